From an optimization exercise on the open Yosys and OpenROAD flow, aimed at small area and a short achievable clock period; shortcuts taken in it are not production practice. RTL that was checked went through simulation tests only; none was proved equivalent to the original. Order is by start time. A run may have started before the one above it ended, and the first run may already hold edits. Not every run is shown, and edits may drop behaviour that the tests do not exercise. Function not checked in run 2: the RTL went through the layout flow alone. No activity file was given, so power comes from the tool's default toggle rates.

### flow/design.v
`timescale 1ns/1ps
module fifo_ptr_sync #(
    parameter int PTR_W = 7
) (
    input  logic             clk,
    input  logic             rst_n,
    input  logic [PTR_W-1:0] ptr_in,
    output logic [PTR_W-1:0] ptr_out
);
    logic [PTR_W-1:0] meta;
    always_ff @(posedge clk or negedge rst_n) begin
        if (!rst_n) begin
            meta    <= '0;
            ptr_out <= '0;
        end else begin
            meta    <= ptr_in;
            ptr_out <= meta;
        end
    end
endmodule
`timescale 1ns/1ps
module fifo_dual_port_ram #(
    parameter int DATA_W = 32,
    parameter int ADDR_W = 6
) (
    input  logic              wclk,
    input  logic              wen,
    input  logic [ADDR_W-1:0] waddr,
    input  logic [DATA_W-1:0] wdata,
    input  logic [ADDR_W-1:0] raddr,
    output logic [DATA_W-1:0] rdata
);
    localparam int DEPTH = 1 << ADDR_W;
    logic [DATA_W-1:0] store [DEPTH];
    always_ff @(posedge wclk) begin
        if (wen) begin
            store[waddr] <= wdata;
        end
    end
    assign rdata = store[raddr];
endmodule
`timescale 1ns/1ps
module fifo_write_ctrl #(
    parameter int DATA_W = 32,
    parameter int ADDR_W = 6
) (
    input  logic              wclk,
    input  logic              rst_n,
    input  logic              winc,
    input  logic [DATA_W-1:0] wdata,
    input  logic [ADDR_W:0]   rptr_gray_sync,
    output logic              wfull,
    output logic [ADDR_W:0]   wptr_gray,
    output logic              mem_en,
    output logic [ADDR_W-1:0] mem_addr,
    output logic [DATA_W-1:0] mem_data
);
    localparam int PTR_W = ADDR_W + 1;
    logic             wr_accept;
    logic [PTR_W-1:0] wbin;
    logic [PTR_W-1:0] wbin_next;
    logic [PTR_W-1:0] wgray_next;
    logic [PTR_W-1:0] full_match;
    assign wr_accept = winc & ~wfull;
    always_comb begin
        wbin[PTR_W-1] = wptr_gray[PTR_W-1];
        for (int i = PTR_W - 2; i >= 0; i--) begin
            wbin[i] = wbin[i+1] ^ wptr_gray[i];
        end
    end
    assign wbin_next  = wbin + PTR_W'(wr_accept);
    assign wgray_next = wbin_next ^ (wbin_next >> 1);
    assign full_match = {~rptr_gray_sync[PTR_W-1:PTR_W-2], rptr_gray_sync[PTR_W-3:0]};
    always_ff @(posedge wclk or negedge rst_n) begin
        if (!rst_n) begin
            wptr_gray <= '0;
            wfull     <= 1'b0;
        end else begin
            wptr_gray <= wgray_next;
            wfull     <= (wgray_next == full_match);
        end
    end
    assign mem_en   = wr_accept;
    assign mem_addr = wbin[ADDR_W-1:0];
    assign mem_data = wdata;
endmodule
`timescale 1ns/1ps
module fifo_read_ctrl #(
    parameter int DATA_W = 32,
    parameter int ADDR_W = 6
) (
    input  logic              rclk,
    input  logic              rst_n,
    input  logic              rinc,
    input  logic [ADDR_W:0]   wptr_gray_sync,
    output logic [DATA_W-1:0] rdata,
    output logic              rempty,
    output logic [ADDR_W:0]   rptr_gray,
    output logic [ADDR_W-1:0] mem_addr,
    input  logic [DATA_W-1:0] mem_data
);
    localparam int PTR_W = ADDR_W + 1;
    logic             rd_accept;
    logic [PTR_W-1:0] rbin;
    logic [PTR_W-1:0] rbin_next;
    logic [PTR_W-1:0] rgray_next;
    assign rd_accept = rinc & ~rempty;
    always_comb begin
        rbin[PTR_W-1] = rptr_gray[PTR_W-1];
        for (int i = PTR_W - 2; i >= 0; i--) begin
            rbin[i] = rbin[i+1] ^ rptr_gray[i];
        end
    end
    assign rbin_next  = rbin + PTR_W'(rd_accept);
    assign rgray_next = rbin_next ^ (rbin_next >> 1);
    assign mem_addr = rbin[ADDR_W-1:0];
    always_ff @(posedge rclk or negedge rst_n) begin
        if (!rst_n) begin
            rptr_gray <= '0;
            rempty    <= 1'b1;
        end else begin
            rptr_gray <= rgray_next;
            rempty    <= (rgray_next == wptr_gray_sync);
        end
    end
    always_ff @(posedge rclk or negedge rst_n) begin
        if (!rst_n) begin
            rdata <= '0;
        end else if (rd_accept) begin
            rdata <= mem_data;
        end
    end
endmodule
`timescale 1ns/1ps
module async_fifo #(
    parameter int DATA_W = 32,
    parameter int ADDR_W = 6
) (
    input  logic              wclk,
    input  logic              rclk,
    input  logic              rst_n,
    input  logic              winc,
    input  logic [DATA_W-1:0] wdata,
    output logic              wfull,
    input  logic              rinc,
    output logic [DATA_W-1:0] rdata,
    output logic              rempty
);
    localparam int PTR_W = ADDR_W + 1;
    logic [PTR_W-1:0] wptr_gray;
    logic [PTR_W-1:0] wptr_gray_sync;
    logic [PTR_W-1:0] rptr_gray;
    logic [PTR_W-1:0] rptr_gray_sync;
    logic              wr_en;
    logic [ADDR_W-1:0] wr_addr;
    logic [DATA_W-1:0] wr_data;
    logic [ADDR_W-1:0] rd_addr;
    logic [DATA_W-1:0] rd_data;
    fifo_write_ctrl #(
        .DATA_W (DATA_W),
        .ADDR_W (ADDR_W)
    ) u_write_ctrl (
        .wclk           (wclk),
        .rst_n          (rst_n),
        .winc           (winc),
        .wdata          (wdata),
        .rptr_gray_sync (rptr_gray_sync),
        .wfull          (wfull),
        .wptr_gray      (wptr_gray),
        .mem_en         (wr_en),
        .mem_addr       (wr_addr),
        .mem_data       (wr_data)
    );
    fifo_ptr_sync #(.PTR_W(PTR_W)) u_wptr_sync (
        .clk     (rclk),
        .rst_n   (rst_n),
        .ptr_in  (wptr_gray),
        .ptr_out (wptr_gray_sync)
    );
    fifo_ptr_sync #(.PTR_W(PTR_W)) u_rptr_sync (
        .clk     (wclk),
        .rst_n   (rst_n),
        .ptr_in  (rptr_gray),
        .ptr_out (rptr_gray_sync)
    );
    fifo_dual_port_ram #(
        .DATA_W (DATA_W),
        .ADDR_W (ADDR_W)
    ) u_ram (
        .wclk  (wclk),
        .wen   (wr_en),
        .waddr (wr_addr),
        .wdata (wr_data),
        .raddr (rd_addr),
        .rdata (rd_data)
    );
    fifo_read_ctrl #(
        .DATA_W (DATA_W),
        .ADDR_W (ADDR_W)
    ) u_read_ctrl (
        .rclk           (rclk),
        .rst_n          (rst_n),
        .rinc           (rinc),
        .wptr_gray_sync (wptr_gray_sync),
        .rdata          (rdata),
        .rempty         (rempty),
        .rptr_gray      (rptr_gray),
        .mem_addr       (rd_addr),
        .mem_data       (rd_data)
    );
endmodule
`timescale 1ns/1ps
module fifo_top (
    input  logic        clk,
    input  logic        rst_n,
    input  logic        winc,
    input  logic [31:0] wdata,
    output logic        wfull,
    input  logic        rinc,
    output logic [31:0] rdata,
    output logic        rempty
);
    async_fifo #(
        .DATA_W (32),
        .ADDR_W (6)
    ) u_fifo (
        .wclk   (clk),
        .rclk   (clk),
        .rst_n  (rst_n),
        .winc   (winc),
        .wdata  (wdata),
        .wfull  (wfull),
        .rinc   (rinc),
        .rdata  (rdata),
        .rempty (rempty)
    );
endmodule
### flow/run.sh
#!/bin/bash
# synth_recipe.tcl (not shown) runs the flow's synth.tcl, then flattens the netlist and writes it again
# the make line also repeats each setting of config.mk as NAME=value (left out here)
make -C /OpenROAD-flow-scripts/flow DESIGN_CONFIG=/design/flow/config.mk WORK_HOME=/design/flow/orfs CLKGATE_MAP_FILE= SYNTH_SCRIPT=/design/flow/synth_recipe.tcl finish
### flow/config.mk
export PLATFORM = sky130hd
export DESIGN_NAME = fifo_top
export DESIGN_NICKNAME = fifo_top
export VERILOG_FILES = /design/flow/design.v
export SDC_FILE = /design/flow/constraint.sdc
export NUM_CORES = 4
export LEC_CHECK = 0
export CAP_MARGIN = 20
export CORE_MARGIN = 2
export CORE_UTILIZATION = 45
export SLEW_MARGIN = 20
### flow/constraint.sdc
create_clock -name core_clock -period 4.5 [get_ports {clk}]
set_input_delay 0.9000 -clock core_clock [delete_from_list [all_inputs] [get_ports {clk}]]
set_output_delay 0.9000 -clock core_clock [all_outputs]
set_load 0.01 [all_outputs]
==> results of run 1 <==
## cells by family after synthesis
family / Yosys count / synth area share
AO/OA/AOI/OAI: 259 / 0.0229
XOR/XNOR: 38 / 0.00533
adder cells (fa/ha/maj): 14 / 0.00216
buffers and inverters: 205 / 0.0122
flip-flops: 2124 / 0.783
multiplexers: 740 / 0.167
AND/OR/NAND/NOR: 151 / 0.00812
## cell usage after synthesis, drive strengths merged
cell	number
and3	2
nor4	2
o32a	32
and2	9
mux2	65
clkbuf	70
nand4	2
nand2	20
o22ai	128
a211o	32
xnor3	2
nor2b	2
dfstp	1
xor2	11
buf	119
and4	1
ha	14
nand2b	2
xnor2	24
inv	16
nor4b	1
o21ai	33
nor2	96
or3	1
a21oi	2
nand3	12
and3b	1
edfxtp	2048
mux4	480
dfrtp	75
o221ai	32
mux2i	195
xor3	1
## registers in the layout, indices dropped and copies added, names as in the netlist
name and count:
u_fifo.u_ram.store 2048, u_fifo.u_read_ctrl.rdata 32, u_fifo.u_read_ctrl.rptr_gray 7, u_fifo.u_rptr_sync.meta 7, u_fifo.u_rptr_sync.ptr_out 7, u_fifo.u_wptr_sync.meta 7
u_fifo.u_wptr_sync.ptr_out 7, u_fifo.u_write_ctrl.wptr_gray 7, u_fifo.u_read_ctrl.rempty 1, u_fifo.u_write_ctrl.wfull 1
## through the flow
| stage | setup slack [ps] | util | cells | setup TNS, ps |
|---|---|---|---|---|
| 2_1_floorplan | -358 | - | 3531 | -603230 |
| 3_3_place_gp | -260 | 0.486 | 6011 | -497 |
| 3_5_place_dp | -258 | 0.486 | 6014 | -423 |
| 4_1_cts | -54.1 | 0.524 | 6409 | -54.1 |
| 5_1_grt | 5.51 | 0.525 | 6412 | 0 |
| 6_report | 116 | 0.525 | 6418 | 0 |
## final cells by class
type	count	area (µm²)	share of cell area
repair buffers	318	3370	0.0360
multi-input cells	1202	17200	0.183
clock inverters	123	1170	0.0125
clock buffers	272	5600	0.0597
inverters	16	65.1	0.000694
well taps	2355	2950	0.0314
flip-flops and latches	2124	63400	0.676
diodes	8	20.0	0.000214
## routing by layer
layer	GRT usage	share of wire	vias up
met5	0	0	-
met4	0.0713	0.028	0
met3	0.0402	0.072	285
met2	0.377	0.49	1589
met1	0.333	0.41	21200
li1	-	-	15700
## critical path, stage by stage, from the launching register on
cell      delay, ps
dfrtp_1         450
xor2_2          180
ha_1            310
inv_2            80
ha_1            330
inv_2            60
ha_4            300
inv_6            50
ha_4            380
buf_12          370
mux4_2          400
mux2i_1         220
o221ai_1        500
o22ai_1         370
o21ai_1         120
## layout by cell type (no fill, tap or decap), types with 3 or more instances in the layout
| master | count |
|---|---|
| clkinv_4 | 3 |
| nand2_1 | 20 |
| clkinv_2 | 35 |
| nor2_1 | 38 |
| xnor2_1 | 20 |
| edfxtp_1 | 2048 |
| bufinv_16 | 17 |
| o21ai_1 | 33 |
| clkbuf_16 | 212 |
| o22ai_2 | 6 |
| mux2_2 | 63 |
| buf_12 | 76 |
| inv_6 | 9 |
| xnor2_2 | 3 |
| nand3_1 | 7 |
| ha_1 | 12 |
| clkbuf_1 | 53 |
| clkinv_8 | 3 |
| nand3_2 | 5 |
| mux4_2 | 480 |
| nor2_4 | 58 |
| o22ai_1 | 122 |
| dfrtp_1 | 74 |
| and2_2 | 8 |
| clkdlybuf4s50_1 | 36 |
| o221ai_1 | 30 |
| a211o_1 | 32 |
| clkinv_1 | 47 |
| xor2_1 | 9 |
| buf_2 | 31 |
| inv_1 | 13 |
| buf_4 | 173 |
| diode_2 | 8 |
| o32a_1 | 32 |
| mux2i_1 | 195 |
| clkinvlp_4 | 6 |
| clkinv_16 | 4 |
| clkbuf_8 | 7 |
## worst max path at each step
| stage | from | to | cells past startpoint |
|---|---|---|---|
| after global placement | u_fifo.u_read_ctrl.rptr_gray[6] | u_fifo.u_read_ctrl.rdata[25] | 14 |
| after CTS | u_fifo.u_read_ctrl.rptr_gray[6] | u_fifo.u_read_ctrl.rdata[25] | 14 |
| after floorplan | u_fifo.u_write_ctrl.wptr_gray[5] | u_fifo.u_ram.store[48][0] | 13 |
| after detailed placement | u_fifo.u_read_ctrl.rptr_gray[6] | u_fifo.u_read_ctrl.rdata[25] | 14 |
| after global routing | u_fifo.u_read_ctrl.rptr_gray[6] | u_fifo.u_read_ctrl.rdata[6] | 14 |
| final | u_fifo.u_read_ctrl.rptr_gray[6] | u_fifo.u_read_ctrl.rdata[6] | 14 |
## timing repair
action	in CTS	in global routing
pin swaps	0	1
endpoints found under the setup margin	2	8
hold endpoints to repair	0	0
gates cloned	0	0
resized for setup	2	7
==> results_dict.tcl, run 1 <==
set metrics [dict create \
    grt_overflow 0 \
    fillers 13600 \
    initial_core_util 0.454 \
    dieWidth_um 428 \
    cts.clk_slew.worst_paths_ps 60 \
    startpoint_type "flip-flop" \
    dp_hpwl_um 129000 \
    io_pins 70 \
    r2r-start "u_fifo.u_read_ctrl.rptr_gray[6]" \
    end_kind "flip-flop" \
    cts_root_buffer "clkbuf_16" \
    synthToLayoutAreaGrowth_pct 15.7 \
    synth.cell_area_mm2 0.0810 \
    synth_largest_area_cell "edfxtp_1" \
    rsz0062_at_grt "false" \
    critical_path_arrival_ps 5070 \
    io_buffer_count 69 \
    ant_nets 0 \
    vias 38800 \
    core_area_mm2 0.179 \
    drive_gt1_frac 0.300 \
    hold_viol 0 \
    postLayoutCellArea_mm2 0.0938 \
    critPathRequiredTime_ps 5190 \
    clock_sinks 2124 \
    grt_pass1_vias 39000 \
    setup_viol 0 \
    avgSynthCellArea_um2 22.9 \
    grt_pass1_wl_um 304000 \
    hold_class "in2async" \
    gp_congestion 0.836 \
    die-height_um 428 \
    synthTopCellsByArea "edfxtp_1 76%, mux4_2 13%, mux2i_1 2.4%" \
    slew_headroom 0.255 \
    finalClockSkew_ps 39.9 \
    drt_iter0_drc 4900 \
    min_period_ps 4380 \
    max_cap_viol_count 0 \
    wl_um 216000 \
    postSynthCellCount 3531 \
    post-route-drc-count 0 \
    crit_type "reg2reg" \
    antenna_found_initial 13 \
    fin_crit_sh 0.974 \
    cts_max_level 4 \
    detail_route.wl_per_cell_um 33.6 \
    regToRegSetupSlack_ps 120 \
    cts-buffers-inserted 211 \
    yosys_register_bits 2124 \
    reg2regPathDepth 14 \
    cts_setup_buffers 0 \
    synthesis.nets 3581 \
    ys_warn_count 4 \
    grt_max_degree 87 \
    synth.top_cell.area_share 0.759 \
    nNetsFinal 3923 \
    cp_max_fo 71 \
    timing.rr.end "u_fifo.u_read_ctrl.rdata[6]" \
    insertion_delay_ps 850 \
    synthDistinctLibCells 42 \
    placed_cell_area_mm2 0.0869 \
    cts_tree "built" \
    cts_buffer_depth 3 \
    dr.pass1.iters 5 \
    fmax_mhz 228 \
    track_usage 0.235 \
    status "timing/DRC/antenna clean" \
    fin_hold_ws_ps 177 \
    tightest_slew_ps 1120 \
    die_area_mm2 0.183 \
    hold_buffers 0 \
    slew_viol_final 0 \
    num_rows 155 \
    seq_area_frac_synth 0.783 \
    vias_per_cell 6.05 \
]
Power of run 1 is not shown: default switching activity piles up to over one toggle a cycle in this logic, so the estimate is an artifact.
==> inputs of run 2 (changes only) <==
==> flow/design.v (replaced) <==
`timescale 1ns/1ps
module fifo_ptr_sync #(
    parameter int PTR_W = 7
) (
    input  logic             clk,
    input  logic             rst_n,
    input  logic [PTR_W-1:0] ptr_in,
    output logic [PTR_W-1:0] ptr_out
);
    logic [PTR_W-1:0] meta;
    always_ff @(posedge clk or negedge rst_n) begin
        if (!rst_n) begin
            meta    <= '0;
            ptr_out <= '0;
        end else begin
            meta    <= ptr_in;
            ptr_out <= meta;
        end
    end
endmodule
`timescale 1ns/1ps
module fifo_dual_port_ram #(
    parameter int DATA_W = 32,
    parameter int ADDR_W = 6
) (
    input  logic              clk,
    input  logic              wen,
    input  logic [ADDR_W-1:0] waddr,
    input  logic [DATA_W-1:0] wdata,
    input  logic [ADDR_W-1:0] raddr,
    output logic [DATA_W-1:0] rdata
);
    localparam int DEPTH = 1 << ADDR_W;
    logic [DEPTH-1:0][DATA_W-1:0] store;
    logic [DEPTH-1:0]             wsel;
    logic [DEPTH-1:0]             rsel;
    always_comb begin
        for (int i = 0; i < DEPTH; i++) begin
            wsel[i] = wen && (waddr == ADDR_W'(i));
            rsel[i] = (raddr == ADDR_W'(i));
        end
    end
    for (genvar i = 0; i < DEPTH; i++) begin : g_word
        always_ff @(posedge clk) begin
            if (wsel[i]) begin
                store[i] <= wdata;
            end
        end
    end
    always_comb begin
        rdata = '0;
        for (int i = 0; i < DEPTH; i++) begin
            rdata = rdata | (store[i] & {DATA_W{rsel[i]}});
        end
    end
endmodule
`timescale 1ns/1ps
module fifo_write_ctrl #(
    parameter int ADDR_W = 6
) (
    input  logic              clk,
    input  logic              rst_n,
    input  logic              winc,
    input  logic [ADDR_W:0]   rptr_d2,
    output logic              wfull,
    output logic [ADDR_W:0]   wptr,
    output logic              mem_en,
    output logic [ADDR_W-1:0] mem_addr
);
    localparam int PTR_W = ADDR_W + 1;
    logic             wr_accept;
    logic [PTR_W-1:0] wptr_inc;
    logic [PTR_W-1:0] full_match;
    logic             full_if_hold;
    logic             full_if_inc;
    assign wr_accept = winc & ~wfull;
    assign wptr_inc     = wptr + 1'b1;
    assign full_match   = {~rptr_d2[PTR_W-1], rptr_d2[PTR_W-2:0]};
    assign full_if_hold = (wptr == full_match);
    assign full_if_inc  = (wptr_inc == full_match);
    always_ff @(posedge clk or negedge rst_n) begin
        if (!rst_n) begin
            wptr  <= '0;
            wfull <= 1'b0;
        end else begin
            wptr  <= wr_accept ? wptr_inc : wptr;
            wfull <= wr_accept ? full_if_inc : full_if_hold;
        end
    end
    assign mem_en   = wr_accept;
    assign mem_addr = wptr[ADDR_W-1:0];
endmodule
`timescale 1ns/1ps
module fifo_read_ctrl #(
    parameter int DATA_W = 32,
    parameter int ADDR_W = 6
) (
    input  logic              clk,
    input  logic              rst_n,
    input  logic              rinc,
    input  logic [ADDR_W:0]   wptr_d2,
    output logic [DATA_W-1:0] rdata,
    output logic              rempty,
    output logic [ADDR_W:0]   rptr,
    output logic [ADDR_W-1:0] mem_addr,
    input  logic [DATA_W-1:0] mem_data
);
    localparam int PTR_W = ADDR_W + 1;
    logic             rd_accept;
    logic [PTR_W-1:0] rptr_inc;
    logic             empty_if_hold;
    logic             empty_if_inc;
    assign rd_accept = rinc & ~rempty;
    assign rptr_inc      = rptr + 1'b1;
    assign empty_if_hold = (rptr == wptr_d2);
    assign empty_if_inc  = (rptr_inc == wptr_d2);
    assign mem_addr = rptr[ADDR_W-1:0];
    always_ff @(posedge clk or negedge rst_n) begin
        if (!rst_n) begin
            rptr   <= '0;
            rempty <= 1'b1;
        end else begin
            rptr   <= rd_accept ? rptr_inc : rptr;
            rempty <= rd_accept ? empty_if_inc : empty_if_hold;
        end
    end
    always_ff @(posedge clk or negedge rst_n) begin
        if (!rst_n) begin
            rdata <= '0;
        end else if (rd_accept) begin
            rdata <= mem_data;
        end
    end
endmodule
`timescale 1ns/1ps
module async_fifo #(
    parameter int DATA_W = 32,
    parameter int ADDR_W = 6
) (
    input  logic              clk,
    input  logic              rst_n,
    input  logic              winc,
    input  logic [DATA_W-1:0] wdata,
    output logic              wfull,
    input  logic              rinc,
    output logic [DATA_W-1:0] rdata,
    output logic              rempty
);
    localparam int PTR_W = ADDR_W + 1;
    logic [PTR_W-1:0]  wptr, wptr_d2;
    logic [PTR_W-1:0]  rptr, rptr_d2;
    logic              wr_en;
    logic [ADDR_W-1:0] wr_addr;
    logic [ADDR_W-1:0] rd_addr;
    logic [DATA_W-1:0] rd_data;
    fifo_write_ctrl #(.ADDR_W(ADDR_W)) u_write_ctrl (
        .clk      (clk),
        .rst_n    (rst_n),
        .winc     (winc),
        .rptr_d2  (rptr_d2),
        .wfull    (wfull),
        .wptr     (wptr),
        .mem_en   (wr_en),
        .mem_addr (wr_addr)
    );
    fifo_ptr_sync #(.PTR_W(PTR_W)) u_wptr_sync (
        .clk     (clk),
        .rst_n   (rst_n),
        .ptr_in  (wptr),
        .ptr_out (wptr_d2)
    );
    fifo_ptr_sync #(.PTR_W(PTR_W)) u_rptr_sync (
        .clk     (clk),
        .rst_n   (rst_n),
        .ptr_in  (rptr),
        .ptr_out (rptr_d2)
    );
    fifo_dual_port_ram #(
        .DATA_W (DATA_W),
        .ADDR_W (ADDR_W)
    ) u_ram (
        .clk   (clk),
        .wen   (wr_en),
        .waddr (wr_addr),
        .wdata (wdata),
        .raddr (rd_addr),
        .rdata (rd_data)
    );
    fifo_read_ctrl #(
        .DATA_W (DATA_W),
        .ADDR_W (ADDR_W)
    ) u_read_ctrl (
        .clk      (clk),
        .rst_n    (rst_n),
        .rinc     (rinc),
        .wptr_d2  (wptr_d2),
        .rdata    (rdata),
        .rempty   (rempty),
        .rptr     (rptr),
        .mem_addr (rd_addr),
        .mem_data (rd_data)
    );
endmodule
`timescale 1ns/1ps
module fifo_top (
    input  logic        clk,
    input  logic        rst_n,
    input  logic        winc,
    input  logic [31:0] wdata,
    output logic        wfull,
    input  logic        rinc,
    output logic [31:0] rdata,
    output logic        rempty
);
    async_fifo #(
        .DATA_W (32),
        .ADDR_W (6)
    ) u_fifo (
        .clk    (clk),
        .rst_n  (rst_n),
        .winc   (winc),
        .wdata  (wdata),
        .wfull  (wfull),
        .rinc   (rinc),
        .rdata  (rdata),
        .rempty (rempty)
    );
endmodule
==> results_dict.tcl, run 2 <==
set metrics [dict create \
    grt_pass1_wl_um 441000 \
    synthTopCellsByArea "edfxtp_1 80%, a22oi_1 7.6%, dfrtp_1 2.4%" \
    p_leak_nw 28.9 \
    finalClockSkew_ps 46.9 \
    muxShareOfSynthArea 0.00339 \
    yosys_register_bits 2124 \
    critPathSlowestCell "or2b_2" \
    core_area_mm2 0.170 \
    grt_pass1_vias 46500 \
    hold_class "in2async" \
    crit_type "reg2reg" \
    slew_headroom 0.124 \
    vias_per_cell 7.44 \
    die-height_um 418 \
    fin_tns_setup_ps 0 \
    tightest_slew_ps 1310 \
    cts_buffer_depth 3 \
    ant_nets 0 \
    path_cells "or2b_2 -> nor2_4 -> buf_12 -> a2111oi_0 -> nand3_1 -> nor4_1 -> a31oi_1" \
    min_period_ps 4180 \
    status "timing/DRC/antenna clean" \
    gp_congestion 0.933 \
    fmax_mhz 239 \
    synthesis.nets 4271 \
    synth.cell_area_mm2 0.0772 \
    critical_path_arrival_ps 4900 \
    synthDistinctLibCells 63 \
    nNetsFinal 4617 \
    largest_reg_flops 2048 \
    final_core_util 0.533 \
    grt_max_degree 65 \
    top_regs "u_fifo.u_ram.store (2048), u_fifo.u_read_ctrl.rdata (32)" \
    end_kind "flip-flop" \
    ys_warn_count 4 \
    cts_tree "built" \
    dr.pass1.iters 7 \
    cts_setup_buffers 0 \
    synth-simple-area-share 0.0537 \
    rsz0062_at_grt "false" \
    critical_path_buf_inv_count 1 \
    antenna_found_initial 26 \
    regMostFlops "u_fifo.u_ram.store" \
    critPathTopFamily "simple AND/OR/NAND/NOR gates" \
    postSynthCellCount 4227 \
    postCtsResizedCells 0 \
    drt_iter0_drc 12400 \
    startpoint_type "flip-flop" \
    synth_largest_area_cell "edfxtp_1" \
    dp_hpwl_um 188000 \
    fin_crit_sh 0.929 \
    synthAdderAreaFrac 0.00130 \
    dieWidth_um 418 \
    num_rows 151 \
    cpPeakStageDelay_ps 870 \
    detail_route.wl_per_cell_um 48.8 \
    hold_buffers 0 \
    ys.flop_type "edfxtp_1" \
    insertion_delay_ps 880 \
    synth_comb_area_leader "compound AO/OA/AOI/OAI gates" \
    seq_area_frac_synth 0.821 \
    cts-buffers-inserted 206 \
    initial_core_util 0.454 \
    cts_root_buffer "clkbuf_16" \
    final_cell_mix "2,048 x edfxtp_1, 780 x a22oi_1, 235 x buf_4, 210 x clkbuf_16, 139 x and3_1" \
    clock_sinks 2124 \
    drive_gt1_frac 0.169 \
    cts_max_level 4 \
    synth_compound_area_frac 0.103 \
    wl_um 342000 \
    grt_overflow 0 \
    post-route-drc-count 0 \
    peakVddDrop_uv 501 \
    slew_viol_final 0 \
    io_pins 70 \
    hold_viol 0 \
    synth.top_cell.area_share 0.797 \
    cp_max_fo 20 \
    vias 52100 \
    avgSynthCellArea_um2 18.3 \
    synthTopCellsByCount "2,048 x edfxtp_1, 780 x a22oi_1, 161 x nor2_1" \
    layout_commonest_cell "edfxtp_1" \
    cts.clk_slew.worst_paths_ps 70 \
    setup_viol 0 \
    max_cap_viol_count 0 \
    synth.most_common_cell "edfxtp_1" \
    synth_edf_count 2048 \
    critPathRequiredTime_ps 5210 \
    pwr_density_cell_mw_per_mm2 553 \
    synthToLayoutAreaGrowth_pct 17.3 \
    synthXorXnorAreaFrac 0.00318 \
    synth-async-reset-ratio 0.0358 \
    io_buffer_count 69 \
    die_area_mm2 0.175 \
    track_usage 0.385 \
]
-- run 2: cell types whose count changed after synthesis, moves of 128 or more --
cell / delta
a22oi_1: +780
mux4_2: -480
mux2i_1: -179
and3_1: +138
nand4_1: +136
o22ai_1: -128
-- run 2: kinds of logic (layout without fill, tap and decap cells) --
logic type      Yosys count  count (layout)
flops                  2124            2124
compound gates         1035            1035
fa+ha+maj                 8               8
simple gates            768             768
buf+inv                 239             768
other cells               0              20
mux                      25              25
xor+xnor                 28              28
-- run 2: through the flow --
step	std cells	hold slack (ps)	setup slack (ps)	power (mW)	instance area, µm²
2_1_floorplan	4227	331	288	27.2	77200
3_3_place_gp	6575	333	451	32.6	83600
3_5_place_dp	6579	335	572	32.7	83700
4_1_cts	6970	89.7	559	49.4	90300
5_1_grt	6975	99.9	426	50.6	90500
6_report	6994	89.1	319	50.1	90500
-- run 2: area by class of cell --
| class | count | area (µm²) |
|---|---|---|
| clock buffers | 276 | 5650 |
| inverters | 4 | 15.0 |
| flip-flops and latches | 2124 | 63400 |
| fillers | 13200 | 79300 |
| repair buffers | 373 | 3940 |
| multi-input cells | 1864 | 13700 |
| clock inverters | 115 | 958 |
| diodes | 20 | 50.0 |
| well taps | 2218 | 2780 |
-- run 2: worst paths after layout --
| check | from | end | slack [ps] | depth (start not counted) |
|---|---|---|---|---|
| max | u_fifo.u_read_ctrl.rptr[3] | u_fifo.u_read_ctrl.rdata[25] | 320 | 7 |
| min reg2reg | u_fifo.u_wptr_sync.meta[0] | u_fifo.u_wptr_sync.ptr_out[0] | 340 | 0 |
| min in group core_clock | u_fifo.u_wptr_sync.meta[0] | u_fifo.u_wptr_sync.ptr_out[0] | 340 | 0 |
| max in group asynchronous | rst_n | u_fifo.u_read_ctrl.rdata[0] | 3410 | 2 |
| min | rst_n | u_fifo.u_rptr_sync.ptr_out[6] | 90 | 1 |
| max reg2reg | u_fifo.u_read_ctrl.rptr[3] | u_fifo.u_read_ctrl.rdata[25] | 320 | 7 |
-- run 2: power by group --
group	switching (mW)	internal, mW	total, mW
sequential	0.683	22.7	23.4
clock	7.65	9.56	17.2
combinational	6.96	2.53	9.49
-- run 2: layer usage --
layer  GRT usage  wire length [µm]
met1       0.502            114000
met2       0.542            141000
met3       0.152             59800
met4       0.237             26900
met5           0               184
==> inputs of run 3 (changes only) <==
--- a/flow/design.v
+++ b/flow/design.v
@@ -28,5 +28,5 @@
     input  logic [ADDR_W-1:0] waddr,
     input  logic [DATA_W-1:0] wdata,
-    input  logic [ADDR_W-1:0] raddr,
+    input  logic [(1<<ADDR_W)-1:0] rsel,
     output logic [DATA_W-1:0] rdata
 );
@@ -34,9 +34,7 @@
     logic [DEPTH-1:0][DATA_W-1:0] store;
     logic [DEPTH-1:0]             wsel;
-    logic [DEPTH-1:0]             rsel;
     always_comb begin
         for (int i = 0; i < DEPTH; i++) begin
             wsel[i] = wen && (waddr == ADDR_W'(i));
-            rsel[i] = (raddr == ADDR_W'(i));
         end
     end
@@ -103,5 +101,5 @@
     output logic              rempty,
     output logic [ADDR_W:0]   rptr,
-    output logic [ADDR_W-1:0] mem_addr,
+    output logic [(1<<ADDR_W)-1:0] mem_sel,
     input  logic [DATA_W-1:0] mem_data
 );
@@ -115,5 +113,11 @@
     assign empty_if_hold = (rptr == wptr_d2);
     assign empty_if_inc  = (rptr_inc == wptr_d2);
-    assign mem_addr = rptr[ADDR_W-1:0];
+    always_ff @(posedge clk or negedge rst_n) begin
+        if (!rst_n) begin
+            mem_sel <= (1<<ADDR_W)'(1);
+        end else if (rd_accept) begin
+            mem_sel <= {mem_sel[(1<<ADDR_W)-2:0], mem_sel[(1<<ADDR_W)-1]};
+        end
+    end
     always_ff @(posedge clk or negedge rst_n) begin
         if (!rst_n) begin
@@ -152,5 +156,5 @@
     logic              wr_en;
     logic [ADDR_W-1:0] wr_addr;
-    logic [ADDR_W-1:0] rd_addr;
+    logic [(1<<ADDR_W)-1:0] rd_sel;
     logic [DATA_W-1:0] rd_data;
     fifo_write_ctrl #(.ADDR_W(ADDR_W)) u_write_ctrl (
@@ -184,5 +188,5 @@
         .waddr (wr_addr),
         .wdata (wdata),
-        .raddr (rd_addr),
+        .rsel  (rd_sel),
         .rdata (rd_data)
     );
@@ -198,5 +202,5 @@
         .rempty   (rempty),
         .rptr     (rptr),
-        .mem_addr (rd_addr),
+        .mem_sel  (rd_sel),
         .mem_data (rd_data)
     );
--- a/flow/config.mk
+++ b/flow/config.mk
@@ -9,3 +9,4 @@
 export CORE_MARGIN = 2
 export CORE_UTILIZATION = 45
+export SETUP_SLACK_MARGIN = 2.3
 export SLEW_MARGIN = 20
==> results_dict.tcl, run 3 <==
set metrics [dict create \
    vias_per_cell 7.23 \
    die_area_mm2 0.179 \
    path_cells "buf_6" \
    p_leak_nw 31.3 \
    fin_tns_setup_ps 0 \
    grt_pass1_wl_um 449000 \
    vias 52700 \
    cts_tree "built" \
    fmax_mhz 398 \
    pwr_density_cell_mw_per_mm2 467 \
    cts_root_buffer "clkbuf_16" \
    setup_viol 0 \
    post-route-drc-count 0 \
    cts_buffer_depth 3 \
    status "timing/DRC/antenna clean" \
    detail_route.wl_per_cell_um 48.1 \
    fin_hold_ws_ps 86.5 \
    synth.most_common_cell "edfxtp_1" \
    avgSynthCellArea_um2 18.7 \
    grt_pass1_vias 48200 \
    final_cell_mix "2,048 x edfxtp_1, 658 x a22oi_1, 281 x buf_4, 228 x clkbuf_16, 205 x nand2_1" \
    placed_cell_area_mm2 0.0834 \
    synth.cell_area_mm2 0.0788 \
    min_period_ps 2510 \
    ant_nets 0 \
    track_usage 0.381 \
    ys.flop_type "edfxtp_1" \
    synth.top_cell.area_share 0.780 \
    largest_reg_flops 2048 \
    dp_hpwl_um 180000 \
    nNetsFinal 4804 \
    crit_type "reg2out" \
    critical_path_buf_inv_count 1 \
    final_core_util 0.553 \
    peakVddDrop_uv 404 \
    startpoint_type "flip-flop" \
    clock_sinks 2188 \
    top_regs "u_fifo.u_ram.store (2048), u_fifo.u_read_ctrl.mem_sel (64), u_fifo.u_read_ctrl.rdata (32)" \
    end_kind "output port" \
    synth-async-reset-ratio 0.0640 \
    ys_warn_count 4 \
    slew_viol_final 0 \
    synth_edf_count 2048 \
    io_buffer_count 69 \
    critPathSlowestCell "dfrtp_2" \
    num_rows 153 \
    drt_iter0_drc 12000 \
    io_pins 70 \
    rsz0062_at_grt "true" \
    finalClockSkew_ps 44.1 \
    layout.cells.non_filler 7300 \
    max_cap_viol_count 0 \
    hold_class "in2async" \
    place_inst 6553 \
    slew_headroom 0.304 \
    synthDistinctLibCells 43 \
    die-height_um 423 \
    dieWidth_um 423 \
    synthesis.nets 4257 \
    synthToLayoutAreaGrowth_pct 22.1 \
    postLayoutCellArea_mm2 0.0963 \
    yosys_register_bits 2188 \
    critPathRequiredTime_ps 3600 \
    cts-buffers-inserted 214 \
    postSynthCellCount 4216 \
    hold_buffers 0 \
    wl_um 351000 \
    initial_core_util 0.453 \
    synthTopCellsByArea "edfxtp_1 78%, a22oi_1 7.3%, dfrtp_1 4.4%" \
    insertion_delay_ps 880 \
    fin_crit_sh 0.559 \
    critPathTopFamily "flip-flops" \
    grt_overflow 0 \
    synth_largest_area_cell "edfxtp_1" \
    core_area_mm2 0.174 \
    antenna_found_initial 34 \
    cts.clk_slew.worst_paths_ps 60 \
    critical_path_arrival_ps 1610 \
    synthTopCellsByCount "2,048 x edfxtp_1, 766 x a22oi_1, 217 x nand2_1" \
    cts_max_level 4 \
    dr.pass1.iters 7 \
    hold_viol 0 \
    grt_max_degree 97 \
    regMostFlops "u_fifo.u_ram.store" \
    gp_congestion 0.891 \
    layout_commonest_cell "edfxtp_1" \
    drive_gt1_frac 0.261 \
    seq_area_frac_synth 0.825 \
    cpPeakStageDelay_ps 590 \
    tightest_slew_ps 1040 \
    cp_max_fo 3 \
]
## run 3: layer usage
| metal | up-vias | part of all wire | track usage |
|---|---|---|---|
| met1 | 26500 | 0.32 | 0.486 |
| li1 | 18700 | - | - |
| met4 | 40 | 0.086 | 0.269 |
| met2 | 5984 | 0.41 | 0.535 |
| met5 | - | 0.00096 | 0 |
| met3 | 1474 | 0.18 | 0.147 |
## run 3: kinds of logic (layout without fill, tap and decap cells)
kind of cell / count (synthesis) / count (layout) / synth area share
fa+ha+maj: 5 / 5 / 0.000794
compound gates: 1069 / 1069 / 0.108
flops: 2188 / 2188 / 0.825
simple gates: 635 / 637 / 0.0397
xor+xnor: 29 / 29 / 0.00357
mux: 1 / 1 / 0.000127
other cells: 0 / 23 / 0
buf+inv: 289 / 1023 / 0.0231
## run 3: area by class of cell
| class | instances | area, µm² |
|---|---|---|
| Sequential cell | 2188 | 65300 |
| Multi-Input combinational cell | 1741 | 13500 |
| Clock buffer | 299 | 6010 |
| Clock inverter | 106 | 947 |
| Tap cell | 2325 | 2910 |
| Fill cell | 13000 | 77700 |
| Inverter | 2 | 7.51 |
| Timing Repair Buffer | 616 | 7560 |
| Antenna cell | 23 | 57.6 |
## run 3: path summary, 6_finish.rpt
path | startpoint | endpoint | slack (ps) | cells after the start
max in group asynchronous | rst_n | u_fifo.u_read_ctrl.mem_sel[10] | 3190 | 2
max reg2reg | u_fifo.u_read_ctrl.mem_sel[8] | u_fifo.u_read_ctrl.rdata[3] | 2140 | 4
min | rst_n | u_fifo.u_read_ctrl.rdata[24] | 90 | 1
min reg2reg | u_fifo.u_wptr_sync.meta[1] | u_fifo.u_wptr_sync.ptr_out[1] | 350 | 0
max | u_fifo.u_read_ctrl.rdata[10] | rdata[10] | 1990 | 1
min in group core_clock | u_fifo.u_wptr_sync.meta[1] | u_fifo.u_wptr_sync.ptr_out[1] | 350 | 0
## run 3: power by group
group          switching [mW]  internal [mW]
Combinational            2.34          0.945
Sequential              0.582           23.2
Clock                    7.75           10.2
## run 3: what timing repair did
item                                    4_1_cts  5_1_grt
resized for setup                           527      170
pin swaps                                    78       80
endpoints found under the setup margin     1708      854
cloned                                       11        9
setup buffers                               242       56
## run 3: stage by stage
step | power (mW) | setup slack, ps
after global routing | 45.7 | 1980
after global placement | 26.9 | 845
after floorplan | 25.1 | 1670
after detailed placement | 26.9 | 813
after CTS | 44.6 | 2010
final | 45.0 | 1990
==> inputs of run 4 (changes only) <==
--- a/flow/config.mk
+++ b/flow/config.mk
@@ -9,4 +9,6 @@
 export CORE_MARGIN = 2
 export CORE_UTILIZATION = 45
+export CTS_CLUSTER_DIAMETER = 80
+export CTS_CLUSTER_SIZE = 20
 export SETUP_SLACK_MARGIN = 2.3
 export SLEW_MARGIN = 20
==> results_dict.tcl, run 4 <==
set metrics [dict create \
    rsz0062_at_grt "true" \
    cts_buffer_depth 3 \
    post-route-drc-count 0 \
    largest_reg_flops 2048 \
    core_area_mm2 0.174 \
    vias 52400 \
    regToRegSetupSlack_ps 2120 \
    top_regs "u_fifo.u_ram.store (2048), u_fifo.u_read_ctrl.mem_sel (64), u_fifo.u_read_ctrl.rdata (32)" \
    vias_per_cell 7.36 \
    gp_congestion 0.891 \
    pwr_density_cell_mw_per_mm2 419 \
    insertion_delay_ps 820 \
    reg2regPathDepth 4 \
    regMostFlops "u_fifo.u_ram.store" \
    placed_cell_area_mm2 0.0834 \
    synthesis.nets 4257 \
    num_rows 153 \
    crit_type "reg2out" \
    synth.top_cell.area_share 0.780 \
    worstSetupEndpoint "rdata[10]" \
    seqCellArea_mm2 0.0652 \
    hold_buffers 0 \
    synthToLayoutAreaGrowth_pct 17.8 \
    ant_nets 0 \
    slew_headroom 0.301 \
    fin_crit_sh 0.550 \
    wl_um 349000 \
    io_pins 70 \
    ys_warn_count 4 \
    fmax_mhz 404 \
    synth-async-reset-ratio 0.0640 \
    final_core_util 0.534 \
    cts_root_buffer "clkbuf_16" \
    r2r-start "u_fifo.u_read_ctrl.mem_sel[8]" \
    ys.flop_type "edfxtp_1" \
    fin_tns_setup_ps 0 \
    nNetsFinal 4705 \
    cts_tree "built" \
    grt_max_degree 97 \
    synth.cell_area_mm2 0.0788 \
    cts-buffers-inserted 121 \
    critical_path_buf_inv_count 1 \
    hold_viol 0 \
    tightest_slew_ps 1050 \
    grt_pass1_wl_um 446000 \
    layout_commonest_cell "edfxtp_1" \
    finalClockSkew_ps 28.4 \
    critPathSlowestCell "dfrtp_2" \
    grt_pass1_vias 47000 \
    path_cells "buf_6" \
    cpPeakStageDelay_ps 600 \
    peakVddDrop_uv 401 \
    multiInputGateArea_mm2 0.0135 \
    cp.depth 1 \
    cts_max_level 3 \
    fillers 13400 \
    drive_gt1_frac 0.230 \
    final_cell_mix "2,048 x edfxtp_1, 673 x a22oi_1, 268 x buf_4, 205 x nand2_1, 191 x nand4_1" \
    io_buffer_count 69 \
    min_period_ps 2470 \
    grt_overflow 0 \
    critical_path_arrival_ps 1570 \
    layout.cells.non_filler 7120 \
    cp_max_fo 3 \
    die-height_um 423 \
    critPathRequiredTime_ps 3600 \
    synth.most_common_cell "edfxtp_1" \
    cts.clk_slew.worst_paths_ps 90 \
    dr.pass1.iters 9 \
    postSynthCellCount 4216 \
    synth_edf_count 2048 \
    dieWidth_um 423 \
    initial_core_util 0.453 \
    p_leak_nw 29.6 \
    seq_area_frac_synth 0.825 \
    detail_route.wl_per_cell_um 49.0 \
    synthTopCellsByCount "2,048 x edfxtp_1, 766 x a22oi_1, 217 x nand2_1" \
    status "timing/DRC/antenna clean" \
    clock_sinks 2188 \
    yosys_register_bits 2188 \
    track_usage 0.379 \
    synthTopCellsByArea "edfxtp_1 78%, a22oi_1 7.3%, dfrtp_1 4.4%" \
    critPathTopFamily "flip-flops" \
    synth_largest_area_cell "edfxtp_1" \
    drt_iter0_drc 12500 \
    setup.worst_path.start "u_fifo.u_read_ctrl.rdata[10]" \
    postLayoutCellArea_mm2 0.0929 \
    hold_class "in2async" \
    antenna_found_initial 32 \
    slew_viol_final 0 \
    place_inst 6553 \
    avgSynthCellArea_um2 18.7 \
    synthDistinctLibCells 43 \
    end_kind "output port" \
    timing.rr.end "u_fifo.u_read_ctrl.rdata[3]" \
    die_area_mm2 0.179 \
    dp_hpwl_um 180000 \
    max_cap_viol_count 0 \
    setup_viol 0 \
    startpoint_type "flip-flop" \
]
run 4: how the worst min path moves through the flow:
stage                                    end                        from  slack [ps]  cells after the start
6_report        u_fifo.u_read_ctrl.rdata[11]                       rst_n          90                      1
5_1_grt         u_fifo.u_read_ctrl.rdata[24]                       rst_n         130                      1
4_1_cts         u_fifo.u_read_ctrl.rdata[11]                       rst_n         140                      1
3_5_place_dp   u_fifo.u_rptr_sync.ptr_out[3]  u_fifo.u_rptr_sync.meta[3]         330                      0
3_3_place_gp   u_fifo.u_rptr_sync.ptr_out[4]  u_fifo.u_rptr_sync.meta[4]         330                      0
2_1_floorplan  u_fifo.u_rptr_sync.ptr_out[0]  u_fifo.u_rptr_sync.meta[0]         330                      0
run 4: per-stage QoR:
| stage | setup WS (ps) | hold slack (ps) | power [mW] |
|---|---|---|---|
| 2_1_floorplan | 1670 | 331 | 25.1 |
| 3_3_place_gp | 845 | 332 | 26.9 |
| 3_5_place_dp | 813 | 335 | 26.9 |
| 4_1_cts | 1900 | 144 | 38.5 |
| 5_1_grt | 2030 | 129 | 39.5 |
| 6_report | 2030 | 86.0 | 39.0 |
run 4: timing repair:
item | 4_1_cts | 5_1_grt
setup buffers | 245 | 39
gates resized for setup | 551 | 165
endpoints found under the setup margin | 1858 | 918
cloned | 17 | 10
pin swaps | 93 | 85
run 4: power breakdown:
group          switching (mW)  internal (mW)
sequential              0.578           23.2
combinational            2.34          0.952
clock                    6.64           5.27
total                    9.55           29.4
run 4: cells by family after synthesis:
| family | after synthesis | synth area share |
|---|---|---|
| buffers and inverters | 289 | 0.0231 |
| adders and majority gates | 5 | 0.000794 |
| xor gates and xnor gates | 29 | 0.00357 |
| and+or+nand+nor | 635 | 0.0397 |
| muxes | 1 | 0.000127 |
| DFF | 2188 | 0.825 |
| AOI/OAI and AO/OA | 1069 | 0.108 |
run 4: final cells by class:
class	instances	share of cell area
timing repair buffer	611	0.0820
antenna	29	0.000781
clock buffer	217	0.0371
multi-input combinational	1740	0.145
sequential	2188	0.703
clock inverter	8	0.00127
inverter	2	0.0000808
tap	2325	0.0313
run 4: routing by layer:
layer / share of wire / track usage / up-vias
met5: 0.00058 / 0 / -
met4: 0.079 / 0.243 / 20
met3: 0.18 / 0.138 / 1318
met2: 0.42 / 0.539 / 6200
met1: 0.32 / 0.491 / 26400
li1: - / - / 18400
run 4: worst register-to-register path: stages (launching register included):
cell	delay [ps]
dfrtp_4	620
buf_12	200
a222oi_1	600
nand4_1	430
o32a_1	410
==> inputs of run 5 (changes only) <==
==> flow/flow/run.sh (new file) <==
#!/bin/bash
# The standard layout, with the data pins placed in fixed pairs (wdata[b] next to
# rdata[b], eight bits per die edge) so each bit's storage slice sits by its own pins.
# The control pins are left to the pin placer. Every tool's output goes to flow.log here;
# ORFS also keeps its per-step logs under orfs/logs.
set -euo pipefail
cd "$(dirname "${BASH_SOURCE[0]}")/.."
bash standard.sh IO_CONSTRAINTS="$PWD/flow/io.tcl" finish > flow.log 2>&1
==> flow/flow/io.tcl (new file) <==
# data pins only: each bit's write and read pins side by side, 8 bits per edge;
# the control pins are left to the pin placer
set block [ord::get_db_block]
set die [$block getDieArea]
set W [expr {[$die xMax] / 1000.0}]
set H [expr {[$die yMax] / 1000.0}]
set bit 0
for {set e 0} {$e < 4} {incr e} {
  set slots {}
  for {set k 0} {$k < 8} {incr k} { lappend slots "wdata\[$bit\]" "rdata\[$bit\]"; incr bit }
  set n [llength $slots]
  for {set i 0} {$i < $n} {incr i} {
    # pairs spread evenly along the edge, the two pins of a pair 3 um apart
    set pair [expr {$i / 2}]
    set f [expr {($pair + 0.5) / 8.0}]
    set off [expr {($i % 2) * 3.0}]
    set p [lindex $slots $i]
    switch $e {
      0 { place_pin -pin_name $p -layer met2 -location [list [expr {$f * $W + $off}] 0] -pin_size {0.14 0.485} -force_to_die_boundary }
      1 { place_pin -pin_name $p -layer met3 -location [list $W [expr {$f * $H + $off}]] -pin_size {0.8 0.3} -force_to_die_boundary }
      2 { place_pin -pin_name $p -layer met2 -location [list [expr {(1 - $f) * $W - $off}] $H] -pin_size {0.14 0.485} -force_to_die_boundary }
      3 { place_pin -pin_name $p -layer met3 -location [list 0 [expr {(1 - $f) * $H - $off}]] -pin_size {0.8 0.3} -force_to_die_boundary }
    }
  }
}
==> flow/standard.sh (new file) <==
#!/bin/bash
# synth_recipe.tcl (not shown) runs the flow's synth.tcl, then flattens the netlist and writes it again
# the make line also repeats each setting of config.mk as NAME=value (left out here)
make -C /OpenROAD-flow-scripts/flow DESIGN_CONFIG=/design/flow/config.mk WORK_HOME=/design/flow/orfs CLKGATE_MAP_FILE= SYNTH_SCRIPT=/design/flow/synth_recipe.tcl "${@:-finish}"
removed: flow/run.sh
==> results_dict.tcl, run 5 <==
set metrics [dict create \
    post-route-drc-count 0 \
    ys.flop_type "edfxtp_1" \
    peakVddDrop_uv 460 \
    grt_pass1_wl_um 456000 \
    synth.cell_area_mm2 0.0788 \
    gp_congestion 0.902 \
    startpoint_type "flip-flop" \
    postSynthCellCount 4216 \
    rsz0062_at_grt "true" \
    critPathRequiredTime_ps 5200 \
    cts_root_buffer "clkbuf_16" \
    fin_tns_setup_ps 0 \
    dr.pass1.iters 6 \
    p_leak_nw 30.1 \
    initial_core_util 0.453 \
    power_mw 40.0 \
    cts-buffers-inserted 131 \
    wl_um 360000 \
    die-height_um 423 \
    synthToLayoutAreaGrowth_pct 18.6 \
    synthTopCellsByArea "edfxtp_1 78%, a22oi_1 7.3%, dfrtp_1 4.4%" \
    largest_reg_flops 2048 \
    synthDistinctLibCells 43 \
    slew_headroom 0.381 \
    fin_hold_ws_ps 127 \
    tightest_slew_ps 928 \
    drive_gt1_frac 0.239 \
    fmax_mhz 415 \
    layout_commonest_cell "edfxtp_1" \
    ys_warn_count 4 \
    slew_viol_final 0 \
    finalClockSkew_ps 49.6 \
    clock_sinks 2188 \
    core_area_mm2 0.174 \
    crit_type "reg2reg" \
    synthesis.nets 4257 \
    synth.most_common_cell "edfxtp_1" \
    cts_tree "built" \
    vias_per_cell 7.45 \
    synth_edf_count 2048 \
    synth_largest_area_cell "edfxtp_1" \
    nNetsFinal 4751 \
    ant_nets 0 \
    cts_max_level 4 \
    status "timing/DRC/antenna clean" \
    yosys_register_bits 2188 \
    grt_max_degree 98 \
    dp_hpwl_um 186000 \
    cts_buffer_depth 3 \
    grt_pass1_vias 48200 \
    vias 53300 \
    detail_route.wl_per_cell_um 50.3 \
    die_area_mm2 0.179 \
    critical_path_arrival_ps 3110 \
    placed_cell_area_mm2 0.0834 \
    top_regs "u_fifo.u_ram.store (2048), u_fifo.u_read_ctrl.mem_sel (64), u_fifo.u_read_ctrl.rdata (32)" \
    max_cap_viol_count 0 \
    antenna_found_initial 13 \
    regMostFlops "u_fifo.u_ram.store" \
    final_cell_mix "2,048 x edfxtp_1, 692 x a22oi_1, 327 x buf_4, 204 x nand2_1, 191 x nand4_1" \
    seq_area_frac_synth 0.825 \
    num_rows 153 \
    r2r-start "u_fifo.u_read_ctrl.mem_sel[59]" \
    io_buffer_count 69 \
    drt_iter0_drc 12800 \
    avgSynthCellArea_um2 18.7 \
    fin_crit_sh 0.536 \
    synth.top_cell.area_share 0.780 \
    synth-async-reset-ratio 0.0640 \
    pwr_density_cell_mw_per_mm2 428 \
    track_usage 0.388 \
    io_pins 70 \
    min_period_ps 2410 \
    grt_overflow 0 \
    dieWidth_um 423 \
    hold_viol 0 \
    setup_viol 0 \
    hold_class "in2async" \
    regToRegSetupSlack_ps 2090 \
    setup.worst_path.start "u_fifo.u_read_ctrl.mem_sel[59]" \
    insertion_delay_ps 840 \
    postLayoutCellArea_mm2 0.0935 \
    end_kind "flip-flop" \
    synthTopCellsByCount "2,048 x edfxtp_1, 766 x a22oi_1, 217 x nand2_1" \
    cp_max_fo 7 \
    cts.clk_slew.worst_paths_ps 80 \
]
run 5: cell counts after synthesis:
Identical to the previous run, type by type.
run 5: timing repair:
item	CTS	global route
pin swaps	93	56
gates cloned	16	14
setup endpoints to repair	2102	918
hold buffers	0	0
resized for setup	545	124
setup buffers	252	64
run 5: final timing paths:
path / cells after the start / end
worst max-delay path: 5 / u_fifo.u_read_ctrl.rdata[6]
worst min-delay path: 1 / u_fifo.u_read_ctrl.rdata[19]
worst max register to register: 5 / u_fifo.u_read_ctrl.rdata[6]
worst min register to register: 0 / u_fifo.u_wptr_sync.ptr_out[6]
max in group asynchronous: 2 / u_fifo.u_read_ctrl.mem_sel[27]
min in group core_clock: 0 / u_fifo.u_wptr_sync.ptr_out[6]
run 5: per-stage QoR:
step                      setup WS (ps)   util  std cells
after floorplan                    1670      -       4216
after global placement              753  0.479       6556
after detailed placement            730  0.479       6556
after CTS                          1930  0.528       7065
after global routing               2080  0.537       7145
final                              2090  0.537       7158
run 5: layer usage:
| layer | GRT usage | share of wire | vias to the layer above |
|---|---|---|---|
| li1 | - | - | 18500 |
| met1 | 0.496 | 0.32 | 26800 |
| met2 | 0.539 | 0.41 | 6408 |
| met3 | 0.156 | 0.18 | 1516 |
| met4 | 0.271 | 0.093 | 12 |
| met5 | 0.00591 | 0.0012 | - |
run 5: where the power goes:
group | switching (mW) | total [mW] | internal, mW
logic | 2.41 | 3.48 | 1.07
clock network | 6.86 | 12.7 | 5.88
registers | 0.587 | 23.8 | 23.2
run 5: cell families after synthesis:
| group | synth area share |
|---|---|
| flip-flops | 0.825 |
| AO/OA/AOI/OAI | 0.108 |
| AND/OR/NAND/NOR | 0.0397 |
| buffers and inverters | 0.0231 |
| XOR/XNOR | 0.00357 |
| adder cells (fa/ha/maj) | 0.000794 |
| multiplexers | 0.000127 |
run 5: final cells by class:
cell class,count,area (µm²)
Fill cell,13400,80500
Sequential cell,2188,65300
Multi-Input combinational cell,1740,13500
Timing Repair Buffer,647,7800
Clock buffer,221,3760
Tap cell,2325,2910
Clock inverter,20,260
Antenna cell,15,37.5
Inverter,2,7.51
run 5: worst max-delay path, stage by stage (launching register included):
cell and delay (ps):
dfrtp_4 600, buf_12 210, buf_4 210, a22oi_1 340
nand4_1 420, o32a_1 460
==> inputs of run 6 (changes only) <==
--- a/flow/design.v
+++ b/flow/design.v
@@ -29,4 +29,5 @@
     input  logic [DATA_W-1:0] wdata,
     input  logic [(1<<ADDR_W)-1:0] rsel,
+    input  logic                   ren,
     output logic [DATA_W-1:0] rdata
 );
@@ -49,5 +50,5 @@
         rdata = '0;
         for (int i = 0; i < DEPTH; i++) begin
-            rdata = rdata | (store[i] & {DATA_W{rsel[i]}});
+            rdata = rdata | (store[i] & {DATA_W{rsel[i] & ren}});
         end
     end
@@ -102,4 +103,5 @@
     output logic [ADDR_W:0]   rptr,
     output logic [(1<<ADDR_W)-1:0] mem_sel,
+    output logic                   mem_ren,
     input  logic [DATA_W-1:0] mem_data
 );
@@ -110,4 +112,5 @@
     logic             empty_if_inc;
     assign rd_accept = rinc & ~rempty;
+    assign mem_ren   = rd_accept;
     assign rptr_inc      = rptr + 1'b1;
     assign empty_if_hold = (rptr == wptr_d2);
@@ -132,6 +135,6 @@
         if (!rst_n) begin
             rdata <= '0;
-        end else if (rd_accept) begin
-            rdata <= mem_data;
+        end else begin
+            rdata <= mem_data | (rdata & {DATA_W{~rd_accept}});
         end
     end
@@ -157,4 +160,5 @@
     logic [ADDR_W-1:0] wr_addr;
     logic [(1<<ADDR_W)-1:0] rd_sel;
+    logic                   rd_en;
     logic [DATA_W-1:0] rd_data;
     fifo_write_ctrl #(.ADDR_W(ADDR_W)) u_write_ctrl (
@@ -189,4 +193,5 @@
         .wdata (wdata),
         .rsel  (rd_sel),
+        .ren   (rd_en),
         .rdata (rd_data)
     );
@@ -203,4 +208,5 @@
         .rptr     (rptr),
         .mem_sel  (rd_sel),
+        .mem_ren  (rd_en),
         .mem_data (rd_data)
     );
==> results_dict.tcl, run 6 <==
set metrics [dict create \
    ys_warn_count 4 \
    post-route-drc-count 0 \
    cts-buffers-inserted 130 \
    vias 52100 \
    slew_viol_final 0 \
    hold_buffers 0 \
    synthTopCellsByArea "edfxtp_1 79%, a22oi_1 5.3%, dfrtp_1 4.4%" \
    synthesis.nets 4244 \
    synthToLayoutAreaGrowth_pct 17.4 \
    die-height_um 420 \
    wl_um 346000 \
    rsz0062_at_grt "true" \
    fmax_mhz 422 \
    fin_crit_sh 0.527 \
    dieWidth_um 420 \
    cts_root_buffer "clkbuf_16" \
    end_kind "output port" \
    final_cell_mix "2,048 x edfxtp_1, 534 x a22oi_1, 280 x buf_4, 205 x nand2_1, 204 x a22o_1" \
    critPathSlowestCell "dfrtp_2" \
    postSynthCellCount 4203 \
    gp_congestion 0.921 \
    vias_per_cell 7.42 \
    pwr_density_cell_mw_per_mm2 427 \
    synth.most_common_cell "edfxtp_1" \
    grt_util_met3 0.138 \
    ant_nets 0 \
    num_rows 152 \
    met1_usage 0.502 \
    grt_pass1_wl_um 444000 \
    status "timing/DRC/antenna clean" \
    io_pins 70 \
    grt_overflow 0 \
    grt_max_degree 100 \
    crit_type "reg2out" \
    initial_core_util 0.453 \
    regToRegSetupSlack_ps 2210 \
    dr.pass1.iters 9 \
    io_buffer_count 69 \
    synth_edf_count 2048 \
    grt_pass1_vias 47200 \
    top_regs "u_fifo.u_ram.store (2048), u_fifo.u_read_ctrl.mem_sel (64), u_fifo.u_read_ctrl.rdata (32)" \
    regMostFlops "u_fifo.u_ram.store" \
    insertion_delay_ps 830 \
    slew_headroom 0.243 \
    layout_commonest_cell "edfxtp_1" \
    synthDistinctLibCells 37 \
    cts_max_level 4 \
    tightest_slew_ps 1140 \
    clock_sinks 2188 \
    cts_tree "built" \
    antenna_found_initial 17 \
    startpoint_type "flip-flop" \
    synth-async-reset-ratio 0.0640 \
    drt_iter0_drc 12600 \
    core_area_mm2 0.172 \
    fin_tns_setup_ps 0 \
    hold_viol 0 \
    grt.busiest_layer "met2" \
    track_usage 0.385 \
    critPathTopFamily "flip-flops" \
    critical_path_arrival_ps 1470 \
    fillers 13300 \
    avgSynthCellArea_um2 18.5 \
    ys.flop_type "edfxtp_1" \
    die_area_mm2 0.176 \
    setup_viol 0 \
    synth_largest_area_cell "edfxtp_1" \
    power_mw 39.0 \
    hold_class "in2async" \
    critPathRequiredTime_ps 3600 \
    critical_path_buf_inv_count 1 \
    dp_hpwl_um 189000 \
    cts.clk_slew.worst_paths_ps 90 \
    cpPeakStageDelay_ps 490 \
    seq_area_frac_synth 0.835 \
    largest_reg_flops 2048 \
    synth.cell_area_mm2 0.0779 \
    synth.top_cell.area_share 0.790 \
    drive_gt1_frac 0.210 \
    detail_route.wl_per_cell_um 49.3 \
    min_period_ps 2370 \
    synthTopCellsByCount "2,048 x edfxtp_1, 547 x a22oi_1, 233 x clkbuf_1" \
    finalClockSkew_ps 43.7 \
    p_leak_nw 29.2 \
    nNetsFinal 4634 \
    cts_buffer_depth 3 \
    path_cells "buf_6" \
    cp_max_fo 2 \
    peakVddDrop_uv 425 \
    yosys_register_bits 2188 \
    met2_usage 0.546 \
    max_cap_viol_count 0 \
]
run 6: cell count changes in the layout (fill, tap and decap cells not counted), moves of 32 or more:
cell,previous run,this run
a22oi_1,692,534
a22o_1,89,204
a221oi_1,52,144
a22oi_2,74,13
buf_4,327,280
buf_12,129,91
nand4_1,191,159
run 6: logic make-up after synthesis:
kind of cell	Yosys count	synth area share
adder cells (fa/ha/maj)	5	0.000803
XOR/XNOR	28	0.00315
flip-flops	2188	0.835
AO/OA/AOI/OAI	1061	0.108
buffers and inverters	290	0.0141
multiplexers	1	0.000145
AND/OR/NAND/NOR	630	0.0387
run 6: cell type report:
type / instances / area, µm² / share of cell area
timing repair buffer: 544 / 6080 / 0.0665
inverter: 3 / 11.3 / 0.000123
clock inverter: 16 / 231 / 0.00253
sequential: 2188 / 65200 / 0.713
antenna: 12 / 30.0 / 0.000328
tap: 2310 / 2890 / 0.0316
clock buffer: 217 / 3710 / 0.0405
multi-input combinational: 1726 / 13300 / 0.145
run 6: per-layer routing:
layer | vias to the layer above | wire length, µm
met1 | 26500 | 113000
met2 | 6100 | 145000
met5 | - | 114
met4 | 18 | 28600
met3 | 1294 | 60200
li1 | 18200 | -
run 6: repair_timing:
item | CTS | global route
pin swaps | 52 | 47
setup endpoints to repair | 2076 | 1760
gates resized for setup | 455 | 136
setup buffers | 156 | 44
gates cloned | 6 | 9
run 6: worst paths after layout:
check | start | to | depth (start not counted)
max reg2reg | u_fifo.u_read_ctrl.mem_sel[41] | u_fifo.u_read_ctrl.rdata[25] | 6
max | u_fifo.u_read_ctrl.rdata[16] | rdata[16] | 1
min reg2reg | u_fifo.u_wptr_sync.meta[1] | u_fifo.u_wptr_sync.ptr_out[1] | 0
min | rst_n | u_fifo.u_read_ctrl.mem_sel[22] | 1
max in group asynchronous | rst_n | u_fifo.u_read_ctrl.mem_sel[0] | 2
min in group core_clock | u_fifo.u_wptr_sync.meta[1] | u_fifo.u_wptr_sync.ptr_out[1] | 0
run 6: metrics by stage:
stage / worst slack, ps / util / cell area, µm² / hold WS (ps) / std cells
2_1_floorplan: 1620 / - / 78300 / 331 / 4203
3_3_place_gp: 891 / 0.485 / 83300 / 334 / 6554
3_5_place_dp: 901 / 0.485 / 83400 / 335 / 6555
4_1_cts: 2050 / 0.525 / 90100 / 196 / 6950
5_1_grt: 2110 / 0.532 / 91400 / 175 / 7004
6_report: 2130 / 0.533 / 91500 / 149 / 7016
run 6: where the power goes:
part / switching [mW] / total [mW] / internal [mW]
clock: 6.82 / 12.6 / 5.80
combinational: 2.07 / 2.82 / 0.751
sequential: 0.450 / 23.6 / 23.1
total: 9.35 / 39.0 / 29.7
==> inputs of run 7 (changes only) <==
==> flow/run.sh (new file) <==
#!/bin/bash
# synth_recipe.tcl (not shown) runs the flow's synth.tcl, then flattens the netlist and writes it again
# the make line also repeats each setting of config.mk as NAME=value (left out here)
make -C /OpenROAD-flow-scripts/flow DESIGN_CONFIG=/design/flow/config.mk WORK_HOME=/design/flow/orfs CLKGATE_MAP_FILE= SYNTH_SCRIPT=/design/flow/synth_recipe.tcl finish
removed: flow/flow/run.sh
removed: flow/flow/io.tcl
removed: flow/standard.sh
==> results_dict.tcl, run 7 <==
set metrics [dict create \
    status "timing/DRC/antenna clean" \
    synthesis.nets 4244 \
    insertion_delay_ps 850 \
    post-route-drc-count 0 \
    synthDistinctLibCells 37 \
    peakVddDrop_uv 312 \
    fmax_mhz 393 \
    rsz0062_at_grt "true" \
    core_area_mm2 0.172 \
    p_leak_nw 30.5 \
    fin_tns_setup_ps 0 \
    synth.most_common_cell "edfxtp_1" \
    cts-buffers-inserted 130 \
    clock_sinks 2188 \
    track_usage 0.399 \
    nNetsFinal 4773 \
    avgSynthCellArea_um2 18.5 \
    cp_max_fo 9 \
    dieWidth_um 420 \
    wl_um 365000 \
    detail_route.wl_per_cell_um 50.9 \
    seq_area_frac_synth 0.835 \
    hold_viol 0 \
    ys.flop_type "edfxtp_1" \
    drive_gt1_frac 0.246 \
    regMostFlops "u_fifo.u_ram.store" \
    pwr_density_cell_mw_per_mm2 416 \
    critical_path_arrival_ps 3250 \
    grt_pass1_wl_um 457000 \
    initial_core_util 0.453 \
    grt_overflow 0 \
    tightest_slew_ps 1130 \
    ys_warn_count 4 \
    max_cap_viol_count 0 \
    fin_crit_sh 0.566 \
    largest_reg_flops 2048 \
    fillers 12900 \
    grt_pass1_vias 47900 \
    vias 53700 \
    hold_class "reg2reg" \
    gp_congestion 0.910 \
    io_buffer_count 69 \
    vias_per_cell 7.50 \
    slew_viol_final 0 \
    slew_headroom 0.244 \
    num_rows 152 \
    dr.pass1.iters 7 \
    postSynthCellCount 4203 \
    startpoint_type "flip-flop" \
    synth_largest_area_cell "edfxtp_1" \
    dp_hpwl_um 189000 \
    yosys_register_bits 2188 \
    synthToLayoutAreaGrowth_pct 21.2 \
    synthTopCellsByArea "edfxtp_1 79%, a22oi_1 5.3%, dfrtp_1 4.4%" \
    fin_hold_ws_ps 352 \
    cts_buffer_depth 3 \
    drt_iter0_drc 12500 \
    top_regs "u_fifo.u_ram.store (2048), u_fifo.u_read_ctrl.mem_sel (64), u_fifo.u_read_ctrl.rdata (32)" \
    critPathRequiredTime_ps 5210 \
    min_period_ps 2550 \
    ant_nets 0 \
    die_area_mm2 0.176 \
    grt_max_degree 99 \
    crit_type "reg2reg" \
    setup_viol 0 \
    synth.cell_area_mm2 0.0779 \
    synth_edf_count 2048 \
    synthTopCellsByCount "2,048 x edfxtp_1, 547 x a22oi_1, 233 x clkbuf_1" \
    layout_commonest_cell "edfxtp_1" \
    synth-async-reset-ratio 0.0640 \
    antenna_found_initial 36 \
    final_cell_mix "2,048 x edfxtp_1, 525 x a22oi_1, 330 x buf_4, 206 x nand2_1, 204 x a22o_1" \
    end_kind "flip-flop" \
    cts_max_level 4 \
    cts.clk_slew.worst_paths_ps 80 \
    die-height_um 420 \
    cts_tree "built" \
    finalClockSkew_ps 54.8 \
    synth.top_cell.area_share 0.790 \
    cts_root_buffer "clkbuf_16" \
    io_pins 70 \
]
==> run 7: path summary, 6_finish.rpt <==
check / start / to / slack [ps] / depth (start not counted)
hold reg to reg: u_fifo.u_rptr_sync.meta[4] / u_fifo.u_rptr_sync.ptr_out[4] / 350 / 0
hold / removal: u_fifo.u_rptr_sync.meta[4] / u_fifo.u_rptr_sync.ptr_out[4] / 350 / 0
max in group asynchronous: rst_n / u_fifo.u_read_ctrl.mem_sel[0] / 2750 / 4
setup / recovery: u_fifo.u_read_ctrl.mem_sel[44] / u_fifo.u_read_ctrl.rdata[3] / 1950 / 6
min in group asynchronous: rst_n / u_fifo.u_write_ctrl.wptr[4] / 540 / 2
setup reg to reg: u_fifo.u_read_ctrl.mem_sel[44] / u_fifo.u_read_ctrl.rdata[3] / 1950 / 6
==> run 7: logic make-up after synthesis <==
family,after synthesis,share of synthesized area
xor+xnor,28,0.00315
fa+ha+maj,5,0.000803
mux,1,0.000145
flops,2188,0.835
compound gates,1061,0.108
simple gates,630,0.0387
buf+inv,290,0.0141
==> run 7: stage by stage <==
step	util	std cells	power [mW]	area [µm²]	setup WS, ps
after CTS	0.535	7028	38.8	91900	2060
after detailed placement	0.484	6545	26.3	83200	829
final	0.550	7162	39.3	94400	1950
after global routing	0.550	7146	39.8	94400	1970
after global placement	0.484	6545	26.3	83200	848
after floorplan	-	4203	24.7	78300	1620
==> run 7: critical path, stage by stage (launching register included) <==
cell,delay (ps)
dfrtp_4,590
buf_6,230
a22o_1,300
a221oi_2,260
nand4_1,470
nor4_4,430
a21oi_1,120
==> run 7: what timing repair did <==
action,4_1_cts,5_1_grt
endpoints found under the setup margin,2109,912
setup buffers,233,83
hold buffers,0,1
pin swaps,111,101
gates resized for setup,581,200
endpoints found under the hold margin,0,10
gates cloned,20,27
==> run 7: area by class of cell <==
type                    instances  area [µm²]  share of cell area
diodes                         22        55.1            0.000583
clock buffers                 210        3640              0.0385
clock inverters                20         268             0.00284
inverters                       3        11.3            0.000119
multi-input cells            1726       13800               0.147
flip-flops and latches       2188       65300               0.691
well taps                    2310        2890              0.0306
repair buffers                683        8470              0.0897
==> run 7: power by group <==
group / leakage, nW / switching, mW / total [mW] / internal, mW
combinational: 8.54 / 2.20 / 3.06 / 0.860
sequential: 20.1 / 0.487 / 23.6 / 23.1
clock: 1.87 / 6.83 / 12.6 / 5.78
total: 30.5 / 9.52 / 39.3 / 29.8
==> run 7: layer usage <==
metal  global-route usage  wire, µm  vias to the layer above
met1                0.500    113000                    26800
met5              0.00306       629                        -
met3                0.173     68700                     1649
met4                0.295     34100                       35
met2                0.547    148000                     6691
li1                     -         -                    18500
==> inputs of run 8 (changes only) <==
--- a/flow/design.v
+++ b/flow/design.v
@@ -1,5 +1,5 @@
 `timescale 1ns/1ps
 module fifo_ptr_sync #(
-    parameter int PTR_W = 7
+    parameter int PTR_W = 1
 ) (
     input  logic             clk,
@@ -61,32 +61,32 @@
     input  logic              rst_n,
     input  logic              winc,
-    input  logic [ADDR_W:0]   rptr_d2,
+    input  logic              rd_acc_d2,
     output logic              wfull,
-    output logic [ADDR_W:0]   wptr,
     output logic              mem_en,
     output logic [ADDR_W-1:0] mem_addr
 );
-    localparam int PTR_W = ADDR_W + 1;
-    logic             wr_accept;
-    logic [PTR_W-1:0] wptr_inc;
-    logic [PTR_W-1:0] full_match;
-    logic             full_if_hold;
-    logic             full_if_inc;
+    localparam int CNT_W = ADDR_W + 1;
+    localparam int DEPTH = 1 << ADDR_W;
+    logic              wr_accept;
+    logic [CNT_W-1:0]  cnt;
+    logic [ADDR_W-1:0] waddr;
+    logic              full_if_hold;
+    logic              full_if_inc;
     assign wr_accept = winc & ~wfull;
-    assign wptr_inc     = wptr + 1'b1;
-    assign full_match   = {~rptr_d2[PTR_W-1], rptr_d2[PTR_W-2:0]};
-    assign full_if_hold = (wptr == full_match);
-    assign full_if_inc  = (wptr_inc == full_match);
-    always_ff @(posedge clk or negedge rst_n) begin
-        if (!rst_n) begin
-            wptr  <= '0;
+    assign full_if_hold = (cnt == CNT_W'(DEPTH));
+    assign full_if_inc  = (cnt == CNT_W'(DEPTH - 1));
+    always_ff @(posedge clk or negedge rst_n) begin
+        if (!rst_n) begin
+            waddr <= '0;
+            cnt   <= '0;
             wfull <= 1'b0;
         end else begin
-            wptr  <= wr_accept ? wptr_inc : wptr;
+            waddr <= waddr + ADDR_W'(wr_accept);
+            cnt   <= cnt + CNT_W'(wr_accept) - CNT_W'(rd_acc_d2);
             wfull <= wr_accept ? full_if_inc : full_if_hold;
         end
     end
     assign mem_en   = wr_accept;
-    assign mem_addr = wptr[ADDR_W-1:0];
+    assign mem_addr = waddr;
 endmodule
 `timescale 1ns/1ps
@@ -95,25 +95,21 @@
     parameter int ADDR_W = 6
 ) (
-    input  logic              clk,
-    input  logic              rst_n,
-    input  logic              rinc,
-    input  logic [ADDR_W:0]   wptr_d2,
-    output logic [DATA_W-1:0] rdata,
-    output logic              rempty,
-    output logic [ADDR_W:0]   rptr,
+    input  logic                   clk,
+    input  logic                   rst_n,
+    input  logic                   rinc,
+    input  logic                   wr_acc_d2,
+    output logic [DATA_W-1:0]      rdata,
+    output logic                   rempty,
+    output logic                   rd_accept,
     output logic [(1<<ADDR_W)-1:0] mem_sel,
-    output logic                   mem_ren,
-    input  logic [DATA_W-1:0] mem_data
-);
-    localparam int PTR_W = ADDR_W + 1;
-    logic             rd_accept;
-    logic [PTR_W-1:0] rptr_inc;
+    input  logic [DATA_W-1:0]      mem_data
+);
+    localparam int CNT_W = ADDR_W + 1;
+    logic [CNT_W-1:0] cnt;
     logic             empty_if_hold;
     logic             empty_if_inc;
     assign rd_accept = rinc & ~rempty;
-    assign mem_ren   = rd_accept;
-    assign rptr_inc      = rptr + 1'b1;
-    assign empty_if_hold = (rptr == wptr_d2);
-    assign empty_if_inc  = (rptr_inc == wptr_d2);
+    assign empty_if_hold = (cnt == '0);
+    assign empty_if_inc  = (cnt == CNT_W'(1));
     always_ff @(posedge clk or negedge rst_n) begin
         if (!rst_n) begin
@@ -125,8 +121,8 @@
     always_ff @(posedge clk or negedge rst_n) begin
         if (!rst_n) begin
-            rptr   <= '0;
+            cnt    <= '0;
             rempty <= 1'b1;
         end else begin
-            rptr   <= rd_accept ? rptr_inc : rptr;
+            cnt    <= cnt + CNT_W'(wr_acc_d2) - CNT_W'(rd_accept);
             rempty <= rd_accept ? empty_if_inc : empty_if_hold;
         end
@@ -154,33 +150,31 @@
     output logic              rempty
 );
-    localparam int PTR_W = ADDR_W + 1;
-    logic [PTR_W-1:0]  wptr, wptr_d2;
-    logic [PTR_W-1:0]  rptr, rptr_d2;
-    logic              wr_en;
-    logic [ADDR_W-1:0] wr_addr;
+    logic                   wr_en;
+    logic [ADDR_W-1:0]      wr_addr;
+    logic                   wr_en_d2;
+    logic                   rd_en;
+    logic                   rd_en_d2;
     logic [(1<<ADDR_W)-1:0] rd_sel;
-    logic                   rd_en;
-    logic [DATA_W-1:0] rd_data;
+    logic [DATA_W-1:0]      rd_data;
     fifo_write_ctrl #(.ADDR_W(ADDR_W)) u_write_ctrl (
-        .clk      (clk),
-        .rst_n    (rst_n),
-        .winc     (winc),
-        .rptr_d2  (rptr_d2),
-        .wfull    (wfull),
-        .wptr     (wptr),
-        .mem_en   (wr_en),
-        .mem_addr (wr_addr)
-    );
-    fifo_ptr_sync #(.PTR_W(PTR_W)) u_wptr_sync (
+        .clk       (clk),
+        .rst_n     (rst_n),
+        .winc      (winc),
+        .rd_acc_d2 (rd_en_d2),
+        .wfull     (wfull),
+        .mem_en    (wr_en),
+        .mem_addr  (wr_addr)
+    );
+    fifo_ptr_sync #(.PTR_W(1)) u_wacc_sync (
         .clk     (clk),
         .rst_n   (rst_n),
-        .ptr_in  (wptr),
-        .ptr_out (wptr_d2)
-    );
-    fifo_ptr_sync #(.PTR_W(PTR_W)) u_rptr_sync (
+        .ptr_in  (wr_en),
+        .ptr_out (wr_en_d2)
+    );
+    fifo_ptr_sync #(.PTR_W(1)) u_racc_sync (
         .clk     (clk),
         .rst_n   (rst_n),
-        .ptr_in  (rptr),
-        .ptr_out (rptr_d2)
+        .ptr_in  (rd_en),
+        .ptr_out (rd_en_d2)
     );
     fifo_dual_port_ram #(
@@ -200,14 +194,13 @@
         .ADDR_W (ADDR_W)
     ) u_read_ctrl (
-        .clk      (clk),
-        .rst_n    (rst_n),
-        .rinc     (rinc),
-        .wptr_d2  (wptr_d2),
-        .rdata    (rdata),
-        .rempty   (rempty),
-        .rptr     (rptr),
-        .mem_sel  (rd_sel),
-        .mem_ren  (rd_en),
-        .mem_data (rd_data)
+        .clk       (clk),
+        .rst_n     (rst_n),
+        .rinc      (rinc),
+        .wr_acc_d2 (wr_en_d2),
+        .rdata     (rdata),
+        .rempty    (rempty),
+        .rd_accept (rd_en),
+        .mem_sel   (rd_sel),
+        .mem_data  (rd_data)
     );
 endmodule
==> flow/flow/run.sh (new file) <==
#!/bin/bash
# The standard layout, with the data pins placed in fixed pairs (wdata[b] next to
# rdata[b], eight bits per die edge) so each bit's storage slice sits by its own pins.
# The control pins are left to the pin placer. Every tool's output goes to flow.log here;
# ORFS also keeps its per-step logs under orfs/logs.
set -euo pipefail
cd "$(dirname "${BASH_SOURCE[0]}")/.."
bash standard.sh IO_CONSTRAINTS="$PWD/flow/io.tcl" finish > flow.log 2>&1
==> flow/flow/io.tcl (new file) <==
# data pins only: each bit's write and read pins side by side, 8 bits per edge;
# the control pins are left to the pin placer
set block [ord::get_db_block]
set die [$block getDieArea]
set W [expr {[$die xMax] / 1000.0}]
set H [expr {[$die yMax] / 1000.0}]
set bit 0
for {set e 0} {$e < 4} {incr e} {
  set slots {}
  for {set k 0} {$k < 8} {incr k} { lappend slots "wdata\[$bit\]" "rdata\[$bit\]"; incr bit }
  set n [llength $slots]
  for {set i 0} {$i < $n} {incr i} {
    # pairs spread evenly along the edge, the two pins of a pair 3 um apart
    set pair [expr {$i / 2}]
    set f [expr {($pair + 0.5) / 8.0}]
    set off [expr {($i % 2) * 3.0}]
    set p [lindex $slots $i]
    switch $e {
      0 { place_pin -pin_name $p -layer met2 -location [list [expr {$f * $W + $off}] 0] -pin_size {0.14 0.485} -force_to_die_boundary }
      1 { place_pin -pin_name $p -layer met3 -location [list $W [expr {$f * $H + $off}]] -pin_size {0.8 0.3} -force_to_die_boundary }
      2 { place_pin -pin_name $p -layer met2 -location [list [expr {(1 - $f) * $W - $off}] $H] -pin_size {0.14 0.485} -force_to_die_boundary }
      3 { place_pin -pin_name $p -layer met3 -location [list 0 [expr {(1 - $f) * $H - $off}]] -pin_size {0.8 0.3} -force_to_die_boundary }
    }
  }
}
==> flow/standard.sh (new file) <==
#!/bin/bash
# synth_recipe.tcl (not shown) runs the flow's synth.tcl, then flattens the netlist and writes it again
# the make line also repeats each setting of config.mk as NAME=value (left out here)
make -C /OpenROAD-flow-scripts/flow DESIGN_CONFIG=/design/flow/config.mk WORK_HOME=/design/flow/orfs CLKGATE_MAP_FILE= SYNTH_SCRIPT=/design/flow/synth_recipe.tcl "${@:-finish}"
--- a/flow/config.mk
+++ b/flow/config.mk
@@ -8,7 +8,8 @@
 export CAP_MARGIN = 20
 export CORE_MARGIN = 2
-export CORE_UTILIZATION = 45
+export CORE_UTILIZATION = 55
 export CTS_CLUSTER_DIAMETER = 80
 export CTS_CLUSTER_SIZE = 20
-export SETUP_SLACK_MARGIN = 2.3
+export PLACE_DENSITY = 0.68
+export SETUP_SLACK_MARGIN = 2.1
 export SLEW_MARGIN = 20
removed: flow/run.sh
==> results_dict.tcl, run 8 <==
set metrics [dict create \
    synth_edf_count 2048 \
    dr.pass1.iters 10 \
    fin_crit_sh 0.562 \
    startpoint_type "flip-flop" \
    grt_max_degree 65 \
    hold_buffers 0 \
    dp_hpwl_um 165000 \
    insertion_delay_ps 800 \
    r2r-start "u_fifo.u_read_ctrl.mem_sel[26]" \
    yosys_register_bits 2170 \
    pwr_density_cell_mw_per_mm2 427 \
    gp_congestion 0.905 \
    synth_comb_area_leader "compound AO/OA/AOI/OAI gates" \
    hold_viol 0 \
    critical_path_arrival_ps 3160 \
    io_buffer_count 69 \
    postLayoutCellArea_mm2 0.0880 \
    tightest_slew_ps 1220 \
    regMostFlops "u_fifo.u_ram.store" \
    track_usage 0.425 \
    vias_per_cell 7.88 \
    critPathSlowestCell "dfrtp_4" \
    postSynthCellCount 4201 \
    dieWidth_um 380 \
    synth-async-reset-ratio 0.0562 \
    drt_iter0_drc 13500 \
    slew_headroom 0.185 \
    synth.top_cell.area_share 0.793 \
    end_kind "flip-flop" \
    final_cell_mix "2,048 x edfxtp_1, 554 x a22oi_1, 255 x buf_4, 207 x nand2_1, 204 x a22o_1" \
    cts_max_level 3 \
    setup.worst_path.start "u_fifo.u_read_ctrl.mem_sel[26]" \
    cts_root_buffer "clkbuf_16" \
    ys_warn_count 4 \
    critPathRequiredTime_ps 5130 \
    core_area_mm2 0.140 \
    vias 50800 \
    synth.cell_area_mm2 0.0776 \
    cts_tree "built" \
    hold_class "in2async" \
    num_rows 137 \
    synthDistinctLibCells 42 \
    cpPeakStageDelay_ps 690 \
    synth_largest_area_cell "edfxtp_1" \
    ant_nets 0 \
    finalClockSkew_ps 39.8 \
    path_cells "buf_4 -> a221oi_2 -> nand4_1 -> nor3_4 -> a31oi_1" \
    avgSynthCellArea_um2 18.5 \
    synthTopCellsByCount "2,048 x edfxtp_1, 558 x a22oi_1, 229 x clkbuf_1" \
    cts_buffer_depth 3 \
    antenna_found_initial 9 \
    p_leak_nw 27.9 \
    muxShareOfSynthArea 0 \
    final_core_util 0.630 \
    slew_viol_final 0 \
    grt_pass1_wl_um 409000 \
    synthAdderAreaFrac 0.00342 \
    synthXorXnorAreaFrac 0.00192 \
    place_inst 6075 \
    synthToLayoutAreaGrowth_pct 13.4 \
    synth.most_common_cell "edfxtp_1" \
    synthTopCellsByArea "edfxtp_1 79%, a22oi_1 5.4%, dfrtp_1 3.9%" \
    min_period_ps 2530 \
    layout.cells.non_filler 6456 \
    cp_max_fo 14 \
    post-route-drc-count 0 \
    grt_overflow 0 \
    setup_viol 0 \
    peakVddDrop_uv 407 \
    crit_type "reg2reg" \
    layout_commonest_cell "edfxtp_1" \
    fin_tns_setup_ps 0 \
    fmax_mhz 396 \
    synthesis.nets 4257 \
    rsz0062_at_grt "true" \
    cts.clk_slew.worst_paths_ps 80 \
    seq_area_frac_synth 0.832 \
    drive_gt1_frac 0.160 \
    top_regs "u_fifo.u_ram.store (2048), u_fifo.u_read_ctrl.mem_sel (64), u_fifo.u_read_ctrl.rdata (32)" \
    synth_compound_area_frac 0.109 \
    die-height_um 380 \
    status "timing/DRC/antenna clean" \
    cts-buffers-inserted 119 \
    die_area_mm2 0.144 \
    ys.flop_type "edfxtp_1" \
    largest_reg_flops 2048 \
    max_cap_viol_count 0 \
    synth-simple-area-share 0.0382 \
    initial_core_util 0.555 \
    nNetsFinal 4523 \
    grt_pass1_vias 46400 \
    io_pins 70 \
    wl_um 313000 \
    clock_sinks 2170 \
    fin_hold_ws_ps 136 \
    detail_route.wl_per_cell_um 48.5 \
    placed_cell_area_mm2 0.0824 \
]
run 8: changes by cell type after synthesis, sizes merged, moves of 3 or more:
cell	previous run	this run
nor3	32	29
a22o	208	204
clkbuf	233	229
or4	3	6
nand2	218	207
inv	3	24
xnor2	19	14
xor2	9	3
a31oi	6	9
ha	5	18
dfrtp	138	120
a22oi	547	558
a221oi	210	204
nand4	159	155
run 8: repair_timing:
action | 4_1_cts | 5_1_grt
cloned | 1 | 4
setup buffers | 83 | 59
gates resized for setup | 192 | 44
setup endpoints to repair | 417 | 385
pin swaps | 10 | 10
run 8: worst paths after layout:
check	to	slack (ps)	depth (start not counted)
worst max-delay path	u_fifo.u_read_ctrl.rdata[29]	1970	5
worst min-delay path	u_fifo.u_read_ctrl.rdata[25]	140	1
worst max register to register	u_fifo.u_read_ctrl.rdata[29]	1970	5
worst min register to register	u_fifo.u_racc_sync.ptr_out	360	0
max in group asynchronous	u_fifo.u_read_ctrl.mem_sel[59]	3100	2
min in group core_clock	u_fifo.u_racc_sync.ptr_out	360	0
run 8: cells by family after synthesis:
| kind of cell | after synthesis |
|---|---|
| xor+xnor | 17 |
| simple gates | 616 |
| fa+ha+maj | 20 |
| buf+inv | 308 |
| compound gates | 1070 |
| flops | 2170 |
run 8: layout make-up:
cell class | count | area (µm²)
sequential | 2170 | 64800
fill | 9447 | 51700
multi-input combinational | 1723 | 12700
timing repair buffer | 429 | 4580
clock buffer | 217 | 3420
tap | 1876 | 2350
inverter | 24 | 103
clock inverter | 7 | 72.6
antenna | 10 | 25.0
run 8: routing by layer:
metal | global-route usage | vias to the layer above | wire length (µm)
met5 | 0 | - | 109
li1 | - | 17900 | -
met2 | 0.588 | 6316 | 128000
met3 | 0.164 | 1464 | 62100
met4 | 0.283 | 10 | 27200
met1 | 0.560 | 25100 | 95800
run 8: power by group:
group / total [mW] / internal [mW] / switching (mW)
Sequential: 23.2 / 22.9 / 0.321
Clock: 11.6 / 5.15 / 6.42
Combinational: 2.75 / 0.725 / 2.03
Total: 37.5 / 28.8 / 8.77
run 8: stage by stage:
step | power (mW) | setup WS [ps]
2_1_floorplan | 24.8 | 1590
6_report | 37.5 | 1970
3_5_place_dp | 26.2 | 1150
3_3_place_gp | 26.1 | 1160
4_1_cts | 37.2 | 2100
5_1_grt | 38.2 | 2000
run 8: worst max-delay path, delay by kind of cell (launching register included):
kind	cells	cell delay, ps
simple gates	2	710
flops	1	690
compound gates	2	580
buf+inv	1	350
==> inputs of run 9 (changes only) <==
--- a/flow/config.mk
+++ b/flow/config.mk
@@ -8,8 +8,8 @@
 export CAP_MARGIN = 20
 export CORE_MARGIN = 2
-export CORE_UTILIZATION = 55
+export CORE_UTILIZATION = 60
 export CTS_CLUSTER_DIAMETER = 80
 export CTS_CLUSTER_SIZE = 20
-export PLACE_DENSITY = 0.68
-export SETUP_SLACK_MARGIN = 2.1
+export PLACE_DENSITY = 0.72
+export SETUP_SLACK_MARGIN = 2.2
 export SLEW_MARGIN = 20
==> results_dict.tcl, run 9 <==
set metrics [dict create \
    status "timing/DRC/antenna clean" \
    seq_area_frac_synth 0.832 \
    dieWidth_um 364 \
    gp_congestion 0.923 \
    hold_viol 0 \
    regToRegSetupSlack_ps 2020 \
    io_pins 70 \
    antenna_found_initial 18 \
    setup_viol 0 \
    synthesis.nets 4257 \
    post-route-drc-count 0 \
    drive_gt1_frac 0.197 \
    top_regs "u_fifo.u_ram.store (2048), u_fifo.u_read_ctrl.mem_sel (64), u_fifo.u_read_ctrl.rdata (32)" \
    fin_hold_ws_ps 225 \
    clock_sinks 2170 \
    startpoint_type "flip-flop" \
    critical_path_arrival_ps 3100 \
    timing.rr.end "u_fifo.u_read_ctrl.rdata[31]" \
    final_cell_mix "2,048 x edfxtp_1, 548 x a22oi_1, 305 x buf_4, 204 x a22o_1, 198 x nand2_1" \
    ys_warn_count 4 \
    initial_core_util 0.606 \
    synthToLayoutAreaGrowth_pct 15.4 \
    wl_met2_um 126000 \
    avgSynthCellArea_um2 18.5 \
    reg2regPathDepth 6 \
    grt_overflow 0 \
    die_area_mm2 0.132 \
    synth.cell_area_mm2 0.0776 \
    num_rows 131 \
    ant_nets 0 \
    max_cap_viol_count 0 \
    critPathRequiredTime_ps 5110 \
    dp_hpwl_um 169000 \
    detail_route.wl_per_cell_um 50.2 \
    layout_commonest_cell "edfxtp_1" \
    synth_edf_count 2048 \
    min_period_ps 2480 \
    drt_iter0_drc 14600 \
    die-height_um 364 \
    synth-async-reset-ratio 0.0562 \
    end_kind "flip-flop" \
    cp_max_fo 14 \
    track_usage 0.475 \
    peakVddDrop_uv 434 \
    crit_type "reg2reg" \
    synth.most_common_cell "edfxtp_1" \
    grt_pass1_wl_um 412000 \
    grt_pass1_vias 47800 \
    vias 53900 \
    vias_per_cell 8.38 \
    p_leak_nw 28.7 \
    wl_um 323000 \
    routed.top_layer "met5" \
    slew_headroom 0.246 \
    r2r-start "u_fifo.u_read_ctrl.mem_sel[6]" \
    met3_wirelength_um 72100 \
    cts.clk_slew.worst_paths_ps 90 \
    fmax_mhz 402 \
    cts-buffers-inserted 119 \
    synthDistinctLibCells 42 \
    hold_class "in2async" \
    rsz0062_at_grt "true" \
    finalClockSkew_ps 56.5 \
    synth_largest_area_cell "edfxtp_1" \
    largest_reg_flops 2048 \
    dr.pass1.iters 31 \
    io_buffer_count 69 \
    pwr_density_cell_mw_per_mm2 424 \
    nNetsFinal 4635 \
    fillers 7616 \
    power_mw 37.9 \
    synthTopCellsByArea "edfxtp_1 79%, a22oi_1 5.4%, dfrtp_1 3.9%" \
    synthTopCellsByCount "2,048 x edfxtp_1, 558 x a22oi_1, 229 x clkbuf_1" \
    cts_root_buffer "clkbuf_16" \
    regMostFlops "u_fifo.u_ram.store" \
    insertion_delay_ps 820 \
    fin_crit_sh 0.552 \
    core_area_mm2 0.128 \
    ys.flop_type "edfxtp_1" \
    tightest_slew_ps 1130 \
    critPathSlowestCell "dfrtp_4" \
    wl_met1_um 92800 \
    postSynthCellCount 4201 \
    yosys_register_bits 2170 \
    final_core_util 0.700 \
    fin_tns_setup_ps 0 \
    path_cells "buf_4 -> a22o_1 -> a221oi_1 -> nand4_1 -> nor4_4 -> a21oi_1" \
    cts_tree "built" \
    synth.top_cell.area_share 0.793 \
    cts_max_level 3 \
    slew_viol_final 0 \
    cts_buffer_depth 3 \
    grt_max_degree 101 \
    cpPeakStageDelay_ps 540 \
]
==> run 9: final cells by class <==
cell class | count | area, µm² | share of cell area
Sequential cell | 2170 | 64800 | 0.723
Multi-Input combinational cell | 1723 | 13100 | 0.147
Timing Repair Buffer | 541 | 5850 | 0.0653
Clock buffer | 213 | 3400 | 0.0380
Tap cell | 1729 | 2160 | 0.0242
Inverter | 24 | 97.6 | 0.00109
Clock inverter | 5 | 68.8 | 0.000768
Antenna cell | 26 | 65.1 | 0.000726
==> run 9: cell families (layout without fill, tap and decap cells) <==
family	after synthesis	after routing	synth area share
xor gates and xnor gates	17	17	0.00192
AOI/OAI and AO/OA	1070	1070	0.109
DFF	2170	2170	0.832
other	0	26	0
buffers and inverters	308	783	0.0151
and+or+nand+nor	616	616	0.0382
adders and majority gates	20	20	0.00342
==> run 9: worst max-delay path by stage <==
stage,start,endpoint
floorplan,rinc,u_fifo.u_read_ctrl.cnt[6]
global placement,winc,u_fifo.u_ram.store[407]
detailed placement,winc,u_fifo.u_ram.store[270]
CTS,u_fifo.u_read_ctrl.mem_sel[54],u_fifo.u_read_ctrl.rdata[31]
global route,u_fifo.u_write_ctrl.wfull,u_fifo.u_ram.store[8]
finish,u_fifo.u_read_ctrl.mem_sel[6],u_fifo.u_read_ctrl.rdata[31]
==> run 9: timing repair <==
| action | in CTS | in global routing |
|---|---|---|
| gates cloned | 8 | 13 |
| pin swaps | 35 | 47 |
| setup buffers | 148 | 64 |
| gates resized for setup | 289 | 160 |
| hold buffers | 0 | 0 |
| setup endpoints to repair | 1125 | 1216 |
==> run 9: critical path, delay by kind of cell (launching register included) <==
| kind | cells | cell delay [ps] |
|---|---|---|
| compound gates | 3 | 720 |
| simple gates | 2 | 690 |
| flops | 1 | 540 |
| buf+inv | 1 | 310 |
==> run 9: stage by stage <==
stage | std cells | instance area [µm²] | worst slack, ps
floorplan | 4201 | 78300 | 1590
global placement | 5953 | 82200 | 1050
detailed placement | 5953 | 82200 | 1030
CTS | 6327 | 87800 | 1980
global route | 6405 | 89500 | 2030
finish | 6431 | 89600 | 2020
==> run 9: report_power, final <==
| group | internal (mW) | leakage (nW) | switching, mW | total, mW |
|---|---|---|---|---|
| registers | 22.9 | 19.9 | 0.357 | 23.2 |
| clock network | 5.13 | 1.65 | 6.43 | 11.6 |
| logic | 0.919 | 7.20 | 2.22 | 3.14 |
==> run 9: metal layers <==
layer	vias up	GRT usage
li1	18200	-
met1	25900	0.603
met2	7795	0.628
met3	1985	0.251
met4	30	0.328
met5	-	0.00690
==> inputs of run 10 (changes only) <==
--- a/flow/config.mk
+++ b/flow/config.mk
@@ -8,8 +8,7 @@
 export CAP_MARGIN = 20
 export CORE_MARGIN = 2
-export CORE_UTILIZATION = 60
+export CORE_UTILIZATION = 45
 export CTS_CLUSTER_DIAMETER = 80
 export CTS_CLUSTER_SIZE = 20
-export PLACE_DENSITY = 0.72
-export SETUP_SLACK_MARGIN = 2.2
+export SETUP_SLACK_MARGIN = 2.3
 export SLEW_MARGIN = 20
==> results_dict.tcl, run 10 <==
set metrics [dict create \
    status "timing/DRC/antenna clean" \
    wl_um 337000 \
    clock_sinks 2170 \
    postSynthCellCount 4201 \
    yosys_register_bits 2170 \
    fin_hold_ws_ps 33.4 \
    synthDistinctLibCells 42 \
    io_buffer_count 69 \
    power_mw 38.0 \
    ys_warn_count 4 \
    synth-async-reset-ratio 0.0562 \
    post-route-drc-count 0 \
    grt_max_degree 65 \
    drive_gt1_frac 0.213 \
    gp_congestion 0.874 \
    pwr_density_cell_mw_per_mm2 417 \
    antenna_found_initial 16 \
    seq_area_frac_synth 0.832 \
    critical_path_arrival_ps 1520 \
    drt_iter0_drc 11800 \
    hold_buffers 0 \
    core_area_mm2 0.172 \
    grt_overflow 0 \
    synthTopCellsByCount "2,048 x edfxtp_1, 558 x a22oi_1, 229 x clkbuf_1" \
    peakVddDrop_uv 364 \
    avgSynthCellArea_um2 18.5 \
    cts_root_buffer "clkbuf_16" \
    die_area_mm2 0.176 \
    slew_headroom 0.219 \
    end_kind "output port" \
    synth.cell_area_mm2 0.0776 \
    dieWidth_um 419 \
    cts.clk_slew.worst_paths_ps 80 \
    finalClockSkew_ps 47.3 \
    grt_pass1_wl_um 437000 \
    insertion_delay_ps 810 \
    synthTopCellsByArea "edfxtp_1 79%, a22oi_1 5.4%, dfrtp_1 3.9%" \
    slew_viol_final 0 \
    track_usage 0.379 \
    top_regs "u_fifo.u_ram.store (2048), u_fifo.u_read_ctrl.mem_sel (64), u_fifo.u_read_ctrl.rdata (32)" \
    cts-buffers-inserted 119 \
    regMostFlops "u_fifo.u_ram.store" \
    synthToLayoutAreaGrowth_pct 17.5 \
    dr.pass1.iters 6 \
    detail_route.wl_per_cell_um 48.0 \
    num_rows 152 \
    vias 51600 \
    die-height_um 419 \
    critPathRequiredTime_ps 3600 \
    setup_viol 0 \
    layout.cells.non_filler 7021 \
    min_period_ps 2420 \
    max_cap_viol_count 0 \
    nNetsFinal 4647 \
    io_pins 70 \
    synth.most_common_cell "edfxtp_1" \
    ant_nets 0 \
    cts_tree "built" \
    crit_type "reg2out" \
    startpoint_type "flip-flop" \
    synth_largest_area_cell "edfxtp_1" \
    tightest_slew_ps 1170 \
    layout_commonest_cell "edfxtp_1" \
    vias_per_cell 7.35 \
    cp_max_fo 2 \
    hold_viol 0 \
    synth_edf_count 2048 \
    cts_max_level 3 \
    hold_class "in2async" \
    largest_reg_flops 2048 \
    fin_crit_sh 0.537 \
    final_cell_mix "2,048 x edfxtp_1, 550 x a22oi_1, 281 x buf_4, 202 x a22o_1, 195 x nand2_1" \
    ys.flop_type "edfxtp_1" \
    initial_core_util 0.452 \
    rsz0062_at_grt "true" \
    dp_hpwl_um 179000 \
    fin_tns_setup_ps 0 \
    place_inst 6526 \
    synth.top_cell.area_share 0.793 \
    fmax_mhz 414 \
    synthesis.nets 4257 \
    grt_pass1_vias 47000 \
    cts_buffer_depth 3 \
    p_leak_nw 29.1 \
]
## run 10: cell counts after synthesis
Identical to the previous run, type by type.
## run 10: cell type report
cell class / count / area, µm²
clock inverter: 9 / 100
antenna: 15 / 37.5
timing repair buffer: 553 / 6260
sequential: 2170 / 64800
clock buffer: 217 / 3410
inverter: 24 / 109
tap: 2310 / 2890
fill: 13400 / 80400
multi-input combinational: 1723 / 13600
## run 10: metrics by stage
stage,worst slack (ps),area [µm²],utilization
after floorplan,1590,78300,-
final,2080,91200,0.531
after detailed placement,835,82900,0.483
after global routing,2050,91100,0.531
after global placement,857,82900,0.483
after CTS,2050,90000,0.525
## run 10: final timing paths
| kind | startpoint | endpoint | slack [ps] | cells past startpoint |
|---|---|---|---|---|
| setup / recovery | u_fifo.u_read_ctrl.rempty | rempty | 2080 | 2 |
| hold / removal | rst_n | u_fifo.u_read_ctrl.mem_sel[17] | 30 | 1 |
| setup reg to reg | u_fifo.u_read_ctrl.mem_sel[12] | u_fifo.u_read_ctrl.rdata[24] | 2090 | 8 |
| hold reg to reg | u_fifo.u_wacc_sync.meta | u_fifo.u_wacc_sync.ptr_out | 370 | 0 |
| max in group asynchronous | rst_n | u_fifo.u_read_ctrl.mem_sel[4] | 3090 | 2 |
| min in group core_clock | u_fifo.u_wacc_sync.meta | u_fifo.u_wacc_sync.ptr_out | 370 | 0 |
## run 10: critical path, stage by stage, from the launching register on
cell	delay (ps)
dfstp_2	550
buf_6	90
buf_6	90
## run 10: kinds of logic (layout without fill, tap and decap cells)
logic type               after synthesis  count (layout)  synth area share
flip-flops                          2170            2170             0.832
AO/OA/AOI/OAI                       1070            1070             0.109
AND/OR/NAND/NOR                      616             616            0.0382
adder cells (fa/ha/maj)               20              20           0.00342
other                                  0              15                 0
buffers and inverters                308             803            0.0151
XOR/XNOR                              17              17           0.00192
## run 10: layer usage
metal  track usage  routed length [µm]
met1         0.505              112000
met2         0.536              142000
met3         0.140               61300
met4         0.212               22200
met5      0.000556                 262
## run 10: power by group
part           leakage (nW)  switching (mW)  internal [mW]
clock                  1.66            6.52           5.19
sequential             19.9           0.343           22.9
combinational          7.53            2.19          0.851
total                  29.1            9.05           28.9
## run 10: what timing repair did
action | in CTS | in global routing
cloned | 7 | 0
pin swaps | 75 | 61
setup buffers | 211 | 34
hold endpoints to repair | 0 | 0
setup endpoints to repair | 2021 | 1246
gates resized for setup | 441 | 150
==> inputs of run 11 (changes only) <==
--- a/flow/design.v
+++ b/flow/design.v
@@ -109,5 +109,6 @@
     logic             empty_if_hold;
     logic             empty_if_inc;
-    assign rd_accept = rinc & ~rempty;
+    logic             nonempty;
+    assign rd_accept = rinc & nonempty;
     assign empty_if_hold = (cnt == '0);
     assign empty_if_inc  = (cnt == CNT_W'(1));
@@ -121,11 +122,12 @@
     always_ff @(posedge clk or negedge rst_n) begin
         if (!rst_n) begin
-            cnt    <= '0;
-            rempty <= 1'b1;
-        end else begin
-            cnt    <= cnt + CNT_W'(wr_acc_d2) - CNT_W'(rd_accept);
-            rempty <= rd_accept ? empty_if_inc : empty_if_hold;
-        end
-    end
+            cnt      <= '0;
+            nonempty <= 1'b0;
+        end else begin
+            cnt      <= cnt + CNT_W'(wr_acc_d2) - CNT_W'(rd_accept);
+            nonempty <= rd_accept ? !empty_if_inc : !empty_if_hold;
+        end
+    end
+    assign rempty = ~nonempty;
     always_ff @(posedge clk or negedge rst_n) begin
         if (!rst_n) begin
--- a/flow/config.mk
+++ b/flow/config.mk
@@ -8,7 +8,8 @@
 export CAP_MARGIN = 20
 export CORE_MARGIN = 2
-export CORE_UTILIZATION = 45
+export CORE_UTILIZATION = 55
 export CTS_CLUSTER_DIAMETER = 80
 export CTS_CLUSTER_SIZE = 20
+export PLACE_DENSITY = 0.68
 export SETUP_SLACK_MARGIN = 2.3
 export SLEW_MARGIN = 20
==> results_dict.tcl, run 11 <==
set metrics [dict create \
    cts_root_buffer "clkbuf_16" \
    drive_gt1_frac 0.221 \
    slew_headroom 0.196 \
    cpMostUsedCell "buf_6" \
    synth.most_common_cell "edfxtp_1" \
    grt.busiest_layer "met2" \
    regMostFlops "u_fifo.u_ram.store" \
    met2_usage 0.601 \
    fmax_mhz 424 \
    met1_usage 0.565 \
    critical_path_arrival_ps 1460 \
    grt_pass1_vias 47800 \
    vias_per_cell 7.99 \
    cts-buffers-inserted 120 \
    grt_overflow 0 \
    vias 53200 \
    grt_util_met3 0.213 \
    place_inst 6118 \
    dp_hpwl_um 178000 \
    track_usage 0.447 \
    end_kind "output port" \
    dieWidth_um 380 \
    status "timing/DRC/antenna clean" \
    regToRegSetupSlack_ps 2150 \
    timing.rr.end "u_fifo.u_read_ctrl.rdata[24]" \
    cts_buffer_depth 3 \
    antenna_found_initial 19 \
    reg2regPathDepth 8 \
    startpoint_type "flip-flop" \
    synth.top_cell.area_share 0.793 \
    synth_largest_area_cell "edfxtp_1" \
    synth-async-reset-ratio 0.0562 \
    hold_viol 0 \
    grt_pass1_wl_um 427000 \
    io_pins 70 \
    min_period_ps 2360 \
    peakVddDrop_uv 395 \
    die-height_um 380 \
    fin_tns_setup_ps 0 \
    setup_viol 0 \
    io_buffer_count 69 \
    dr.pass1.iters 10 \
    synthToLayoutAreaGrowth_pct 17.5 \
    hold_class "in2async" \
    synthTopCellsByArea "edfxtp_1 79%, a22oi_1 5.5%, dfrtp_1 3.9%" \
    critPathSlowestCell "dfrtp_1" \
    initial_core_util 0.555 \
    insertion_delay_ps 820 \
    crit_type "reg2out" \
    fin_crit_sh 0.525 \
    die_area_mm2 0.144 \
    pwr_density_cell_mw_per_mm2 416 \
    yosys_register_bits 2170 \
    r2r-start "u_fifo.u_read_ctrl.mem_sel[38]" \
    synthDistinctLibCells 43 \
    postSynthCellCount 4207 \
    rsz0062_at_grt "true" \
    top_regs "u_fifo.u_ram.store (2048), u_fifo.u_read_ctrl.mem_sel (64), u_fifo.u_read_ctrl.rdata (32)" \
    synthTopCellsByCount "2,048 x edfxtp_1, 573 x a22oi_1, 250 x clkbuf_1" \
    critPathRequiredTime_ps 3600 \
    layout.cells.non_filler 6662 \
    slew_viol_final 0 \
    gp_congestion 0.936 \
    nNetsFinal 4711 \
    max_cap_viol_count 0 \
    largest_reg_flops 2048 \
    core_area_mm2 0.140 \
    finalClockSkew_ps 52.1 \
    synthesis.nets 4263 \
    cp_max_fo 2 \
    synth.cell_area_mm2 0.0776 \
    num_rows 137 \
    seq_area_frac_synth 0.832 \
    cts_tree "built" \
    cts.clk_slew.worst_paths_ps 80 \
    final_cell_mix "2,048 x edfxtp_1, 553 x a22oi_1, 323 x buf_4, 198 x nand2_1, 191 x a22o_1" \
    hold_buffers 0 \
    synth_edf_count 2048 \
    cts_max_level 3 \
    layout_commonest_cell "edfxtp_1" \
    grt_max_degree 66 \
    p_leak_nw 29.4 \
    tightest_slew_ps 1210 \
    ant_nets 0 \
    cpPeakStageDelay_ps 410 \
    wl_um 330000 \
    post-route-drc-count 0 \
    detail_route.wl_per_cell_um 49.6 \
    ys_warn_count 4 \
    avgSynthCellArea_um2 18.4 \
    drt_iter0_drc 13500 \
    ys.flop_type "edfxtp_1" \
    clock_sinks 2170 \
    path_cells "buf_6 -> buf_6" \
]
## run 11: power breakdown
group	leakage, nW	internal (mW)	switching [mW]	total [mW]
Clock	1.67	5.14	6.51	11.7
Combinational	7.79	0.871	2.14	3.01
Sequential	19.9	22.9	0.357	23.2
Total	29.4	28.9	9.01	37.9
## run 11: critical path: cells and delay by family, from the launching register on
family,cells,cell delay [ps]
buffers and inverters,2,240
flip-flops,1,410
## run 11: metrics by stage
step            util  hold slack, ps  power [mW]  instance area, µm²  worst slack, ps
4_1_cts        0.641             157        37.5               89600             2070
3_5_place_dp   0.591             350        26.2               82500             1010
2_1_floorplan      -             331        24.8               78200             1840
5_1_grt        0.652             184        38.5               91100             2120
6_report       0.653             176        37.9               91200             2140
3_3_place_gp   0.590             334        26.1               82400             1060
## run 11: logic make-up after synthesis
kind of cell             share of synthesized area
AO/OA/AOI/OAI                                0.109
buffers and inverters                       0.0151
adder cells (fa/ha/maj)                    0.00342
AND/OR/NAND/NOR                             0.0388
XOR/XNOR                                   0.00192
flip-flops                                   0.832
## run 11: area by class of cell
type / count / area [µm²]
flip-flops and latches: 2170 / 64800
fillers: 9141 / 48500
multi-input cells: 1729 / 13600
repair buffers: 608 / 6760
clock buffers: 218 / 3390
well taps: 1876 / 2350
clock inverters: 12 / 146
inverters: 26 / 110
diodes: 23 / 57.6
## run 11: how the worst max path moves through the flow
stage	depth (start not counted)	startpoint	slack [ps]	end
floorplan	14	rinc	1840	u_fifo.u_read_ctrl.cnt[6]
global placement	6	winc	1060	u_fifo.u_ram.store[2001]
detailed placement	6	winc	1010	u_fifo.u_ram.store[2001]
CTS	6	u_fifo.u_read_ctrl.mem_sel[39]	2070	u_fifo.u_read_ctrl.rdata[31]
global route	2	u_fifo.u_read_ctrl.nonempty	2120	rempty
finish	2	u_fifo.u_write_ctrl.wfull	2140	wfull
## run 11: per-layer routing
| metal | routed length (µm) | vias to the layer above |
|---|---|---|
| li1 | - | 18400 |
| met1 | 98700 | 25900 |
| met2 | 133000 | 7134 |
| met3 | 67300 | 1780 |
| met4 | 31400 | 16 |
| met5 | 157 | - |
## run 11: timing repair
| item | in CTS | in global routing |
|---|---|---|
| endpoints found under the setup margin | 1894 | 1150 |
| pin swaps | 61 | 92 |
| cloned | 7 | 6 |
| setup buffers | 227 | 50 |
| resized for setup | 397 | 198 |
==> inputs of run 12 (changes only) <==
--- a/flow/config.mk
+++ b/flow/config.mk
@@ -8,8 +8,7 @@
 export CAP_MARGIN = 20
 export CORE_MARGIN = 2
-export CORE_UTILIZATION = 55
-export CTS_CLUSTER_DIAMETER = 80
-export CTS_CLUSTER_SIZE = 20
-export PLACE_DENSITY = 0.68
+export CORE_UTILIZATION = 45
+export CTS_CLUSTER_DIAMETER = 100
+export CTS_CLUSTER_SIZE = 25
 export SETUP_SLACK_MARGIN = 2.3
 export SLEW_MARGIN = 20
==> results_dict.tcl, run 12 <==
set metrics [dict create \
    critPathRequiredTime_ps 5160 \
    crit_type "reg2reg" \
    fin_crit_sh 0.531 \
    num_rows 152 \
    ys.flop_type "edfxtp_1" \
    synth_edf_count 2048 \
    slew_viol_final 0 \
    fin_tns_setup_ps 0 \
    grt_max_degree 67 \
    status "timing/DRC/antenna clean" \
    synthDistinctLibCells 43 \
    cts_max_level 3 \
    cts_root_buffer "clkbuf_16" \
    drt_iter0_drc 11600 \
    final_cell_mix "2,048 x edfxtp_1, 546 x a22oi_1, 344 x buf_4, 193 x nand2_1, 189 x a22o_1" \
    largest_reg_flops 2048 \
    ys_warn_count 4 \
    p_leak_nw 29.0 \
    fmax_mhz 418 \
    clock_sinks 2170 \
    dp_hpwl_um 184000 \
    synth.cell_area_mm2 0.0776 \
    initial_core_util 0.453 \
    antenna_found_initial 20 \
    peakVddDrop_uv 402 \
    grt_pass1_vias 46300 \
    cts_buffer_depth 3 \
    die_area_mm2 0.176 \
    setup_viol 0 \
    r2r-start "u_fifo.u_read_ctrl.mem_sel[14]" \
    grt_pass1_wl_um 440000 \
    hold_buffers 0 \
    pwr_density_cell_mw_per_mm2 405 \
    startpoint_type "flip-flop" \
    final_core_util 0.530 \
    cts_tree "built" \
    finalClockSkew_ps 57.4 \
    top_regs "u_fifo.u_ram.store (2048), u_fifo.u_read_ctrl.mem_sel (64), u_fifo.u_read_ctrl.rdata (32)" \
    multiInputGateArea_mm2 0.0136 \
    cp_max_fo 11 \
    slew_headroom 0.250 \
    avgSynthCellArea_um2 18.4 \
    vias_per_cell 7.34 \
    yosys_register_bits 2170 \
    timing.rr.end "u_fifo.u_read_ctrl.rdata[15]" \
    io_buffer_count 69 \
    postSynthCellCount 4207 \
    post-route-drc-count 0 \
    grt_overflow 0 \
    drive_gt1_frac 0.222 \
    wl_um 341000 \
    dr.pass1.iters 6 \
    hold_class "in2async" \
    setup.worst_path.start "u_fifo.u_read_ctrl.mem_sel[14]" \
    seqCellArea_mm2 0.0648 \
    dieWidth_um 419 \
    regMostFlops "u_fifo.u_ram.store" \
    critical_path_arrival_ps 3050 \
    io_pins 70 \
    ant_nets 0 \
    synthTopCellsByCount "2,048 x edfxtp_1, 573 x a22oi_1, 250 x clkbuf_1" \
    worstSetupEndpoint "u_fifo.u_read_ctrl.rdata[15]" \
    end_kind "flip-flop" \
    layout_commonest_cell "edfxtp_1" \
    hold_viol 0 \
    synth.top_cell.area_share 0.793 \
    max_cap_viol_count 0 \
    cts-buffers-inserted 97 \
    synth.most_common_cell "edfxtp_1" \
    reg2regPathDepth 5 \
    synthTopCellsByArea "edfxtp_1 79%, a22oi_1 5.5%, dfrtp_1 3.9%" \
    track_usage 0.382 \
    rsz0062_at_grt "true" \
    fillers 13400 \
    seq_area_frac_synth 0.832 \
    tightest_slew_ps 1130 \
    synthesis.nets 4263 \
    min_period_ps 2390 \
    regToRegSetupSlack_ps 2110 \
    synth_largest_area_cell "edfxtp_1" \
    vias 51700 \
    die-height_um 419 \
    postLayoutCellArea_mm2 0.0908 \
    placed_cell_area_mm2 0.0829 \
    synth-async-reset-ratio 0.0562 \
    cts.clk_slew.worst_paths_ps 100 \
    gp_congestion 0.893 \
    insertion_delay_ps 830 \
    nNetsFinal 4695 \
    detail_route.wl_per_cell_um 48.5 \
    core_area_mm2 0.171 \
    synthToLayoutAreaGrowth_pct 17.1 \
]
-- run 12: changes by cell type in the layout (fill, tap and decap cells not counted), moves of 5 or more --
cell / change
buf_4: +21
diode_2: -12
nand2_1: -5
nand2_2: +5
clkbuf_16: -25
a22oi_2: +7
buf_8: -9
a22oi_1: -7
clkbuf_1: -19
buf_6: +11
buf_2: +7
buf_12: -12
buf_16: -7
-- run 12: stage by stage --
step,setup WS [ps],power [mW],hold slack (ps),std cells
3_3_place_gp,877,26.2,334,6559
4_1_cts,2090,36.5,202,6984
3_5_place_dp,826,26.2,335,6559
2_1_floorplan,1840,24.8,331,4207
6_report,2110,36.8,153,7044
5_1_grt,2130,37.4,196,7034
-- run 12: layout make-up --
cell class              instances  share of cell area
diodes                         11            0.000303
repair buffers                614              0.0716
clock buffers                 177              0.0305
multi-input cells            1730               0.150
flip-flops and latches       2170               0.713
inverters                      26             0.00118
well taps                    2310              0.0318
clock inverters                 6             0.00116
-- run 12: what timing repair did --
item	in CTS	in global routing
gates resized for setup	482	154
pin swaps	68	75
gates cloned	9	3
hold endpoints to repair	0	0
endpoints found under the setup margin	1636	697
setup buffers	233	46
-- run 12: layer usage --
layer | share of wire | vias to the layer above | global-route usage
li1 | - | 18300 | -
met4 | 0.077 | 23 | 0.230
met5 | 0.0011 | - | 0
met3 | 0.17 | 1216 | 0.140
met2 | 0.42 | 5742 | 0.547
met1 | 0.33 | 26400 | 0.499
-- run 12: cells by family (layout without fill, tap and decap cells) --
| logic type | count (synthesis) | after routing | synth area share |
|---|---|---|---|
| other | 0 | 11 | 0 |
| and+or+nand+nor | 623 | 624 | 0.0388 |
| buffers and inverters | 308 | 823 | 0.0151 |
| AOI/OAI and AO/OA | 1069 | 1069 | 0.109 |
| adders and majority gates | 20 | 20 | 0.00342 |
| DFF | 2170 | 2170 | 0.832 |
| xor gates and xnor gates | 17 | 17 | 0.00192 |
-- run 12: worst min path at each step --
| stage | endpoint | depth (start not counted) | slack, ps | start |
|---|---|---|---|---|
| after floorplan | u_fifo.u_racc_sync.ptr_out | 0 | 330 | u_fifo.u_racc_sync.meta |
| after global placement | u_fifo.u_racc_sync.ptr_out | 0 | 330 | u_fifo.u_racc_sync.meta |
| after detailed placement | u_fifo.u_racc_sync.ptr_out | 0 | 330 | u_fifo.u_racc_sync.meta |
| after CTS | u_fifo.u_write_ctrl.cnt[4] | 1 | 200 | rst_n |
| after global routing | u_fifo.u_write_ctrl.cnt[3] | 1 | 200 | rst_n |
| final | u_fifo.u_write_ctrl.cnt[3] | 1 | 150 | rst_n |
-- run 12: critical path, stage by stage (launching register included) --
cell      delay, ps
dfrtp_4         600
buf_4           300
a221oi_1        380
nand4_1         320
nor4_4          520
nor2_1          100
-- run 12: report_power, final --
group / leakage, nW / switching, mW / total, mW / internal (mW)
sequential: 19.9 / 0.350 / 23.2 / 22.9
combinational: 7.78 / 2.15 / 2.94 / 0.790
clock: 1.36 / 6.32 / 10.6 / 4.25
total: 29.0 / 8.82 / 36.8 / 27.9
==> inputs of run 13 (changes only) <==
==> flow/flow/run.sh (replaced) <==
#!/bin/bash
# The standard layout, with the data pins placed in fixed pairs (wdata[b] next to
# rdata[b], sixteen bits on the bottom and sixteen on the top edge) so each bit's
# storage slice sits by its own pins.
# The control pins are left to the pin placer. Every tool's output goes to flow.log here;
# ORFS also keeps its per-step logs under orfs/logs.
set -euo pipefail
cd "$(dirname "${BASH_SOURCE[0]}")/.."
bash standard.sh IO_CONSTRAINTS="$PWD/flow/io.tcl" finish > flow.log 2>&1
==> flow/flow/io.tcl (replaced) <==
# data pins only, on the bottom and top edges: each bit's write and read pins side by side,
# sixteen bits per edge; the control pins are left to the pin placer
set block [ord::get_db_block]
set die [$block getDieArea]
set W [expr {[$die xMax] / 1000.0}]
set H [expr {[$die yMax] / 1000.0}]
set bit 0
for {set e 0} {$e < 2} {incr e} {
  for {set k 0} {$k < 16} {incr k} {
    set f [expr {0.03 + 0.94 * ($k + 0.5) / 16.0}]
    foreach {p off} [list "wdata\[$bit\]" 0.0 "rdata\[$bit\]" 3.0] {
      if {$e == 0} {
        place_pin -pin_name $p -layer met2 -location [list [expr {$f * $W + $off}] 0] -pin_size {0.14 0.485} -force_to_die_boundary
      } else {
        place_pin -pin_name $p -layer met2 -location [list [expr {(1 - $f) * $W - $off}] $H] -pin_size {0.14 0.485} -force_to_die_boundary
      }
    }
    incr bit
  }
}
--- a/flow/config.mk
+++ b/flow/config.mk
@@ -7,4 +7,5 @@
 export LEC_CHECK = 0
 export CAP_MARGIN = 20
+export CORE_ASPECT_RATIO = 0.7
 export CORE_MARGIN = 2
 export CORE_UTILIZATION = 45
==> results_dict.tcl, run 13 <==
set metrics [dict create \
    fillers 13300 \
    synthTopCellsByArea "edfxtp_1 79%, a22oi_1 5.5%, dfrtp_1 3.9%" \
    power_mw 36.8 \
    synth_comb_area_leader "compound AO/OA/AOI/OAI gates" \
    min_period_ps 2490 \
    synth.top_cell.area_share 0.793 \
    dp_slack_ps 780 \
    hold_buffers 0 \
    io_buffer_count 69 \
    end_kind "flip-flop" \
    critical_path_arrival_ps 3120 \
    fin_crit_sh 0.553 \
    regMostFlops "u_fifo.u_ram.store" \
    hold_viol 0 \
    grt_overflow 0 \
    io_pins 70 \
    placed_cell_area_mm2 0.0829 \
    tightest_slew_ps 1130 \
    seq_area_frac_synth 0.832 \
    synthesis.nets 4263 \
    setup_viol 0 \
    dieWidth_um 500 \
    ys_warn_count 4 \
    reg2regPathDepth 6 \
    grt_pass1_vias 46300 \
    clkPwrFrac 0.285 \
    regToRegSetupSlack_ps 2010 \
    die-height_um 351 \
    synth_edf_count 2048 \
    synth-simple-area-share 0.0388 \
    drive_gt1_frac 0.224 \
    postLayoutCellArea_mm2 0.0911 \
    grt_pass1_wl_um 440000 \
    synthToLayoutAreaGrowth_pct 17.4 \
    cts_root_buffer "clkbuf_16" \
    timing.rr.end "u_fifo.u_read_ctrl.rdata[15]" \
    top_regs "u_fifo.u_ram.store (2048), u_fifo.u_read_ctrl.mem_sel (64), u_fifo.u_read_ctrl.rdata (32)" \
    cts-buffers-inserted 96 \
    cts_tree "built" \
    finalClockSkew_ps 39.9 \
    ys.flop_type "edfxtp_1" \
    wl_um 344000 \
    die_area_mm2 0.176 \
    ant_nets 0 \
    power.switching_mw 8.85 \
    critPathSlowestCell "dfrtp_4" \
    worstSetupEndpoint "u_fifo.u_read_ctrl.rdata[15]" \
    nNetsFinal 4695 \
    largest_reg_flops 2048 \
    cp.depth 6 \
    post-route-drc-count 0 \
    swShare 0.241 \
    startpoint_type "flip-flop" \
    cts.clk_slew.worst_paths_ps 100 \
    vias 52000 \
    cts_max_level 3 \
    max_cap_viol_count 0 \
    drt_iter0_drc 12700 \
    cp_max_fo 19 \
    critPathTopFamily "simple AND/OR/NAND/NOR gates" \
    detail_route.wl_per_cell_um 49.3 \
    cpPeakStageDelay_ps 560 \
    synth_largest_area_cell "edfxtp_1" \
    synthTopCellsByCount "2,048 x edfxtp_1, 573 x a22oi_1, 250 x clkbuf_1" \
    insertion_delay_ps 780 \
    track_usage 0.381 \
    multiInputGateArea_mm2 0.0138 \
    clock_sinks 2170 \
    p_leak_nw 29.1 \
    avgSynthCellArea_um2 18.4 \
    setup.worst_path.start "u_fifo.u_read_ctrl.mem_sel[57]" \
    synth.most_common_cell "edfxtp_1" \
    layout_commonest_cell "edfxtp_1" \
    dr.pass1.iters 6 \
    critical_path_buf_inv_count 1 \
    synthXorXnorAreaFrac 0.00192 \
    hold_class "in2async" \
    synthDistinctLibCells 43 \
    seqCellArea_mm2 0.0648 \
    antenna_found_initial 28 \
    yosys_register_bits 2170 \
    dp_hpwl_um 184000 \
    gp_congestion 0.906 \
    status "timing/DRC/antenna clean" \
    postSynthCellCount 4207 \
    synth_compound_area_frac 0.109 \
    internal_power_mw 27.9 \
    layout_setup_ws_ps 2010 \
    cts_buffer_depth 3 \
    num_rows 127 \
    path_cells "buf_4 -> a22o_1 -> a221oi_1 -> nand4_1 -> nor4_4 -> nor2_1" \
    fmax_mhz 402 \
    pwr_density_cell_mw_per_mm2 404 \
    rsz0062_at_grt "true" \
    crit_type "reg2reg" \
    critPathRequiredTime_ps 5130 \
    p_comb_frac 0.082 \
    synth-async-reset-ratio 0.0562 \
    core_area_mm2 0.171 \
    synthAdderAreaFrac 0.00342 \
    pwr-share-seq 0.633 \
    slew_headroom 0.246 \
    initial_core_util 0.453 \
    fin_hold_ws_ps 187 \
    final_cell_mix "2,048 x edfxtp_1, 558 x a22oi_1, 329 x buf_4, 193 x nand2_1, 191 x a22o_1" \
    grt_max_degree 65 \
    vias_per_cell 7.44 \
    slew_viol_final 0 \
    peakVddDrop_uv 351 \
    fin_tns_setup_ps 0 \
    muxShareOfSynthArea 0 \
    synth.cell_area_mm2 0.0776 \
    r2r-start "u_fifo.u_read_ctrl.mem_sel[57]" \
]
## run 13: cell counts after synthesis
Identical to the previous run, type by type.
## run 13: metal layers
layer,track usage,routed length [µm],vias to the layer above
met1,0.506,114000,26500
met4,0.197,22800,32
met5,0,300,-
li1,-,-,18300
met2,0.529,139000,6099
met3,0.168,67400,1136
## run 13: cell type report
class,instances,share of cell area
multi-input cells,1730,0.152
well taps,2257,0.0310
inverters,26,0.00121
diodes,14,0.000385
clock buffers,177,0.0304
clock inverters,4,0.000371
repair buffers,615,0.0735
flip-flops and latches,2170,0.712
## run 13: logic make-up after synthesis
| group | count (synthesis) |
|---|---|
| adder cells (fa/ha/maj) | 20 |
| flip-flops | 2170 |
| AO/OA/AOI/OAI | 1069 |
| AND/OR/NAND/NOR | 623 |
| buffers and inverters | 308 |
| XOR/XNOR | 17 |
## run 13: power groups by stage
stage,Combinational [mW],Sequential (mW),Clock (mW)
after detailed placement,2.58,23.7,0
final,3.02,23.3,10.5
after floorplan,1.27,23.6,0
after global placement,2.55,23.7,0
after global routing,3.07,23.3,11.0
after CTS,2.78,23.2,10.4
## run 13: metrics by stage
stage / utilization / cells
floorplan: - / 4207
global placement: 0.484 / 6499
detailed placement: 0.484 / 6499
CTS: 0.523 / 6906
global route: 0.531 / 6982
finish: 0.532 / 6993
## run 13: worst min path at each step
stage                                       start                          end  slack, ps
after CTS                                   rst_n  u_fifo.u_read_ctrl.rdata[1]        190
final                                       rst_n  u_fifo.u_read_ctrl.rdata[2]        190
after detailed placement  u_fifo.u_wacc_sync.meta   u_fifo.u_wacc_sync.ptr_out        350
after floorplan           u_fifo.u_racc_sync.meta   u_fifo.u_racc_sync.ptr_out        330
after global routing                        rst_n  u_fifo.u_read_ctrl.rdata[2]        210
after global placement    u_fifo.u_racc_sync.meta   u_fifo.u_racc_sync.ptr_out        340
## run 13: worst reg2reg max path: stages (launching register included)
cell      delay, ps
dfrtp_4         560
buf_4           280
a22o_1          270
a221oi_1        410
nand4_1         250
nor4_4          500
nor2_1           90
## run 13: repair_timing
item | in CTS | in global routing
setup buffers | 214 | 67
gates cloned | 12 | 6
setup endpoints to repair | 1868 | 759
pin swaps | 99 | 93
gates resized for setup | 510 | 130
==> inputs of run 14 (changes only) <==
--- a/flow/config.mk
+++ b/flow/config.mk
@@ -7,5 +7,4 @@
 export LEC_CHECK = 0
 export CAP_MARGIN = 20
-export CORE_ASPECT_RATIO = 0.7
 export CORE_MARGIN = 2
 export CORE_UTILIZATION = 45
==> results_dict.tcl, run 14 <==
set metrics [dict create \
    setup_viol 0 \
    critical_path_arrival_ps 3060 \
    cts_tree "built" \
    synth.top_cell.area_share 0.793 \
    cts-buffers-inserted 97 \
    fillers 13300 \
    hold_viol 0 \
    dr.pass1.iters 9 \
    synthTopCellsByCount "2,048 x edfxtp_1, 573 x a22oi_1, 250 x clkbuf_1" \
    vias 52500 \
    finalClockSkew_ps 50.4 \
    slew_headroom 0.277 \
    peakVddDrop_uv 305 \
    dieWidth_um 419 \
    max_cap_viol_count 0 \
    fin_hold_ws_ps 116 \
    final_cell_mix "2,048 x edfxtp_1, 556 x a22oi_1, 332 x buf_4, 193 x nand2_1, 191 x a22o_1" \
    fmax_mhz 414 \
    io_pins 70 \
    wl_um 347000 \
    rsz0062_at_grt "true" \
    ys_warn_count 4 \
    slew_viol_final 0 \
    synthTopCellsByArea "edfxtp_1 79%, a22oi_1 5.5%, dfrtp_1 3.9%" \
    critPathRequiredTime_ps 5150 \
    cts_root_buffer "clkbuf_16" \
    startpoint_type "flip-flop" \
    antenna_found_initial 18 \
    fin_tns_setup_ps 0 \
    fin_crit_sh 0.536 \
    track_usage 0.386 \
    synth-async-reset-ratio 0.0562 \
    synth.cell_area_mm2 0.0776 \
    drive_gt1_frac 0.224 \
    post-route-drc-count 0 \
    synthToLayoutAreaGrowth_pct 17.7 \
    synthesis.nets 4263 \
    grt_overflow 0 \
    grt_pass1_vias 46800 \
    cp_max_fo 6 \
    ys.flop_type "edfxtp_1" \
    avgSynthCellArea_um2 18.4 \
    drt_iter0_drc 12100 \
    largest_reg_flops 2048 \
    tightest_slew_ps 1080 \
    layout_commonest_cell "edfxtp_1" \
    ant_nets 0 \
    synthDistinctLibCells 43 \
    end_kind "flip-flop" \
    synth_edf_count 2048 \
    detail_route.wl_per_cell_um 49.2 \
    cts.clk_slew.worst_paths_ps 110 \
    die-height_um 419 \
    status "timing/DRC/antenna clean" \
    io_buffer_count 69 \
    yosys_register_bits 2170 \
    p_leak_nw 29.2 \
    hold_class "in2async" \
    final_core_util 0.533 \
    num_rows 152 \
    min_period_ps 2410 \
    synth.most_common_cell "edfxtp_1" \
    cts_buffer_depth 3 \
    grt_pass1_wl_um 443000 \
    core_area_mm2 0.171 \
    insertion_delay_ps 810 \
    dp_hpwl_um 191000 \
    place_inst 6569 \
    seq_area_frac_synth 0.832 \
    synth_largest_area_cell "edfxtp_1" \
    grt_max_degree 68 \
    crit_type "reg2reg" \
    vias_per_cell 7.43 \
    nNetsFinal 4705 \
    gp_congestion 0.918 \
    layout.cells.non_filler 7063 \
    postSynthCellCount 4207 \
    pwr_density_cell_mw_per_mm2 405 \
    top_regs "u_fifo.u_ram.store (2048), u_fifo.u_read_ctrl.mem_sel (64), u_fifo.u_read_ctrl.rdata (32)" \
    clock_sinks 2170 \
    initial_core_util 0.453 \
    die_area_mm2 0.176 \
    regMostFlops "u_fifo.u_ram.store" \
    cts_max_level 3 \
]
==> run 14: final timing paths <==
path | startpoint | end | slack, ps | cells after the start
min in group core_clock | u_fifo.u_racc_sync.meta | u_fifo.u_racc_sync.ptr_out | 360 | 0
max in group asynchronous | rst_n | u_fifo.u_write_ctrl.waddr[0] | 3200 | 3
worst min-delay path | rst_n | u_fifo.u_wacc_sync.ptr_out | 120 | 1
worst max register to register | u_fifo.u_read_ctrl.mem_sel[10] | u_fifo.u_read_ctrl.rdata[5] | 2090 | 7
worst max-delay path | u_fifo.u_read_ctrl.mem_sel[10] | u_fifo.u_read_ctrl.rdata[5] | 2090 | 7
worst min register to register | u_fifo.u_racc_sync.meta | u_fifo.u_racc_sync.ptr_out | 360 | 0
==> run 14: cell type report <==
class | instances | area, µm² | area share
Sequential cell | 2170 | 64800 | 0.710
Multi-Input combinational cell | 1729 | 13700 | 0.150
Antenna cell | 19 | 47.5 | 0.000521
Clock buffer | 174 | 2750 | 0.0301
Inverter | 26 | 108 | 0.00118
Tap cell | 2310 | 2890 | 0.0317
Clock inverter | 10 | 159 | 0.00174
Timing Repair Buffer | 625 | 6850 | 0.0750
==> run 14: cells by family (layout without fill, tap and decap cells) <==
| kind of cell | count (synthesis) | in the layout | synth area share |
|---|---|---|---|
| flops | 2170 | 2170 | 0.832 |
| compound gates | 1069 | 1069 | 0.109 |
| simple gates | 623 | 623 | 0.0388 |
| buf+inv | 308 | 835 | 0.0151 |
| fa+ha+maj | 20 | 20 | 0.00342 |
| xor+xnor | 17 | 17 | 0.00192 |
| other cells | 0 | 19 | 0 |
==> run 14: power breakdown <==
| part | total, mW | switching [mW] | internal (mW) |
|---|---|---|---|
| logic | 3.01 | 2.17 | 0.833 |
| registers | 23.3 | 0.373 | 22.9 |
| clock network | 10.7 | 6.36 | 4.33 |
| total | 37.0 | 8.90 | 28.1 |
==> run 14: per-stage QoR <==
step | area, µm² | setup slack [ps] | total power, mW
finish | 91300 | 2090 | 37.0
global route | 91300 | 2150 | 37.5
CTS | 89400 | 2110 | 36.6
detailed placement | 83000 | 833 | 26.3
global placement | 83000 | 646 | 26.2
floorplan | 78200 | 1840 | 24.8
==> run 14: metal layers <==
layer  GRT usage  part of all wire  up-vias
li1            -                 -    18300
met1       0.494              0.32    26600
met2       0.549              0.42     6220
met3       0.143              0.17     1347
met4       0.256             0.081       23
met5     0.00111           0.00092        -
==> run 14: timing repair <==
item                       in CTS  in global routing
pin swaps                      86                 76
cloned                          4                  9
setup endpoints to repair    1863               1205
hold endpoints to repair        0                  0
setup buffers                 207                 70
hold buffers                    0                  0
gates resized for setup       472                168
==> run 14: critical path, stage by stage (launching register included) <==
cell	delay, ps
dfrtp_4	520
buf_12	170
a22oi_2	260
nand4_1	360
nor2_2	240
nand4_1	180
nor4_4	440
nor2_1	90
==> inputs of run 15 (changes only) <==
--- a/flow/design.v
+++ b/flow/design.v
@@ -29,4 +29,5 @@
     input  logic [DATA_W-1:0] wdata,
     input  logic [(1<<ADDR_W)-1:0] rsel,
+    input  logic [(1<<ADDR_W)-1:0] rsel_hi,
     input  logic                   ren,
     output logic [DATA_W-1:0] rdata
@@ -50,5 +51,8 @@
         rdata = '0;
         for (int i = 0; i < DEPTH; i++) begin
-            rdata = rdata | (store[i] & {DATA_W{rsel[i] & ren}});
+            rdata[DATA_W/2-1:0] = rdata[DATA_W/2-1:0]
+                                  | (store[i][DATA_W/2-1:0] & {(DATA_W/2){rsel[i] & ren}});
+            rdata[DATA_W-1:DATA_W/2] = rdata[DATA_W-1:DATA_W/2]
+                                     | (store[i][DATA_W-1:DATA_W/2] & {(DATA_W/2){rsel_hi[i] & ren}});
         end
     end
@@ -103,4 +107,5 @@
     output logic                   rd_accept,
     output logic [(1<<ADDR_W)-1:0] mem_sel,
+    output logic [(1<<ADDR_W)-1:0] mem_sel_hi,
     input  logic [DATA_W-1:0]      mem_data
 );
@@ -122,4 +127,11 @@
     always_ff @(posedge clk or negedge rst_n) begin
         if (!rst_n) begin
+            mem_sel_hi <= (1<<ADDR_W)'(1);
+        end else if (rd_accept) begin
+            mem_sel_hi <= {mem_sel_hi[(1<<ADDR_W)-2:0], mem_sel_hi[(1<<ADDR_W)-1]};
+        end
+    end
+    always_ff @(posedge clk or negedge rst_n) begin
+        if (!rst_n) begin
             cnt      <= '0;
             nonempty <= 1'b0;
@@ -158,4 +170,5 @@
     logic                   rd_en_d2;
     logic [(1<<ADDR_W)-1:0] rd_sel;
+    logic [(1<<ADDR_W)-1:0] rd_sel_hi;
     logic [DATA_W-1:0]      rd_data;
     fifo_write_ctrl #(.ADDR_W(ADDR_W)) u_write_ctrl (
@@ -188,5 +201,6 @@
         .waddr (wr_addr),
         .wdata (wdata),
-        .rsel  (rd_sel),
+        .rsel    (rd_sel),
+        .rsel_hi (rd_sel_hi),
         .ren   (rd_en),
         .rdata (rd_data)
@@ -203,5 +217,6 @@
         .rempty    (rempty),
         .rd_accept (rd_en),
-        .mem_sel   (rd_sel),
+        .mem_sel    (rd_sel),
+        .mem_sel_hi (rd_sel_hi),
         .mem_data  (rd_data)
     );
==> flow/flow/run.sh (replaced) <==
#!/bin/bash
# The standard layout, with the data pins placed in fixed pairs (wdata[b] next to
# rdata[b], eight bits per die edge) so each bit's storage slice sits by its own pins.
# The control pins are left to the pin placer. Every tool's output goes to flow.log here;
# ORFS also keeps its per-step logs under orfs/logs.
set -euo pipefail
cd "$(dirname "${BASH_SOURCE[0]}")/.."
bash standard.sh IO_CONSTRAINTS="$PWD/flow/io.tcl" finish > flow.log 2>&1
==> flow/flow/io.tcl (replaced) <==
# data pins only: each bit's write and read pins side by side, 8 bits per edge;
# the control pins are left to the pin placer
set block [ord::get_db_block]
set die [$block getDieArea]
set W [expr {[$die xMax] / 1000.0}]
set H [expr {[$die yMax] / 1000.0}]
set bit 0
for {set e 0} {$e < 4} {incr e} {
  set slots {}
  for {set k 0} {$k < 8} {incr k} { lappend slots "wdata\[$bit\]" "rdata\[$bit\]"; incr bit }
  set n [llength $slots]
  for {set i 0} {$i < $n} {incr i} {
    # pairs spread evenly along the edge, the two pins of a pair 3 um apart
    set pair [expr {$i / 2}]
    set f [expr {($pair + 0.5) / 8.0}]
    set off [expr {($i % 2) * 3.0}]
    set p [lindex $slots $i]
    switch $e {
      0 { place_pin -pin_name $p -layer met2 -location [list [expr {$f * $W + $off}] 0] -pin_size {0.14 0.485} -force_to_die_boundary }
      1 { place_pin -pin_name $p -layer met3 -location [list $W [expr {$f * $H + $off}]] -pin_size {0.8 0.3} -force_to_die_boundary }
      2 { place_pin -pin_name $p -layer met2 -location [list [expr {(1 - $f) * $W - $off}] $H] -pin_size {0.14 0.485} -force_to_die_boundary }
      3 { place_pin -pin_name $p -layer met3 -location [list 0 [expr {(1 - $f) * $H - $off}]] -pin_size {0.8 0.3} -force_to_die_boundary }
    }
  }
}
==> results_dict.tcl, run 15 <==
set metrics [dict create \
    synthXorXnorAreaFrac 0.00153 \
    peakVddDrop_uv 320 \
    grt_pass1_vias 47800 \
    p_leak_nw 29.8 \
    cts_root_buffer "clkbuf_16" \
    critical_path_buf_inv_count 1 \
    startpoint_type "flip-flop" \
    initial_core_util 0.454 \
    top_regs "u_fifo.u_ram.store (2048), u_fifo.u_read_ctrl.mem_sel (64), u_fifo.u_read_ctrl.mem_sel_hi (64)" \
    final_cell_mix "2,048 x edfxtp_1, 624 x a22oi_1, 392 x nand2_1, 329 x buf_4, 178 x nand4_1" \
    place_inst 6916 \
    clock_sinks 2234 \
    internal_power_mw 28.7 \
    synth.most_common_cell "edfxtp_1" \
    final_core_util 0.519 \
    avgSynthCellArea_um2 17.8 \
    wl_um 331000 \
    grt_overflow 0 \
    synthTopCellsByCount "2,048 x edfxtp_1, 645 x a22oi_1, 401 x nand2_1" \
    dieWidth_um 426 \
    power.switching_mw 9.08 \
    status "timing/DRC/antenna clean" \
    synth-simple-area-share 0.0480 \
    synth_edf_count 2048 \
    tightest_slew_ps 877 \
    muxShareOfSynthArea 0 \
    crit_type "reg2out" \
    slew_viol_final 0 \
    fin_crit_sh 0.530 \
    regToRegSetupSlack_ps 2240 \
    synth_comb_area_leader "compound AO/OA/AOI/OAI gates" \
    synthTopCellsByArea "edfxtp_1 77%, a22oi_1 6.0%, dfrtp_1 5.7%" \
    antenna_found_initial 10 \
    num_rows 154 \
    min_period_ps 2380 \
    synth_compound_area_frac 0.106 \
    io_buffer_count 69 \
    layout.cells.non_filler 7276 \
    vias_per_cell 7.20 \
    seq_area_frac_synth 0.825 \
    drt_iter0_drc 11900 \
    max_cap_viol_count 0 \
    cts.clk_slew.worst_paths_ps 100 \
    cts_max_level 3 \
    rsz0062_at_grt "true" \
    dr.pass1.iters 6 \
    io_pins 70 \
    synth.cell_area_mm2 0.0802 \
    grt_pass1_wl_um 433000 \
    critPathTopFamily "flip-flops" \
    hold_buffers 0 \
    fmax_mhz 420 \
    die-height_um 426 \
    largest_reg_flops 2048 \
    critical_path_arrival_ps 1480 \
    layout_commonest_cell "edfxtp_1" \
    gp_congestion 0.938 \
    detail_route.wl_per_cell_um 45.5 \
    drive_gt1_frac 0.189 \
    synthDistinctLibCells 43 \
    synthToLayoutAreaGrowth_pct 14.4 \
    critPathRequiredTime_ps 3600 \
    ant_nets 0 \
    setup_viol 0 \
    nNetsFinal 4902 \
    die_area_mm2 0.182 \
    grt_max_degree 91 \
    hold_class "in2async" \
    vias 52400 \
    regMostFlops "u_fifo.u_ram.store" \
    synth-async-reset-ratio 0.0833 \
    yosys_register_bits 2234 \
    slew_headroom 0.415 \
    end_kind "output port" \
    fillers 13900 \
    fin_tns_setup_ps 0 \
    synthesis.nets 4567 \
    pwr-share-seq 0.632 \
    core_area_mm2 0.177 \
    cp_max_fo 2 \
    synthAdderAreaFrac 0.00331 \
    cpPeakStageDelay_ps 510 \
    hold_viol 0 \
    dp_hpwl_um 197000 \
    path_cells "buf_6" \
    placed_cell_area_mm2 0.0857 \
    finalClockSkew_ps 57.3 \
    cts_buffer_depth 3 \
    p_comb_frac 0.080 \
    track_usage 0.358 \
    cts-buffers-inserted 100 \
    synth_largest_area_cell "edfxtp_1" \
    post-route-drc-count 0 \
    ys_warn_count 4 \
    postSynthCellCount 4511 \
    critPathSlowestCell "dfrtp_2" \
    insertion_delay_ps 820 \
    synth.top_cell.area_share 0.767 \
    swShare 0.241 \
    postLayoutCellArea_mm2 0.0917 \
    clkPwrFrac 0.288 \
    pwr_density_cell_mw_per_mm2 412 \
    cts_tree "built" \
    ys.flop_type "edfxtp_1" \
]
## run 15: per-layer routing
metal	GRT usage	vias to the layer above	part of all wire
li1	-	19000	-
met1	0.480	26800	0.34
met2	0.530	5540	0.43
met3	0.104	1048	0.16
met4	0.188	10	0.068
met5	0	-	0.00024
## run 15: logic make-up (layout without fill, tap and decap cells)
kind of cell,count (synthesis),in the layout
AOI/OAI and AO/OA,1080,1080
xor gates and xnor gates,14,14
adders and majority gates,20,20
buffers and inverters,328,748
DFF,2234,2234
other,0,5
and+or+nand+nor,835,835
## run 15: final cells by class
cell class,instances,area [µm²],area share
repair buffers,534,5450,0.0594
diodes,5,12.5,0.000136
flip-flops and latches,2234,66400,0.724
clock inverters,8,105,0.00115
clock buffers,179,2840,0.0310
inverters,27,114,0.00124
well taps,2340,2930,0.0319
multi-input cells,1949,13900,0.152
## run 15: final timing paths
kind                                                    from                              to  cells past startpoint
max                              u_fifo.u_read_ctrl.rdata[0]                        rdata[0]                      1
min                                                    rst_n       u_fifo.u_read_ctrl.cnt[6]                      1
max reg2reg                u_fifo.u_read_ctrl.mem_sel_hi[25]    u_fifo.u_read_ctrl.rdata[25]                      5
min reg2reg                          u_fifo.u_racc_sync.meta      u_fifo.u_racc_sync.ptr_out                      0
max in group asynchronous                              rst_n  u_fifo.u_read_ctrl.mem_sel[20]                      2
min in group core_clock              u_fifo.u_racc_sync.meta      u_fifo.u_racc_sync.ptr_out                      0
## run 15: metrics by stage
step	hold WS [ps]	power, mW	setup slack, ps
floorplan	331	25.5	1660
global placement	382	26.9	1010
detailed placement	368	26.9	996
CTS	149	37.5	1970
global route	177	38.5	2100
finish	144	37.7	2120
## run 15: power by group through the flow
stage	Combinational (mW)	Sequential (mW)	Clock, mW
2_1_floorplan	1.33	24.1	0
3_3_place_gp	2.59	24.3	0
3_5_place_dp	2.63	24.3	0
4_1_cts	2.86	23.8	10.8
5_1_grt	3.12	23.9	11.5
6_report	3.02	23.8	10.9
## run 15: worst register-to-register path, cell delays in order (launching register included)
cell and delay, ps:
dfrtp_4 540, buf_8 190, a222oi_1 680, nand4_1 300, nor3_4 330, o21ai_1 90
## run 15: what timing repair did
item | in CTS | in global routing
setup buffers | 111 | 45
setup endpoints to repair | 1621 | 1175
pin swaps | 35 | 20
resized for setup | 442 | 103
cloned | 8 | 4
==> inputs of run 16 (changes only) <==
--- a/flow/design.v
+++ b/flow/design.v
@@ -29,5 +29,4 @@
     input  logic [DATA_W-1:0] wdata,
     input  logic [(1<<ADDR_W)-1:0] rsel,
-    input  logic [(1<<ADDR_W)-1:0] rsel_hi,
     input  logic                   ren,
     output logic [DATA_W-1:0] rdata
@@ -51,8 +50,5 @@
         rdata = '0;
         for (int i = 0; i < DEPTH; i++) begin
-            rdata[DATA_W/2-1:0] = rdata[DATA_W/2-1:0]
-                                  | (store[i][DATA_W/2-1:0] & {(DATA_W/2){rsel[i] & ren}});
-            rdata[DATA_W-1:DATA_W/2] = rdata[DATA_W-1:DATA_W/2]
-                                     | (store[i][DATA_W-1:DATA_W/2] & {(DATA_W/2){rsel_hi[i] & ren}});
+            rdata = rdata | (store[i] & {DATA_W{rsel[i] & ren}});
         end
     end
@@ -73,20 +69,23 @@
     localparam int DEPTH = 1 << ADDR_W;
     logic              wr_accept;
+    logic              wfull_int;
     logic [CNT_W-1:0]  cnt;
     logic [ADDR_W-1:0] waddr;
     logic              full_if_hold;
     logic              full_if_inc;
-    assign wr_accept = winc & ~wfull;
+    assign wr_accept = winc & ~wfull_int;
     assign full_if_hold = (cnt == CNT_W'(DEPTH));
     assign full_if_inc  = (cnt == CNT_W'(DEPTH - 1));
     always_ff @(posedge clk or negedge rst_n) begin
         if (!rst_n) begin
-            waddr <= '0;
-            cnt   <= '0;
-            wfull <= 1'b0;
-        end else begin
-            waddr <= waddr + ADDR_W'(wr_accept);
-            cnt   <= cnt + CNT_W'(wr_accept) - CNT_W'(rd_acc_d2);
-            wfull <= wr_accept ? full_if_inc : full_if_hold;
+            waddr     <= '0;
+            cnt       <= '0;
+            wfull_int <= 1'b0;
+            wfull     <= 1'b0;
+        end else begin
+            waddr     <= waddr + ADDR_W'(wr_accept);
+            cnt       <= cnt + CNT_W'(wr_accept) - CNT_W'(rd_acc_d2);
+            wfull_int <= wr_accept ? full_if_inc : full_if_hold;
+            wfull     <= (winc & ~wfull) ? full_if_inc : full_if_hold;
         end
     end
@@ -107,5 +106,4 @@
     output logic                   rd_accept,
     output logic [(1<<ADDR_W)-1:0] mem_sel,
-    output logic [(1<<ADDR_W)-1:0] mem_sel_hi,
     input  logic [DATA_W-1:0]      mem_data
 );
@@ -115,4 +113,5 @@
     logic             empty_if_inc;
     logic             nonempty;
+    logic             nonempty_port;
     assign rd_accept = rinc & nonempty;
     assign empty_if_hold = (cnt == '0);
@@ -127,19 +126,14 @@
     always_ff @(posedge clk or negedge rst_n) begin
         if (!rst_n) begin
-            mem_sel_hi <= (1<<ADDR_W)'(1);
-        end else if (rd_accept) begin
-            mem_sel_hi <= {mem_sel_hi[(1<<ADDR_W)-2:0], mem_sel_hi[(1<<ADDR_W)-1]};
-        end
-    end
-    always_ff @(posedge clk or negedge rst_n) begin
-        if (!rst_n) begin
-            cnt      <= '0;
-            nonempty <= 1'b0;
-        end else begin
-            cnt      <= cnt + CNT_W'(wr_acc_d2) - CNT_W'(rd_accept);
-            nonempty <= rd_accept ? !empty_if_inc : !empty_if_hold;
-        end
-    end
-    assign rempty = ~nonempty;
+            cnt           <= '0;
+            nonempty      <= 1'b0;
+            nonempty_port <= 1'b0;
+        end else begin
+            cnt           <= cnt + CNT_W'(wr_acc_d2) - CNT_W'(rd_accept);
+            nonempty      <= rd_accept ? !empty_if_inc : !empty_if_hold;
+            nonempty_port <= (rinc & nonempty_port) ? !empty_if_inc : !empty_if_hold;
+        end
+    end
+    assign rempty = ~nonempty_port;
     always_ff @(posedge clk or negedge rst_n) begin
         if (!rst_n) begin
@@ -170,5 +164,4 @@
     logic                   rd_en_d2;
     logic [(1<<ADDR_W)-1:0] rd_sel;
-    logic [(1<<ADDR_W)-1:0] rd_sel_hi;
     logic [DATA_W-1:0]      rd_data;
     fifo_write_ctrl #(.ADDR_W(ADDR_W)) u_write_ctrl (
@@ -201,6 +194,5 @@
         .waddr (wr_addr),
         .wdata (wdata),
-        .rsel    (rd_sel),
-        .rsel_hi (rd_sel_hi),
+        .rsel  (rd_sel),
         .ren   (rd_en),
         .rdata (rd_data)
@@ -217,6 +209,5 @@
         .rempty    (rempty),
         .rd_accept (rd_en),
-        .mem_sel    (rd_sel),
-        .mem_sel_hi (rd_sel_hi),
+        .mem_sel   (rd_sel),
         .mem_data  (rd_data)
     );
==> results_dict.tcl, run 16 <==
set metrics [dict create \
    postSynthCellCount 4217 \
    fin_tns_setup_ps 0 \
    largest_reg_flops 2048 \
    fin_hold_ws_ps 196 \
    met1_usage 0.493 \
    status "timing/DRC/antenna clean" \
    dp_hpwl_um 179000 \
    slew_viol_final 0 \
    synth_largest_area_cell "edfxtp_1" \
    end_kind "flip-flop" \
    fmax_mhz 386 \
    seq_area_frac_synth 0.831 \
    regMostFlops "u_fifo.u_ram.store" \
    cts_root_buffer "clkbuf_16" \
    crit_type "reg2reg" \
    yosys_register_bits 2172 \
    synthTopCellsByArea "edfxtp_1 79%, a22oi_1 5.4%, dfrtp_1 4.0%" \
    ys.flop_type "edfxtp_1" \
    synth.most_common_cell "edfxtp_1" \
    cts-buffers-inserted 97 \
    ys_warn_count 4 \
    grt_max_degree 97 \
    layout_commonest_cell "edfxtp_1" \
    min_period_ps 2590 \
    core_area_mm2 0.172 \
    critPathRequiredTime_ps 5180 \
    met2_usage 0.544 \
    synth.cell_area_mm2 0.0778 \
    cts_buffer_depth 3 \
    die-height_um 420 \
    ant_nets 0 \
    critPathSlowestCell "dfrtp_4" \
    io_buffer_count 69 \
    fillers 13400 \
    grt_pass1_wl_um 438000 \
    drive_gt1_frac 0.220 \
    antenna_found_initial 11 \
    slew_headroom 0.260 \
    seqCellArea_mm2 0.0648 \
    avgSynthCellArea_um2 18.4 \
    p_leak_nw 29.0 \
    insertion_delay_ps 820 \
    synthDistinctLibCells 43 \
    num_rows 152 \
    cpPeakStageDelay_ps 540 \
    post-route-drc-count 0 \
    vias_per_cell 7.36 \
    path_cells "buf_12 -> a22oi_2 -> nand4_1 -> or4_4 -> or4_1 -> a22o_1" \
    max_cap_viol_count 0 \
    synth-async-reset-ratio 0.0571 \
    cts_max_level 3 \
    tightest_slew_ps 1110 \
    peakVddDrop_uv 285 \
    grt_overflow 0 \
    critical_path_buf_inv_count 1 \
    synth_edf_count 2048 \
    clock_sinks 2172 \
    synthesis.nets 4277 \
    synthTopCellsByCount "2,048 x edfxtp_1, 558 x a22oi_1, 215 x clkbuf_1" \
    vias 51600 \
    cts_tree "built" \
    final_cell_mix "2,048 x edfxtp_1, 546 x a22oi_1, 313 x buf_4, 200 x nand2_1, 198 x a22o_1" \
    fin_crit_sh 0.575 \
    track_usage 0.379 \
    gp_congestion 0.881 \
    critical_path_arrival_ps 3270 \
    hold_class "in2async" \
    startpoint_type "flip-flop" \
    nNetsFinal 4677 \
    finalClockSkew_ps 51.6 \
    drt_iter0_drc 11900 \
    hold_viol 0 \
    synthToLayoutAreaGrowth_pct 17.1 \
    initial_core_util 0.453 \
    multiInputGateArea_mm2 0.0138 \
    setup_viol 0 \
    grt.busiest_layer "met2" \
    hold_buffers 0 \
    synth.top_cell.area_share 0.791 \
    cts.clk_slew.worst_paths_ps 110 \
    critPathTopFamily "simple AND/OR/NAND/NOR gates" \
    io_pins 70 \
    pwr_density_cell_mw_per_mm2 403 \
    wl_um 339000 \
    rsz0062_at_grt "true" \
    dieWidth_um 420 \
    grt_util_met3 0.130 \
    grt_pass1_vias 46900 \
    cp_max_fo 3 \
    dr.pass1.iters 12 \
    die_area_mm2 0.176 \
    detail_route.wl_per_cell_um 48.4 \
    top_regs "u_fifo.u_ram.store (2048), u_fifo.u_read_ctrl.mem_sel (64), u_fifo.u_read_ctrl.rdata (32)" \
]
[run 16: cell count changes after synthesis, sizes merged, moves of 24 or more]
cell    delta
a221oi    +33
a22o      +36
a22oi     -83
buf       +24
clkbuf    -41
dfrtp     -61
nand2    -191
[run 16: final timing paths]
| check | startpoint | end | slack (ps) | cells after the start |
|---|---|---|---|---|
| worst max register to register | u_fifo.u_read_ctrl.mem_sel[36] | u_fifo.u_read_ctrl.rdata[12] | 1910 | 6 |
| worst min register to register | u_fifo.u_racc_sync.meta | u_fifo.u_racc_sync.ptr_out | 360 | 0 |
| worst min-delay path | rst_n | u_fifo.u_wacc_sync.ptr_out | 200 | 1 |
| worst max-delay path | u_fifo.u_read_ctrl.mem_sel[36] | u_fifo.u_read_ctrl.rdata[12] | 1910 | 6 |
| min in group core_clock | u_fifo.u_racc_sync.meta | u_fifo.u_racc_sync.ptr_out | 360 | 0 |
| max in group asynchronous | rst_n | u_fifo.u_read_ctrl.mem_sel[7] | 3230 | 2 |
[run 16: cell families (layout without fill, tap and decap cells)]
group / Yosys count / count (layout) / share of synthesized area
simple gates: 619 / 620 / 0.0384
xor+xnor: 18 / 18 / 0.00203
other cells: 0 / 10 / 0
compound gates: 1071 / 1071 / 0.109
flops: 2172 / 2172 / 0.831
mux: 2 / 2 / 0.000257
buf+inv: 311 / 784 / 0.0155
fa+ha+maj: 24 / 24 / 0.00405
[run 16: power breakdown]
part           switching [mW]  total [mW]  internal (mW)  leakage [nW]
logic                    2.10        2.92          0.818          7.77
clock network            6.33        10.5           4.18          1.34
registers               0.370        23.3           22.9          19.9
[run 16: worst reg2reg max path: stages (launching register included)]
cell and delay (ps):
dfrtp_4 540, buf_12 160, a22oi_2 300, nand4_1 330
or4_4 510, or4_1 420, a22o_1 190
[run 16: final cells by class]
cell class              count  area share
diodes                     10    0.000275
clock buffers             165      0.0297
clock inverters             8     0.00113
inverters                  27     0.00125
multi-input cells        1735       0.151
flip-flops and latches   2172       0.712
well taps                2310      0.0318
repair buffers            584      0.0724
[run 16: per-layer routing]
layer	up-vias	share of wire
li1	18300	-
met1	26400	0.33
met2	5655	0.42
met3	1307	0.17
met4	12	0.084
met5	-	0.00026
[run 16: metrics by stage]
stage | cells | utilization | total power, mW | worst slack [ps] | instance area, µm²
after floorplan | 4217 | - | 24.8 | 1830 | 78400
after global placement | 6553 | 0.485 | 26.2 | 823 | 83300
after detailed placement | 6553 | 0.485 | 26.2 | 853 | 83300
after CTS | 6956 | 0.523 | 36.4 | 1950 | 89800
after global routing | 7001 | 0.530 | 37.4 | 1870 | 91000
final | 7011 | 0.530 | 36.7 | 1910 | 91000
[run 16: timing repair]
action,4_1_cts,5_1_grt
pin swaps,94,99
endpoints found under the setup margin,1907,639
hold endpoints to repair,0,0
gates cloned,7,2
setup buffers,223,40
gates resized for setup,498,145
==> inputs of run 17 (changes only) <==
==> flow/design.v: back to that of run 15 <==
--- a/flow/config.mk
+++ b/flow/config.mk
@@ -9,6 +9,6 @@
 export CORE_MARGIN = 2
 export CORE_UTILIZATION = 45
-export CTS_CLUSTER_DIAMETER = 100
-export CTS_CLUSTER_SIZE = 25
+export CTS_CLUSTER_DIAMETER = 80
+export CTS_CLUSTER_SIZE = 20
 export SETUP_SLACK_MARGIN = 2.3
 export SLEW_MARGIN = 20
==> results_dict.tcl, run 17 <==
set metrics [dict create \
    status "timing/DRC/antenna clean" \
    fillers 13900 \
    fmax_mhz 421 \
    nNetsFinal 4900 \
    cp.depth 1 \
    place_inst 6916 \
    insertion_delay_ps 820 \
    yosys_register_bits 2234 \
    dp_hpwl_um 197000 \
    hold_buffers 0 \
    vias 52100 \
    pwr_density_cell_mw_per_mm2 428 \
    synthTopCellsByArea "edfxtp_1 77%, a22oi_1 6.0%, dfrtp_1 5.7%" \
    placed_cell_area_mm2 0.0857 \
    layout.cells.non_filler 7290 \
    routed.top_layer "met4" \
    synth-async-reset-ratio 0.0833 \
    path_cells "buf_6" \
    hold_class "in2async" \
    final_cell_mix "2,048 x edfxtp_1, 624 x a22oi_1, 391 x nand2_1, 311 x buf_4, 178 x nand4_1" \
    ys_warn_count 4 \
    drive_gt1_frac 0.191 \
    antenna_found_initial 5 \
    min_period_ps 2380 \
    startpoint_type "flip-flop" \
    grt_pass1_vias 47900 \
    reg2regPathDepth 5 \
    wl_met1_um 113000 \
    drt_iter0_drc 11300 \
    die-height_um 426 \
    p_leak_nw 30.0 \
    cts_buffer_depth 3 \
    vias_per_cell 7.15 \
    tightest_slew_ps 873 \
    fin_tns_setup_ps 0 \
    wl_met2_um 143000 \
    layout_commonest_cell "edfxtp_1" \
    synthTopCellsByCount "2,048 x edfxtp_1, 645 x a22oi_1, 401 x nand2_1" \
    rsz0062_at_grt "true" \
    ys.flop_type "edfxtp_1" \
    avgSynthCellArea_um2 17.8 \
    setup_viol 0 \
    timing.rr.end "u_fifo.u_read_ctrl.rdata[27]" \
    synth.most_common_cell "edfxtp_1" \
    postLayoutCellArea_mm2 0.0922 \
    slew_viol_final 0 \
    cp_max_fo 2 \
    initial_core_util 0.454 \
    ant_nets 0 \
    track_usage 0.357 \
    detail_route.wl_per_cell_um 45.0 \
    grt_max_degree 91 \
    top_regs "u_fifo.u_ram.store (2048), u_fifo.u_read_ctrl.mem_sel (64), u_fifo.u_read_ctrl.mem_sel_hi (64)" \
    io_buffer_count 69 \
    cts_root_buffer "clkbuf_16" \
    postSynthCellCount 4511 \
    gp_congestion 0.938 \
    critical_path_arrival_ps 1480 \
    critPathRequiredTime_ps 3600 \
    cts_max_level 4 \
    max_cap_viol_count 0 \
    cpPeakStageDelay_ps 500 \
    crit_type "reg2out" \
    regToRegSetupSlack_ps 2180 \
    io_pins 70 \
    r2r-start "u_fifo.u_read_ctrl.mem_sel_hi[19]" \
    met3_wirelength_um 50200 \
    synthDistinctLibCells 43 \
    hold_viol 0 \
    critPathSlowestCell "dfrtp_2" \
    synth_edf_count 2048 \
    seq_area_frac_synth 0.825 \
    grt_pass1_wl_um 432000 \
    critical_path_buf_inv_count 1 \
    regMostFlops "u_fifo.u_ram.store" \
    num_rows 154 \
    post-route-drc-count 0 \
    cts.clk_slew.worst_paths_ps 90 \
    peakVddDrop_uv 386 \
    synth_largest_area_cell "edfxtp_1" \
    finalClockSkew_ps 36.4 \
    dr.pass1.iters 8 \
    cts-buffers-inserted 132 \
    cts_tree "built" \
    wl_um 328000 \
    synthToLayoutAreaGrowth_pct 14.9 \
    synthesis.nets 4567 \
    clock_sinks 2234 \
    dieWidth_um 426 \
    end_kind "output port" \
    largest_reg_flops 2048 \
    core_area_mm2 0.177 \
    die_area_mm2 0.182 \
    slew_headroom 0.418 \
    critPathTopFamily "flip-flops" \
    fin_crit_sh 0.528 \
    synth.top_cell.area_share 0.767 \
    grt_overflow 0 \
    synth.cell_area_mm2 0.0802 \
]
-- run 17: metrics by stage --
step                      setup slack [ps]  power, mW  hold WS, ps  utilization
final                                 2120       39.5          148        0.522
after CTS                             1970       39.3          140        0.517
after floorplan                       1660       25.5          331            -
after detailed placement               996       26.9          368        0.485
after global placement                1010       26.9          382        0.484
after global routing                  2090       40.3          175        0.522
-- run 17: cell families after synthesis --
kind of cell             after synthesis  synth area share
XOR/XNOR                              14           0.00153
adder cells (fa/ha/maj)               20           0.00331
flip-flops                          2234             0.825
AO/OA/AOI/OAI                       1080             0.106
AND/OR/NAND/NOR                      835            0.0480
buffers and inverters                328            0.0167
-- run 17: routing by layer --
metal | track usage | vias to the layer above
li1 | - | 19000
met5 | 0 | -
met2 | 0.527 | 5383
met4 | 0.190 | 0
met3 | 0.105 | 967
met1 | 0.478 | 26700
-- run 17: timing repair --
action / in CTS / in global routing
pin swaps: 29 / 20
cloned: 2 / 0
setup endpoints to repair: 1587 / 1033
setup buffers: 92 / 40
gates resized for setup: 428 / 105
-- run 17: area by class of cell --
type / instances / area, µm² / share of cell area
flip-flops and latches: 2234 / 66400 / 0.720
multi-input cells: 1949 / 13900 / 0.151
repair buffers: 500 / 4910 / 0.0533
clock buffers: 216 / 3740 / 0.0406
well taps: 2340 / 2930 / 0.0318
clock inverters: 19 / 196 / 0.00213
inverters: 27 / 116 / 0.00126
diodes: 5 / 12.5 / 0.000136
-- run 17: where the power goes --
| group | total (mW) | switching, mW | internal [mW] |
|---|---|---|---|
| registers | 23.9 | 0.386 | 23.5 |
| clock network | 12.7 | 6.91 | 5.80 |
| logic | 2.90 | 2.14 | 0.768 |
| total | 39.5 | 9.43 | 30.0 |
-- run 17: worst max path at each step --
stage                                start                         to  slack [ps]
6_report       u_fifo.u_read_ctrl.rdata[0]                   rdata[0]        2120
3_3_place_gp                          winc   u_fifo.u_ram.store[2023]        1010
4_1_cts        u_fifo.u_read_ctrl.rdata[0]                   rdata[0]        1970
5_1_grt        u_fifo.u_read_ctrl.rdata[0]                   rdata[0]        2090
2_1_floorplan                         rinc  u_fifo.u_read_ctrl.cnt[6]        1660
3_5_place_dp                          winc   u_fifo.u_ram.store[2023]        1000
==> inputs of run 18 (changes only) <==
==> flow/flow/run.sh (replaced) <==
#!/bin/bash
# The standard layout, with the data pins placed in fixed pairs (wdata[b] next to
# rdata[b], eight bits per die edge, kept off the corners) so each bit's storage slice
# sits by its own pins.
# The control pins are left to the pin placer. Every tool's output goes to flow.log here;
# ORFS also keeps its per-step logs under orfs/logs.
set -euo pipefail
cd "$(dirname "${BASH_SOURCE[0]}")/.."
bash standard.sh IO_CONSTRAINTS="$PWD/flow/io.tcl" finish > flow.log 2>&1
--- a/flow/flow/io.tcl
+++ b/flow/flow/io.tcl
@@ -1,3 +1,4 @@
-# data pins only: each bit's write and read pins side by side, 8 bits per edge;
+# data pins only: each bit's write and read pins side by side, 8 bits per edge, spread
+# over the middle 80% of the edge;
 # the control pins are left to the pin placer
 set block [ord::get_db_block]
@@ -13,5 +14,5 @@
     # pairs spread evenly along the edge, the two pins of a pair 3 um apart
     set pair [expr {$i / 2}]
-    set f [expr {($pair + 0.5) / 8.0}]
+    set f [expr {0.1 + 0.8 * ($pair + 0.5) / 8.0}]
     set off [expr {($i % 2) * 3.0}]
     set p [lindex $slots $i]
--- a/flow/config.mk
+++ b/flow/config.mk
@@ -9,6 +9,6 @@
 export CORE_MARGIN = 2
 export CORE_UTILIZATION = 45
-export CTS_CLUSTER_DIAMETER = 80
-export CTS_CLUSTER_SIZE = 20
+export CTS_CLUSTER_DIAMETER = 100
+export CTS_CLUSTER_SIZE = 25
 export SETUP_SLACK_MARGIN = 2.3
 export SLEW_MARGIN = 20
==> results_dict.tcl, run 18 <==
set metrics [dict create \
    critical_path_arrival_ps 1470 \
    core_area_mm2 0.177 \
    p_leak_nw 29.6 \
    seq_area_frac_synth 0.825 \
    insertion_delay_ps 820 \
    synth.top_cell.area_share 0.767 \
    crit_type "reg2out" \
    avgSynthCellArea_um2 17.8 \
    synth.most_common_cell "edfxtp_1" \
    cts-buffers-inserted 100 \
    die_area_mm2 0.182 \
    ant_nets 0 \
    grt_max_degree 89 \
    status "timing/DRC/antenna clean" \
    num_rows 154 \
    dr.pass1.iters 7 \
    setup.worst_path.start "u_fifo.u_read_ctrl.rdata[29]" \
    yosys_register_bits 2234 \
    drive_gt1_frac 0.187 \
    dp_hpwl_um 190000 \
    r2r-start "u_fifo.u_read_ctrl.nonempty" \
    wl_um 328000 \
    vias_per_cell 7.19 \
    post-route-drc-count 0 \
    cts_buffer_depth 3 \
    drt_iter0_drc 11100 \
    worstSetupEndpoint "rdata[29]" \
    tightest_slew_ps 952 \
    layout.cells.non_filler 7258 \
    grt_pass1_vias 47700 \
    synth_largest_area_cell "edfxtp_1" \
    fin_hold_ws_ps 89.4 \
    critPathRequiredTime_ps 3600 \
    critPathSlowestCell "dfrtp_2" \
    peakVddDrop_uv 377 \
    synthesis.nets 4567 \
    ys_warn_count 4 \
    nNetsFinal 4880 \
    cp_max_fo 2 \
    grt_pass1_wl_um 430000 \
    fillers 14000 \
    synthTopCellsByCount "2,048 x edfxtp_1, 645 x a22oi_1, 401 x nand2_1" \
    regMostFlops "u_fifo.u_ram.store" \
    cp.depth 1 \
    synth.cell_area_mm2 0.0802 \
    clock_sinks 2234 \
    critPathTopFamily "flip-flops" \
    track_usage 0.354 \
    final_cell_mix "2,048 x edfxtp_1, 634 x a22oi_1, 390 x nand2_1, 338 x buf_4, 178 x nand4_1" \
    synthTopCellsByArea "edfxtp_1 77%, a22oi_1 6.0%, dfrtp_1 5.7%" \
    cts_max_level 3 \
    slew_viol_final 0 \
    initial_core_util 0.454 \
    cts_tree "built" \
    cts_root_buffer "clkbuf_16" \
    die-height_um 426 \
    postSynthCellCount 4511 \
    antenna_found_initial 6 \
    fmax_mhz 423 \
    timing.rr.end "u_fifo.u_read_ctrl.rdata[27]" \
    grt_overflow 0 \
    synthDistinctLibCells 43 \
    synthToLayoutAreaGrowth_pct 14.0 \
    fin_crit_sh 0.526 \
    reg2regPathDepth 8 \
    cpPeakStageDelay_ps 500 \
    power_mw 37.9 \
    fin_tns_setup_ps 0 \
    max_cap_viol_count 0 \
    largest_reg_flops 2048 \
    io_pins 70 \
    startpoint_type "flip-flop" \
    hold_viol 0 \
    slew_headroom 0.365 \
    setup_viol 0 \
    end_kind "output port" \
    io_buffer_count 69 \
    min_period_ps 2370 \
    critical_path_buf_inv_count 1 \
    hold_buffers 0 \
    finalClockSkew_ps 45.5 \
    detail_route.wl_per_cell_um 45.1 \
    layout_commonest_cell "edfxtp_1" \
    pwr_density_cell_mw_per_mm2 415 \
    vias 52200 \
    ys.flop_type "edfxtp_1" \
    dieWidth_um 426 \
    synth_edf_count 2048 \
    rsz0062_at_grt "true" \
    cts.clk_slew.worst_paths_ps 110 \
    path_cells "buf_6" \
    synth-async-reset-ratio 0.0833 \
    top_regs "u_fifo.u_ram.store (2048), u_fifo.u_read_ctrl.mem_sel (64), u_fifo.u_read_ctrl.mem_sel_hi (64)" \
    gp_congestion 0.909 \
    hold_class "in2async" \
    place_inst 6896 \
    regToRegSetupSlack_ps 2180 \
]
-- run 18: cell counts after synthesis --
No cell type changed its count.
-- run 18: how the worst min path moves through the flow --
stage | cells past startpoint | to | slack [ps]
6_report | 1 | u_fifo.u_write_ctrl.wfull | 90
5_1_grt | 1 | u_fifo.u_write_ctrl.wfull | 130
4_1_cts | 1 | u_fifo.u_write_ctrl.wfull | 140
3_5_place_dp | 0 | u_fifo.u_racc_sync.ptr_out | 340
3_3_place_gp | 0 | u_fifo.u_racc_sync.ptr_out | 330
2_1_floorplan | 0 | u_fifo.u_racc_sync.ptr_out | 330
-- run 18: what timing repair did --
item | CTS | global route
endpoints found under the hold margin | 0 | 0
resized for setup | 445 | 95
setup buffers | 95 | 59
endpoints found under the setup margin | 1780 | 1260
pin swaps | 25 | 19
gates cloned | 9 | 3
-- run 18: through the flow --
stage                     setup slack (ps)  cell area (µm²)   util
final                                 2130            91400  0.517
after CTS                             2110            90400  0.512
after global routing                  2120            91400  0.517
after global placement                 820            85400  0.483
after floorplan                       1660            80900      -
after detailed placement               798            85400  0.484
-- run 18: power by group --
part | switching [mW] | internal, mW
registers | 0.383 | 23.5
clock network | 6.57 | 4.47
logic | 2.20 | 0.830
-- run 18: area by class of cell --
| type | instances | area, µm² | area share |
|---|---|---|---|
| Clock buffer | 184 | 2920 | 0.0320 |
| Antenna cell | 6 | 15.0 | 0.000164 |
| Multi-Input combinational cell | 1951 | 13900 | 0.152 |
| Clock inverter | 6 | 92.6 | 0.00101 |
| Timing Repair Buffer | 510 | 5030 | 0.0550 |
| Sequential cell | 2234 | 66400 | 0.727 |
| Inverter | 27 | 125 | 0.00137 |
| Tap cell | 2340 | 2930 | 0.0320 |
-- run 18: per-layer routing --
layer | track usage | vias up | share of wire
met5 | 0 | - | 0.00035
met4 | 0.205 | 2 | 0.073
met3 | 0.101 | 1060 | 0.16
met2 | 0.518 | 5317 | 0.43
met1 | 0.476 | 26900 | 0.34
li1 | - | 18900 | -
-- run 18: logic make-up (layout without fill, tap and decap cells) --
kind of cell	count (synthesis)	after routing	share of synthesized area
compound gates	1080	1080	0.106
xor+xnor	14	14	0.00153
buf+inv	328	727	0.0167
simple gates	835	837	0.0480
other cells	0	6	0
fa+ha+maj	20	20	0.00331
flops	2234	2234	0.825
==> inputs of run 19 (changes only) <==
--- a/flow/config.mk
+++ b/flow/config.mk
@@ -9,6 +9,6 @@
 export CORE_MARGIN = 2
 export CORE_UTILIZATION = 45
-export CTS_CLUSTER_DIAMETER = 100
-export CTS_CLUSTER_SIZE = 25
+export CTS_CLUSTER_DIAMETER = 80
+export CTS_CLUSTER_SIZE = 20
 export SETUP_SLACK_MARGIN = 2.3
 export SLEW_MARGIN = 20
==> results_dict.tcl, run 19 <==
set metrics [dict create \
    status "timing/DRC/antenna clean" \
    cts_max_level 4 \
    fmax_mhz 424 \
    die_area_mm2 0.182 \
    crit_type "reg2out" \
    avgSynthCellArea_um2 17.8 \
    p_leak_nw 29.9 \
    core_area_mm2 0.177 \
    gp_congestion 0.909 \
    cpPeakStageDelay_ps 480 \
    tightest_slew_ps 918 \
    antenna_found_initial 7 \
    cts.clk_slew.worst_paths_ps 90 \
    ys_warn_count 4 \
    synth.cell_area_mm2 0.0802 \
    synthToLayoutAreaGrowth_pct 14.8 \
    slew_headroom 0.388 \
    grt_pass1_wl_um 430000 \
    seq_area_frac_synth 0.825 \
    ys.flop_type "edfxtp_1" \
    synth_edf_count 2048 \
    top_regs "u_fifo.u_ram.store (2048), u_fifo.u_read_ctrl.mem_sel (64), u_fifo.u_read_ctrl.mem_sel_hi (64)" \
    synth-async-reset-ratio 0.0833 \
    final_cell_mix "2,048 x edfxtp_1, 630 x a22oi_1, 390 x nand2_1, 320 x buf_4, 178 x nand4_1" \
    synthesis.nets 4567 \
    cts-buffers-inserted 131 \
    io_buffer_count 69 \
    grt_util_met3 0.0986 \
    max_cap_viol_count 0 \
    wl_um 326000 \
    cts_tree "built" \
    synthTopCellsByCount "2,048 x edfxtp_1, 645 x a22oi_1, 401 x nand2_1" \
    post-route-drc-count 0 \
    yosys_register_bits 2234 \
    track_usage 0.355 \
    peakVddDrop_uv 377 \
    synth.top_cell.area_share 0.767 \
    hold_buffers 0 \
    critPathSlowestCell "dfrtp_2" \
    synthTopCellsByArea "edfxtp_1 77%, a22oi_1 6.0%, dfrtp_1 5.7%" \
    synth.most_common_cell "edfxtp_1" \
    fin_crit_sh 0.525 \
    startpoint_type "flip-flop" \
    grt_overflow 0 \
    layout_commonest_cell "edfxtp_1" \
    ant_nets 0 \
    dp_hpwl_um 190000 \
    cts_root_buffer "clkbuf_16" \
    critical_path_arrival_ps 1460 \
    hold_class "in2async" \
    clkPwrFrac 0.322 \
    io_pins 70 \
    critPathTopFamily "flip-flops" \
    drive_gt1_frac 0.191 \
    vias_per_cell 7.16 \
    largest_reg_flops 2048 \
    initial_core_util 0.454 \
    finalClockSkew_ps 37.9 \
    hold_viol 0 \
    layout.cells.non_filler 7288 \
    die-height_um 426 \
    internal_power_mw 30.0 \
    insertion_delay_ps 830 \
    cp_max_fo 2 \
    dieWidth_um 426 \
    grt.busiest_layer "met2" \
    setup_viol 0 \
    critical_path_buf_inv_count 1 \
    rsz0062_at_grt "true" \
    path_cells "buf_6" \
    layout_setup_ws_ps 2140 \
    fin_tns_setup_ps 0 \
    detail_route.wl_per_cell_um 44.7 \
    cts_buffer_depth 3 \
    place_inst 6896 \
    p_comb_frac 0.074 \
    dp_slack_ps 798 \
    drt_iter0_drc 11200 \
    vias 52200 \
    synthDistinctLibCells 43 \
    nNetsFinal 4891 \
    grt_pass1_vias 47900 \
    dr.pass1.iters 6 \
    regMostFlops "u_fifo.u_ram.store" \
    swShare 0.238 \
    clock_sinks 2234 \
    power.switching_mw 9.40 \
    num_rows 154 \
    synth_largest_area_cell "edfxtp_1" \
    end_kind "output port" \
    met2_usage 0.519 \
    met1_usage 0.479 \
    pwr-share-seq 0.604 \
    critPathRequiredTime_ps 3600 \
    pwr_density_cell_mw_per_mm2 428 \
    min_period_ps 2360 \
    grt_max_degree 89 \
    slew_viol_final 0 \
    postSynthCellCount 4511 \
]
## run 19: cell counts after synthesis
Identical to the previous run, type by type.
## run 19: what timing repair did
| item | CTS | global route |
|---|---|---|
| setup endpoints to repair | 1710 | 1419 |
| setup buffers | 81 | 60 |
| pin swaps | 26 | 23 |
| gates resized for setup | 428 | 105 |
| cloned | 5 | 0 |
## run 19: through the flow
step	hold WS [ps]	cell area (µm²)	util	total power, mW
floorplan	331	80900	-	25.5
global placement	334	85400	0.483	26.8
detailed placement	336	85400	0.484	26.9
CTS	136	91100	0.515	39.3
global route	132	92100	0.521	40.3
finish	122	92100	0.521	39.4
## run 19: kinds of logic after synthesis
group | count (synthesis) | synth area share
simple gates | 835 | 0.0480
xor+xnor | 14 | 0.00153
compound gates | 1080 | 0.106
fa+ha+maj | 20 | 0.00331
buf+inv | 328 | 0.0167
flops | 2234 | 0.825
## run 19: cell type report
cell class | instances | area (µm²)
diodes | 6 | 15.0
clock buffers | 221 | 3730
clock inverters | 19 | 200
fillers | 14000 | 84600
inverters | 27 | 125
multi-input cells | 1950 | 13900
flip-flops and latches | 2234 | 66400
well taps | 2340 | 2930
repair buffers | 491 | 4770
## run 19: per-layer routing
layer	vias up	share of wire
li1	19000	-
met1	26800	0.34
met2	5358	0.44
met3	1049	0.15
met4	6	0.070
met5	-	0.00013
## run 19: path summary, 6_finish.rpt
| check | from | to | slack, ps | cells after the start |
|---|---|---|---|---|
| max in group asynchronous | rst_n | u_fifo.u_read_ctrl.mem_sel[12] | 3050 | 2 |
| min | rst_n | u_fifo.u_write_ctrl.wfull | 120 | 1 |
| max reg2reg | u_fifo.u_read_ctrl.nonempty | u_fifo.u_read_ctrl.cnt[6] | 2220 | 13 |
| max | u_fifo.u_read_ctrl.rdata[29] | rdata[29] | 2140 | 1 |
| min reg2reg | u_fifo.u_racc_sync.meta | u_fifo.u_racc_sync.ptr_out | 350 | 0 |
| min in group core_clock | u_fifo.u_racc_sync.meta | u_fifo.u_racc_sync.ptr_out | 350 | 0 |
## run 19: power by group through the flow
stage                     clock [mW]  combinational [mW]  sequential [mW]
after floorplan                    0                1.33             24.1
after global placement             0                2.57             24.3
after detailed placement           0                2.60             24.3
after CTS                       12.7                2.80             23.8
after global routing            13.4                3.03             23.9
final                           12.7                2.93             23.8
==> inputs of run 20 (changes only) <==
==> flow/design.v: back to that of run 6 <==
--- a/flow/config.mk
+++ b/flow/config.mk
@@ -9,6 +9,6 @@
 export CORE_MARGIN = 2
 export CORE_UTILIZATION = 45
-export CTS_CLUSTER_DIAMETER = 80
-export CTS_CLUSTER_SIZE = 20
+export CTS_CLUSTER_DIAMETER = 100
+export CTS_CLUSTER_SIZE = 25
 export SETUP_SLACK_MARGIN = 2.3
 export SLEW_MARGIN = 20
==> results_dict.tcl, run 20 <==
set metrics [dict create \
    status "timing/DRC/antenna clean" \
    fmax_mhz 428 \
    path_cells "buf_2" \
    final_core_util 0.529 \
    vias 51900 \
    final_cell_mix "2,048 x edfxtp_1, 531 x a22oi_1, 328 x buf_4, 207 x a22o_1, 205 x nand2_1" \
    synthTopCellsByCount "2,048 x edfxtp_1, 547 x a22oi_1, 233 x clkbuf_1" \
    wl_um 347000 \
    core_area_mm2 0.172 \
    slew_headroom 0.258 \
    synthToLayoutAreaGrowth_pct 16.6 \
    cts_root_buffer "clkbuf_16" \
    critPathRequiredTime_ps 3600 \
    min_period_ps 2340 \
    num_rows 152 \
    startpoint_type "flip-flop" \
    synth.most_common_cell "edfxtp_1" \
    synthDistinctLibCells 37 \
    die_area_mm2 0.176 \
    nNetsFinal 4648 \
    ant_nets 0 \
    layout_setup_ws_ps 2160 \
    fillers 13300 \
    tightest_slew_ps 1110 \
    placed_cell_area_mm2 0.0831 \
    hold_buffers 0 \
    power_mw 37.0 \
    dp_hpwl_um 185000 \
    synth_largest_area_cell "edfxtp_1" \
    crit_type "reg2out" \
    grt_pass1_wl_um 442000 \
    cp_max_fo 2 \
    cts_max_level 3 \
    insertion_delay_ps 790 \
    hold_class "in2async" \
    vias_per_cell 7.41 \
    slew_viol_final 0 \
    grt_pass1_vias 46900 \
    initial_core_util 0.453 \
    synthesis.nets 4244 \
    ys.flop_type "edfxtp_1" \
    drive_gt1_frac 0.211 \
    max_cap_viol_count 0 \
    grt_max_degree 99 \
    critPathTopFamily "flip-flops" \
    synth.cell_area_mm2 0.0779 \
    critical_path_arrival_ps 1440 \
    finalClockSkew_ps 51.1 \
    postSynthCellCount 4203 \
    synth-async-reset-ratio 0.0640 \
    dieWidth_um 420 \
    cts_tree "built" \
    synth.top_cell.area_share 0.790 \
    io_pins 70 \
    critPathSlowestCell "dfrtp_1" \
    track_usage 0.383 \
    fin_tns_setup_ps 0 \
    synthTopCellsByArea "edfxtp_1 79%, a22oi_1 5.3%, dfrtp_1 4.4%" \
    drt_iter0_drc 12200 \
    critical_path_buf_inv_count 1 \
    ys_warn_count 4 \
    die-height_um 420 \
    place_inst 6548 \
    p_leak_nw 29.0 \
    yosys_register_bits 2188 \
    largest_reg_flops 2048 \
    top_regs "u_fifo.u_ram.store (2048), u_fifo.u_read_ctrl.mem_sel (64), u_fifo.u_read_ctrl.rdata (32)" \
    layout_commonest_cell "edfxtp_1" \
    seq_area_frac_synth 0.835 \
    cts.clk_slew.worst_paths_ps 100 \
    gp_congestion 0.908 \
    rsz0062_at_grt "true" \
    cpPeakStageDelay_ps 470 \
    regToRegSetupSlack_ps 2210 \
    antenna_found_initial 17 \
    peakVddDrop_uv 344 \
    avgSynthCellArea_um2 18.5 \
    post-route-drc-count 0 \
    layout.cells.non_filler 7008 \
    clock_sinks 2188 \
    io_buffer_count 69 \
    grt_overflow 0 \
    detail_route.wl_per_cell_um 49.5 \
    dr.pass1.iters 7 \
    setup_viol 0 \
    regMostFlops "u_fifo.u_ram.store" \
    pwr_density_cell_mw_per_mm2 408 \
    dp_slack_ps 863 \
    fin_hold_ws_ps 151 \
    fin_crit_sh 0.519 \
    hold_viol 0 \
    cts-buffers-inserted 98 \
    synth_edf_count 2048 \
    cts_buffer_depth 3 \
    end_kind "output port" \
    postLayoutCellArea_mm2 0.0908 \
]
run 20: cell types whose count changed after synthesis, moves of 24 or more:
cell,previous run,this run
a22o_1,165,208
a221oi_1,158,207
a22oi_1,645,547
clkbuf_1,257,233
nand2_1,401,218
dfrtp_1,184,138
run 20: path summary, 6_finish.rpt:
path	to	from	cells past startpoint
min in group core_clock	u_fifo.u_rptr_sync.ptr_out[2]	u_fifo.u_rptr_sync.meta[2]	0
worst min register to register	u_fifo.u_rptr_sync.ptr_out[2]	u_fifo.u_rptr_sync.meta[2]	0
worst min-delay path	u_fifo.u_wptr_sync.ptr_out[2]	rst_n	1
worst max-delay path	rdata[27]	u_fifo.u_read_ctrl.rdata[27]	1
worst max register to register	u_fifo.u_read_ctrl.rdata[3]	u_fifo.u_read_ctrl.mem_sel[16]	6
max in group asynchronous	u_fifo.u_read_ctrl.mem_sel[16]	rst_n	2
run 20: worst register-to-register path: cells and delay by family, from the launching register on:
family	cells	cell delay, ps
AO/OA/AOI/OAI	3	650
AND/OR/NAND/NOR	2	670
buffers and inverters	1	240
flip-flops	1	580
run 20: where the power goes:
part	total [mW]	internal (mW)	leakage [nW]	switching, mW
Combinational	2.71	0.703	7.48	2.01
Clock	10.7	4.36	1.38	6.35
Sequential	23.6	23.1	20.1	0.496
Total	37.0	28.2	29.0	8.85
run 20: layout make-up:
cell class | instances | area, µm² | area share
clock inverters | 3 | 57.6 | 0.000634
repair buffers | 591 | 6530 | 0.0718
multi-input cells | 1725 | 13200 | 0.145
well taps | 2310 | 2890 | 0.0318
inverters | 3 | 11.3 | 0.000124
diodes | 11 | 27.5 | 0.000303
clock buffers | 177 | 2860 | 0.0314
flip-flops and latches | 2188 | 65200 | 0.718
run 20: cells by family after synthesis:
logic type,count (synthesis),share of synthesized area
and+or+nand+nor,630,0.0387
adders and majority gates,5,0.000803
AOI/OAI and AO/OA,1061,0.108
muxes,1,0.000145
DFF,2188,0.835
xor gates and xnor gates,28,0.00315
buffers and inverters,290,0.0141
run 20: layer usage:
| layer | global-route usage | part of all wire | vias up |
|---|---|---|---|
| met5 | 0 | 0.00096 | - |
| met4 | 0.238 | 0.083 | 29 |
| met3 | 0.134 | 0.18 | 1410 |
| met2 | 0.551 | 0.42 | 6034 |
| met1 | 0.500 | 0.32 | 26200 |
| li1 | - | - | 18200 |
run 20: what timing repair did:
action	CTS	global route
pin swaps	45	59
resized for setup	438	150
endpoints found under the setup margin	2074	1050
setup buffers	213	34
endpoints found under the hold margin	0	0
cloned	9	12

==> re-timing with driven ports <==
Ports are ideal in the flow. The routed layouts listed here were re-timed in OpenROAD.
Step 1, drivers: a clkbuf_16 drives clk and a buf_2 each remaining input, both assumed.
Step 2 times the ports against the registers' clock, not the clock port: input delays grow and output delays shrink by t, the midpoint of the rising clock arrivals with the driver on.
Three values: ideal ports, drivers, drivers and shift; two values: the first two.
run	shift t [ns]	slack for setup (ns)	worst hold slack (ns)	worst register clock-pin slew, ns	pins driven straight from the clock port
run 1	0.910	0.116 / 0.116 / 0.116	0.177 / 0.124 / 0.347	0.07 / 0.07	1
run 2	0.939	0.319 / 0.319 / 0.319	0.089 / 0.034 / 0.344	0.07 / 0.07	1
run 3	0.936	1.986 / 1.901 / 1.292	0.086 / 0.047 / 0.347	0.07 / 0.07	1
run 4	0.882	2.027 / 1.944 / 1.410	0.086 / 0.048 / 0.351	0.09 / 0.09	1
run 5	0.901	2.089 / 2.014 / 1.529	0.127 / 0.078 / 0.353	0.09 / 0.09	1
run 6	0.883	2.128 / 2.048 / 1.654	0.149 / 0.102 / 0.329	0.09 / 0.09	1
run 7	0.906	1.954 / 1.954 / 1.500	0.352 / 0.352 / 0.352	0.09 / 0.09	1
run 8	0.855	1.972 / 1.972 / 1.276	0.136 / 0.101 / 0.358	0.09 / 0.09	1
run 9	0.863	2.015 / 2.015 / 1.323	0.225 / 0.187 / 0.347	0.10 / 0.10	1
run 10	0.868	2.085 / 2.007 / 1.576	0.033 / -0.007 / 0.366	0.09 / 0.09	1
run 11	0.876	2.139 / 2.062 / 1.474	0.176 / 0.138 / 0.367	0.09 / 0.09	1
run 12	0.915	2.110 / 2.048 / 1.462	0.153 / 0.073 / 0.358	0.11 / 0.11	1
run 13	0.846	2.014 / 2.014 / 1.549	0.187 / 0.141 / 0.371	0.11 / 0.11	1
run 14	0.868	2.087 / 2.064 / 1.488	0.116 / 0.064 / 0.359	0.11 / 0.11	1
run 15	0.872	2.117 / 2.033 / 1.573	0.144 / 0.107 / 0.382	0.11 / 0.11	1
run 16	0.887	1.912 / 1.912 / 1.445	0.196 / 0.138 / 0.363	0.12 / 0.12	1
run 17	0.895	2.122 / 2.031 / 1.425	0.148 / 0.105 / 0.378	0.09 / 0.09	1
run 18	0.883	2.134 / 2.048 / 1.353	0.089 / 0.052 / 0.356	0.11 / 0.11	1
run 19	0.905	2.140 / 2.049 / 1.387	0.122 / 0.081 / 0.353	0.09 / 0.09	1
run 20	0.855	2.164 / 2.076 / 1.759	0.151 / 0.097 / 0.340	0.11 / 0.11	1
After both steps setup and hold are still met in every run listed. The setup slack of run 18, which loses most, moves by -0.086 ns with the drivers and by -0.781 ns with both steps.
